This is an optimization exercise on Yosys and OpenROAD, whose aim is small area, a short achievable clock period and few clock cycles, not a production implementation.
Where RTL was checked, it was by simulation tests only, not by an equivalence proof against the original.
The runs stand in the order in which they began. Some may have run side by side, so a run need not build on the results above it, and the first need not be the original design.
The series may have gaps, and a smaller design here may also do less where the tests do not look.
The RTL of runs 2 and 10 was laid out without a check of its function.

==> flow/design.v <==
`timescale 1ns/1ps
`default_nettype none
module pipe_reg #(
    parameter int W = 1
) (
    input  logic         clk,
    input  logic         arst_n,
    input  logic         in_valid,
    input  logic [W-1:0] in_data,
    output logic         in_ready,
    output logic         out_valid,
    output logic [W-1:0] out_data,
    input  logic         out_ready
);
    logic [W-1:0] mem0;
    logic [W-1:0] mem1;
    logic         head;
    logic         tail;
    logic [1:0]   count;
    logic         push;
    logic         pop;
    assign in_ready  = (count != 2'd2);
    assign out_valid = (count != 2'd0);
    assign out_data  = head ? mem1 : mem0;
    assign push = in_valid && in_ready;
    assign pop  = out_valid && out_ready;
    always_ff @(posedge clk or negedge arst_n) begin
        if (!arst_n) begin
            head  <= 1'b0;
            tail  <= 1'b0;
            count <= 2'd0;
        end else begin
            if (push) begin
                tail <= ~tail;
            end
            if (pop) begin
                head <= ~head;
            end
            count <= count + {1'b0, push} - {1'b0, pop};
        end
    end
    always_ff @(posedge clk) begin
        if (push && !tail) begin
            mem0 <= in_data;
        end
        if (push && tail) begin
            mem1 <= in_data;
        end
    end
endmodule
`default_nettype wire
`timescale 1ns/1ps
`default_nettype none
module route_mask_stage (
    input  logic                                       clk,
    input  logic                                       arst_n,
    input  logic                                       in_valid,
    input  logic [8*(16 + 2 + (2 * (16 + 4 + 2)))-1:0]              in_pe,
    input  logic [4*8-1:0]             in_data,
    output logic                                       in_ready,
    output logic                                       out_valid,
    output logic [(16 + 1 + 4 * 8)-1:0]                         out_side,
    output logic [4*8-1:0]  out_sel,
    output logic [8*(2 * (16 + 4 + 2))-1:0]             out_rows,
    input  logic                                       out_ready
);
    localparam int NPE    = 8;
    localparam int HIW    = 4;
    localparam int AW     = 16;
    localparam int ROW_W  = (2 * (16 + 4 + 2));
    localparam int PE_W   = (16 + 2 + (2 * (16 + 4 + 2)));
    localparam int SIDE_W = (16 + 1 + 4 * 8);
    localparam int SEL_W  = HIW * NPE;
    localparam int MASK_W = SIDE_W + SEL_W + NPE * ROW_W;
    logic [AW-1:0]       head_addr;
    logic                delim;
    logic [SEL_W-1:0]    sel;
    logic [NPE*ROW_W-1:0] rows;
    logic [MASK_W-1:0]   d;
    logic [MASK_W-1:0]   q;
    always_comb begin
        head_addr = '0;
        delim     = 1'b0;
        sel       = '0;
        rows      = '0;
        for (int i = 0; i < NPE; i++) begin
            rows[i*ROW_W +: ROW_W] = in_pe[i*PE_W +: ROW_W];
            if (in_pe[i*PE_W + PE_W - 1]) begin
                head_addr = head_addr | in_pe[i*PE_W + ROW_W + 1 +: AW];
                delim     = delim | in_pe[i*PE_W + ROW_W];
            end
            for (int j = 0; j < HIW; j++) begin
                sel[j*NPE + i] = in_pe[i*PE_W + PE_W - 1] &&
                    (in_pe[i*PE_W + ROW_W + 1 +: 2] == j);
            end
        end
        head_addr[2-1:0] = '0;
    end
    assign d = {head_addr, delim, in_data, sel, rows};
    pipe_reg #(.W(MASK_W)) u_stage_reg (
        .clk       (clk),
        .arst_n    (arst_n),
        .in_valid  (in_valid),
        .in_data   (d),
        .in_ready  (in_ready),
        .out_valid (out_valid),
        .out_data  (q),
        .out_ready (out_ready)
    );
    assign out_side = q[MASK_W-1 -: SIDE_W];
    assign out_sel  = q[NPE*ROW_W +: SEL_W];
    assign out_rows = q[NPE*ROW_W-1:0];
endmodule
`default_nettype wire
`timescale 1ns/1ps
`default_nettype none
module lane_crossbar (
    input  logic                                       clk,
    input  logic                                       arst_n,
    input  logic                                       in_valid,
    input  logic [(16 + 1 + 4 * 8)-1:0]                         in_side,
    input  logic [4*8-1:0]  in_sel,
    input  logic [8*(2 * (16 + 4 + 2))-1:0]             in_rows,
    output logic                                       in_ready,
    output logic                                       out_valid,
    output logic [((16 + 1 + 4 * 8) + 4 * ((2 * (16 + 4 + 2)) + 1))-1:0]                         out_beat,
    input  logic                                       out_ready
);
    localparam int NPE    = 8;
    localparam int HIW    = 4;
    localparam int F      = 2;
    localparam int FL     = $clog2(2);
    localparam int STAGES = 
    ((3 + $clog2(2) - 1) / $clog2(2));
    localparam int ROW_W  = (2 * (16 + 4 + 2));
    localparam int SIDE_W = (16 + 1 + 4 * 8);
    localparam int LANE_W = ((2 * (16 + 4 + 2)) + 1);
    logic                     lvl_valid [STAGES+1];
    logic                     lvl_ready [STAGES+1];
    logic [SIDE_W-1:0]        lvl_side  [STAGES+1];
    logic [HIW*NPE-1:0]       lvl_sel   [STAGES+1];
    logic [HIW*NPE*ROW_W-1:0] lvl_rows  [STAGES+1];
    assign lvl_valid[0] = in_valid;
    assign in_ready     = lvl_ready[0];
    assign lvl_side[0]  = in_side;
    assign lvl_sel[0]   = in_sel;
    for (genvar j = 0; j < HIW; j++) begin : g_lane_in
        assign lvl_rows[0][j*NPE*ROW_W +: NPE*ROW_W] = in_rows;
    end
    for (genvar i = 0; i < STAGES; i++) begin : g_level
        localparam int IN_NUM  = NPE >> (i * FL);
        localparam int OUT_NUM = (IN_NUM > F) ? (IN_NUM / F) : 1;
        localparam int FACTOR  = IN_NUM / OUT_NUM;
        localparam int LW      = SIDE_W + HIW * OUT_NUM * (ROW_W + 1);
        logic [HIW*OUT_NUM-1:0]       d_sel;
        logic [HIW*OUT_NUM*ROW_W-1:0] d_rows;
        logic [LW-1:0]                d;
        logic [LW-1:0]                q;
        always_comb begin
            d_sel  = '0;
            d_rows = '0;
            for (int j = 0; j < HIW; j++) begin
                for (int k = 0; k < OUT_NUM; k++) begin
                    for (int m = 0; m < FACTOR; m++) begin
                        d_sel[j*OUT_NUM + k] = d_sel[j*OUT_NUM + k] |
                            lvl_sel[i][j*NPE + k*FACTOR + m];
                        d_rows[(j*OUT_NUM + k)*ROW_W +: ROW_W] =
                            d_rows[(j*OUT_NUM + k)*ROW_W +: ROW_W] |
                            (lvl_rows[i][(j*NPE + k*FACTOR + m)*ROW_W +: ROW_W] &
                             {ROW_W{lvl_sel[i][j*NPE + k*FACTOR + m]}});
                    end
                end
            end
        end
        assign d = {lvl_side[i], d_sel, d_rows};
        pipe_reg #(.W(LW)) u_level_reg (
            .clk       (clk),
            .arst_n    (arst_n),
            .in_valid  (lvl_valid[i]),
            .in_data   (d),
            .in_ready  (lvl_ready[i]),
            .out_valid (lvl_valid[i+1]),
            .out_data  (q),
            .out_ready (lvl_ready[i+1])
        );
        assign lvl_side[i+1] = q[LW-1 -: SIDE_W];
        for (genvar j = 0; j < HIW; j++) begin : g_lane_out
            assign lvl_sel[i+1][j*NPE +: NPE] =
                {{(NPE-OUT_NUM){1'b0}}, q[HIW*OUT_NUM*ROW_W + j*OUT_NUM +: OUT_NUM]};
            assign lvl_rows[i+1][j*NPE*ROW_W +: NPE*ROW_W] =
                {{((NPE-OUT_NUM)*ROW_W){1'b0}}, q[j*OUT_NUM*ROW_W +: OUT_NUM*ROW_W]};
        end
    end
    assign out_valid         = lvl_valid[STAGES];
    assign lvl_ready[STAGES] = out_ready;
    assign out_beat[((16 + 1 + 4 * 8) + 4 * ((2 * (16 + 4 + 2)) + 1))-1 -: SIDE_W] = lvl_side[STAGES];
    for (genvar j = 0; j < HIW; j++) begin : g_lane_beat
        assign out_beat[j*LANE_W +: LANE_W] =
            {lvl_sel[STAGES][j*NPE], lvl_rows[STAGES][j*NPE*ROW_W +: ROW_W]};
    end
endmodule
`default_nettype wire
`timescale 1ns/1ps
`default_nettype none
module reorder_crossbar (
    input  logic                                clk,
    input  logic                                arst_n,
    input  logic                                in_valid,
    input  logic [8*(16 + 2 + (2 * (16 + 4 + 2)))-1:0]       in_pe,
    input  logic [4*8-1:0]      in_data,
    output logic                                in_ready,
    output logic                                out_valid,
    output logic [((16 + 1 + 4 * 8) + 4 * ((2 * (16 + 4 + 2)) + 1))-1:0]                  out_beat,
    input  logic                                out_ready
);
    logic                                       mask_valid;
    logic                                       mask_ready;
    logic [(16 + 1 + 4 * 8)-1:0]                         mask_side;
    logic [4*8-1:0]  mask_sel;
    logic [8*(2 * (16 + 4 + 2))-1:0]             mask_rows;
    logic                                       xbar_valid;
    logic                                       xbar_ready;
    logic [((16 + 1 + 4 * 8) + 4 * ((2 * (16 + 4 + 2)) + 1))-1:0]                         xbar_beat;
    route_mask_stage u_mask (
        .clk       (clk),
        .arst_n    (arst_n),
        .in_valid  (in_valid),
        .in_pe     (in_pe),
        .in_data   (in_data),
        .in_ready  (in_ready),
        .out_valid (mask_valid),
        .out_side  (mask_side),
        .out_sel   (mask_sel),
        .out_rows  (mask_rows),
        .out_ready (mask_ready)
    );
    lane_crossbar u_xbar (
        .clk       (clk),
        .arst_n    (arst_n),
        .in_valid  (mask_valid),
        .in_side   (mask_side),
        .in_sel    (mask_sel),
        .in_rows   (mask_rows),
        .in_ready  (mask_ready),
        .out_valid (xbar_valid),
        .out_beat  (xbar_beat),
        .out_ready (xbar_ready)
    );
    pipe_reg #(.W(((16 + 1 + 4 * 8) + 4 * ((2 * (16 + 4 + 2)) + 1)))) u_out_reg (
        .clk       (clk),
        .arst_n    (arst_n),
        .in_valid  (xbar_valid),
        .in_data   (xbar_beat),
        .in_ready  (xbar_ready),
        .out_valid (out_valid),
        .out_data  (out_beat),
        .out_ready (out_ready)
    );
endmodule
`default_nettype wire
==> flow/run.sh <==
#!/bin/bash
# synth_recipe.tcl (not shown) runs the flow's synth.tcl, then flattens the netlist and writes it again
# the make line also repeats each setting of config.mk as NAME=value (left out here)
make -C /OpenROAD-flow-scripts/flow DESIGN_CONFIG=/design/flow/config.mk WORK_HOME=/design/flow/orfs CLKGATE_MAP_FILE= SYNTH_SCRIPT=/design/flow/synth_recipe.tcl finish
==> flow/config.mk <==
export PLATFORM = sky130hd
export DESIGN_NAME = reorder_crossbar
export DESIGN_NICKNAME = reorder_crossbar
export VERILOG_FILES = /design/flow/design.v
export SDC_FILE = /design/flow/constraint.sdc
export NUM_CORES = 4
export LEC_CHECK = 0
export CAP_MARGIN = 20
export CORE_AREA = 5 5 645 645
export DIE_AREA = 0 0 650 650
export SLEW_MARGIN = 20
==> flow/constraint.sdc <==
create_clock -name core_clock -period 4.0 [get_ports {clk}]
set_input_delay 0.8000 -clock core_clock [delete_from_list [all_inputs] [get_ports {clk}]]
set_output_delay 0.8000 -clock core_clock [all_outputs]
set_load 0.01 [all_outputs]
==> results of run 1 <==
## synth_stat cells, types with 2 or more instances
cell                       instances  share of area
sky130_fd_sc_hd__dfrtp_1          20         0.0032
sky130_fd_sc_hd__mux2i_1        1409          0.089
sky130_fd_sc_hd__nand2_1          40        0.00095
sky130_fd_sc_hd__a22oi_1          60         0.0028
sky130_fd_sc_hd__nand4_1          15        0.00059
sky130_fd_sc_hd__nor3b_1           8        0.00038
sky130_fd_sc_hd__and3b_1           5        0.00028
sky130_fd_sc_hd__clkbuf_1         29        0.00069
sky130_fd_sc_hd__and3_1            9        0.00036
sky130_fd_sc_hd__mux2_2          595          0.042
sky130_fd_sc_hd__mux2i_4          52         0.0074
sky130_fd_sc_hd__a22o_1            2        0.00011
sky130_fd_sc_hd__buf_4            68         0.0032
sky130_fd_sc_hd__xnor2_1          19         0.0011
sky130_fd_sc_hd__mux2i_2           3        0.00026
sky130_fd_sc_hd__edfxtp_1       4118           0.78
sky130_fd_sc_hd__buf_2           314         0.0099
sky130_fd_sc_hd__inv_1            19        0.00045
sky130_fd_sc_hd__buf_6            56         0.0040
sky130_fd_sc_hd__nor2_1           20        0.00047
sky130_fd_sc_hd__ha_1             10        0.00079
sky130_fd_sc_hd__buf_12            3        0.00038
sky130_fd_sc_hd__o22ai_1        1234          0.049
sky130_fd_sc_hd__buf_8             2        0.00019
## how the worst min path moves through the flow
stage	from	endpoint	slack, ps	cells past startpoint
2_1_floorplan	u_xbar.g_level[2].u_level_reg.count[1]$_DFF_PN0_	u_xbar.g_level[2].u_level_reg.count[1]$_DFF_PN0_	450	1
3_3_place_gp	u_xbar.g_level[2].u_level_reg.count[1]$_DFF_PN0_	u_xbar.g_level[2].u_level_reg.count[1]$_DFF_PN0_	460	1
3_5_place_dp	u_xbar.g_level[2].u_level_reg.count[1]$_DFF_PN0_	u_xbar.g_level[2].u_level_reg.count[1]$_DFF_PN0_	480	1
4_1_cts	in_pe[132]	u_mask.u_stage_reg.mem0[96]$_DFFE_PP_	310	1
5_1_grt	in_data[24]	u_mask.u_stage_reg.mem1[408]$_DFFE_PP_	350	1
6_report	in_pe[132]	u_mask.u_stage_reg.mem0[96]$_DFFE_PP_	400	1
## registers in the layout (all words and copies together), names as in the netlist, 3 cells and up
| signal | count |
|---|---|
| u_out_reg.mem0 | 227 |
| u_xbar.g_level.u_level_reg.mem1 | 1401 |
| u_xbar.g_level.u_level_reg.mem0 | 1401 |
| u_xbar.g_level.u_level_reg.tail | 3 |
| u_xbar.g_level.u_level_reg.head | 3 |
| u_xbar.g_level.u_level_reg.count | 6 |
| u_mask.u_stage_reg.mem1 | 431 |
| u_out_reg.mem1 | 227 |
| u_mask.u_stage_reg.mem0 | 431 |
## area by class of cell
type                       count  area (sq um)
antenna                       20          50.0
clock buffer                 501         10900
clock inverter               270          2650
fill                       34400        222000
inverter                      19          71.3
multi-input combinational   3487         31100
sequential                  4138        124000
tap                         5451          6820
timing repair buffer        1056         11300
## metrics by stage
step	instances	instance area [sq um]	worst slack (ps)
6_report	14900	187000	237
5_1_grt	14900	187000	114
4_1_cts	14900	187000	141
3_5_place_dp	14200	173000	805
3_3_place_gp	14200	173000	825
2_1_floorplan	8116	158000	-8380
## worst reg2reg max path: stages, from the launching register on
cell and delay (ps):
sky130_fd_sc_hd__dfrtp_4 810, sky130_fd_sc_hd__buf_12 380, sky130_fd_sc_hd__buf_12 370, sky130_fd_sc_hd__mux2i_1 810, sky130_fd_sc_hd__o22ai_1 300
## per-layer routing
layer	vias up	share of wire	global-route usage	routed length, um
met3	935	0.073	0.0356	33600
met5	-	0.000046	0	21
met1	43000	0.37	0.253	169000
li1	35500	-	-	-
met2	3933	0.51	0.370	236000
met4	4	0.048	0.0871	22000
## layout by cell type (no fill, tap or decap), types with 2 or more instances in the layout
cell / Yosys / final
sky130_fd_sc_hd__a22o_1: 2 / 2
sky130_fd_sc_hd__a22oi_1: 60 / 60
sky130_fd_sc_hd__and3_1: 9 / 8
sky130_fd_sc_hd__and3b_1: 5 / 5
sky130_fd_sc_hd__buf_12: 3 / 117
sky130_fd_sc_hd__buf_4: 68 / 178
sky130_fd_sc_hd__bufinv_16: 0 / 37
sky130_fd_sc_hd__clkbuf_1: 29 / 77
sky130_fd_sc_hd__clkbuf_16: 0 / 424
sky130_fd_sc_hd__clkdlybuf4s50_1: 0 / 759
sky130_fd_sc_hd__clkinv_1: 0 / 99
sky130_fd_sc_hd__clkinv_16: 0 / 12
sky130_fd_sc_hd__clkinv_2: 0 / 86
sky130_fd_sc_hd__clkinv_4: 0 / 6
sky130_fd_sc_hd__clkinv_8: 0 / 4
sky130_fd_sc_hd__clkinvlp_4: 0 / 12
sky130_fd_sc_hd__conb_1: 1 / 2
sky130_fd_sc_hd__dfrtp_1: 20 / 15
sky130_fd_sc_hd__dfrtp_4: 0 / 5
sky130_fd_sc_hd__diode_2: 0 / 20
sky130_fd_sc_hd__edfxtp_1: 4118 / 4118
sky130_fd_sc_hd__ha_1: 10 / 10
sky130_fd_sc_hd__inv_1: 19 / 18
sky130_fd_sc_hd__inv_16: 0 / 4
sky130_fd_sc_hd__inv_6: 0 / 8
sky130_fd_sc_hd__inv_8: 0 / 2
sky130_fd_sc_hd__mux2_2: 595 / 595
sky130_fd_sc_hd__mux2i_1: 1409 / 1408
sky130_fd_sc_hd__mux2i_4: 52 / 56
sky130_fd_sc_hd__nand2_1: 40 / 40
sky130_fd_sc_hd__nand4_1: 15 / 15
sky130_fd_sc_hd__nor2_1: 20 / 11
sky130_fd_sc_hd__nor2_4: 0 / 9
sky130_fd_sc_hd__nor3b_1: 8 / 8
sky130_fd_sc_hd__o22ai_1: 1234 / 1233
sky130_fd_sc_hd__xnor2_1: 19 / 19
## kinds of logic after synthesis
family | synth area share
other | 0.0000237
AO/OA/AOI/OAI | 0.0518
adder cells (fa/ha/maj) | 0.000791
XOR/XNOR | 0.00111
AND/OR/NAND/NOR | 0.00315
multiplexers | 0.139
buffers and inverters | 0.0189
flip-flops | 0.785
==> summary.txt, run 1 <==
----------------------------------------------------
[Clocking]
  Buffer depth of the longest clock path ... 4
  Clock buffer count from CTS ... 418
  H-tree level count ... 5
  TritonCTS clock tree ... built
  Number of hold buffers added after cts ... 0
  CTS clock-pin slew for the worst setup and hold paths ... 60 ps
  Number of setup buffers added after CTS ... 0
  Number of sinks handled by clock tree synthesis ... just over 4000
  # resized after CTS ... 0
  Insertion delay of the later-clocked pin in the worst-skew pair ... around 990 ps
  Clock tree root buffer cell ... sky130_fd_sc_hd__clkbuf_16

[Min path]
  Worst hold path type ... in -> reg

[GRT]
  GRT Overall Usage ... 0.209
  Pin count of the biggest net entering global routing ... 111
  Total grt overflow ... 0
  Initial antenna violation count ... 107
  Via count of the first global-routing pass ... 84500
  Wire length of the first global-routing pass ... 632 mm

[Floorplanning]
  Area of the die ... approximately 420000 sq um
  Number of top-level pins ... 763
  Core footprint ... 409000 sq um
  DIE HEIGHT ... between 600 and 700 um
  Effective utilization at floorplan ... 0.387
  Die Span X ... 650 um
  Site Rows ... 235

[STA]
  Total negative slack ... 0 ps
  Worst slew slack as a fraction of its limit ... 0.231
  Final slew viol count ... 0
  Upper clock frequency limit ... about 270 MHz
  Final period utilization ... 0.941
  Final setup viols ... 0
  Setup repair after global routing missed its margin ... false
  Minimum clock period ... between 3000 and 4000 ps
  Post-route worst hold slack ... approximately 400 ps
  Worst setup skew after layout ... 114 ps
  Final-report hold violation count ... 0
  Measured slew at the worst slew-check pin ... 1120 ps

[Setup path]
  Register-to-register path setup slack ... 1000 ps
  Dominant delay contributor by cell family on the critical path ... buffers and inverters
  Data required time at the worst endpoint ... 3200 ps
  Critical Path, Cell by Cell ... buf_12 -> mux2_2 -> clkdlybuf4s50_1
  Highest cell delay on the worst timing path ... 480 ps
  Category of the worst setup path capture point ... output pin
  Worst-path cell with the longest stage delay ... sky130_fd_sc_hd__clkdlybuf4s50_1
  Reg2reg end ... u_xbar.g_level[2].u_level_reg.mem1[137]$_DFFE_PP_
  Crit Path Max Fanout ... between 80 and 90
  Buffering stage count on the worst path with inverters included ... 2
  Crit Path Category ... reg -> out
  Worst endpoint data arrival time ... between 2000 and 3000 ps
  Critical path launch point ... u_out_reg.head$_DFFE_PN0P_
  Number of cells on the critical path ... 3
  Reg2Reg Launch Point ... u_xbar.g_level[1].u_level_reg.head$_DFFE_PN0P_
  Timing endpoint of the critical path ... out_beat[147]
  Element type at the critical path start ... flip-flop
  Depth of the most critical reg-to-reg path ... 4

[Synthesis]
  Commonest register cell after synthesis ... sky130_fd_sc_hd__edfxtp_1
  Synthesized instance count ... 8115
  Synth unique cells ... 29
  Average footprint of a synthesized cell ... just under 20 sq um
  Synth Warn # ... 16
  Flop and latch count out of synthesis ... 4138
  Part of the Yosys area used for sequential elements ... 0.785
  Number of synthesized flops with an enable pin ... ~4100
  Share of flip-flops with an asynchronous set or reset after synthesis ... 0.00483
  Post-synth design cell area ... 158000 sq um

[Drt]
  Initial DRC Count ... 8625
  Detailed-route wire length per cell ... ~31 um
  Iteration count of the initial detailed-routing pass ... 8
  Vias after detailed routing ... between 80000 and 90000
  WL final ... 461 mm
  Via density per instance ... between 5 and 6
  Post-route ant nets ... 0
  Detailed-route DRC error count ... 0

[Finish]
  Util after Layout ... 0.457
  Layout overhead on the synthesized area ... 18.3%
  Fraction of layout cells with a size suffix above 1 ... 0.165
  Nets@finish ... 9662

[Placement]
  Half-perimeter wire length after placement ... about 300 mm
  Number of buffers inserted by port buffering ... 760
  Routability-driven placement congestion ratio ... slightly above 0.8

[Status]
  Status ... timing/DRC/antenna clean

[Job]
  Max-cap check violation count ... 0

----------------------------------------------------
Testbench counts, summed over its fixed seeds: cycles 9,235.
Power of run 1 is not shown: the default activity estimate is doubtful for this run.
==> run 2: changes to the inputs <==
==> flow/design.v (replaced) <==
`timescale 1ns/1ps
`default_nettype none
module reorder_crossbar (
    input  logic                                clk,
    input  logic                                arst_n,
    input  logic                                in_valid,
    input  logic [8*(16 + 2 + (2 * (16 + 4 + 2)))-1:0]       in_pe,
    input  logic [4*8-1:0]      in_data,
    output logic                                in_ready,
    output logic                                out_valid,
    output logic [((16 + 1 + 4 * 8) + 4 * ((2 * (16 + 4 + 2)) + 1))-1:0]                  out_beat,
    input  logic                                out_ready
);
    localparam int NPE    = 8;
    localparam int HIW    = 4;
    localparam int HIWL   = 2;
    localparam int AW     = 16;
    localparam int ROW_W  = (2 * (16 + 4 + 2));
    localparam int PE_W   = (16 + 2 + (2 * (16 + 4 + 2)));
    localparam int LANE_W = ((2 * (16 + 4 + 2)) + 1);
    localparam int DW     = HIW * 8;
    logic load;
    logic hold;
    assign load     = !out_valid || out_ready;
    assign hold     = !load;
    assign in_ready = load;
    logic [HIW-1:0] sel [NPE];
    logic [NPE-1:0] act;
    always_comb begin
        for (int i = 0; i < NPE; i++) begin
            act[i] = load && in_pe[i*PE_W + PE_W - 1];
            for (int j = 0; j < HIW; j++) begin
                sel[i][j] = act[i] &&
                    (in_pe[i*PE_W + ROW_W + 1 +: HIWL] == HIWL'(j));
            end
        end
    end
    logic [AW-1:HIWL]     head_q, head_d;
    logic                 delim_q, delim_d;
    logic [DW-1:0]        data_q, data_d;
    logic [HIW-1:0]       rv_q, rv_d;
    logic [ROW_W-1:0]     row_q [HIW];
    logic [ROW_W-1:0]     row_d [HIW];
    always_comb begin
        head_d  = {(AW-HIWL){hold}} & head_q;
        delim_d = hold & delim_q;
        for (int i = 0; i < NPE; i++) begin
            head_d  = head_d  | ({(AW-HIWL){act[i]}} & in_pe[i*PE_W + ROW_W + 1 + HIWL +: AW-HIWL]);
            delim_d = delim_d | (act[i] & in_pe[i*PE_W + ROW_W]);
        end
        data_d = load ? in_data : data_q;
        for (int j = 0; j < HIW; j++) begin
            rv_d[j]  = hold & rv_q[j];
            row_d[j] = {ROW_W{hold}} & row_q[j];
            for (int i = 0; i < NPE; i++) begin
                rv_d[j]  = rv_d[j]  | sel[i][j];
                row_d[j] = row_d[j] | ({ROW_W{sel[i][j]}} & in_pe[i*PE_W +: ROW_W]);
            end
        end
    end
    always_ff @(posedge clk or negedge arst_n) begin
        if (!arst_n) begin
            out_valid <= 1'b0;
        end else if (load) begin
            out_valid <= in_valid;
        end
    end
    always_ff @(posedge clk) begin
        head_q  <= head_d;
        delim_q <= delim_d;
        data_q  <= data_d;
        rv_q    <= rv_d;
        for (int j = 0; j < HIW; j++) row_q[j] <= row_d[j];
    end
    always_comb begin
        out_beat[((16 + 1 + 4 * 8) + 4 * ((2 * (16 + 4 + 2)) + 1))-1 -: AW-HIWL]   = head_q;
        out_beat[((16 + 1 + 4 * 8) + 4 * ((2 * (16 + 4 + 2)) + 1))-AW +: HIWL]       = '0;
        out_beat[DW + HIW*LANE_W]        = delim_q;
        out_beat[HIW*LANE_W +: DW]       = data_q;
        for (int j = 0; j < HIW; j++)
            out_beat[j*LANE_W +: LANE_W] = {rv_q[j], row_q[j]};
    end
endmodule
`default_nettype wire
--- a/flow/config.mk
+++ b/flow/config.mk
@@ -8,4 +8,4 @@
 export CAP_MARGIN = 20
-export CORE_AREA = 5 5 645 645
-export DIE_AREA = 0 0 650 650
+export CORE_MARGIN = 2
+export CORE_UTILIZATION = 50
 export SLEW_MARGIN = 20
==> run 2 against run 1 <==
Compared with the run above: the flow now stops in I/O pin placement (3_2_place_iop); synthesized cell count decreased by 73%; area after synthesis shrank 89%.
==> summary.txt, run 2 <==
----------------------------------------------------
[Floorplanning]
  Site Rows ... 69 (-71%)
  DIE HEIGHT ... 195 um (-70%)
  Die Span X ... 195 um (-70%)
  Effective utilization at floorplan ... 0.509 (+0.123)

[Status]
  First error message ... [ERROR PPL-0024] Number of IO pins (763) exceeds maximum number of available positions (698). Increase the die perimeter from 778.28um to 1037.68um.
  Status ... stopped before the end
  Fail Step ... I/O pin placement (3_2_place_iop)

[Synthesis]
  Area share of the largest cell type after synthesis ... 0.215 (-0.567)
  Flop and latch count out of synthesis ... 228 (-94%)
  Top-count cell post-synth ... sky130_fd_sc_hd__nand4_1
  Library cell occupying the most area in the post-synthesis netlist ... sky130_fd_sc_hd__dfxtp_1
  Synth cell count leaders ... 451 x sky130_fd_sc_hd__nand4_1, 343 x sky130_fd_sc_hd__a22oi_1, 201 x sky130_fd_sc_hd__clkbuf_1, 195 x sky130_fd_sc_hd__dfxtp_1, 182 x sky130_fd_sc_hd__nand2_1
  Commonest register cell after synthesis ... sky130_fd_sc_hd__dfxtp_1
  Synthesized instance count ... 2212 (-73%)
  Synth unique cells ... 44 (+52%)
  Share of flip-flops with an asynchronous set or reset after synthesis ... 0.00439 (-0.000447)
  Number of synthesized flops with an enable pin ... 32 (-99%)
  Part of the Yosys area used for sequential elements ... 0.269 (-0.516)
  Synth area leaders ... sky130_fd_sc_hd__dfxtp_1 21%, sky130_fd_sc_hd__nand4_1 16%, sky130_fd_sc_hd__a22oi_1 14%
  Post-synth design cell area ... 18200 sq um (-89%)
  Synth Warn # ... 4 (-12)
  Average footprint of a synthesized cell ... 8.21 sq um (-58%)

----------------------------------------------------
run 2: cell types whose count changed after synthesis, moves of 173 or more:
cell / previous run / this run
sky130_fd_sc_hd__a22oi_1: 60 / 343
sky130_fd_sc_hd__buf_2: 314 / 83
sky130_fd_sc_hd__edfxtp_1: 4118 / 32
sky130_fd_sc_hd__mux2_2: 595 / 0
sky130_fd_sc_hd__mux2i_1: 1409 / 0
sky130_fd_sc_hd__o22ai_1: 1234 / 0
sky130_fd_sc_hd__nor4b_1: 0 / 173
sky130_fd_sc_hd__nand4_1: 15 / 451
sky130_fd_sc_hd__dfxtp_1: 0 / 195
run 2: logic make-up after synthesis:
family / count (synthesis) / synth area share
AOI/OAI and AO/OA: 573 / 0.269
buffers and inverters: 362 / 0.0863
DFF: 228 / 0.269
other: 1 / 0.000207
and+or+nand+nor: 1048 / 0.375
==> run 3: changes to the inputs <==
--- a/flow/design.v
+++ b/flow/design.v
@@ -1 +1,40 @@
+`timescale 1ns/1ps
+`default_nettype none
+module xbar_aoi3 (
+    input  logic [2:0] a,
+    input  logic [2:0] b,
+    output logic       y_n
+);
+    assign y_n = !((a[0] & b[0]) | (a[1] & b[1]) | (a[2] & b[2]));
+endmodule
+module xbar_aoi2 (
+    input  logic [1:0] a,
+    input  logic [1:0] b,
+    output logic       y_n
+);
+    assign y_n = !((a[0] & b[0]) | (a[1] & b[1]));
+endmodule
+module xbar_bit (
+    input  logic [7:0] en,
+    input  logic [7:0] d,
+    input  logic       hold,
+    input  logic       q,
+    output logic       nxt
+);
+    logic [2:0] t_n;
+    xbar_aoi3 u_t0 (.a(en[2:0]), .b(d[2:0]), .y_n(t_n[0]));
+    xbar_aoi3 u_t1 (.a(en[5:3]), .b(d[5:3]), .y_n(t_n[1]));
+    xbar_aoi3 u_t2 (.a({hold, en[7:6]}), .b({q, d[7:6]}), .y_n(t_n[2]));
+    assign nxt = !(&t_n);
+endmodule
+module xbar_hold_bit (
+    input  logic load,
+    input  logic d,
+    input  logic hold,
+    input  logic q,
+    output logic nxt
+);
+    assign nxt = (load & d) | (hold & q);
+endmodule
+`default_nettype wire
 `timescale 1ns/1ps
@@ -43,18 +82,31 @@
     logic [ROW_W-1:0]     row_d [HIW];
+    logic [NPE-1:0]       lane_en  [HIW];
+    logic [NPE-1:0]       row_bits [ROW_W];
+    logic [NPE-1:0]       head_bits [AW];
+    logic [NPE-1:0]       delim_bits;
     always_comb begin
-        head_d  = {(AW-HIWL){hold}} & head_q;
-        delim_d = hold & delim_q;
         for (int i = 0; i < NPE; i++) begin
-            head_d  = head_d  | ({(AW-HIWL){act[i]}} & in_pe[i*PE_W + ROW_W + 1 + HIWL +: AW-HIWL]);
-            delim_d = delim_d | (act[i] & in_pe[i*PE_W + ROW_W]);
+            for (int j = 0; j < HIW; j++) lane_en[j][i] = sel[i][j];
+            for (int b = 0; b < ROW_W; b++) row_bits[b][i] = in_pe[i*PE_W + b];
+            for (int b = 0; b < AW; b++) head_bits[b][i] = in_pe[i*PE_W + ROW_W + 1 + b];
+            delim_bits[i] = in_pe[i*PE_W + ROW_W];
         end
-        data_d = load ? in_data : data_q;
-        for (int j = 0; j < HIW; j++) begin
-            rv_d[j]  = hold & rv_q[j];
-            row_d[j] = {ROW_W{hold}} & row_q[j];
-            for (int i = 0; i < NPE; i++) begin
-                rv_d[j]  = rv_d[j]  | sel[i][j];
-                row_d[j] = row_d[j] | ({ROW_W{sel[i][j]}} & in_pe[i*PE_W +: ROW_W]);
-            end
+    end
+    for (genvar b = HIWL; b < AW; b++) begin : g_head
+        xbar_bit u_bit (
+            .en(act), .d(head_bits[b]), .hold(hold), .q(head_q[b]), .nxt(head_d[b]));
+    end
+    xbar_bit u_delim (
+        .en(act), .d(delim_bits), .hold(hold), .q(delim_q), .nxt(delim_d));
+    for (genvar j = 0; j < HIW; j++) begin : g_lane
+        assign rv_d[j] = (hold & rv_q[j]) | (|lane_en[j]);
+        for (genvar b = 0; b < ROW_W; b++) begin : g_row
+            xbar_bit u_bit (
+                .en(lane_en[j]), .d(row_bits[b]), .hold(hold), .q(row_q[j][b]),
+                .nxt(row_d[j][b]));
         end
+    end
+    for (genvar b = 0; b < DW; b++) begin : g_data
+        xbar_hold_bit u_bit (
+            .load(load), .d(in_data[b]), .hold(hold), .q(data_q[b]), .nxt(data_d[b]));
     end
--- a/flow/config.mk
+++ b/flow/config.mk
@@ -8,4 +8,5 @@
 export CAP_MARGIN = 20
-export CORE_MARGIN = 2
-export CORE_UTILIZATION = 50
+export CORE_AREA = 3 3 262 262
+export DIE_AREA = 0 0 265 265
 export SLEW_MARGIN = 20
+export SYNTH_HIERARCHICAL = 1
==> run 3 against run 2 <==
Compared with the run above: the run now finishes clean; synthesized cell count down 50%; area after synthesis down 34%.
==> summary.txt, run 3 <==
----------------------------------------------------
[Status]
  Status ... timing/DRC/antenna clean

[Synthesis]
  Compound-cell area share of the yosys netlist ... 0.502 (+0.233)
  Parity-gate share of the synthesized area counting xor and xnor cells ... 0 (unchanged)
  Synth cell count leaders ... 573 x sky130_fd_sc_hd__a222oi_1, 227 x sky130_fd_sc_hd__dfxtp_1, 197 x sky130_fd_sc_hd__nand3_1, 32 x sky130_fd_sc_hd__a22o_1
  Area share of the largest cell type after synthesis ... 0.476 (+0.261)
  Synth area leaders ... sky130_fd_sc_hd__a222oi_1 48%, sky130_fd_sc_hd__dfxtp_1 38%, sky130_fd_sc_hd__nand3_1 8.2%
  Basic-gate share of the synthesized area counting and, or, nand and nor cells ... 0.114 (-0.261)
  Average footprint of a synthesized cell ... 10.9 sq um (+33%)
  Share of synthesized area spent on multiplexers ... 0 (unchanged)
  Commonest register cell after synthesis ... sky130_fd_sc_hd__dfxtp_1
  Share of synthesized cell area in full adder, half adder and majority cells ... 0 (unchanged)
  Top-count cell post-synth ... sky130_fd_sc_hd__a222oi_1
  Number of synthesized flops with an enable pin ... 0 (-100%)
  Library cell occupying the most area in the post-synthesis netlist ... sky130_fd_sc_hd__a222oi_1
  Flop and latch count out of synthesis ... 228 (unchanged)
  Largest family of logic cells by synthesized area ... compound AO/OA/AOI/OAI gates
  Post-synth design cell area ... 12100 sq um (-34%)
  Synth unique cells ... 33 (-25%)
  Part of the Yosys area used for sequential elements ... 0.379 (+0.110)
  Synth Warn # ... 18 (+14)
  Share of flip-flops with an asynchronous set or reset after synthesis ... 0.00439 (unchanged)
  Synthesized instance count ... 1104 (-50%)

[GRT]
  Pin count of the biggest net entering global routing ... approximately 110
  Wire length of the first global-routing pass ... 148 mm
  Initial antenna violation count ... 43
  Via count of the first global-routing pass ... 19500
  Total grt overflow ... 0
  GRT Overall Usage ... 0.283

[Clocking]
  Insertion delay of the later-clocked pin in the worst-skew pair ... 590 ps
  H-tree level count ... 1
  Buffer depth of the longest clock path ... 3
  Number of hold buffers added after cts ... 0
  # resized after CTS ... 0
  TritonCTS clock tree ... built
  Clock buffer count from CTS ... 30
  Number of sinks handled by clock tree synthesis ... ~230
  Number of setup buffers added after CTS ... 0
  CTS clock-pin slew for the worst setup and hold paths ... 60 ps
  Clock tree root buffer cell ... sky130_fd_sc_hd__clkbuf_16

[Setup path]
  Crit Path Category ... in -> out
  Crit Path Max Fanout ... 6
  Element type at the critical path start ... primary input
  Data required time at the worst endpoint ... 3200 ps
  Category of the worst setup path capture point ... output pin
  Worst endpoint data arrival time ... ~2000 ps

[Finish]
  Nets@finish ... 2463
  Layout overhead on the synthesized area ... 87.0%
  Flip-flop count of the largest register, all copies and words added ... 176
  Largest registers ... row_q (176), data_q (32), head_q (14)
  Most common library cell in the layout ignoring fill and taps ... sky130_fd_sc_hd__clkdlybuf4s50_1
  Util after Layout ... 0.341
  Total of fill cells in the finished design ... 6596
  Register with the most flip-flops ... row_q
  Fraction of layout cells with a size suffix above 1 ... 0.0635
  Top library cells by usage in the layout, fill and taps aside ... 760 x sky130_fd_sc_hd__clkdlybuf4s50_1, 573 x sky130_fd_sc_hd__a222oi_1, 227 x sky130_fd_sc_hd__dfxtp_1

[Drt]
  WL final ... between 100 and 150 mm
  Vias after detailed routing ... 19900
  Iteration count of the initial detailed-routing pass ... 15
  Post-route ant nets ... 0
  Via density per instance ... 7.00
  Initial DRC Count ... about 6800
  Detailed-route DRC error count ... 0
  Detailed-route wire length per cell ... 37.9 um

[Floorplanning]
  Site Rows ... 94 (+36%)
  Area of the die ... 70200 sq um
  Core footprint ... 66100 sq um
  Die Span X ... 265 um (+36%)
  DIE HEIGHT ... 265 um (+36%)
  Number of top-level pins ... 763
  Effective utilization at floorplan ... 0.182 (-0.327)

[STA]
  Total negative slack ... 0 ps
  Final slew viol count ... 0
  Measured slew at the worst slew-check pin ... 998 ps
  Worst slew slack as a fraction of its limit ... 0.335
  Worst setup skew after layout ... 15.0 ps
  Final period utilization ... 0.700
  Minimum clock period ... 2800 ps
  Final-report hold violation count ... 0
  Final setup viols ... 0
  Setup repair after global routing missed its margin ... false
  Upper clock frequency limit ... 357 MHz

[Placement]
  Number of buffers inserted by port buffering ... 760
  Half-perimeter wire length after placement ... roughly 71 mm
  Routability-driven placement congestion ratio ... 0.907

[Min path]
  Worst hold path type ... in -> async

[Job]
  Max-cap check violation count ... 0

----------------------------------------------------
[run 3: cell count changes after synthesis, sizes merged, moves of 105 or more]
cell and delta:
a222oi +570, nand4 -450, a22oi -343, clkbuf -201
nand3 +187, nand2 -175, nor4b -166, buf -105
[run 3: area by class of cell]
| class | count | area (sq um) | area share |
|---|---|---|---|
| timing repair buffer | 801 | 8140 | 0.361 |
| multi-input combinational | 867 | 7680 | 0.341 |
| sequential | 228 | 4570 | 0.203 |
| tap | 864 | 1080 | 0.0479 |
| clock buffer | 47 | 926 | 0.0411 |
| clock inverter | 8 | 71.3 | 0.00316 |
| antenna | 25 | 62.6 | 0.00277 |
| inverter | 3 | 18.8 | 0.000832 |
[run 3: logic make-up after synthesis]
logic type,after synthesis
AOI/OAI and AO/OA,609
buffers and inverters,10
DFF,228
other,1
and+or+nand+nor,256
[run 3: metrics by stage]
stage	std cells	worst slack, ps	hold WS [ps]	cell area (sq um)
floorplan	1105	73.8	477	12200
global placement	2763	800	455	21500
detailed placement	2763	725	455	21500
CTS	2818	1200	336	22500
global route	2842	1190	343	22600
finish	2843	1200	359	22600
[run 3: routing by layer]
layer  wire, um  global-route usage
met4       8220               0.193
met5         26                   0
met2      49200               0.455
met1      34400               0.315
met3      15900               0.101
[run 3: worst paths after layout]
check	slack (ps)	endpoint	startpoint	cells after the start
setup / recovery	1200	in_ready	out_ready	3
hold / removal	360	out_valid$_DFFE_PN0N_	arst_n	1
setup reg to reg	1530	row_q[1][20]$_DFF_P_	out_valid$_DFFE_PN0N_	7
hold reg to reg	470	data_q[1]$_DFF_P_	data_q[1]$_DFF_P_	1
max in group asynchronous	3530	out_valid$_DFFE_PN0N_	arst_n	1
min in group core_clock	470	data_q[1]$_DFF_P_	data_q[1]$_DFF_P_	1
[run 3: critical path, cell delays in order]
cell and delay (ps):
sky130_fd_sc_hd__clkdlybuf4s50_1 460, sky130_fd_sc_hd__nand2b_4 180, sky130_fd_sc_hd__clkdlybuf4s50_1 560
[run 3: Yosys stat by module (local to each module, per instance)]
module / copies in the design / flip-flops and latches
xbar_bit: 191 / 0
xbar_hold_bit: 32 / 0
xbar_aoi3: 573 / 0
reorder_crossbar: 1 / 228
Testbench counts for the RTL of run 3, summed over its fixed seeds: cycles 9,200.
Power of run 3 is not shown: the default activity estimate is doubtful for this run.
==> run 4: changes to the inputs <==
--- a/flow/design.v
+++ b/flow/design.v
@@ -39,2 +39,11 @@
 `default_nettype wire
+`default_nettype none
+module xbar_ready (
+    input  logic out_valid,
+    input  logic out_ready,
+    output logic ready
+);
+    assign ready = !out_valid || out_ready;
+endmodule
+`default_nettype wire
 `timescale 1ns/1ps
@@ -62,5 +71,5 @@
     logic hold;
-    assign load     = !out_valid || out_ready;
-    assign hold     = !load;
-    assign in_ready = load;
+    xbar_ready u_load  (.out_valid(out_valid), .out_ready(out_ready), .ready(load));
+    xbar_ready u_ready (.out_valid(out_valid), .out_ready(out_ready), .ready(in_ready));
+    assign hold = !load;
     logic [HIW-1:0] sel [NPE];
==> flow/flow/run.sh (new file) <==
#!/bin/bash
# Standard layout (standard.sh, the standard flow's own ORFS flow) with two changes:
#  - the port buffers are plain buf_1 cells instead of the delay buffers
#    buffer_ports picks by default (every port still gets its buffer);
#  - clock tree synthesis without dummy balancing loads.
# make's full output goes to standard.log; ORFS keeps each step's log under orfs/logs.
export BUFFER_PORTS_ARGS="-buffer_cell sky130_fd_sc_hd__buf_1"
export CTS_ARGS="-sink_clustering_enable -repair_clock_nets -dont_use_dummy_load"
bash standard.sh > standard.log 2>&1
==> flow/standard.sh (new file) <==
#!/bin/bash
# synth_recipe.tcl (not shown) runs the flow's synth.tcl, then flattens the netlist and writes it again
# the make line also repeats each setting of config.mk as NAME=value (left out here)
make -C /OpenROAD-flow-scripts/flow DESIGN_CONFIG=/design/flow/config.mk WORK_HOME=/design/flow/orfs CLKGATE_MAP_FILE= SYNTH_SCRIPT=/design/flow/synth_recipe.tcl "${@:-finish}"
--- a/flow/config.mk
+++ b/flow/config.mk
@@ -8,5 +8,10 @@
 export CAP_MARGIN = 20
+export CELL_PAD_IN_SITES_DETAIL_PLACEMENT = 2
+export CELL_PAD_IN_SITES_GLOBAL_PLACEMENT = 2
 export CORE_AREA = 3 3 262 262
 export DIE_AREA = 0 0 265 265
+export PLACE_DENSITY = 0.45
+export SETUP_SLACK_MARGIN = 2.0
 export SLEW_MARGIN = 20
 export SYNTH_HIERARCHICAL = 1
+export TNS_END_PERCENT = 0
removed: flow/run.sh
==> run 4 against run 3 <==
Compared with the run above: first-iteration DRC count decreased by 26%; sequential cell count unchanged; critical path type is now in -> reg; critical path depth increased by 3; via count increased by 1.6%; routed wire length increased by 25%; sequential share of layout area increased by 4.3 points; utilization decreased by 6.0 points; fmax increased by 30%; hold slack got worse by 290 ps; clock skew increased by 21 ps; cell area decreased by 17%; register-to-register slack improved by 340 ps.
==> summary.txt, run 4 <==
----------------------------------------------------
[Clocking]
  Number of sinks handled by clock tree synthesis ... 228 (unchanged)
  Buffer depth of the longest clock path ... 3 (unchanged)
  Insertion delay of the later-clocked pin in the worst-skew pair ... 560 ps (-30 ps)
  Number of hold buffers added after cts ... 0 (unchanged)
  Clock buffer count from CTS ... 35 (+17%)
  Clock tree root buffer cell ... sky130_fd_sc_hd__clkbuf_16
  TritonCTS clock tree ... built
  H-tree level count ... 2 (+1)
  CTS clock-pin slew for the worst setup and hold paths ... 60 ps (about the same)

[Setup path]
  Register-to-register path setup slack ... 1870 ps (+340 ps)
  Element type at the critical path start ... primary input
  Critical path launch point ... in_pe[247]
  Crit Path Max Fanout ... 21 (+15)
  Reg2reg end ... row_q[1][15]$_DFF_P_
  Crit Path Category ... in -> reg
  Reg2Reg Launch Point ... out_valid$_DFFE_PN0P_
  Category of the worst setup path capture point ... flip-flop
  Timing endpoint of the critical path ... row_q[2][39]$_DFF_P_
  Data required time at the worst endpoint ... 4490 ps (+1290 ps)
  Worst endpoint data arrival time ... 2640 ps (+640 ps)
  Depth of the most critical reg-to-reg path ... 6 (-1)

[Synthesis]
  Synth Warn # ... 18 (unchanged)
  Average footprint of a synthesized cell ... 11.0 sq um (+0.44%)
  Post-synth design cell area ... 12100 sq um (+0.53%)
  Flop and latch count out of synthesis ... 228 (unchanged)
  Synth unique cells ... 31 (-6.1%)
  Library cell occupying the most area in the post-synthesis netlist ... sky130_fd_sc_hd__a222oi_1
  Synth cell count leaders ... 573 x sky130_fd_sc_hd__a222oi_1, 227 x sky130_fd_sc_hd__dfxtp_1, 193 x sky130_fd_sc_hd__nand3_1, 32 x sky130_fd_sc_hd__a22o_1
  Number of synthesized flops with an enable pin ... 0 (unchanged)
  Top-count cell post-synth ... sky130_fd_sc_hd__a222oi_1
  Commonest register cell after synthesis ... sky130_fd_sc_hd__dfxtp_1
  Synthesized instance count ... 1105 (+0.091%)
  Share of flip-flops with an asynchronous set or reset after synthesis ... 0.00439 (unchanged)
  Synth area leaders ... sky130_fd_sc_hd__a222oi_1 47%, sky130_fd_sc_hd__dfxtp_1 37%, sky130_fd_sc_hd__nand3_1 8.0%
  Part of the Yosys area used for sequential elements ... 0.377 (-0.00199)
  Area share of the largest cell type after synthesis ... 0.473 (-0.00250)

[Drt]
  Detailed-route wire length per cell ... 46.5 um (+23%)
  Initial DRC Count ... 4990 (-26%)
  Post-route ant nets ... 0 (unchanged)
  WL final ... 135 mm (+25%)
  Detailed-route DRC error count ... 0 (unchanged)
  Vias after detailed routing ... 20200 (+1.6%)
  Via density per instance ... 6.97 (-0.43%)
  Iteration count of the initial detailed-routing pass ... 13 (-2)

[GRT]
  Wire length of the first global-routing pass ... 176 mm (+19%)
  Pin count of the biggest net entering global routing ... 79 (-25%)
  Initial antenna violation count ... 45 (+4.7%)
  GRT Overall Usage ... 0.352 (+0.0689)
  Total grt overflow ... 0 (unchanged)
  Via count of the first global-routing pass ... 20100 (+3.1%)

[Finish]
  Nets@finish ... 2539 (+3.1%)
  Design Area, Final ... 18600 sq um (-17%)
  Total of fill cells in the finished design ... 7589 (+15%)
  Most common library cell in the layout ignoring fill and taps ... sky130_fd_sc_hd__buf_1
  Largest registers ... row_q (176), data_q (32), head_q (14)
  Top library cells by usage in the layout, fill and taps aside ... 752 x sky130_fd_sc_hd__buf_1, 573 x sky130_fd_sc_hd__a222oi_1, 227 x sky130_fd_sc_hd__dfxtp_1
  Layout overhead on the synthesized area ... 53.5%
  Fraction of layout cells with a size suffix above 1 ... 0.0978 (+0.0343)
  Util after Layout ... 0.282 (-0.0596)
  Flip-flop count of the largest register, all copies and words added ... 176 (unchanged)
  Register with the most flip-flops ... row_q

[Floorplanning]
  Core footprint ... 66100 sq um (unchanged)
  DIE HEIGHT ... 265 um (unchanged)
  Die Span X ... 265 um (unchanged)
  Site Rows ... 94 (unchanged)
  Number of top-level pins ... 763 (unchanged)
  Effective utilization at floorplan ... 0.183 (+0.000965)
  Area of the die ... 70200 sq um (unchanged)

[STA]
  Setup repair after global routing missed its margin ... true
  Total negative slack ... 0 ps (unchanged)
  Final slew viol count ... 0 (unchanged)
  Least setup slack across all paths after layout ... 1850 ps (+653 ps)
  Worst slew slack as a fraction of its limit ... 0.432 (+0.0969)
  Final period utilization ... 0.537 (-0.163)
  Final setup viols ... 0 (unchanged)
  Minimum clock period ... 2150 ps (-653 ps)
  Upper clock frequency limit ... 466 MHz (+30%)
  Worst setup skew after layout ... 35.5 ps (+20.6 ps)
  Measured slew at the worst slew-check pin ... 852 ps (-145 ps)
  Final-report hold violation count ... 0 (unchanged)

[Status]
  Status ... timing/DRC/antenna clean

[Placement]
  Post-placement setup slack ... 697 ps (-28.0 ps)
  Routability-driven placement congestion ratio ... 0.885 (-2.3%)
  DP Area ... 16700 sq um (-22%)
  Half-perimeter wire length after placement ... 83.5 mm (+17%)
  Number of buffers inserted by port buffering ... 760 (unchanged)

[Job]
  Max-cap check violation count ... 0 (unchanged)

[Min path]
  Worst hold path type ... in -> async

----------------------------------------------------
run 4: cell types whose count changed in the layout (fill, tap and decap cells not counted), moves of 7 or more:
cell,delta
sky130_fd_sc_hd__buf_1,+752
sky130_fd_sc_hd__buf_6,+12
sky130_fd_sc_hd__buf_4,+29
sky130_fd_sc_hd__clkbuf_1,-7
sky130_fd_sc_hd__nand4b_1,+12
sky130_fd_sc_hd__nor4b_4,-7
sky130_fd_sc_hd__clkbuf_16,+8
sky130_fd_sc_hd__clkdlybuf4s50_1,-760
sky130_fd_sc_hd__clkbuf_8,-9
run 4: final cells by class:
cell class	count	area (sq um)	area share
antenna	31	77.6	0.00417
clock buffer	35	876	0.0470
inverter	12	143	0.00766
multi-input combinational	872	7740	0.416
sequential	228	4570	0.246
tap	864	1080	0.0581
timing repair buffer	856	4110	0.221
timing repair inverter	2	17.5	0.000941
run 4: metal layers:
layer  GRT usage  vias up  wire, um
li1            -     7848         -
met1       0.435    10500     52200
met2       0.595     1569     63900
met3      0.0868      230     13900
met4       0.129       26      4620
met5           0        -       172
run 4: critical path, cell delays in order:
cell and delay (ps):
sky130_fd_sc_hd__buf_1 390, sky130_fd_sc_hd__nand4b_1 290, sky130_fd_sc_hd__inv_4 440, sky130_fd_sc_hd__buf_4 380, sky130_fd_sc_hd__a222oi_1 170, sky130_fd_sc_hd__nand3_1 130
run 4: worst min-delay path by stage:
stage | startpoint | to | cells after the start
2_1_floorplan | delim_q$_DFF_P_ | delim_q$_DFF_P_ | 2
3_3_place_gp | data_q[15]$_DFF_P_ | data_q[15]$_DFF_P_ | 1
3_5_place_dp | data_q[2]$_DFF_P_ | data_q[2]$_DFF_P_ | 1
4_1_cts | arst_n | out_valid$_DFFE_PN0P_ | 1
5_1_grt | arst_n | out_valid$_DFFE_PN0P_ | 1
6_report | arst_n | out_valid$_DFFE_PN0P_ | 1
run 4: timing repair:
action                                  in CTS  in global routing
pin swaps                                   12                 18
endpoints found under the setup margin     219                227
cloned                                      13                  9
gates resized for setup                     54                 29
setup buffers                               24                 15
run 4: cell families (layout without fill, tap and decap cells):
kind of cell / Yosys count / count (layout) / synth area share
AO/OA/AOI/OAI: 607 / 607 / 0.498
buffers and inverters: 19 / 905 / 0.00774
flip-flops: 228 / 228 / 0.377
multiplexers: 1 / 1 / 0.000929
other: 1 / 33 / 0.000309
AND/OR/NAND/NOR: 249 / 262 / 0.117
run 4: per-module statistics from Yosys, one instance, submodules excluded:
module,cells inside,cell area (sq um),copies in the design,flops+latches
xbar_ready,1,6.26,2,0
reorder_crossbar,307,5140,1,228
xbar_bit,1,5.00,191,0
xbar_hold_bit,1,8.76,32,0
xbar_aoi3,1,10.0,573,0
run 4: through the flow:
stage	std cells	hold slack, ps
after global placement	2773	452
after detailed placement	2773	454
after global routing	2889	51.2
after CTS	2845	47.3
after floorplan	1106	477
final	2900	67.1
Testbench counts for the RTL of run 4, summed over its fixed seeds: cycles 9,200.
Power of run 4 is not shown: the default activity estimate is doubtful for this run.
==> run 5: changes to the inputs <==
--- a/flow/design.v
+++ b/flow/design.v
@@ -39,11 +39,2 @@
 `default_nettype wire
-`default_nettype none
-module xbar_ready (
-    input  logic out_valid,
-    input  logic out_ready,
-    output logic ready
-);
-    assign ready = !out_valid || out_ready;
-endmodule
-`default_nettype wire
 `timescale 1ns/1ps
@@ -71,5 +62,5 @@
     logic hold;
-    xbar_ready u_load  (.out_valid(out_valid), .out_ready(out_ready), .ready(load));
-    xbar_ready u_ready (.out_valid(out_valid), .out_ready(out_ready), .ready(in_ready));
-    assign hold = !load;
+    assign load     = !out_valid || out_ready;
+    assign hold     = !load;
+    assign in_ready = load;
     logic [HIW-1:0] sel [NPE];
==> run 5 against run 4 <==
Compared with the run above: global-route usage fell by 2.1 points; via count is 3.5% lower; fmax fell by 5.0%; clock-buffer cell count down 1; critical endpoint is now in_ready.
==> summary.txt, run 5 <==
----------------------------------------------------
[Finish]
  Total of fill cells in the finished design ... 7616 (+0.36%)
  Layout overhead on the synthesized area ... 50.0%
  Largest registers ... row_q (176), data_q (32), head_q (14)
  Register with the most flip-flops ... row_q
  Fraction of layout cells with a size suffix above 1 ... 0.0770 (-0.0207)
  Top library cells by usage in the layout, fill and taps aside ... 758 x sky130_fd_sc_hd__buf_1, 573 x sky130_fd_sc_hd__a222oi_1, 227 x sky130_fd_sc_hd__dfxtp_1
  Most common library cell in the layout ignoring fill and taps ... sky130_fd_sc_hd__buf_1
  Number of standard cells in the final layout excluding fillers ... 2860 (-1.4%)
  Flip-flop count of the largest register, all copies and words added ... 176 (unchanged)
  Nets@finish ... 2507 (-1.3%)

[STA]
  Final period utilization ... 0.565 (+0.0285)
  Least setup slack across all paths after layout ... 1740 ps (-114 ps)
  Worst setup skew after layout ... 40.0 ps (+4.50 ps)
  Final-report hold violation count ... 0 (unchanged)
  Final slew viol count ... 0 (unchanged)
  Final setup viols ... 0 (unchanged)
  Upper clock frequency limit ... 442 MHz (-5.0%)
  Minimum clock period ... 2260 ps (+114 ps)
  Setup repair after global routing missed its margin ... true
  Measured slew at the worst slew-check pin ... 1070 ps (+217 ps)
  Worst slew slack as a fraction of its limit ... 0.287 (-0.144)
  Total negative slack ... 0 ps (unchanged)

[Synthesis]
  Top-count cell post-synth ... sky130_fd_sc_hd__a222oi_1
  Post-synth design cell area ... 12100 sq um (-0.53%)
  Share of flip-flops with an asynchronous set or reset after synthesis ... 0.00439 (unchanged)
  Average footprint of a synthesized cell ... 10.9 sq um (-0.44%)
  Library cell occupying the most area in the post-synthesis netlist ... sky130_fd_sc_hd__a222oi_1
  Part of the Yosys area used for sequential elements ... 0.379 (+0.00199)
  Number of synthesized flops with an enable pin ... 0 (unchanged)
  Synth area leaders ... sky130_fd_sc_hd__a222oi_1 48%, sky130_fd_sc_hd__dfxtp_1 38%, sky130_fd_sc_hd__nand3_1 8.2%
  Commonest register cell after synthesis ... sky130_fd_sc_hd__dfxtp_1
  Synth unique cells ... 33 (+6.5%)
  Flop and latch count out of synthesis ... 228 (unchanged)
  Synth cell count leaders ... 573 x sky130_fd_sc_hd__a222oi_1, 227 x sky130_fd_sc_hd__dfxtp_1, 197 x sky130_fd_sc_hd__nand3_1, 32 x sky130_fd_sc_hd__a22o_1
  Synthesized instance count ... 1104 (-0.090%)
  Synth Warn # ... 18 (unchanged)
  Area share of the largest cell type after synthesis ... 0.476 (+0.00250)

[Setup path]
  Reg2Reg Launch Point ... out_valid$_DFFE_PN0N_
  Depth of the most critical reg-to-reg path ... 5 (-1)
  Data required time at the worst endpoint ... 3200 ps (-1290 ps)
  Crit Path Max Fanout ... 5 (-76%)
  Category of the worst setup path capture point ... output pin
  Element type at the critical path start ... primary input
  Reg2reg end ... head_q[12]$_DFF_P_
  Worst endpoint data arrival time ... 1460 ps (-1180 ps)
  Crit Path Category ... in -> out
  Register-to-register path setup slack ... 1760 ps (-110 ps)

[Clocking]
  TritonCTS clock tree ... built
  Insertion delay of the later-clocked pin in the worst-skew pair ... 550 ps (about the same)
  CTS clock-pin slew for the worst setup and hold paths ... 50 ps (about the same)
  Clock tree root buffer cell ... sky130_fd_sc_hd__clkbuf_16
  Buffer depth of the longest clock path ... 3 (unchanged)
  H-tree level count ... 2 (unchanged)
  Clock buffer count from CTS ... 34 (-2.9%)
  Number of sinks handled by clock tree synthesis ... 228 (unchanged)

[GRT]
  Total grt overflow ... 0 (unchanged)
  GRT Overall Usage ... 0.331 (-0.0213)
  Via count of the first global-routing pass ... 20200 (+0.53%)
  Initial antenna violation count ... 36 (-20%)
  Pin count of the biggest net entering global routing ... 75 (-5.1%)
  Wire length of the first global-routing pass ... 167 mm (-4.8%)

[Floorplanning]
  DIE HEIGHT ... 265 um (unchanged)
  Area of the die ... 70200 sq um (unchanged)
  Core footprint ... 66100 sq um (unchanged)
  Site Rows ... 94 (unchanged)
  Die Span X ... 265 um (unchanged)
  Effective utilization at floorplan ... 0.182 (-0.000965)
  Number of top-level pins ... 763 (unchanged)

[Placement]
  Post-placement setup slack ... 499 ps (-199 ps)
  Routability-driven placement congestion ratio ... 0.861 (-2.7%)
  Number of buffers inserted by port buffering ... 760 (unchanged)
  Half-perimeter wire length after placement ... 84.1 mm (+0.71%)
  Placed instance count ... 2777 (+0.14%)

[Drt]
  Detailed-route wire length per cell ... 43.2 um (-7.1%)
  Via density per instance ... 6.81 (-2.2%)
  WL final ... 123 mm (-8.4%)
  Post-route ant nets ... 0 (unchanged)
  Initial DRC Count ... 4333 (-13%)
  Detailed-route DRC error count ... 0 (unchanged)
  Vias after detailed routing ... 19500 (-3.5%)
  Iteration count of the initial detailed-routing pass ... 13 (unchanged)

[Status]
  Status ... timing/DRC/antenna clean

[Min path]
  End point of the worst hold path ... out_valid$_DFFE_PN0N_
  Launch instance of the worst min-delay path ... in_valid
  Hold depth ... 2
  Worst hold path type ... in -> reg

[Job]
  Max-cap check violation count ... 0 (unchanged)

----------------------------------------------------
[run 5: cell types whose count changed after synthesis, moves of 6 or more]
cell                       previous run  this run
sky130_fd_sc_hd__nor2_1               2         8
sky130_fd_sc_hd__inv_1               12         2
sky130_fd_sc_hd__nand4b_1            12         0
sky130_fd_sc_hd__and4bb_2             6         0
sky130_fd_sc_hd__nor4b_1              0         6
[run 5: cell type report]
type	count	area, sq um	area share
Multi-Input combinational cell	869	7740	0.428
Sequential cell	228	4570	0.253
Timing Repair Buffer	836	3700	0.204
Tap cell	864	1080	0.0598
Clock buffer	34	851	0.0470
Antenna cell	23	57.6	0.00318
Timing Repair inverter	3	48.8	0.00270
Inverter	3	40.0	0.00221
[run 5: worst max-delay path by stage]
stage,from,end,slack [ps],cells past startpoint
2_1_floorplan,out_ready,row_q[0][0]$_DFF_P_,820,7
3_5_place_dp,out_ready,row_q[0][32]$_DFF_P_,500,7
3_3_place_gp,out_ready,row_q[0][20]$_DFF_P_,620,7
4_1_cts,out_valid$_DFFE_PN0N_,in_ready,1720,3
6_report,out_ready,in_ready,1740,4
5_1_grt,out_ready,rv_q[2]$_DFF_P_,1720,8
[run 5: layer usage]
layer | share of wire | track usage | wire, um | vias to the layer above
met3 | 0.099 | 0.0826 | 12200 | 199
met1 | 0.37 | 0.391 | 46000 | 10100
met5 | 0.0012 | 0 | 148 | -
met2 | 0.49 | 0.582 | 61100 | 1431
li1 | - | - | - | 7712
met4 | 0.033 | 0.115 | 4020 | 22
[run 5: cell families (layout without fill, tap and decap cells)]
group,Yosys count,count (layout),share of synthesized area
flops,228,228,0.379
compound gates,609,609,0.502
buf+inv,10,876,0.00498
simple gates,256,258,0.114
other cells,1,25,0.000311
[run 5: metrics by stage]
step	instance area [sq um]	hold slack [ps]	util
finish	18100	440	0.274
global route	18100	436	0.273
CTS	18000	408	0.272
floorplan	12300	477	-
global placement	16800	452	0.254
detailed placement	16800	452	0.254
[run 5: timing repair]
| item | 4_1_cts | 5_1_grt |
|---|---|---|
| setup buffers | 18 | 0 |
| gates cloned | 6 | 1 |
| endpoints found under the setup margin | 218 | 228 |
| endpoints found under the hold margin | 1 | 0 |
| hold buffers | 1 | 0 |
| gates resized for setup | 22 | 8 |
| pin swaps | 7 | 0 |
[run 5: per-module statistics from Yosys (local to each module, per instance)]
module,flip-flops and latches,area (sq um),cells
xbar_bit,0,5.00,1
xbar_hold_bit,0,8.76,1
xbar_aoi3,0,10.0,1
reorder_crossbar,228,5090,308
[run 5: critical path, stage by stage]
cell and delay, ps:
sky130_fd_sc_hd__buf_6 110, sky130_fd_sc_hd__nand2b_4 230, sky130_fd_sc_hd__buf_12 190, sky130_fd_sc_hd__buf_6 110
Testbench counts for the RTL of run 5, summed over its fixed seeds: cycles 9,200.
Power of run 5 is not shown: the default activity estimate is doubtful for this run.
==> run 6: changes to the inputs <==
--- a/flow/design.v
+++ b/flow/design.v
@@ -39,2 +39,11 @@
 `default_nettype wire
+`default_nettype none
+module xbar_ready (
+    input  logic out_valid,
+    input  logic out_ready,
+    output logic ready
+);
+    assign ready = !out_valid || out_ready;
+endmodule
+`default_nettype wire
 `timescale 1ns/1ps
@@ -62,5 +71,5 @@
     logic hold;
-    assign load     = !out_valid || out_ready;
-    assign hold     = !load;
-    assign in_ready = load;
+    xbar_ready u_load  (.out_valid(out_valid), .out_ready(out_ready), .ready(load));
+    xbar_ready u_ready (.out_valid(out_valid), .out_ready(out_ready), .ready(in_ready));
+    assign hold = !load;
     logic [HIW-1:0] sel [NPE];
==> flow/flow/run.sh (replaced) <==
#!/bin/bash
# Standard layout (standard.sh, the standard flow's own ORFS flow) with these changes:
#  - the port buffers are plain buf_1 cells instead of the delay buffers
#    buffer_ports picks by default (every port still gets its buffer);
#  - pins are placed by annealing, with each bit slice's pins kept together
#    (flow/pin_groups.txt, made by gen/make_pin_groups.py);
#  - clock tree synthesis without dummy balancing loads.
# make's full output goes to standard.log; ORFS keeps each step's log under orfs/logs.
export BUFFER_PORTS_ARGS="-buffer_cell sky130_fd_sc_hd__buf_1"
export PLACE_PINS_ARGS="-annealing $(cat flow/pin_groups.txt)"
export CTS_ARGS="-sink_clustering_enable -repair_clock_nets -dont_use_dummy_load"
bash standard.sh > standard.log 2>&1
==> flow/flow/pin_groups.txt (new file) <==
-group_pins {in_pe[0] in_pe[62] in_pe[124] in_pe[186] in_pe[248] in_pe[310] in_pe[372] in_pe[434] out_beat[0] out_beat[45] out_beat[90] out_beat[135]} -group_pins {in_pe[1] in_pe[63] in_pe[125] in_pe[187] in_pe[249] in_pe[311] in_pe[373] in_pe[435] out_beat[1] out_beat[46] out_beat[91] out_beat[136]} -group_pins {in_pe[2] in_pe[64] in_pe[126] in_pe[188] in_pe[250] in_pe[312] in_pe[374] in_pe[436] out_beat[2] out_beat[47] out_beat[92] out_beat[137]} -group_pins {in_pe[3] in_pe[65] in_pe[127] in_pe[189] in_pe[251] in_pe[313] in_pe[375] in_pe[437] out_beat[3] out_beat[48] out_beat[93] out_beat[138]} -group_pins {in_pe[4] in_pe[66] in_pe[128] in_pe[190] in_pe[252] in_pe[314] in_pe[376] in_pe[438] out_beat[4] out_beat[49] out_beat[94] out_beat[139]} -group_pins {in_pe[5] in_pe[67] in_pe[129] in_pe[191] in_pe[253] in_pe[315] in_pe[377] in_pe[439] out_beat[5] out_beat[50] out_beat[95] out_beat[140]} -group_pins {in_pe[6] in_pe[68] in_pe[130] in_pe[192] in_pe[254] in_pe[316] in_pe[378] in_pe[440] out_beat[6] out_beat[51] out_beat[96] out_beat[141]} -group_pins {in_pe[7] in_pe[69] in_pe[131] in_pe[193] in_pe[255] in_pe[317] in_pe[379] in_pe[441] out_beat[7] out_beat[52] out_beat[97] out_beat[142]} -group_pins {in_pe[8] in_pe[70] in_pe[132] in_pe[194] in_pe[256] in_pe[318] in_pe[380] in_pe[442] out_beat[8] out_beat[53] out_beat[98] out_beat[143]} -group_pins {in_pe[9] in_pe[71] in_pe[133] in_pe[195] in_pe[257] in_pe[319] in_pe[381] in_pe[443] out_beat[9] out_beat[54] out_beat[99] out_beat[144]} -group_pins {in_pe[10] in_pe[72] in_pe[134] in_pe[196] in_pe[258] in_pe[320] in_pe[382] in_pe[444] out_beat[10] out_beat[55] out_beat[100] out_beat[145]} -group_pins {in_pe[11] in_pe[73] in_pe[135] in_pe[197] in_pe[259] in_pe[321] in_pe[383] in_pe[445] out_beat[11] out_beat[56] out_beat[101] out_beat[146]} -group_pins {in_pe[12] in_pe[74] in_pe[136] in_pe[198] in_pe[260] in_pe[322] in_pe[384] in_pe[446] out_beat[12] out_beat[57] out_beat[102] out_beat[147]} -group_pins {in_pe[13] in_pe[75] in_pe[137] in_pe[199] in_pe[261] in_pe[323] in_pe[385] in_pe[447] out_beat[13] out_beat[58] out_beat[103] out_beat[148]} -group_pins {in_pe[14] in_pe[76] in_pe[138] in_pe[200] in_pe[262] in_pe[324] in_pe[386] in_pe[448] out_beat[14] out_beat[59] out_beat[104] out_beat[149]} -group_pins {in_pe[15] in_pe[77] in_pe[139] in_pe[201] in_pe[263] in_pe[325] in_pe[387] in_pe[449] out_beat[15] out_beat[60] out_beat[105] out_beat[150]} -group_pins {in_pe[16] in_pe[78] in_pe[140] in_pe[202] in_pe[264] in_pe[326] in_pe[388] in_pe[450] out_beat[16] out_beat[61] out_beat[106] out_beat[151]} -group_pins {in_pe[17] in_pe[79] in_pe[141] in_pe[203] in_pe[265] in_pe[327] in_pe[389] in_pe[451] out_beat[17] out_beat[62] out_beat[107] out_beat[152]} -group_pins {in_pe[18] in_pe[80] in_pe[142] in_pe[204] in_pe[266] in_pe[328] in_pe[390] in_pe[452] out_beat[18] out_beat[63] out_beat[108] out_beat[153]} -group_pins {in_pe[19] in_pe[81] in_pe[143] in_pe[205] in_pe[267] in_pe[329] in_pe[391] in_pe[453] out_beat[19] out_beat[64] out_beat[109] out_beat[154]} -group_pins {in_pe[20] in_pe[82] in_pe[144] in_pe[206] in_pe[268] in_pe[330] in_pe[392] in_pe[454] out_beat[20] out_beat[65] out_beat[110] out_beat[155]} -group_pins {in_pe[21] in_pe[83] in_pe[145] in_pe[207] in_pe[269] in_pe[331] in_pe[393] in_pe[455] out_beat[21] out_beat[66] out_beat[111] out_beat[156]} -group_pins {in_pe[22] in_pe[84] in_pe[146] in_pe[208] in_pe[270] in_pe[332] in_pe[394] in_pe[456] out_beat[22] out_beat[67] out_beat[112] out_beat[157]} -group_pins {in_pe[23] in_pe[85] in_pe[147] in_pe[209] in_pe[271] in_pe[333] in_pe[395] in_pe[457] out_beat[23] out_beat[68] out_beat[113] out_beat[158]} -group_pins {in_pe[24] in_pe[86] in_pe[148] in_pe[210] in_pe[272] in_pe[334] in_pe[396] in_pe[458] out_beat[24] out_beat[69] out_beat[114] out_beat[159]} -group_pins {in_pe[25] in_pe[87] in_pe[149] in_pe[211] in_pe[273] in_pe[335] in_pe[397] in_pe[459] out_beat[25] out_beat[70] out_beat[115] out_beat[160]} -group_pins {in_pe[26] in_pe[88] in_pe[150] in_pe[212] in_pe[274] in_pe[336] in_pe[398] in_pe[460] out_beat[26] out_beat[71] out_beat[116] out_beat[161]} -group_pins {in_pe[27] in_pe[89] in_pe[151] in_pe[213] in_pe[275] in_pe[337] in_pe[399] in_pe[461] out_beat[27] out_beat[72] out_beat[117] out_beat[162]} -group_pins {in_pe[28] in_pe[90] in_pe[152] in_pe[214] in_pe[276] in_pe[338] in_pe[400] in_pe[462] out_beat[28] out_beat[73] out_beat[118] out_beat[163]} -group_pins {in_pe[29] in_pe[91] in_pe[153] in_pe[215] in_pe[277] in_pe[339] in_pe[401] in_pe[463] out_beat[29] out_beat[74] out_beat[119] out_beat[164]} -group_pins {in_pe[30] in_pe[92] in_pe[154] in_pe[216] in_pe[278] in_pe[340] in_pe[402] in_pe[464] out_beat[30] out_beat[75] out_beat[120] out_beat[165]} -group_pins {in_pe[31] in_pe[93] in_pe[155] in_pe[217] in_pe[279] in_pe[341] in_pe[403] in_pe[465] out_beat[31] out_beat[76] out_beat[121] out_beat[166]} -group_pins {in_pe[32] in_pe[94] in_pe[156] in_pe[218] in_pe[280] in_pe[342] in_pe[404] in_pe[466] out_beat[32] out_beat[77] out_beat[122] out_beat[167]} -group_pins {in_pe[33] in_pe[95] in_pe[157] in_pe[219] in_pe[281] in_pe[343] in_pe[405] in_pe[467] out_beat[33] out_beat[78] out_beat[123] out_beat[168]} -group_pins {in_pe[34] in_pe[96] in_pe[158] in_pe[220] in_pe[282] in_pe[344] in_pe[406] in_pe[468] out_beat[34] out_beat[79] out_beat[124] out_beat[169]} -group_pins {in_pe[35] in_pe[97] in_pe[159] in_pe[221] in_pe[283] in_pe[345] in_pe[407] in_pe[469] out_beat[35] out_beat[80] out_beat[125] out_beat[170]} -group_pins {in_pe[36] in_pe[98] in_pe[160] in_pe[222] in_pe[284] in_pe[346] in_pe[408] in_pe[470] out_beat[36] out_beat[81] out_beat[126] out_beat[171]} -group_pins {in_pe[37] in_pe[99] in_pe[161] in_pe[223] in_pe[285] in_pe[347] in_pe[409] in_pe[471] out_beat[37] out_beat[82] out_beat[127] out_beat[172]} -group_pins {in_pe[38] in_pe[100] in_pe[162] in_pe[224] in_pe[286] in_pe[348] in_pe[410] in_pe[472] out_beat[38] out_beat[83] out_beat[128] out_beat[173]} -group_pins {in_pe[39] in_pe[101] in_pe[163] in_pe[225] in_pe[287] in_pe[349] in_pe[411] in_pe[473] out_beat[39] out_beat[84] out_beat[129] out_beat[174]} -group_pins {in_pe[40] in_pe[102] in_pe[164] in_pe[226] in_pe[288] in_pe[350] in_pe[412] in_pe[474] out_beat[40] out_beat[85] out_beat[130] out_beat[175]} -group_pins {in_pe[41] in_pe[103] in_pe[165] in_pe[227] in_pe[289] in_pe[351] in_pe[413] in_pe[475] out_beat[41] out_beat[86] out_beat[131] out_beat[176]} -group_pins {in_pe[42] in_pe[104] in_pe[166] in_pe[228] in_pe[290] in_pe[352] in_pe[414] in_pe[476] out_beat[42] out_beat[87] out_beat[132] out_beat[177]} -group_pins {in_pe[43] in_pe[105] in_pe[167] in_pe[229] in_pe[291] in_pe[353] in_pe[415] in_pe[477] out_beat[43] out_beat[88] out_beat[133] out_beat[178]} -group_pins {in_pe[47] in_pe[109] in_pe[171] in_pe[233] in_pe[295] in_pe[357] in_pe[419] in_pe[481] out_beat[215]} -group_pins {in_pe[48] in_pe[110] in_pe[172] in_pe[234] in_pe[296] in_pe[358] in_pe[420] in_pe[482] out_beat[216]} -group_pins {in_pe[49] in_pe[111] in_pe[173] in_pe[235] in_pe[297] in_pe[359] in_pe[421] in_pe[483] out_beat[217]} -group_pins {in_pe[50] in_pe[112] in_pe[174] in_pe[236] in_pe[298] in_pe[360] in_pe[422] in_pe[484] out_beat[218]} -group_pins {in_pe[51] in_pe[113] in_pe[175] in_pe[237] in_pe[299] in_pe[361] in_pe[423] in_pe[485] out_beat[219]} -group_pins {in_pe[52] in_pe[114] in_pe[176] in_pe[238] in_pe[300] in_pe[362] in_pe[424] in_pe[486] out_beat[220]} -group_pins {in_pe[53] in_pe[115] in_pe[177] in_pe[239] in_pe[301] in_pe[363] in_pe[425] in_pe[487] out_beat[221]} -group_pins {in_pe[54] in_pe[116] in_pe[178] in_pe[240] in_pe[302] in_pe[364] in_pe[426] in_pe[488] out_beat[222]} -group_pins {in_pe[55] in_pe[117] in_pe[179] in_pe[241] in_pe[303] in_pe[365] in_pe[427] in_pe[489] out_beat[223]} -group_pins {in_pe[56] in_pe[118] in_pe[180] in_pe[242] in_pe[304] in_pe[366] in_pe[428] in_pe[490] out_beat[224]} -group_pins {in_pe[57] in_pe[119] in_pe[181] in_pe[243] in_pe[305] in_pe[367] in_pe[429] in_pe[491] out_beat[225]} -group_pins {in_pe[58] in_pe[120] in_pe[182] in_pe[244] in_pe[306] in_pe[368] in_pe[430] in_pe[492] out_beat[226]} -group_pins {in_pe[59] in_pe[121] in_pe[183] in_pe[245] in_pe[307] in_pe[369] in_pe[431] in_pe[493] out_beat[227]} -group_pins {in_pe[60] in_pe[122] in_pe[184] in_pe[246] in_pe[308] in_pe[370] in_pe[432] in_pe[494] out_beat[228]} -group_pins {in_data[0] out_beat[180]} -group_pins {in_data[1] out_beat[181]} -group_pins {in_data[2] out_beat[182]} -group_pins {in_data[3] out_beat[183]} -group_pins {in_data[4] out_beat[184]} -group_pins {in_data[5] out_beat[185]} -group_pins {in_data[6] out_beat[186]} -group_pins {in_data[7] out_beat[187]} -group_pins {in_data[8] out_beat[188]} -group_pins {in_data[9] out_beat[189]} -group_pins {in_data[10] out_beat[190]} -group_pins {in_data[11] out_beat[191]} -group_pins {in_data[12] out_beat[192]} -group_pins {in_data[13] out_beat[193]} -group_pins {in_data[14] out_beat[194]} -group_pins {in_data[15] out_beat[195]} -group_pins {in_data[16] out_beat[196]} -group_pins {in_data[17] out_beat[197]} -group_pins {in_data[18] out_beat[198]} -group_pins {in_data[19] out_beat[199]} -group_pins {in_data[20] out_beat[200]} -group_pins {in_data[21] out_beat[201]} -group_pins {in_data[22] out_beat[202]} -group_pins {in_data[23] out_beat[203]} -group_pins {in_data[24] out_beat[204]} -group_pins {in_data[25] out_beat[205]} -group_pins {in_data[26] out_beat[206]} -group_pins {in_data[27] out_beat[207]} -group_pins {in_data[28] out_beat[208]} -group_pins {in_data[29] out_beat[209]} -group_pins {in_data[30] out_beat[210]} -group_pins {in_data[31] out_beat[211]}
==> run 6 against run 5 <==
Compared with the run above: synthesized cell count is essentially flat; area after synthesis grew 0.53%; the flow now stops in I/O pin placement (3_2_place_iop).
==> summary.txt, run 6 <==
----------------------------------------------------
[Synthesis]
  Flop and latch count out of synthesis ... 228 (unchanged)
  Synth area leaders ... sky130_fd_sc_hd__a222oi_1 47%, sky130_fd_sc_hd__dfxtp_1 37%, sky130_fd_sc_hd__nand3_1 8.0%
  Commonest register cell after synthesis ... sky130_fd_sc_hd__dfxtp_1
  Library cell occupying the most area in the post-synthesis netlist ... sky130_fd_sc_hd__a222oi_1
  Area share of the largest cell type after synthesis ... 0.473 (-0.00250)
  Synth unique cells ... 31 (-6.1%)
  Synthesized instance count ... 1105 (+0.091%)
  Average footprint of a synthesized cell ... 11.0 sq um (+0.44%)
  Part of the Yosys area used for sequential elements ... 0.377 (-0.00199)
  Top-count cell post-synth ... sky130_fd_sc_hd__a222oi_1
  Number of synthesized flops with an enable pin ... 0 (unchanged)
  Share of flip-flops with an asynchronous set or reset after synthesis ... 0.00439 (unchanged)
  Synth cell count leaders ... 573 x sky130_fd_sc_hd__a222oi_1, 227 x sky130_fd_sc_hd__dfxtp_1, 193 x sky130_fd_sc_hd__nand3_1, 32 x sky130_fd_sc_hd__a22o_1
  Post-synth design cell area ... 12100 sq um (+0.53%)
  Synth Warn # ... 18 (unchanged)

[Floorplanning]
  Site Rows ... 94 (unchanged)
  Die Span X ... 265 um (unchanged)
  Effective utilization at floorplan ... 0.183 (+0.000965)
  DIE HEIGHT ... 265 um (unchanged)

[Status]
  Status ... stopped before the end
  First error message ... [ERROR PPL-0107] Invalid pin placement.
  Fail Step ... I/O pin placement (3_2_place_iop)

----------------------------------------------------
run 6: modules after synthesis (local to each module, per instance):
module | flip-flops and latches | cells inside
xbar_aoi3 | 0 | 1
xbar_ready | 0 | 1
xbar_hold_bit | 0 | 1
xbar_bit | 0 | 1
reorder_crossbar | 228 | 307
run 6: cells by family after synthesis:
| kind of cell | count (synthesis) | synth area share |
|---|---|---|
| flops | 228 | 0.377 |
| mux | 1 | 0.000929 |
| other cells | 1 | 0.000309 |
| simple gates | 249 | 0.117 |
| buf+inv | 19 | 0.00774 |
| compound gates | 607 | 0.498 |
Testbench counts for the RTL of run 6, summed over its fixed seeds: cycles 9,200.
==> run 7: changes to the inputs <==
--- a/flow/flow/run.sh
+++ b/flow/flow/run.sh
@@ -6,3 +6,4 @@
 #    (flow/pin_groups.txt, made by gen/make_pin_groups.py);
-#  - clock tree synthesis without dummy balancing loads.
+#  - clock tree synthesis without dummy balancing loads, with sink clusters
+#    of up to 30 registers within 200 um.
 # make's full output goes to standard.log; ORFS keeps each step's log under orfs/logs.
@@ -10,3 +11,3 @@
 export PLACE_PINS_ARGS="-annealing $(cat flow/pin_groups.txt)"
-export CTS_ARGS="-sink_clustering_enable -repair_clock_nets -dont_use_dummy_load"
+export CTS_ARGS="-sink_clustering_enable -repair_clock_nets -dont_use_dummy_load -sink_clustering_size 30 -sink_clustering_max_diameter 200"
 bash standard.sh > standard.log 2>&1
==> run 7 against run 6 <==
Compared with the run above: the flow again stops in I/O pin placement (3_2_place_iop); area after synthesis unchanged; synthesized cell count unchanged.
==> summary.txt, run 7 <==
----------------------------------------------------
[Status]
  Status ... stopped before the end
  First error message ... [ERROR PPL-0107] Invalid pin placement.
  Fail Step ... I/O pin placement (3_2_place_iop)

[Synthesis]
  Area share of the largest cell type after synthesis ... 0.473 (unchanged)
  Number of synthesized flops with an enable pin ... 0 (unchanged)
  Post-synth design cell area ... 12100 sq um (unchanged)
  Average footprint of a synthesized cell ... 11.0 sq um (unchanged)
  Flop and latch count out of synthesis ... 228 (unchanged)
  Synth area leaders ... sky130_fd_sc_hd__a222oi_1 47%, sky130_fd_sc_hd__dfxtp_1 37%, sky130_fd_sc_hd__nand3_1 8.0%
  Synth Warn # ... 18 (unchanged)
  Library cell occupying the most area in the post-synthesis netlist ... sky130_fd_sc_hd__a222oi_1
  Commonest register cell after synthesis ... sky130_fd_sc_hd__dfxtp_1
  Synth unique cells ... 31 (unchanged)
  Share of flip-flops with an asynchronous set or reset after synthesis ... 0.00439 (unchanged)
  Part of the Yosys area used for sequential elements ... 0.377 (unchanged)
  Synth cell count leaders ... 573 x sky130_fd_sc_hd__a222oi_1, 227 x sky130_fd_sc_hd__dfxtp_1, 193 x sky130_fd_sc_hd__nand3_1, 32 x sky130_fd_sc_hd__a22o_1
  Synthesized instance count ... 1105 (unchanged)
  Top-count cell post-synth ... sky130_fd_sc_hd__a222oi_1

[Floorplanning]
  DIE HEIGHT ... 265 um (unchanged)
  Effective utilization at floorplan ... 0.183 (unchanged)
  Die Span X ... 265 um (unchanged)
  Site Rows ... 94 (unchanged)

----------------------------------------------------
==> run 7: cell counts after synthesis <==
No cell type changed its count.
==> run 7: cells by family after synthesis <==
| kind of cell | count (synthesis) | synth area share |
|---|---|---|
| AOI/OAI and AO/OA | 607 | 0.498 |
| buffers and inverters | 19 | 0.00774 |
| DFF | 228 | 0.377 |
| muxes | 1 | 0.000929 |
| other | 1 | 0.000309 |
| and+or+nand+nor | 249 | 0.117 |
==> run 7: modules after synthesis, one instance, submodules excluded <==
module | copies in the design | cells inside | cell area, sq um | flops+latches
xbar_bit | 191 | 1 | 5.00 | 0
reorder_crossbar | 1 | 307 | 5140 | 228
xbar_aoi3 | 573 | 1 | 10.0 | 0
xbar_hold_bit | 32 | 1 | 8.76 | 0
xbar_ready | 2 | 1 | 6.26 | 0
==> run 8: changes to the inputs <==
==> flow/flow/run.sh (replaced) <==
#!/bin/bash
# Standard layout (standard.sh, the standard flow's own ORFS flow) with two changes:
#  - the port buffers are plain buf_1 cells instead of the delay buffers
#    buffer_ports picks by default (every port still gets its buffer);
#  - clock tree synthesis without dummy balancing loads, with sink clusters
#    of up to 20 registers within 150 um.
# make's full output goes to standard.log; ORFS keeps each step's log under orfs/logs.
export BUFFER_PORTS_ARGS="-buffer_cell sky130_fd_sc_hd__buf_1"
export CTS_ARGS="-sink_clustering_enable -repair_clock_nets -dont_use_dummy_load -sink_clustering_size 20 -sink_clustering_max_diameter 150"
bash standard.sh > standard.log 2>&1
removed: flow/flow/pin_groups.txt
==> run 8 against run 7 <==
Compared with the run above: the run now finishes clean; area after synthesis is the same; synthesized cell count did not move.
==> summary.txt, run 8 <==
----------------------------------------------------
[Status]
  Status ... timing/DRC/antenna clean

[STA]
  Worst setup skew after layout ... 21.6 ps
  Measured slew at the worst slew-check pin ... 824 ps
  Minimum clock period ... approximately 2200 ps
  Worst slew slack as a fraction of its limit ... 0.449
  Final period utilization ... 0.550
  Upper clock frequency limit ... 455 MHz
  Final setup viols ... 0
  Final slew viol count ... 0
  Final-report hold violation count ... 0
  Setup repair after global routing missed its margin ... true

[Synthesis]
  Library cell occupying the most area in the post-synthesis netlist ... sky130_fd_sc_hd__a222oi_1
  Synth Warn # ... 18 (unchanged)
  Area share of the largest cell type after synthesis ... 0.473 (unchanged)
  Synth unique cells ... 31 (unchanged)
  Synth cell count leaders ... 573 x sky130_fd_sc_hd__a222oi_1, 227 x sky130_fd_sc_hd__dfxtp_1, 193 x sky130_fd_sc_hd__nand3_1, 32 x sky130_fd_sc_hd__a22o_1
  Flop and latch count out of synthesis ... 228 (unchanged)
  Part of the Yosys area used for sequential elements ... 0.377 (unchanged)
  Share of flip-flops with an asynchronous set or reset after synthesis ... 0.00439 (unchanged)
  Synthesized instance count ... 1105 (unchanged)
  Commonest register cell after synthesis ... sky130_fd_sc_hd__dfxtp_1
  Top-count cell post-synth ... sky130_fd_sc_hd__a222oi_1
  Post-synth design cell area ... 12100 sq um (unchanged)
  Average footprint of a synthesized cell ... 11.0 sq um (unchanged)
  Synth area leaders ... sky130_fd_sc_hd__a222oi_1 47%, sky130_fd_sc_hd__dfxtp_1 37%, sky130_fd_sc_hd__nand3_1 8.0%
  Number of synthesized flops with an enable pin ... 0 (unchanged)

[Clocking]
  Number of sinks handled by clock tree synthesis ... 228
  Buffer depth of the longest clock path ... 3
  Insertion delay of the later-clocked pin in the worst-skew pair ... 520 ps
  Clock buffer count from CTS ... 15
  TritonCTS clock tree ... built
  CTS clock-pin slew for the worst setup and hold paths ... 90 ps
  Clock tree root buffer cell ... sky130_fd_sc_hd__clkbuf_16
  H-tree level count ... 1

[Finish]
  Layout overhead on the synthesized area ... 51.9%
  Flip-flop count of the largest register, all copies and words added ... 176
  Number of standard cells in the final layout excluding fillers ... 2891
  Total of fill cells in the finished design ... 7608
  Largest registers ... row_q (176), data_q (32), head_q (14)
  Most common library cell in the layout ignoring fill and taps ... sky130_fd_sc_hd__buf_1
  Top library cells by usage in the layout, fill and taps aside ... 757 x sky130_fd_sc_hd__buf_1, 573 x sky130_fd_sc_hd__a222oi_1, 227 x sky130_fd_sc_hd__dfxtp_1
  Register with the most flip-flops ... row_q
  Fraction of layout cells with a size suffix above 1 ... 0.0934
  Nets@finish ... roughly 2500

[Drt]
  Via density per instance ... 6.94
  Detailed-route wire length per cell ... 46.6 um
  Detailed-route DRC error count ... 0
  Iteration count of the initial detailed-routing pass ... 9
  Initial DRC Count ... 5064
  WL final ... 135 mm
  Vias after detailed routing ... about 20000
  Post-route ant nets ... 0

[GRT]
  Via count of the first global-routing pass ... 20200
  Initial antenna violation count ... 37
  Global routing's busiest layer ... met2
  Pin count of the biggest net entering global routing ... roughly 80
  Met1 Usage GRT ... 0.439
  Total grt overflow ... 0
  GRT Overall Usage ... 0.355
  Wire length of the first global-routing pass ... 177 mm
  Met3 usage in global routing ... 0.0868
  Global-route met2 utilization ... 0.600

[Setup path]
  Element type at the critical path start ... primary input
  Category of the worst setup path capture point ... flip-flop
  Worst-path cell with the longest stage delay ... sky130_fd_sc_hd__and4bb_4
  Critical Path, Cell by Cell ... buf_1 -> and4bb_4 -> buf_4 -> a222oi_1 -> nand3_1
  Data required time at the worst endpoint ... about 4400 ps
  Crit Path Category ... in -> reg
  Crit Path Max Fanout ... 17
  Worst endpoint data arrival time ... ~2600 ps
  Highest cell delay on the worst timing path ... ~670 ps

[Placement]
  Number of buffers inserted by port buffering ... 760
  Half-perimeter wire length after placement ... 83.5 mm
  Placed instance count ... around 2800
  Routability-driven placement congestion ratio ... 0.885

[Floorplanning]
  Die Span X ... 265 um (unchanged)
  Area of the die ... 70200 sq um
  DIE HEIGHT ... 265 um (unchanged)
  Site Rows ... 94 (unchanged)
  Number of top-level pins ... 763
  Effective utilization at floorplan ... 0.183 (unchanged)
  Core footprint ... 66100 sq um

[Min path]
  Worst hold path type ... in -> async

[Job]
  Max-cap check violation count ... 0

----------------------------------------------------
## run 8: path summary, 6_finish.rpt
| check | startpoint | to | slack, ps | depth (start not counted) |
|---|---|---|---|---|
| min in group core_clock | data_q[2]$_DFF_P_ | data_q[2]$_DFF_P_ | 480 | 1 |
| min reg2reg | data_q[2]$_DFF_P_ | data_q[2]$_DFF_P_ | 480 | 1 |
| max in group asynchronous | arst_n | out_valid$_DFFE_PN0P_ | 3750 | 1 |
| max | in_pe[61] | row_q[0][8]$_DFF_P_ | 1800 | 5 |
| max reg2reg | out_valid$_DFFE_PN0P_ | row_q[3][25]$_DFF_P_ | 1820 | 7 |
| min | arst_n | out_valid$_DFFE_PN0P_ | 70 | 1 |
## run 8: what timing repair did
action	in CTS	in global routing
setup buffers	36	14
hold buffers	0	0
gates resized for setup	73	12
gates cloned	21	8
pin swaps	23	21
setup endpoints to repair	226	234
## run 8: critical path: cells and delay by family
| family | cells | cell delay (ps) |
|---|---|---|
| buffers and inverters | 2 | 860 |
| AND/OR/NAND/NOR | 2 | 780 |
| AO/OA/AOI/OAI | 1 | 180 |
## run 8: metrics by stage
stage / worst slack [ps] / utilization / TNS, ps / instance area (sq um) / hold slack [ps]
2_1_floorplan: -1680 / - / -155810 / 12200 / 477
3_3_place_gp: 737 / 0.252 / 0 / 16700 / 452
3_5_place_dp: 697 / 0.252 / 0 / 16700 / 454
4_1_cts: 1860 / 0.273 / 0 / 18100 / 34.0
5_1_grt: 1760 / 0.278 / 0 / 18400 / 35.9
6_report: 1800 / 0.279 / 0 / 18400 / 70.9
## run 8: kinds of logic after synthesis
family / share of synthesized area
compound gates: 0.498
flops: 0.377
other cells: 0.000309
buf+inv: 0.00774
simple gates: 0.117
mux: 0.000929
## run 8: Yosys stat by module (local to each module, per instance)
module / flops+latches / copies in the design / cells inside
xbar_bit: 0 / 191 / 1
reorder_crossbar: 228 / 1 / 307
xbar_hold_bit: 0 / 32 / 1
xbar_ready: 0 / 2 / 1
xbar_aoi3: 0 / 573 / 1
## run 8: final cells by class
class | count | area [sq um] | share of cell area
antenna | 24 | 60.1 | 0.00326
timing repair buffer | 873 | 4410 | 0.240
inverter | 12 | 154 | 0.00835
tap | 864 | 1080 | 0.0587
sequential | 228 | 4570 | 0.248
timing repair inverter | 4 | 31.3 | 0.00170
multi-input combinational | 871 | 7740 | 0.420
clock buffer | 15 | 375 | 0.0204
## run 8: routing by layer
metal	wire length (um)	vias to the layer above
met3	15000	274
met5	137	-
li1	-	7831
met4	5360	22
met1	50700	10300
met2	63600	1622
Power of run 8 is not shown: the default activity estimate is doubtful for this run.
==> run 9: changes to the inputs <==
==> flow/flow/run.sh (replaced) <==
#!/bin/bash
# Standard layout (standard.sh, the standard flow's own ORFS flow) with these changes:
#  - the port buffers are plain buf_1 cells instead of the delay buffers
#    buffer_ports picks by default (every port still gets its buffer);
#  - after ORFS's pin placement, flow/place_pins.tcl lays the pins out in the
#    order of flow/pin_order.txt (made by gen/make_pin_order.py), which keeps
#    each bit slice's inputs and outputs together;
#  - clock tree synthesis without dummy balancing loads.
# make's full output goes to standard.log; ORFS keeps each step's log under orfs/logs.
export BUFFER_PORTS_ARGS="-buffer_cell sky130_fd_sc_hd__buf_1"
export POST_IO_PLACEMENT_TCL="$PWD/flow/place_pins.tcl"
export FLOW_PIN_ORDER="$PWD/flow/pin_order.txt"
export CTS_ARGS="-sink_clustering_enable -repair_clock_nets -dont_use_dummy_load"
bash standard.sh > standard.log 2>&1
==> flow/flow/pin_order.txt (new file) <==
in_pe[0]
in_pe[62]
in_pe[124]
in_pe[186]
out_beat[0]
out_beat[45]
out_beat[90]
out_beat[135]
in_pe[248]
in_pe[310]
in_pe[372]
in_pe[434]
in_pe[1]
in_pe[63]
in_pe[125]
in_pe[187]
out_beat[1]
out_beat[46]
out_beat[91]
out_beat[136]
in_pe[249]
in_pe[311]
in_pe[373]
in_pe[435]
in_pe[2]
in_pe[64]
in_pe[126]
in_pe[188]
out_beat[2]
out_beat[47]
out_beat[92]
out_beat[137]
in_pe[250]
in_pe[312]
in_pe[374]
in_pe[436]
in_pe[3]
in_pe[65]
in_pe[127]
in_pe[189]
out_beat[3]
out_beat[48]
out_beat[93]
out_beat[138]
in_pe[251]
in_pe[313]
in_pe[375]
in_pe[437]
in_pe[4]
in_pe[66]
in_pe[128]
in_pe[190]
out_beat[4]
out_beat[49]
out_beat[94]
out_beat[139]
in_pe[252]
in_pe[314]
in_pe[376]
in_pe[438]
in_pe[5]
in_pe[67]
in_pe[129]
in_pe[191]
out_beat[5]
out_beat[50]
out_beat[95]
out_beat[140]
in_pe[253]
in_pe[315]
in_pe[377]
in_pe[439]
in_pe[6]
in_pe[68]
in_pe[130]
in_pe[192]
out_beat[6]
out_beat[51]
out_beat[96]
out_beat[141]
in_pe[254]
in_pe[316]
in_pe[378]
in_pe[440]
in_pe[7]
in_pe[69]
in_pe[131]
in_pe[193]
out_beat[7]
out_beat[52]
out_beat[97]
out_beat[142]
in_pe[255]
in_pe[317]
in_pe[379]
in_pe[441]
in_pe[8]
in_pe[70]
in_pe[132]
in_pe[194]
out_beat[8]
out_beat[53]
out_beat[98]
out_beat[143]
in_pe[256]
in_pe[318]
in_pe[380]
in_pe[442]
in_pe[9]
in_pe[71]
in_pe[133]
in_pe[195]
out_beat[9]
out_beat[54]
out_beat[99]
out_beat[144]
in_pe[257]
in_pe[319]
in_pe[381]
in_pe[443]
in_pe[10]
in_pe[72]
in_pe[134]
in_pe[196]
out_beat[10]
out_beat[55]
out_beat[100]
out_beat[145]
in_pe[258]
in_pe[320]
in_pe[382]
in_pe[444]
in_pe[11]
in_pe[73]
in_pe[135]
in_pe[197]
out_beat[11]
out_beat[56]
out_beat[101]
out_beat[146]
in_pe[259]
in_pe[321]
in_pe[383]
in_pe[445]
in_pe[12]
in_pe[74]
in_pe[136]
in_pe[198]
out_beat[12]
out_beat[57]
out_beat[102]
out_beat[147]
in_pe[260]
in_pe[322]
in_pe[384]
in_pe[446]
in_pe[13]
in_pe[75]
in_pe[137]
in_pe[199]
out_beat[13]
out_beat[58]
out_beat[103]
out_beat[148]
in_pe[261]
in_pe[323]
in_pe[385]
in_pe[447]
in_pe[14]
in_pe[76]
in_pe[138]
in_pe[200]
out_beat[14]
out_beat[59]
out_beat[104]
out_beat[149]
in_pe[262]
in_pe[324]
in_pe[386]
in_pe[448]
in_pe[15]
in_pe[77]
in_pe[139]
in_pe[201]
out_beat[15]
out_beat[60]
out_beat[105]
out_beat[150]
in_pe[263]
in_pe[325]
in_pe[387]
in_pe[449]
in_pe[16]
in_pe[78]
in_pe[140]
in_pe[202]
out_beat[16]
out_beat[61]
out_beat[106]
out_beat[151]
in_pe[264]
in_pe[326]
in_pe[388]
in_pe[450]
in_pe[17]
in_pe[79]
in_pe[141]
in_pe[203]
out_beat[17]
out_beat[62]
out_beat[107]
out_beat[152]
in_pe[265]
in_pe[327]
in_pe[389]
in_pe[451]
in_pe[18]
in_pe[80]
in_pe[142]
in_pe[204]
out_beat[18]
out_beat[63]
out_beat[108]
out_beat[153]
in_pe[266]
in_pe[328]
in_pe[390]
in_pe[452]
in_pe[19]
in_pe[81]
in_pe[143]
in_pe[205]
out_beat[19]
out_beat[64]
out_beat[109]
out_beat[154]
in_pe[267]
in_pe[329]
in_pe[391]
in_pe[453]
in_pe[20]
in_pe[82]
in_pe[144]
in_pe[206]
out_beat[20]
out_beat[65]
out_beat[110]
out_beat[155]
in_pe[268]
in_pe[330]
in_pe[392]
in_pe[454]
in_pe[21]
in_pe[83]
in_pe[145]
in_pe[207]
out_beat[21]
out_beat[66]
out_beat[111]
out_beat[156]
in_pe[269]
in_pe[331]
in_pe[393]
in_pe[455]
in_pe[22]
in_pe[84]
in_pe[146]
in_pe[208]
out_beat[22]
out_beat[67]
out_beat[112]
out_beat[157]
in_pe[270]
in_pe[332]
in_pe[394]
in_pe[456]
in_pe[23]
in_pe[85]
in_pe[147]
in_pe[209]
out_beat[23]
out_beat[68]
out_beat[113]
out_beat[158]
in_pe[271]
in_pe[333]
in_pe[395]
in_pe[457]
in_pe[24]
in_pe[86]
in_pe[148]
in_pe[210]
out_beat[24]
out_beat[69]
out_beat[114]
out_beat[159]
in_pe[272]
in_pe[334]
in_pe[396]
in_pe[458]
in_pe[25]
in_pe[87]
in_pe[149]
in_pe[211]
out_beat[25]
out_beat[70]
out_beat[115]
out_beat[160]
in_pe[273]
in_pe[335]
in_pe[397]
in_pe[459]
in_pe[26]
in_pe[88]
in_pe[150]
in_pe[212]
out_beat[26]
out_beat[71]
out_beat[116]
out_beat[161]
in_pe[274]
in_pe[336]
in_pe[398]
in_pe[460]
in_pe[27]
in_pe[89]
in_pe[151]
in_pe[213]
out_beat[27]
out_beat[72]
out_beat[117]
out_beat[162]
in_pe[275]
in_pe[337]
in_pe[399]
in_pe[461]
in_pe[28]
in_pe[90]
in_pe[152]
in_pe[214]
out_beat[28]
out_beat[73]
out_beat[118]
out_beat[163]
in_pe[276]
in_pe[338]
in_pe[400]
in_pe[462]
in_pe[29]
in_pe[91]
in_pe[153]
in_pe[215]
out_beat[29]
out_beat[74]
out_beat[119]
out_beat[164]
in_pe[277]
in_pe[339]
in_pe[401]
in_pe[463]
in_pe[30]
in_pe[92]
in_pe[154]
in_pe[216]
out_beat[30]
out_beat[75]
out_beat[120]
out_beat[165]
in_pe[278]
in_pe[340]
in_pe[402]
in_pe[464]
in_pe[31]
in_pe[93]
in_pe[155]
in_pe[217]
out_beat[31]
out_beat[76]
out_beat[121]
out_beat[166]
in_pe[279]
in_pe[341]
in_pe[403]
in_pe[465]
in_pe[32]
in_pe[94]
in_pe[156]
in_pe[218]
out_beat[32]
out_beat[77]
out_beat[122]
out_beat[167]
in_pe[280]
in_pe[342]
in_pe[404]
in_pe[466]
in_pe[33]
in_pe[95]
in_pe[157]
in_pe[219]
out_beat[33]
out_beat[78]
out_beat[123]
out_beat[168]
in_pe[281]
in_pe[343]
in_pe[405]
in_pe[467]
in_pe[34]
in_pe[96]
in_pe[158]
in_pe[220]
out_beat[34]
out_beat[79]
out_beat[124]
out_beat[169]
in_pe[282]
in_pe[344]
in_pe[406]
in_pe[468]
in_pe[35]
in_pe[97]
in_pe[159]
in_pe[221]
out_beat[35]
out_beat[80]
out_beat[125]
out_beat[170]
in_pe[283]
in_pe[345]
in_pe[407]
in_pe[469]
in_pe[36]
in_pe[98]
in_pe[160]
in_pe[222]
out_beat[36]
out_beat[81]
out_beat[126]
out_beat[171]
in_pe[284]
in_pe[346]
in_pe[408]
in_pe[470]
in_pe[37]
in_pe[99]
in_pe[161]
in_pe[223]
out_beat[37]
out_beat[82]
out_beat[127]
out_beat[172]
in_pe[285]
in_pe[347]
in_pe[409]
in_pe[471]
in_pe[38]
in_pe[100]
in_pe[162]
in_pe[224]
out_beat[38]
out_beat[83]
out_beat[128]
out_beat[173]
in_pe[286]
in_pe[348]
in_pe[410]
in_pe[472]
in_pe[39]
in_pe[101]
in_pe[163]
in_pe[225]
out_beat[39]
out_beat[84]
out_beat[129]
out_beat[174]
in_pe[287]
in_pe[349]
in_pe[411]
in_pe[473]
in_pe[40]
in_pe[102]
in_pe[164]
in_pe[226]
out_beat[40]
out_beat[85]
out_beat[130]
out_beat[175]
in_pe[288]
in_pe[350]
in_pe[412]
in_pe[474]
in_pe[41]
in_pe[103]
in_pe[165]
in_pe[227]
out_beat[41]
out_beat[86]
out_beat[131]
out_beat[176]
in_pe[289]
in_pe[351]
in_pe[413]
in_pe[475]
in_pe[42]
in_pe[104]
in_pe[166]
in_pe[228]
out_beat[42]
out_beat[87]
out_beat[132]
out_beat[177]
in_pe[290]
in_pe[352]
in_pe[414]
in_pe[476]
in_pe[43]
in_pe[105]
in_pe[167]
in_pe[229]
out_beat[43]
out_beat[88]
out_beat[133]
out_beat[178]
in_pe[291]
in_pe[353]
in_pe[415]
in_pe[477]
in_pe[47]
in_pe[109]
in_pe[171]
in_pe[233]
out_beat[215]
in_pe[295]
in_pe[357]
in_pe[419]
in_pe[481]
in_pe[61]
in_pe[45]
in_pe[46]
in_pe[44]
in_pe[123]
in_pe[107]
in_pe[108]
in_pe[106]
in_pe[185]
in_pe[169]
in_pe[170]
in_pe[168]
in_pe[247]
in_pe[231]
in_pe[232]
in_pe[230]
in_pe[309]
in_pe[293]
in_pe[294]
in_pe[292]
in_pe[371]
in_pe[355]
in_pe[356]
in_pe[354]
in_pe[433]
in_pe[417]
in_pe[418]
in_pe[416]
in_pe[495]
in_pe[479]
in_pe[480]
in_pe[478]
in_valid
in_ready
out_ready
out_valid
clk
arst_n
out_beat[212]
out_beat[213]
out_beat[214]
out_beat[44]
out_beat[89]
out_beat[134]
out_beat[179]
in_pe[48]
in_pe[110]
in_pe[172]
in_pe[234]
out_beat[216]
in_pe[296]
in_pe[358]
in_pe[420]
in_pe[482]
in_pe[49]
in_pe[111]
in_pe[173]
in_pe[235]
out_beat[217]
in_pe[297]
in_pe[359]
in_pe[421]
in_pe[483]
in_pe[50]
in_pe[112]
in_pe[174]
in_pe[236]
out_beat[218]
in_pe[298]
in_pe[360]
in_pe[422]
in_pe[484]
in_pe[51]
in_pe[113]
in_pe[175]
in_pe[237]
out_beat[219]
in_pe[299]
in_pe[361]
in_pe[423]
in_pe[485]
in_pe[52]
in_pe[114]
in_pe[176]
in_pe[238]
out_beat[220]
in_pe[300]
in_pe[362]
in_pe[424]
in_pe[486]
in_pe[53]
in_pe[115]
in_pe[177]
in_pe[239]
out_beat[221]
in_pe[301]
in_pe[363]
in_pe[425]
in_pe[487]
in_pe[54]
in_pe[116]
in_pe[178]
in_pe[240]
out_beat[222]
in_pe[302]
in_pe[364]
in_pe[426]
in_pe[488]
in_pe[55]
in_pe[117]
in_pe[179]
in_pe[241]
out_beat[223]
in_pe[303]
in_pe[365]
in_pe[427]
in_pe[489]
in_pe[56]
in_pe[118]
in_pe[180]
in_pe[242]
out_beat[224]
in_pe[304]
in_pe[366]
in_pe[428]
in_pe[490]
in_pe[57]
in_pe[119]
in_pe[181]
in_pe[243]
out_beat[225]
in_pe[305]
in_pe[367]
in_pe[429]
in_pe[491]
in_pe[58]
in_pe[120]
in_pe[182]
in_pe[244]
out_beat[226]
in_pe[306]
in_pe[368]
in_pe[430]
in_pe[492]
in_pe[59]
in_pe[121]
in_pe[183]
in_pe[245]
out_beat[227]
in_pe[307]
in_pe[369]
in_pe[431]
in_pe[493]
in_pe[60]
in_pe[122]
in_pe[184]
in_pe[246]
out_beat[228]
in_pe[308]
in_pe[370]
in_pe[432]
in_pe[494]
in_data[0]
out_beat[180]
in_data[1]
out_beat[181]
in_data[2]
out_beat[182]
in_data[3]
out_beat[183]
in_data[4]
out_beat[184]
in_data[5]
out_beat[185]
in_data[6]
out_beat[186]
in_data[7]
out_beat[187]
in_data[8]
out_beat[188]
in_data[9]
out_beat[189]
in_data[10]
out_beat[190]
in_data[11]
out_beat[191]
in_data[12]
out_beat[192]
in_data[13]
out_beat[193]
in_data[14]
out_beat[194]
in_data[15]
out_beat[195]
in_data[16]
out_beat[196]
in_data[17]
out_beat[197]
in_data[18]
out_beat[198]
in_data[19]
out_beat[199]
in_data[20]
out_beat[200]
in_data[21]
out_beat[201]
in_data[22]
out_beat[202]
in_data[23]
out_beat[203]
in_data[24]
out_beat[204]
in_data[25]
out_beat[205]
in_data[26]
out_beat[206]
in_data[27]
out_beat[207]
in_data[28]
out_beat[208]
in_data[29]
out_beat[209]
in_data[30]
out_beat[210]
in_data[31]
out_beat[211]
==> flow/flow/place_pins.tcl (new file) <==
# Runs after ORFS's io placement (POST_IO_PLACEMENT_TCL): lays the pins out
# around the die in the order of flow/pin_order.txt, clockwise from the top
# left, spread evenly over the same slots place_pins uses (every second
# met2 track on the top and bottom edges, every second met3 track on the
# left and right), then saves the result in place of place_pins' own.
set block [ord::get_db_block]
set die [$block getDieArea]
set dbu [$block getDefUnits]
set W [expr {[$die xMax] / double($dbu)}]
set H [expr {[$die yMax] / double($dbu)}]
set avoid 10.0

set fh [open $::env(FLOW_PIN_ORDER) r]
set order {}
foreach line [split [read $fh] "\n"] {
  set line [string trim $line]
  if { $line ne "" } { lappend order $line }
}
close $fh

# slots: {layer x y} clockwise
set slots {}
# top edge, left to right (met2 tracks at 0.23 + 0.46 k)
for { set k 0 } { 1 } { incr k 2 } {
  set x [expr {0.23 + 0.46 * $k}]
  if { $x < $avoid } { continue }
  if { $x > $W - $avoid } { break }
  lappend slots [list met2 $x $H]
}
# right edge, top to bottom (met3 tracks at 0.34 + 0.68 k)
set ks {}
for { set k 0 } { 1 } { incr k 2 } {
  set y [expr {0.34 + 0.68 * $k}]
  if { $y > $H - $avoid } { break }
  if { $y >= $avoid } { lappend ks $y }
}
foreach y [lreverse $ks] { lappend slots [list met3 $W $y] }
# bottom edge, right to left
set xs {}
for { set k 0 } { 1 } { incr k 2 } {
  set x [expr {0.23 + 0.46 * $k}]
  if { $x > $W - $avoid } { break }
  if { $x >= $avoid } { lappend xs $x }
}
foreach x [lreverse $xs] { lappend slots [list met2 $x 0.0] }
# left edge, bottom to top
foreach y $ks { lappend slots [list met3 0.0 $y] }

set ns [llength $slots]
set np [llength $order]
puts "place_pins.tcl: $np pins over $ns slots"
if { $np > $ns } { error "not enough pin slots" }
set i 0
foreach name $order {
  set s [lindex $slots [expr {int($i * double($ns) / $np)}]]
  lassign $s layer x y
  if { $layer eq "met2" } {
    set size {0.14 0.485}
  } else {
    set size {0.8 0.3}
  }
  place_pin -pin_name $name -layer $layer -location [list $x $y] \
    -pin_size $size -force_to_die_boundary
  incr i
}
orfs_write_db $::env(RESULTS_DIR)/3_2_place_iop.odb
write_pin_placement $::env(RESULTS_DIR)/3_2_place_iop.tcl
==> run 9 against run 8 <==
Compared with the run above: still clean; register-to-register slack improved by 70 ps; cell area decreased by 1.1%; utilization decreased by 0.30 points; sequential share of layout area increased by 0.27 points; non-clock buffer count decreased by 48; worst setup slack improved by 90 ps; fmax increased by 4.3%; area after synthesis unchanged; largest cell class unchanged.
==> summary.txt, run 9 <==
----------------------------------------------------
[Finish]
  Register with the most flip-flops ... row_q
  Largest registers ... row_q (176), data_q (32), head_q (14)
  Top library cells by usage in the layout, fill and taps aside ... 756 x sky130_fd_sc_hd__buf_1, 573 x sky130_fd_sc_hd__a222oi_1, 227 x sky130_fd_sc_hd__dfxtp_1
  Fraction of layout cells with a size suffix above 1 ... 0.0770 (-0.0163)
  Flip-flop count of the largest register, all copies and words added ... 176 (unchanged)
  Nets@finish ... 2507 (-1.2%)
  Layout overhead on the synthesized area ... 50.3%
  Most common library cell in the layout ignoring fill and taps ... sky130_fd_sc_hd__buf_1

[Placement]
  Half-perimeter wire length after placement ... 79.2 mm (-5.1%)
  Post-placement setup slack ... 693 ps (-4.03 ps)
  Routability-driven placement congestion ratio ... 0.830 (-6.3%)
  Number of buffers inserted by port buffering ... 760 (unchanged)

[Synthesis]
  Synth unique cells ... 31 (unchanged)
  Average footprint of a synthesized cell ... 11.0 sq um (unchanged)
  Library cell occupying the most area in the post-synthesis netlist ... sky130_fd_sc_hd__a222oi_1
  Part of the Yosys area used for sequential elements ... 0.377 (unchanged)
  Synth Warn # ... 18 (unchanged)
  Area share of the largest cell type after synthesis ... 0.473 (unchanged)
  Top-count cell post-synth ... sky130_fd_sc_hd__a222oi_1
  Post-synth design cell area ... 12100 sq um (unchanged)
  Flop and latch count out of synthesis ... 228 (unchanged)
  Commonest register cell after synthesis ... sky130_fd_sc_hd__dfxtp_1
  Synth cell count leaders ... 573 x sky130_fd_sc_hd__a222oi_1, 227 x sky130_fd_sc_hd__dfxtp_1, 193 x sky130_fd_sc_hd__nand3_1, 32 x sky130_fd_sc_hd__a22o_1
  Synth area leaders ... sky130_fd_sc_hd__a222oi_1 47%, sky130_fd_sc_hd__dfxtp_1 37%, sky130_fd_sc_hd__nand3_1 8.0%
  Number of synthesized flops with an enable pin ... 0 (unchanged)
  Synthesized instance count ... 1105 (unchanged)
  Share of flip-flops with an asynchronous set or reset after synthesis ... 0.00439 (unchanged)

[Floorplanning]
  DIE HEIGHT ... 265 um (unchanged)
  Area of the die ... 70200 sq um (unchanged)
  Number of top-level pins ... 763 (unchanged)
  Core footprint ... 66100 sq um (unchanged)
  Site Rows ... 94 (unchanged)
  Die Span X ... 265 um (unchanged)
  Effective utilization at floorplan ... 0.183 (unchanged)

[STA]
  Final slew viol count ... 0 (unchanged)
  Minimum clock period ... 2110 ps (-89.9 ps)
  Worst slew slack as a fraction of its limit ... 0.327 (-0.122)
  Final-report hold violation count ... 0 (unchanged)
  Least setup slack across all paths after layout ... 1890 ps (+89.9 ps)
  Measured slew at the worst slew-check pin ... 1010 ps (+185 ps)
  Worst setup skew after layout ... 29.9 ps (+8.30 ps)
  Final setup viols ... 0 (unchanged)
  Final period utilization ... 0.527 (-0.0225)
  Setup repair after global routing missed its margin ... true
  Upper clock frequency limit ... 474 MHz (+4.3%)

[Setup path]
  Highest cell delay on the worst timing path ... 430 ps (-240 ps)
  Worst endpoint data arrival time ... 2510 ps (-130 ps)
  Element type at the critical path start ... primary input
  Category of the worst setup path capture point ... flip-flop
  Crit Path Category ... in -> reg
  Critical Path, Cell by Cell ... buf_1 -> nand4b_1 -> buf_4 -> clkinv_4 -> buf_6 -> a222oi_1 -> nand3_1
  Crit Path Max Fanout ... 31 (+14)
  Data required time at the worst endpoint ... 4400 ps (-40 ps)
  Worst-path cell with the longest stage delay ... sky130_fd_sc_hd__a222oi_1

[GRT]
  GRT Overall Usage ... 0.339 (-0.0164)
  Total grt overflow ... 0 (unchanged)
  Pin count of the biggest net entering global routing ... 71 (-10%)
  Via count of the first global-routing pass ... 20200 (-0.060%)
  Initial antenna violation count ... 31 (-16%)
  Wire length of the first global-routing pass ... 170 mm (-3.9%)

[Drt]
  Highest metal layer with signal wires ... met5
  WL met1 ... 47.5 mm (-6.3%)
  WL final ... 131 mm (-3.0%)
  Post-route ant nets ... 0 (unchanged)
  Detailed-route DRC error count ... 0 (unchanged)
  Via density per instance ... 6.98 (+0.60%)
  Met3 routed wirelength ... 13.1 mm (-13%)
  Iteration count of the initial detailed-routing pass ... 10 (+1)
  Initial DRC Count ... 4831 (-4.6%)
  Sum of met2 wire segment lengths after detailed routing ... 63.7 mm (+0.23%)
  Detailed-route wire length per cell ... 45.7 um (-2.0%)
  Vias after detailed routing ... 20000 (-0.45%)

[Clocking]
  H-tree level count ... 2 (+1)
  Insertion delay of the later-clocked pin in the worst-skew pair ... 560 ps (+40 ps)
  Number of sinks handled by clock tree synthesis ... 228 (unchanged)
  Buffer depth of the longest clock path ... 3 (unchanged)
  Clock buffer count from CTS ... 36 (+21)
  CTS clock-pin slew for the worst setup and hold paths ... 50 ps (-40 ps)
  TritonCTS clock tree ... built
  Clock tree root buffer cell ... sky130_fd_sc_hd__clkbuf_16

[Status]
  Status ... timing/DRC/antenna clean

[Min path]
  Worst hold path type ... in -> reg

[Job]
  Max-cap check violation count ... 0 (unchanged)

----------------------------------------------------
run 9: changes by cell type in the layout (fill, tap and decap cells not counted), moves of 3 or more:
cell	before	now
sky130_fd_sc_hd__and4_2	4	0
sky130_fd_sc_hd__and4_4	4	13
sky130_fd_sc_hd__buf_16	11	4
sky130_fd_sc_hd__buf_4	61	29
sky130_fd_sc_hd__buf_6	9	3
sky130_fd_sc_hd__bufbuf_16	3	0
sky130_fd_sc_hd__clkbuf_16	20	40
sky130_fd_sc_hd__clkbuf_2	0	3
sky130_fd_sc_hd__clkinv_4	0	3
sky130_fd_sc_hd__inv_6	4	0
run 9: repair_timing:
item,4_1_cts,5_1_grt
setup endpoints to repair,258,218
cloned,11,8
pin swaps,8,27
endpoints found under the hold margin,1,0
gates resized for setup,30,27
setup buffers,9,13
hold buffers,1,0
run 9: worst paths after layout:
path / from / end / slack (ps) / cells after the start
worst max-delay path: in_pe[170] / row_q[1][19]$_DFF_P_ / 1890 / 7
worst min-delay path: in_data[21] / data_q[21]$_DFF_P_ / 450 / 2
worst max register to register: out_valid$_DFFE_PN0P_ / row_q[3][10]$_DFF_P_ / 1890 / 4
worst min register to register: data_q[21]$_DFF_P_ / data_q[21]$_DFF_P_ / 470 / 1
max in group asynchronous: arst_n / out_valid$_DFFE_PN0P_ / 3310 / 2
min in group asynchronous: arst_n / out_valid$_DFFE_PN0P_ / 580 / 2
run 9: through the flow:
stage / hold slack [ps] / cell area, sq um / setup TNS, ps / instances / util
after global routing: 439 / 18200 / 0 / 2855 / 0.275
after CTS: 418 / 17800 / 0 / 2816 / 0.270
after global placement: 450 / 16600 / 0 / 2759 / 0.251
after floorplan: 477 / 12200 / -155810 / 1106 / -
final: 454 / 18200 / 0 / 2861 / 0.276
after detailed placement: 455 / 16600 / 0 / 2759 / 0.251
run 9: critical path, delay by kind of cell:
family	cells	cell delay, ps
AO/OA/AOI/OAI	1	430
buffers and inverters	4	940
AND/OR/NAND/NOR	2	290
run 9: layout make-up:
type / count / area, sq um
inverters: 12 / 92.6
flip-flops and latches: 228 / 4570
multi-input cells: 872 / 7710
repair buffers: 825 / 3800
well taps: 864 / 1080
clock buffers: 36 / 901
fillers: 7620 / 47900
diodes: 24 / 60.1
run 9: cells by family after synthesis:
logic type	Yosys count	synth area share
buffers and inverters	19	0.00774
muxes	1	0.000929
other	1	0.000309
AOI/OAI and AO/OA	607	0.498
and+or+nand+nor	249	0.117
DFF	228	0.377
run 9: routing by layer:
metal  global-route usage  up-vias
met3               0.0711      312
li1                     -     7773
met1                0.399    10300
met4                0.164        8
met2                0.586     1599
met5                    0        -
run 9: modules after synthesis (local to each module, per instance):
module,cell area (sq um),copies in the design,cells
xbar_hold_bit,8.76,32,1
reorder_crossbar,5140,1,307
xbar_aoi3,10.0,573,1
xbar_ready,6.26,2,1
xbar_bit,5.00,191,1
Power of run 9 is not shown: the default activity estimate is doubtful for this run.
==> run 10: changes to the inputs <==
--- a/flow/design.v
+++ b/flow/design.v
@@ -48,2 +48,14 @@
 `default_nettype wire
+`default_nettype none
+module xbar_sel (
+    input  logic       load,
+    input  logic       mask,
+    input  logic [1:0] addr,
+    output logic [3:0] sel
+);
+    always_comb begin
+        for (int j = 0; j < 4; j++) sel[j] = load && mask && (addr == 2'(j));
+    end
+endmodule
+`default_nettype wire
 `timescale 1ns/1ps
@@ -74,4 +86,5 @@
     assign hold = !load;
-    logic [HIW-1:0] sel [NPE];
+    localparam int NCP = 2;
     logic [NPE-1:0] act;
+    logic [HIW-1:0] sel [NCP][NPE];
     always_comb begin
@@ -79,6 +92,9 @@
             act[i] = load && in_pe[i*PE_W + PE_W - 1];
-            for (int j = 0; j < HIW; j++) begin
-                sel[i][j] = act[i] &&
-                    (in_pe[i*PE_W + ROW_W + 1 +: HIWL] == HIWL'(j));
-            end
+        end
+    end
+    for (genvar c = 0; c < NCP; c++) begin : g_copy
+        for (genvar i = 0; i < NPE; i++) begin : g_pe
+            xbar_sel u_sel (
+                .load(load), .mask(in_pe[i*PE_W + PE_W - 1]),
+                .addr(in_pe[i*PE_W + ROW_W + 1 +: HIWL]), .sel(sel[c][i]));
         end
@@ -91,3 +107,3 @@
     logic [ROW_W-1:0]     row_d [HIW];
-    logic [NPE-1:0]       lane_en  [HIW];
+    logic [NPE-1:0]       lane_en  [NCP][HIW];
     logic [NPE-1:0]       row_bits [ROW_W];
@@ -97,3 +113,4 @@
         for (int i = 0; i < NPE; i++) begin
-            for (int j = 0; j < HIW; j++) lane_en[j][i] = sel[i][j];
+            for (int c = 0; c < NCP; c++)
+                for (int j = 0; j < HIW; j++) lane_en[c][j][i] = sel[c][i][j];
             for (int b = 0; b < ROW_W; b++) row_bits[b][i] = in_pe[i*PE_W + b];
@@ -110,6 +127,6 @@
     for (genvar j = 0; j < HIW; j++) begin : g_lane
-        assign rv_d[j] = (hold & rv_q[j]) | (|lane_en[j]);
+        assign rv_d[j] = (hold & rv_q[j]) | (|lane_en[0][j]);
         for (genvar b = 0; b < ROW_W; b++) begin : g_row
             xbar_bit u_bit (
-                .en(lane_en[j]), .d(row_bits[b]), .hold(hold), .q(row_q[j][b]),
+                .en(lane_en[b*NCP/ROW_W][j]), .d(row_bits[b]), .hold(hold), .q(row_q[j][b]),
                 .nxt(row_d[j][b]));
==> run 10 against run 9 <==
Compared with the run above: synthesized cell count rose by 1.4%; sequential share of layout area decreased by 0.19 points; final cell count is 0.56% higher; sequential cell count did not move; critical path type is now reg -> reg; largest cell class unchanged.
==> summary.txt, run 10 <==
----------------------------------------------------
[STA]
  Measured slew at the worst slew-check pin ... 1040 ps (+28.4 ps)
  Worst slew slack as a fraction of its limit ... 0.308 (-0.0189)
  Minimum clock period ... 2110 ps (+3.76 ps)
  Worst setup skew after layout ... 44.2 ps (+14.4 ps)
  Setup repair after global routing missed its margin ... true
  Final-report hold violation count ... 0 (unchanged)
  Final slew viol count ... 0 (unchanged)
  Post-route worst hold slack ... 32.8 ps (-421 ps)
  Least setup slack across all paths after layout ... 1890 ps (-3.76 ps)
  Final setup viols ... 0 (unchanged)
  Final period utilization ... 0.528 (+0.000940)
  Upper clock frequency limit ... 473 MHz (-0.18%)

[Placement]
  Post-placement setup slack ... 1050 ps (+354 ps)
  Placed instance count ... 2749 (-0.36%)
  DP Area ... 16500 sq um (-0.60%)
  Routability-driven placement congestion ratio ... 0.880 (+6.0%)
  Number of buffers inserted by port buffering ... 760 (unchanged)
  Half-perimeter wire length after placement ... 84.5 mm (+6.6%)

[Synthesis]
  Commonest register cell after synthesis ... sky130_fd_sc_hd__dfxtp_1
  Number of synthesized flops with an enable pin ... 0 (unchanged)
  Post-synth design cell area ... 12500 sq um (+2.9%)
  Top-count cell post-synth ... sky130_fd_sc_hd__a222oi_1
  Library cell occupying the most area in the post-synthesis netlist ... sky130_fd_sc_hd__a222oi_1
  Synthesized instance count ... 1121 (+1.4%)
  Synth unique cells ... 17 (-45%)
  Share of flip-flops with an asynchronous set or reset after synthesis ... 0.00439 (unchanged)
  Synth area leaders ... sky130_fd_sc_hd__a222oi_1 46%, sky130_fd_sc_hd__dfxtp_1 36%, sky130_fd_sc_hd__nand3_1 7.8%
  Part of the Yosys area used for sequential elements ... 0.366 (-0.0107)
  Synth Warn # ... 18 (unchanged)
  Flop and latch count out of synthesis ... 228 (unchanged)
  Average footprint of a synthesized cell ... 11.1 sq um (+1.5%)
  Synth cell count leaders ... 573 x sky130_fd_sc_hd__a222oi_1, 227 x sky130_fd_sc_hd__dfxtp_1, 195 x sky130_fd_sc_hd__nand3_1, 32 x sky130_fd_sc_hd__a22o_1, 32 x sky130_fd_sc_hd__and4b_2
  Area share of the largest cell type after synthesis ... 0.460 (-0.0135)

[Floorplanning]
  Area of the die ... 70200 sq um (unchanged)
  Site Rows ... 94 (unchanged)
  Effective utilization at floorplan ... 0.189 (+0.00538)
  Number of top-level pins ... 763 (unchanged)
  Core footprint ... 66100 sq um (unchanged)
  Die Span X ... 265 um (unchanged)
  DIE HEIGHT ... 265 um (unchanged)

[GRT]
  Via count of the first global-routing pass ... 20200 (+0.29%)
  Initial antenna violation count ... 34 (+9.7%)
  Wire length of the first global-routing pass ... 167 mm (-2.3%)
  Pin count of the biggest net entering global routing ... 127 (+79%)
  GRT Overall Usage ... 0.328 (-0.0103)
  Total grt overflow ... 0 (unchanged)

[Setup path]
  Critical path launch point ... out_valid$_DFFE_PN0P_
  Element type at the critical path start ... flip-flop
  Crit Path Category ... reg -> reg
  Depth of the most critical reg-to-reg path ... 5 (+1)
  Reg2reg end ... row_q[3][20]$_DFF_P_
  Timing endpoint of the critical path ... row_q[3][20]$_DFF_P_
  Reg2Reg Launch Point ... out_valid$_DFFE_PN0P_
  Register-to-register path setup slack ... 1890 ps (about the same)
  Category of the worst setup path capture point ... flip-flop
  Data required time at the worst endpoint ... 4410 ps (about the same)
  Worst endpoint data arrival time ... 2530 ps (+20 ps)
  Crit Path Max Fanout ... 16 (-48%)

[Job]
  Max-cap check violation count ... 0 (unchanged)

[Clocking]
  Clock tree root buffer cell ... sky130_fd_sc_hd__clkbuf_16
  Number of sinks handled by clock tree synthesis ... 228 (unchanged)
  Insertion delay of the later-clocked pin in the worst-skew pair ... 560 ps (about the same)
  TritonCTS clock tree ... built
  H-tree level count ... 2 (unchanged)
  CTS clock-pin slew for the worst setup and hold paths ... 50 ps (about the same)
  Number of hold buffers added after cts ... 0 (-1)
  Buffer depth of the longest clock path ... 3 (unchanged)
  Clock buffer count from CTS ... 36 (unchanged)

[Finish]
  Top library cells by usage in the layout, fill and taps aside ... 741 x sky130_fd_sc_hd__buf_1, 573 x sky130_fd_sc_hd__a222oi_1, 227 x sky130_fd_sc_hd__dfxtp_1
  Design Area, Final ... 18400 sq um (+0.76%)
  Number of standard cells in the final layout excluding fillers ... 2877 (+0.56%)
  Layout overhead on the synthesized area ... 47.1%
  Register with the most flip-flops ... row_q
  Nets@finish ... 2517 (+0.40%)
  Flip-flop count of the largest register, all copies and words added ... 176 (unchanged)
  Largest registers ... row_q (176), data_q (32), head_q (14)
  Fraction of layout cells with a size suffix above 1 ... 0.101 (+0.0243)
  Most common library cell in the layout ignoring fill and taps ... sky130_fd_sc_hd__buf_1

[Drt]
  Iteration count of the initial detailed-routing pass ... 14 (+4)
  Vias after detailed routing ... 20900 (+4.8%)
  Via density per instance ... 7.28 (+4.2%)
  Initial DRC Count ... 5228 (+8.2%)
  Detailed-route wire length per cell ... 47.7 um (+4.5%)
  Post-route ant nets ... 0 (unchanged)
  WL final ... 137 mm (+5.0%)
  Detailed-route DRC error count ... 0 (unchanged)

[Status]
  Status ... timing/DRC/antenna clean

[Min path]
  Worst hold path type ... in -> async

----------------------------------------------------
==> run 10: changes by cell type after synthesis, sizes merged, moves of 3 or more <==
cell    previous run  this run
and4bb             6        16
nor4               2         8
nand2b             2         6
nor3               3         0
nand4b            12         0
and4b              3        32
nand2              3         0
and4               7        16
inv               12         1
==> run 10: cell families after synthesis <==
| group | after synthesis | share of synthesized area |
|---|---|---|
| DFF | 228 | 0.366 |
| other | 1 | 0.000300 |
| AOI/OAI and AO/OA | 605 | 0.482 |
| buffers and inverters | 5 | 0.00301 |
| muxes | 1 | 0.000902 |
| and+or+nand+nor | 281 | 0.148 |
==> run 10: layout make-up <==
type	instances	area, sq um
clock buffers	36	901
well taps	864	1080
flip-flops and latches	228	4570
multi-input cells	932	8580
diodes	30	75.1
fillers	7641	47700
repair buffers	786	3140
inverters	1	7.51
==> run 10: how the worst min path moves through the flow <==
stage	to	slack (ps)	cells after the start
6_report	out_valid$_DFFE_PN0P_	30	1
5_1_grt	out_valid$_DFFE_PN0P_	10	1
4_1_cts	out_valid$_DFFE_PN0P_	5	1
3_5_place_dp	data_q[11]$_DFF_P_	450	1
3_3_place_gp	data_q[28]$_DFF_P_	450	1
2_1_floorplan	delim_q$_DFF_P_	470	2
==> run 10: per-module statistics from Yosys, one instance, submodules excluded <==
module	copies in the design	flops+latches	area, sq um	cells
xbar_aoi3	573	0	10.0	1
xbar_bit	191	0	5.00	1
xbar_sel	16	0	45.0	4
xbar_ready	2	0	6.26	1
xbar_hold_bit	32	0	8.76	1
reorder_crossbar	1	228	4780	259
==> run 10: layer usage <==
layer,up-vias,part of all wire,track usage
li1,7976,-,-
met1,10700,0.36,0.394
met2,1871,0.47,0.558
met3,347,0.12,0.0789
met4,16,0.046,0.144
met5,-,0.00062,0
==> run 10: critical path, cell delays in order, from the launching register on <==
cell and delay (ps):
sky130_fd_sc_hd__dfrtp_2 500, sky130_fd_sc_hd__buf_4 200, sky130_fd_sc_hd__nand2b_4 190, sky130_fd_sc_hd__and4_2 510, sky130_fd_sc_hd__a222oi_1 470, sky130_fd_sc_hd__nand3_1 120
==> run 10: per-stage QoR <==
| stage | setup TNS, ps | utilization |
|---|---|---|
| final | 0 | 0.278 |
| after global routing | 0 | 0.277 |
| after CTS | 0 | 0.266 |
| after detailed placement | 0 | 0.249 |
| after global placement | 0 | 0.249 |
| after floorplan | -55630 | - |
==> run 10: timing repair <==
| item | 4_1_cts | 5_1_grt |
|---|---|---|
| cloned | 4 | 40 |
| pin swaps | 3 | 27 |
| resized for setup | 53 | 68 |
| setup buffers | 1 | 17 |
| endpoints found under the setup margin | 222 | 225 |
Power of run 10 is not shown: the default activity estimate is doubtful for this run.
==> run 11: changes to the inputs <==
--- a/flow/design.v
+++ b/flow/design.v
@@ -48,14 +48,2 @@
 `default_nettype wire
-`default_nettype none
-module xbar_sel (
-    input  logic       load,
-    input  logic       mask,
-    input  logic [1:0] addr,
-    output logic [3:0] sel
-);
-    always_comb begin
-        for (int j = 0; j < 4; j++) sel[j] = load && mask && (addr == 2'(j));
-    end
-endmodule
-`default_nettype wire
 `timescale 1ns/1ps
@@ -86,5 +74,4 @@
     assign hold = !load;
-    localparam int NCP = 2;
+    logic [HIW-1:0] sel [NPE];
     logic [NPE-1:0] act;
-    logic [HIW-1:0] sel [NCP][NPE];
     always_comb begin
@@ -92,9 +79,6 @@
             act[i] = load && in_pe[i*PE_W + PE_W - 1];
-        end
-    end
-    for (genvar c = 0; c < NCP; c++) begin : g_copy
-        for (genvar i = 0; i < NPE; i++) begin : g_pe
-            xbar_sel u_sel (
-                .load(load), .mask(in_pe[i*PE_W + PE_W - 1]),
-                .addr(in_pe[i*PE_W + ROW_W + 1 +: HIWL]), .sel(sel[c][i]));
+            for (int j = 0; j < HIW; j++) begin
+                sel[i][j] = act[i] &&
+                    (in_pe[i*PE_W + ROW_W + 1 +: HIWL] == HIWL'(j));
+            end
         end
@@ -107,3 +91,3 @@
     logic [ROW_W-1:0]     row_d [HIW];
-    logic [NPE-1:0]       lane_en  [NCP][HIW];
+    logic [NPE-1:0]       lane_en  [HIW];
     logic [NPE-1:0]       row_bits [ROW_W];
@@ -113,4 +97,3 @@
         for (int i = 0; i < NPE; i++) begin
-            for (int c = 0; c < NCP; c++)
-                for (int j = 0; j < HIW; j++) lane_en[c][j][i] = sel[c][i][j];
+            for (int j = 0; j < HIW; j++) lane_en[j][i] = sel[i][j];
             for (int b = 0; b < ROW_W; b++) row_bits[b][i] = in_pe[i*PE_W + b];
@@ -127,6 +110,6 @@
     for (genvar j = 0; j < HIW; j++) begin : g_lane
-        assign rv_d[j] = (hold & rv_q[j]) | (|lane_en[0][j]);
+        assign rv_d[j] = (hold & rv_q[j]) | (|lane_en[j]);
         for (genvar b = 0; b < ROW_W; b++) begin : g_row
             xbar_bit u_bit (
-                .en(lane_en[b*NCP/ROW_W][j]), .d(row_bits[b]), .hold(hold), .q(row_q[j][b]),
+                .en(lane_en[j]), .d(row_bits[b]), .hold(hold), .q(row_q[j][b]),
                 .nxt(row_d[j][b]));
--- a/flow/config.mk
+++ b/flow/config.mk
@@ -13,5 +13,3 @@
 export PLACE_DENSITY = 0.45
-export SETUP_SLACK_MARGIN = 2.0
 export SLEW_MARGIN = 20
 export SYNTH_HIERARCHICAL = 1
-export TNS_END_PERCENT = 0
==> run 11 against run 10 <==
Compared with the run above: final cell count shrank 2.0%; hold slack improved by 430 ps; clock skew rose by 5.4 ps; global-route usage fell by 0.55 points; first-iteration DRC count down 10%; cell area is 4.5% lower; register-to-register slack worse by 710 ps; via count shrank 7.7%; synthesized cell count decreased by 1.4%; routed wire length decreased by 12%; sequential share of layout area up 1.2 points; non-clock buffer count increased by 11.
==> summary.txt, run 11 <==
----------------------------------------------------
[Synthesis]
  Post-synth design cell area ... 12100 sq um (-2.8%)
  Area share of the largest cell type after synthesis ... 0.473 (+0.0135)
  Commonest register cell after synthesis ... sky130_fd_sc_hd__dfxtp_1
  Synth unique cells ... 31 (+14)
  Average footprint of a synthesized cell ... 11.0 sq um (-1.4%)
  Library cell occupying the most area in the post-synthesis netlist ... sky130_fd_sc_hd__a222oi_1
  Share of flip-flops with an asynchronous set or reset after synthesis ... 0.00439 (unchanged)
  Synth Warn # ... 18 (unchanged)
  Top-count cell post-synth ... sky130_fd_sc_hd__a222oi_1
  Part of the Yosys area used for sequential elements ... 0.377 (+0.0107)
  Number of synthesized flops with an enable pin ... 0 (unchanged)
  Synthesized instance count ... 1105 (-1.4%)
  Synth cell count leaders ... 573 x sky130_fd_sc_hd__a222oi_1, 227 x sky130_fd_sc_hd__dfxtp_1, 193 x sky130_fd_sc_hd__nand3_1, 32 x sky130_fd_sc_hd__a22o_1
  Flop and latch count out of synthesis ... 228 (unchanged)
  Synth area leaders ... sky130_fd_sc_hd__a222oi_1 47%, sky130_fd_sc_hd__dfxtp_1 37%, sky130_fd_sc_hd__nand3_1 8.0%

[Floorplanning]
  Area of the die ... 70200 sq um (unchanged)
  Die Span X ... 265 um (unchanged)
  Number of top-level pins ... 763 (unchanged)
  Core footprint ... 66100 sq um (unchanged)
  Site Rows ... 94 (unchanged)
  DIE HEIGHT ... 265 um (unchanged)
  Effective utilization at floorplan ... 0.183 (-0.00538)

[Min path]
  Launch instance of the worst min-delay path ... in_data[8]
  Worst hold path type ... in -> reg

[STA]
  Final setup viols ... 0 (unchanged)
  Final period utilization ... 0.709 (+0.180)
  Worst slew slack as a fraction of its limit ... 0.230 (-0.0786)
  Measured slew at the worst slew-check pin ... 1160 ps (+118 ps)
  Setup repair after global routing missed its margin ... false
  Post-route worst hold slack ... 466 ps (+433 ps)
  Minimum clock period ... 2830 ps (+722 ps)
  Final-report hold violation count ... 0 (unchanged)
  Final slew viol count ... 0 (unchanged)
  Worst setup skew after layout ... 49.6 ps (+5.38 ps)
  Upper clock frequency limit ... 353 MHz (-25%)
  Total negative slack ... 0 ps (unchanged)
  Least setup slack across all paths after layout ... 1170 ps (-722 ps)

[Setup path]
  Category of the worst setup path capture point ... flip-flop
  Critical path launch point ... out_ready
  Data required time at the worst endpoint ... 4410 ps (about the same)
  Crit Path Max Fanout ... 79 (+63)
  Highest cell delay on the worst timing path ... 460 ps (-50 ps)
  Buffering stage count on the worst path with inverters included ... 5 (+4)
  Element type at the critical path start ... primary input
  Crit Path Category ... in -> reg
  Critical Path, Cell by Cell ... buf_1 -> nand2b_4 -> buf_4 -> buf_4 -> clkinvlp_4 -> buf_4 -> a222oi_1 -> nand3_1
  Worst endpoint data arrival time ... 3240 ps (+710 ps)
  Dominant delay contributor by cell family on the critical path ... buffers and inverters
  Worst-path cell with the longest stage delay ... sky130_fd_sc_hd__buf_4
  Reg2Reg Launch Point ... out_valid$_DFFE_PN0P_
  Most used cell, CP ... sky130_fd_sc_hd__buf_4

[Finish]
  Total of fill cells in the finished design ... 7716 (+0.98%)
  Largest registers ... row_q (176), data_q (32), head_q (14)
  Top library cells by usage in the layout, fill and taps aside ... 760 x sky130_fd_sc_hd__buf_1, 573 x sky130_fd_sc_hd__a222oi_1, 227 x sky130_fd_sc_hd__dfxtp_1
  Register with the most flip-flops ... row_q
  Layout overhead on the synthesized area ... 44.6%
  Flip-flop count of the largest register, all copies and words added ... 176 (unchanged)
  Nets@finish ... 2465 (-2.1%)
  Number of standard cells in the final layout excluding fillers ... 2820 (-2.0%)
  Fraction of layout cells with a size suffix above 1 ... 0.0533 (-0.0480)
  Most common library cell in the layout ignoring fill and taps ... sky130_fd_sc_hd__buf_1

[Clocking]
  Number of setup buffers added after CTS ... 0 (-1)
  Buffer depth of the longest clock path ... 3 (unchanged)
  Clock buffer count from CTS ... 35 (-2.8%)
  Insertion delay of the later-clocked pin in the worst-skew pair ... 560 ps (about the same)
  H-tree level count ... 2 (unchanged)
  Number of sinks handled by clock tree synthesis ... 228 (unchanged)
  TritonCTS clock tree ... built
  Clock tree root buffer cell ... sky130_fd_sc_hd__clkbuf_16
  CTS clock-pin slew for the worst setup and hold paths ... 50 ps (about the same)

[Drt]
  Iteration count of the initial detailed-routing pass ... 11 (-3)
  Detailed-route wire length per cell ... 43.0 um (-9.9%)
  Vias after detailed routing ... 19300 (-7.7%)
  Via density per instance ... 6.85 (-5.8%)
  Post-route ant nets ... 0 (unchanged)
  Detailed-route DRC error count ... 0 (unchanged)
  WL final ... 121 mm (-12%)
  Initial DRC Count ... 4691 (-10%)

[GRT]
  GRT Overall Usage ... 0.323 (-0.00547)
  Wire length of the first global-routing pass ... 164 mm (-1.4%)
  Initial antenna violation count ... 35 (+2.9%)
  Total grt overflow ... 0 (unchanged)
  Via count of the first global-routing pass ... 20000 (-0.83%)
  Pin count of the biggest net entering global routing ... 145 (+14%)

[Placement]
  Post-placement setup slack ... 645 ps (-402 ps)
  Placed instance count ... 2759 (+0.36%)
  Half-perimeter wire length after placement ... 79.4 mm (-6.0%)
  Number of buffers inserted by port buffering ... 760 (unchanged)
  Routability-driven placement congestion ratio ... 0.827 (-6.0%)

[Status]
  Status ... timing/DRC/antenna clean

[Job]
  Max-cap check violation count ... 0 (unchanged)

----------------------------------------------------
-- run 11: path summary, 6_finish.rpt --
| check | end | slack [ps] | cells after the start |
|---|---|---|---|
| worst max-delay path | row_q[1][1]$_DFF_P_ | 1170 | 8 |
| worst min-delay path | data_q[8]$_DFF_P_ | 470 | 2 |
| worst max register to register | row_q[1][1]$_DFF_P_ | 1180 | 7 |
| worst min register to register | data_q[23]$_DFF_P_ | 470 | 1 |
| max in group asynchronous | out_valid$_DFFE_PN0P_ | 3300 | 2 |
| min in group asynchronous | out_valid$_DFFE_PN0P_ | 600 | 2 |
-- run 11: worst register-to-register path: cells and delay by family (launching register included) --
| family | cells | cell delay [ps] |
|---|---|---|
| buffers and inverters | 4 | 1420 |
| AO/OA/AOI/OAI | 1 | 520 |
| flip-flops | 1 | 450 |
| AND/OR/NAND/NOR | 2 | 340 |
-- run 11: cell families (layout without fill, tap and decap cells) --
| group | count (synthesis) | after routing | synth area share |
|---|---|---|---|
| buffers and inverters | 19 | 844 | 0.00774 |
| multiplexers | 1 | 1 | 0.000929 |
| flip-flops | 228 | 228 | 0.377 |
| AND/OR/NAND/NOR | 249 | 249 | 0.117 |
| AO/OA/AOI/OAI | 607 | 607 | 0.498 |
| other | 1 | 27 | 0.000309 |
-- run 11: through the flow --
stage	cell area [sq um]	utilization
after global placement	16600	0.251
after global routing	17500	0.265
after floorplan	12200	-
after detailed placement	16600	0.251
after CTS	17500	0.264
final	17500	0.265
-- run 11: final cells by class --
type                            instances  area, sq um  area share
Timing Repair Buffer                  797         3330       0.190
Clock buffer                           35          876      0.0500
Tap cell                              864         1080      0.0617
Inverter                               12         52.6     0.00300
Antenna cell                           25         62.6     0.00357
Sequential cell                       228         4570       0.261
Multi-Input combinational cell        859         7560       0.431
-- run 11: layer usage --
layer,wire [um],share of wire,GRT usage
met3,11300,0.093,0.0592
met4,5330,0.044,0.152
met1,45000,0.37,0.385
met5,70,0.00058,0
met2,59600,0.49,0.561
-- run 11: repair_timing --
item / in CTS / in global routing
gates resized for setup: 0 / 0
hold endpoints to repair: 1 / 0
hold buffers: 1 / 0
endpoints found under the setup margin: 0 / 0
-- run 11: modules after synthesis, one instance, submodules excluded --
module / flops+latches / times used / area, sq um
reorder_crossbar: 228 / 1 / 5140
xbar_ready: 0 / 2 / 6.26
xbar_bit: 0 / 191 / 5.00
xbar_aoi3: 0 / 573 / 10.0
xbar_hold_bit: 0 / 32 / 8.76
Testbench counts for the RTL of run 11, summed over its fixed seeds: cycles 9,200.
Power of run 11 is not shown: the default activity estimate is doubtful for this run.
==> run 12: changes to the inputs <==
--- a/flow/config.mk
+++ b/flow/config.mk
@@ -13,3 +13,5 @@
 export PLACE_DENSITY = 0.45
+export SETUP_SLACK_MARGIN = 2.4
 export SLEW_MARGIN = 20
 export SYNTH_HIERARCHICAL = 1
+export TNS_END_PERCENT = 0
==> run 12 against run 11 <==
Compared with the run above: worst setup slack better by 680 ps; die area unchanged; register-to-register slack improved by 670 ps; first-iteration DRC count shrank 4.6%; sequential cell count did not move; via count is 2.7% higher; hold slack got worse by 15 ps; sequential share of layout area decreased by 0.70 points; clock-buffer cell count up 1; area after synthesis unchanged; critical endpoint is now row_q[0][10]$_DFF_P_; highest routed layer unchanged.
==> summary.txt, run 12 <==
----------------------------------------------------
[Status]
  Status ... timing/DRC/antenna clean

[Placement]
  DP Area ... 16600 sq um (about the same)
  Half-perimeter wire length after placement ... 79.2 mm (-0.14%)
  Number of buffers inserted by port buffering ... 760 (unchanged)
  Routability-driven placement congestion ratio ... 0.830 (+0.36%)

[Synthesis]
  Share of synthesized area spent on multiplexers ... 0.000929 (unchanged)
  Number of synthesized flops with an enable pin ... 0 (unchanged)
  Synthesized instance count ... 1105 (unchanged)
  Post-synth design cell area ... 12100 sq um (unchanged)
  Basic-gate share of the synthesized area counting and, or, nand and nor cells ... 0.117 (unchanged)
  Average footprint of a synthesized cell ... 11.0 sq um (unchanged)
  Share of flip-flops with an asynchronous set or reset after synthesis ... 0.00439 (unchanged)
  Area share of the largest cell type after synthesis ... 0.473 (unchanged)
  Flop and latch count out of synthesis ... 228 (unchanged)
  Top-count cell post-synth ... sky130_fd_sc_hd__a222oi_1
  Part of the Yosys area used for sequential elements ... 0.377 (unchanged)
  Commonest register cell after synthesis ... sky130_fd_sc_hd__dfxtp_1
  Synth unique cells ... 31 (unchanged)
  Share of synthesized cell area in full adder, half adder and majority cells ... 0 (unchanged)
  Parity-gate share of the synthesized area counting xor and xnor cells ... 0 (unchanged)
  Largest family of logic cells by synthesized area ... compound AO/OA/AOI/OAI gates
  Synth Warn # ... 18 (unchanged)
  Synth area leaders ... sky130_fd_sc_hd__a222oi_1 47%, sky130_fd_sc_hd__dfxtp_1 37%, sky130_fd_sc_hd__nand3_1 8.0%
  Compound-cell area share of the yosys netlist ... 0.498 (unchanged)
  Library cell occupying the most area in the post-synthesis netlist ... sky130_fd_sc_hd__a222oi_1
  Synth cell count leaders ... 573 x sky130_fd_sc_hd__a222oi_1, 227 x sky130_fd_sc_hd__dfxtp_1, 193 x sky130_fd_sc_hd__nand3_1, 32 x sky130_fd_sc_hd__a22o_1

[STA]
  Final setup viols ... 0 (unchanged)
  Final slew viol count ... 0 (unchanged)
  Setup repair after global routing missed its margin ... true
  Upper clock frequency limit ... 464 MHz (+31%)
  Final period utilization ... 0.539 (-0.169)
  Worst setup skew after layout ... 33.4 ps (-16.2 ps)
  Post-route worst hold slack ... 451 ps (-15.1 ps)
  Measured slew at the worst slew-check pin ... 1060 ps (-93.6 ps)
  Final-report hold violation count ... 0 (unchanged)
  Worst slew slack as a fraction of its limit ... 0.292 (+0.0624)
  Minimum clock period ... 2160 ps (-677 ps)

[Finish]
  Layout overhead on the synthesized area ... 48.6%
  Area of all sequential standard cells ... 4570 sq um (about the same)
  Top library cells by usage in the layout, fill and taps aside ... 757 x sky130_fd_sc_hd__buf_1, 573 x sky130_fd_sc_hd__a222oi_1, 227 x sky130_fd_sc_hd__dfxtp_1
  Multi-input gate area ... 7710 sq um (+2.0%)
  Register with the most flip-flops ... row_q
  Total of fill cells in the finished design ... 7635 (-1.0%)
  Most common library cell in the layout ignoring fill and taps ... sky130_fd_sc_hd__buf_1
  Nets@finish ... 2495 (+1.2%)
  Largest registers ... row_q (176), data_q (32), head_q (14)
  Design Area, Final ... 18000 sq um (+2.8%)
  Fraction of layout cells with a size suffix above 1 ... 0.0709 (+0.0175)
  Flip-flop count of the largest register, all copies and words added ... 176 (unchanged)

[GRT]
  Pin count of the biggest net entering global routing ... 71 (-51%)
  GRT Overall Usage ... 0.345 (+0.0224)
  Wire length of the first global-routing pass ... 173 mm (+5.5%)
  Via count of the first global-routing pass ... 20300 (+1.2%)
  Total grt overflow ... 0 (unchanged)
  Initial antenna violation count ... 34 (-2.9%)

[Floorplanning]
  Site Rows ... 94 (unchanged)
  Effective utilization at floorplan ... 0.183 (unchanged)
  Number of top-level pins ... 763 (unchanged)
  Core footprint ... 66100 sq um (unchanged)
  Area of the die ... 70200 sq um (unchanged)
  DIE HEIGHT ... 265 um (unchanged)
  Die Span X ... 265 um (unchanged)

[Min path]
  Hold depth ... 2 (unchanged)
  End point of the worst hold path ... data_q[21]$_DFF_P_
  Worst hold path type ... in -> reg
  Launch instance of the worst min-delay path ... in_data[21]

[Setup path]
  Worst endpoint data arrival time ... 2540 ps (-700 ps)
  Element type at the critical path start ... primary input
  Category of the worst setup path capture point ... flip-flop
  Register-to-register path setup slack ... 1850 ps (+670 ps)
  Crit Path Max Fanout ... 35 (-56%)
  Depth of the most critical reg-to-reg path ... 4 (-3)
  Reg2Reg Launch Point ... out_valid$_DFFE_PN0P_
  Data required time at the worst endpoint ... 4380 ps (-30 ps)
  Crit Path Category ... in -> reg
  Reg2reg end ... row_q[3][6]$_DFF_P_

[Clocking]
  TritonCTS clock tree ... built
  Number of sinks handled by clock tree synthesis ... 228 (unchanged)
  CTS clock-pin slew for the worst setup and hold paths ... 50 ps (about the same)
  H-tree level count ... 2 (unchanged)
  Insertion delay of the later-clocked pin in the worst-skew pair ... 560 ps (about the same)
  Clock tree root buffer cell ... sky130_fd_sc_hd__clkbuf_16
  Buffer depth of the longest clock path ... 3 (unchanged)
  Clock buffer count from CTS ... 36 (+2.9%)

[Drt]
  WL final ... 130 mm (+6.8%)
  Via density per instance ... 6.96 (+1.6%)
  Detailed-route DRC error count ... 0 (unchanged)
  Vias after detailed routing ... 19800 (+2.7%)
  Initial DRC Count ... 4474 (-4.6%)
  Post-route ant nets ... 0 (unchanged)
  Iteration count of the initial detailed-routing pass ... 10 (-1)
  Detailed-route wire length per cell ... 45.5 um (+5.7%)

[Job]
  Max-cap check violation count ... 0 (unchanged)

----------------------------------------------------
==> run 12: cell counts after synthesis <==
No cell type changed its count.
==> run 12: cell families after synthesis <==
| group | Yosys count |
|---|---|
| AOI/OAI and AO/OA | 607 |
| other | 1 |
| muxes | 1 |
| DFF | 228 |
| and+or+nand+nor | 249 |
| buffers and inverters | 19 |
==> run 12: per-stage QoR <==
step / cells / TNS (ps) / util / worst slack [ps]
3_5_place_dp: 2759 / 0 / 0.251 / 693
2_1_floorplan: 1106 / -155810 / - / -1680
6_report: 2850 / 0 / 0.273 / 1840
4_1_cts: 2824 / 0 / 0.271 / 1930
5_1_grt: 2844 / 0 / 0.272 / 1810
3_3_place_gp: 2759 / 0 / 0.251 / 837
==> run 12: final cells by class <==
cell class | count | area share
Timing Repair Buffer | 813 | 0.201
Sequential cell | 228 | 0.254
Inverter | 12 | 0.00417
Antenna cell | 25 | 0.00347
Clock buffer | 36 | 0.0500
Tap cell | 864 | 0.0600
Multi-Input combinational cell | 872 | 0.428
==> run 12: how the worst max path moves through the flow <==
stage / slack, ps / to / cells after the start / startpoint
finish: 1840 / row_q[0][10]$_DFF_P_ / 6 / out_ready
global placement: 840 / row_q[1][33]$_DFF_P_ / 7 / out_ready
CTS: 1930 / in_ready / 2 / out_valid$_DFFE_PN0P_
detailed placement: 690 / row_q[1][31]$_DFF_P_ / 7 / out_ready
global route: 1810 / row_q[3][26]$_DFF_P_ / 9 / out_valid$_DFFE_PN0P_
floorplan: -1680 / row_q[3][0]$_DFF_P_ / 7 / out_ready
==> run 12: worst max-delay path, stage by stage <==
cell,delay [ps]
sky130_fd_sc_hd__buf_2,130
sky130_fd_sc_hd__nand2b_2,310
sky130_fd_sc_hd__and4bb_4,390
sky130_fd_sc_hd__buf_12,270
sky130_fd_sc_hd__a222oi_1,480
sky130_fd_sc_hd__nand3_1,130
==> run 12: Yosys stat by module (local to each module, per instance) <==
module            area, sq um  cells  flip-flops and latches
xbar_hold_bit            8.76      1                       0
xbar_bit                 5.00      1                       0
xbar_aoi3                10.0      1                       0
reorder_crossbar         5140    307                     228
xbar_ready               6.26      1                       0
==> run 12: per-layer routing <==
layer | GRT usage | vias up | share of wire
met4 | 0.174 | 12 | 0.050
li1 | - | 7741 | -
met1 | 0.405 | 10300 | 0.37
met5 | 0 | - | 0.00051
met3 | 0.0744 | 315 | 0.094
met2 | 0.596 | 1522 | 0.49
==> run 12: repair_timing <==
item / in CTS / in global routing
resized for setup: 41 / 2
hold buffers: 1 / 0
gates cloned: 15 / 1
pin swaps: 16 / 7
setup buffers: 13 / 0
hold endpoints to repair: 1 / 0
endpoints found under the setup margin: 456 / 456
Power of run 12 is not shown: the default activity estimate is doubtful for this run.
==> run 13: changes to the inputs <==
--- a/flow/flow/run.sh
+++ b/flow/flow/run.sh
@@ -7,3 +7,3 @@
 #    each bit slice's inputs and outputs together;
-#  - clock tree synthesis without dummy balancing loads.
+#  - clock tree synthesis from clkbuf_8 cells, without dummy balancing loads.
 # make's full output goes to standard.log; ORFS keeps each step's log under orfs/logs.
@@ -12,3 +12,3 @@
 export FLOW_PIN_ORDER="$PWD/flow/pin_order.txt"
-export CTS_ARGS="-sink_clustering_enable -repair_clock_nets -dont_use_dummy_load"
+export CTS_ARGS="-sink_clustering_enable -repair_clock_nets -dont_use_dummy_load -buf_list sky130_fd_sc_hd__clkbuf_8"
 bash standard.sh > standard.log 2>&1
--- a/flow/config.mk
+++ b/flow/config.mk
@@ -13,3 +13,3 @@
 export PLACE_DENSITY = 0.45
-export SETUP_SLACK_MARGIN = 2.4
+export SETUP_SLACK_MARGIN = 2.0
 export SLEW_MARGIN = 20
==> run 13 against run 12 <==
Compared with the run above: synthesized cell count unchanged; sequential share of layout area up 0.22 points; sequential cell count unchanged; via count down 0.40%; cell area down 0.76%; clock-buffer cell count up 16; still clean on timing, DRC and antenna; non-clock buffer count up 3; hold slack worse by 110 ps.
==> summary.txt, run 13 <==
----------------------------------------------------
[GRT]
  Initial antenna violation count ... 34 (unchanged)
  Pin count of the biggest net entering global routing ... 71 (unchanged)
  Wire length of the first global-routing pass ... 170 mm (-1.6%)
  Via count of the first global-routing pass ... 20300 (-0.0049%)
  Total grt overflow ... 0 (unchanged)
  GRT Overall Usage ... 0.338 (-0.00730)

[Synthesis]
  Synth cell count leaders ... 573 x sky130_fd_sc_hd__a222oi_1, 227 x sky130_fd_sc_hd__dfxtp_1, 193 x sky130_fd_sc_hd__nand3_1, 32 x sky130_fd_sc_hd__a22o_1
  Synth unique cells ... 31 (unchanged)
  Library cell occupying the most area in the post-synthesis netlist ... sky130_fd_sc_hd__a222oi_1
  Commonest register cell after synthesis ... sky130_fd_sc_hd__dfxtp_1
  Synth area leaders ... sky130_fd_sc_hd__a222oi_1 47%, sky130_fd_sc_hd__dfxtp_1 37%, sky130_fd_sc_hd__nand3_1 8.0%
  Flop and latch count out of synthesis ... 228 (unchanged)
  Synthesized instance count ... 1105 (unchanged)
  Top-count cell post-synth ... sky130_fd_sc_hd__a222oi_1
  Area share of the largest cell type after synthesis ... 0.473 (unchanged)
  Share of flip-flops with an asynchronous set or reset after synthesis ... 0.00439 (unchanged)
  Average footprint of a synthesized cell ... 11.0 sq um (unchanged)
  Number of synthesized flops with an enable pin ... 0 (unchanged)
  Part of the Yosys area used for sequential elements ... 0.377 (unchanged)
  Synth Warn # ... 18 (unchanged)
  Post-synth design cell area ... 12100 sq um (unchanged)

[Finish]
  Most common library cell in the layout ignoring fill and taps ... sky130_fd_sc_hd__buf_1
  Total of fill cells in the finished design ... 7672 (+0.48%)
  Top library cells by usage in the layout, fill and taps aside ... 751 x sky130_fd_sc_hd__buf_1, 573 x sky130_fd_sc_hd__a222oi_1, 223 x sky130_fd_sc_hd__dfxtp_1
  Layout overhead on the synthesized area ... 47.5%
  Fraction of layout cells with a size suffix above 1 ... 0.0844 (+0.0135)
  Number of standard cells in the final layout excluding fillers ... 2869 (+0.67%)
  Util after Layout ... 0.271 (-0.00208)
  Nets@finish ... 2513 (+0.72%)
  Register with the most flip-flops ... row_q
  Largest registers ... row_q (176), data_q (32), head_q (14)
  Flip-flop count of the largest register, all copies and words added ... 176 (unchanged)

[Drt]
  Initial DRC Count ... 4711 (+5.3%)
  Post-route ant nets ... 0 (unchanged)
  Iteration count of the initial detailed-routing pass ... 11 (+1)
  Vias after detailed routing ... 19800 (-0.40%)
  Detailed-route wire length per cell ... 45.1 um (-0.75%)
  Detailed-route DRC error count ... 0 (unchanged)
  WL final ... 129 mm (about the same)
  Via density per instance ... 6.89 (-1.1%)

[Clocking]
  Clock tree root buffer cell ... sky130_fd_sc_hd__clkbuf_8
  CTS clock-pin slew for the worst setup and hold paths ... 60 ps (about the same)
  TritonCTS clock tree ... built
  Clock buffer count from CTS ... 52 (+44%)
  H-tree level count ... 2 (unchanged)
  Insertion delay of the later-clocked pin in the worst-skew pair ... 680 ps (+120 ps)
  Number of sinks handled by clock tree synthesis ... 228 (unchanged)
  Buffer depth of the longest clock path ... 3 (unchanged)

[Floorplanning]
  DIE HEIGHT ... 265 um (unchanged)
  Effective utilization at floorplan ... 0.183 (unchanged)
  Site Rows ... 94 (unchanged)
  Die Span X ... 265 um (unchanged)
  Number of top-level pins ... 763 (unchanged)
  Area of the die ... 70200 sq um (unchanged)
  Core footprint ... 66100 sq um (unchanged)

[Setup path]
  Critical Path, Cell by Cell ... nand2b_2 -> and4b_2 -> a311o_1 -> or4_1
  Element type at the critical path start ... flip-flop
  Data required time at the worst endpoint ... 4480 ps (+100 ps)
  Worst-path cell with the longest stage delay ... sky130_fd_sc_hd__and4b_2
  Crit Path Category ... reg -> reg
  Highest cell delay on the worst timing path ... 580 ps (+100 ps)
  Worst endpoint data arrival time ... 2660 ps (+120 ps)
  Category of the worst setup path capture point ... flip-flop
  Crit Path Max Fanout ... 18 (-49%)

[STA]
  Minimum clock period ... 2180 ps (+19.9 ps)
  Final slew viol count ... 0 (unchanged)
  Final-report hold violation count ... 0 (unchanged)
  Final setup viols ... 0 (unchanged)
  Upper clock frequency limit ... 459 MHz (-0.91%)
  Setup repair after global routing missed its margin ... true
  Worst slew slack as a fraction of its limit ... 0.315 (+0.0224)
  Measured slew at the worst slew-check pin ... 1030 ps (-33.7 ps)
  Worst setup skew after layout ... 71.2 ps (+37.8 ps)
  Final period utilization ... 0.544 (+0.00497)

[Placement]
  Half-perimeter wire length after placement ... 79.2 mm (unchanged)
  Routability-driven placement congestion ratio ... 0.830 (unchanged)
  Number of buffers inserted by port buffering ... 760 (unchanged)
  Placed instance count ... 2759 (unchanged)

[Status]
  Status ... timing/DRC/antenna clean

[Job]
  Max-cap check violation count ... 0 (unchanged)

[Min path]
  Worst hold path type ... in -> reg

----------------------------------------------------
==> run 13: cell counts after synthesis <==
Identical to the previous run, type by type.
==> run 13: modules after synthesis (local to each module, per instance) <==
module	cells	flip-flops and latches	area, sq um	times used
reorder_crossbar	307	228	5140	1
xbar_hold_bit	1	0	8.76	32
xbar_bit	1	0	5.00	191
xbar_ready	1	0	6.26	2
xbar_aoi3	1	0	10.0	573
==> run 13: per-layer routing <==
metal	track usage	wire length [um]	vias to the layer above
met5	0	83	-
met4	0.153	5950	14
met3	0.0783	13200	299
met2	0.586	62900	1540
met1	0.397	47400	10100
li1	-	-	7773
==> run 13: repair_timing <==
item / 4_1_cts / 5_1_grt
hold endpoints to repair: 1 / 0
endpoints found under the setup margin: 416 / 397
cloned: 9 / 6
setup buffers: 9 / 7
gates resized for setup: 39 / 16
pin swaps: 8 / 19
hold buffers: 1 / 0
==> run 13: critical path, delay by kind of cell (launching register included) <==
| family | cells | cell delay (ps) |
|---|---|---|
| AND/OR/NAND/NOR | 3 | 1160 |
| flip-flops | 1 | 490 |
| AO/OA/AOI/OAI | 1 | 390 |
==> run 13: path summary, 6_finish.rpt <==
check                                      startpoint                    end  slack, ps  cells past startpoint
min in group asynchronous                      arst_n  out_valid$_DFFE_PN0P_        500                      2
worst min-delay path                      in_data[21]     data_q[21]$_DFF_P_        340                      2
worst max register to register  out_valid$_DFFE_PN0P_        rv_q[1]$_DFF_P_       1820                      4
worst max-delay path            out_valid$_DFFE_PN0P_        rv_q[1]$_DFF_P_       1820                      4
worst min register to register     data_q[27]$_DFF_P_     data_q[27]$_DFF_P_        470                      1
max in group asynchronous                      arst_n  out_valid$_DFFE_PN0P_       3380                      2
==> run 13: cell type report <==
type / count / area, sq um / share of cell area
diodes: 26 / 65.1 / 0.00364
clock buffers: 52 / 716 / 0.0400
inverters: 12 / 92.6 / 0.00518
multi-input cells: 871 / 7700 / 0.430
flip-flops and latches: 228 / 4580 / 0.256
well taps: 864 / 1080 / 0.0605
repair buffers: 816 / 3650 / 0.204
==> run 13: logic make-up (layout without fill, tap and decap cells) <==
logic type	after synthesis	count (layout)	share of synthesized area
compound gates	607	607	0.498
simple gates	249	261	0.117
flops	228	228	0.377
buf+inv	19	880	0.00774
other cells	1	28	0.000309
mux	1	1	0.000929
==> run 13: through the flow <==
step                instance area [sq um]  setup slack [ps]  hold slack, ps  TNS, ps
floorplan                           12200             -1680             477  -155810
global placement                    16600               837             450        0
detailed placement                  16600               693             455        0
CTS                                 17600              1850             298        0
global route                        17900              1800             318        0
finish                              17900              1820             345        0
Power of run 13 is not shown: the default activity estimate is doubtful for this run.
==> run 14: changes to the inputs <==
--- a/flow/flow/run.sh
+++ b/flow/flow/run.sh
@@ -7,3 +7,3 @@
 #    each bit slice's inputs and outputs together;
-#  - clock tree synthesis from clkbuf_8 cells, without dummy balancing loads.
+#  - clock tree synthesis without dummy balancing loads.
 # make's full output goes to standard.log; ORFS keeps each step's log under orfs/logs.
@@ -12,3 +12,3 @@
 export FLOW_PIN_ORDER="$PWD/flow/pin_order.txt"
-export CTS_ARGS="-sink_clustering_enable -repair_clock_nets -dont_use_dummy_load -buf_list sky130_fd_sc_hd__clkbuf_8"
+export CTS_ARGS="-sink_clustering_enable -repair_clock_nets -dont_use_dummy_load"
 bash standard.sh > standard.log 2>&1
--- a/flow/config.mk
+++ b/flow/config.mk
@@ -8,7 +8,7 @@
 export CAP_MARGIN = 20
-export CELL_PAD_IN_SITES_DETAIL_PLACEMENT = 2
-export CELL_PAD_IN_SITES_GLOBAL_PLACEMENT = 2
+export CELL_PAD_IN_SITES_DETAIL_PLACEMENT = 1
+export CELL_PAD_IN_SITES_GLOBAL_PLACEMENT = 1
 export CORE_AREA = 3 3 262 262
 export DIE_AREA = 0 0 265 265
-export PLACE_DENSITY = 0.45
+export PLACE_DENSITY = 0.5
 export SETUP_SLACK_MARGIN = 2.0
==> run 14 against run 13 <==
Compared with the run above: final cell count fell by 1.4%; hold slack improved by 92 ps; synthesized cell count did not move; critical path depth rose by 2; cell area fell by 0.73%; clock-buffer cell count fell by 21; via count fell by 0.84%; utilization fell by 0.20 points; sequential share of layout area rose by 0.16 points; routed wire length fell by 15%; die area did not move; clock skew fell by 19 ps; highest routed layer is now met4.
==> summary.txt, run 14 <==
----------------------------------------------------
[Clocking]
  Insertion delay of the later-clocked pin in the worst-skew pair ... 610 ps (-70 ps)
  CTS clock-pin slew for the worst setup and hold paths ... 60 ps (about the same)
  H-tree level count ... 1 (-1)
  Number of sinks handled by clock tree synthesis ... 228 (unchanged)
  Buffer depth of the longest clock path ... 3 (unchanged)
  Clock tree root buffer cell ... sky130_fd_sc_hd__clkbuf_16
  TritonCTS clock tree ... built
  Clock buffer count from CTS ... 31 (-40%)

[GRT]
  Wire length of the first global-routing pass ... 145 mm (-15%)
  Via count of the first global-routing pass ... 20100 (-0.69%)
  GRT Overall Usage ... 0.278 (-0.0604)
  Total grt overflow ... 0 (unchanged)
  Pin count of the biggest net entering global routing ... 95 (+34%)
  Initial antenna violation count ... 10 (-71%)

[Synthesis]
  Synth area leaders ... sky130_fd_sc_hd__a222oi_1 47%, sky130_fd_sc_hd__dfxtp_1 37%, sky130_fd_sc_hd__nand3_1 8.0%
  Top-count cell post-synth ... sky130_fd_sc_hd__a222oi_1
  Share of flip-flops with an asynchronous set or reset after synthesis ... 0.00439 (unchanged)
  Number of synthesized flops with an enable pin ... 0 (unchanged)
  Area share of the largest cell type after synthesis ... 0.473 (unchanged)
  Synth unique cells ... 31 (unchanged)
  Synthesized instance count ... 1105 (unchanged)
  Commonest register cell after synthesis ... sky130_fd_sc_hd__dfxtp_1
  Synth Warn # ... 18 (unchanged)
  Library cell occupying the most area in the post-synthesis netlist ... sky130_fd_sc_hd__a222oi_1
  Synth cell count leaders ... 573 x sky130_fd_sc_hd__a222oi_1, 227 x sky130_fd_sc_hd__dfxtp_1, 193 x sky130_fd_sc_hd__nand3_1, 32 x sky130_fd_sc_hd__a22o_1
  Post-synth design cell area ... 12100 sq um (unchanged)
  Average footprint of a synthesized cell ... 11.0 sq um (unchanged)
  Part of the Yosys area used for sequential elements ... 0.377 (unchanged)
  Flop and latch count out of synthesis ... 228 (unchanged)

[Placement]
  Number of buffers inserted by port buffering ... 760 (unchanged)
  Post-placement setup slack ... 994 ps (+300 ps)
  Half-perimeter wire length after placement ... 65.5 mm (-17%)
  DP Area ... 16600 sq um (+0.13%)
  Routability-driven placement congestion ratio ... 0.868 (+4.7%)

[Setup path]
  Critical path launch point ... in_pe[231]
  Worst-path cell with the longest stage delay ... sky130_fd_sc_hd__buf_1
  Critical Path, Cell by Cell ... buf_1 -> nand4b_1 -> inv_6 -> buf_12 -> a222oi_1 -> nand3_1
  Worst endpoint data arrival time ... 2550 ps (-110 ps)
  Category of the worst setup path capture point ... flip-flop
  Data required time at the worst endpoint ... 4440 ps (-40 ps)
  Crit Path Category ... in -> reg
  Crit Path Max Fanout ... 28 (+10)
  Element type at the critical path start ... primary input
  Reg2Reg Launch Point ... out_valid$_DFFE_PN0P_
  Highest cell delay on the worst timing path ... 450 ps (-130 ps)

[STA]
  Total negative slack ... 0 ps (unchanged)
  Post-route worst hold slack ... 437 ps (+92.4 ps)
  Upper clock frequency limit ... 475 MHz (+3.5%)
  Final period utilization ... 0.526 (-0.0183)
  Measured slew at the worst slew-check pin ... 991 ps (-36.8 ps)
  Worst slew slack as a fraction of its limit ... 0.339 (+0.0246)
  Final-report hold violation count ... 0 (unchanged)
  Minimum clock period ... 2100 ps (-73.1 ps)
  Least setup slack across all paths after layout ... 1900 ps (+73.1 ps)
  Worst setup skew after layout ... 52.2 ps (-18.9 ps)
  Setup repair after global routing missed its margin ... true
  Final setup viols ... 0 (unchanged)
  Final slew viol count ... 0 (unchanged)

[Drt]
  WL final ... 110 mm (-15%)
  Post-route ant nets ... 0 (unchanged)
  Via density per instance ... 6.93 (+0.52%)
  Vias after detailed routing ... 19600 (-0.84%)
  Iteration count of the initial detailed-routing pass ... 13 (+2)
  Detailed-route DRC error count ... 0 (unchanged)
  Detailed-route wire length per cell ... 39.0 um (-14%)
  Initial DRC Count ... 5463 (+16%)

[Status]
  Status ... timing/DRC/antenna clean

[Finish]
  Flip-flop count of the largest register, all copies and words added ... 176 (unchanged)
  Multi-input gate area ... 7700 sq um (about the same)
  Most common library cell in the layout ignoring fill and taps ... sky130_fd_sc_hd__buf_1
  Total of fill cells in the finished design ... 7956 (+3.7%)
  Design Area, Final ... 17800 sq um (-0.73%)
  Nets@finish ... 2493 (-0.80%)
  Top library cells by usage in the layout, fill and taps aside ... 751 x sky130_fd_sc_hd__buf_1, 573 x sky130_fd_sc_hd__a222oi_1, 227 x sky130_fd_sc_hd__dfxtp_1
  Fraction of layout cells with a size suffix above 1 ... 0.0740 (-0.0104)
  Register with the most flip-flops ... row_q
  Largest registers ... row_q (176), data_q (32), head_q (14)
  Area of all sequential standard cells ... 4570 sq um (-0.11%)
  Layout overhead on the synthesized area ... 46.4%

[Floorplanning]
  Number of top-level pins ... 763 (unchanged)
  Site Rows ... 94 (unchanged)
  Core footprint ... 66100 sq um (unchanged)
  Die Span X ... 265 um (unchanged)
  Effective utilization at floorplan ... 0.183 (unchanged)
  Area of the die ... 70200 sq um (unchanged)
  DIE HEIGHT ... 265 um (unchanged)

[Min path]
  Launch instance of the worst min-delay path ... in_data[13]
  Worst hold path type ... in -> reg

[Job]
  Max-cap check violation count ... 0 (unchanged)

----------------------------------------------------
## run 14: per-module statistics from Yosys, one instance, submodules excluded
module | flops+latches | cells inside | cell area (sq um)
reorder_crossbar | 228 | 307 | 5140
xbar_aoi3 | 0 | 1 | 10.0
xbar_hold_bit | 0 | 1 | 8.76
xbar_ready | 0 | 1 | 6.26
xbar_bit | 0 | 1 | 5.00
## run 14: final timing paths
check                                        end  slack (ps)  cells after the start
max                         row_q[2][43]$_DFF_P_        1900                      6
min                           data_q[13]$_DFF_P_         440                      2
max reg2reg                      rv_q[1]$_DFF_P_        1940                      5
min reg2reg                   data_q[14]$_DFF_P_         470                      1
max in group asynchronous  out_valid$_DFFE_PN0P_        3350                      2
min in group asynchronous  out_valid$_DFFE_PN0P_         540                      2
## run 14: stage by stage
step / cells / util
final: 2830 / 0.269
after global routing: 2830 / 0.269
after CTS: 2806 / 0.265
after detailed placement: 2765 / 0.251
after global placement: 2765 / 0.251
after floorplan: 1106 / -
## run 14: final cells by class
class,count,area share
diodes,7,0.000987
clock buffers,31,0.0437
inverters,12,0.00359
multi-input cells,872,0.434
flip-flops and latches,228,0.257
well taps,864,0.0609
repair buffers,816,0.199
## run 14: critical path: cells and delay by family
kind / cells / cell delay, ps
compound gates: 1 / 400
buf+inv: 3 / 880
simple gates: 2 / 450
## run 14: repair_timing
action / in CTS / in global routing
setup endpoints to repair: 254 / 223
hold endpoints to repair: 1 / 0
cloned: 4 / 9
pin swaps: 2 / 19
setup buffers: 5 / 8
hold buffers: 1 / 0
gates resized for setup: 13 / 38
## run 14: layer usage
layer  wire length (um)  share of wire  vias up  global-route usage
li1                   -              -     7709                   -
met1              38500           0.35     9716               0.324
met2              53100           0.48     1812               0.483
met3              12700           0.12      361              0.0509
met4               5950          0.054        0               0.147
met5                  0              0        -                   0
## run 14: logic make-up (layout without fill, tap and decap cells)
kind of cell / count (synthesis) / after routing / share of synthesized area
compound gates: 607 / 607 / 0.498
other cells: 1 / 9 / 0.000309
simple gates: 249 / 262 / 0.117
mux: 1 / 1 / 0.000929
flops: 228 / 228 / 0.377
buf+inv: 19 / 859 / 0.00774
Power of run 14 is not shown: the default activity estimate is doubtful for this run.
==> run 15: changes to the inputs <==
--- a/flow/flow/run.sh
+++ b/flow/flow/run.sh
@@ -7,2 +7,4 @@
 #    each bit slice's inputs and outputs together;
+#  - after global placement, flow/upsize_ports.tcl makes the port buffers of
+#    the widely fanned-out control inputs buf_4;
 #  - clock tree synthesis without dummy balancing loads.
@@ -12,2 +14,3 @@
 export FLOW_PIN_ORDER="$PWD/flow/pin_order.txt"
+export POST_GLOBAL_PLACE_TCL="$PWD/flow/upsize_ports.tcl"
 export CTS_ARGS="-sink_clustering_enable -repair_clock_nets -dont_use_dummy_load"
==> flow/flow/upsize_ports.tcl (new file) <==
# Runs after global placement (POST_GLOBAL_PLACE_TCL): the port buffers of
# the control inputs (each PE's mask and lane-select address bits, and
# out_ready), whose nets fan out across the whole design, become buf_4
# instead of buf_1. Every port keeps its one buffer.
set block [ord::get_db_block]
set ports {out_ready}
for { set i 0 } { $i < 8 } { incr i } {
  foreach b {61 45 46} { lappend ports "in_pe\[[expr {$i * 62 + $b}]\]" }
}
set master [[ord::get_db] findMaster sky130_fd_sc_hd__buf_4]
set n 0
foreach p $ports {
  set bt [$block findBTerm $p]
  if { $bt eq "NULL" } { continue }
  foreach it [[$bt getNet] getITerms] {
    set inst [$it getInst]
    if { [[$inst getMaster] getName] eq "sky130_fd_sc_hd__buf_1" } {
      $inst swapMaster $master
      incr n
    }
  }
}
puts "upsize_ports.tcl: $n port buffers now buf_4"
==> run 15 against run 14 <==
Compared with the run above: area after synthesis unchanged; critical endpoint is now row_q[3][7]$_DFF_P_; non-clock buffer count down 8; critical path depth down 2; first-iteration DRC count down 9.2%; synthesized cell count unchanged.
==> summary.txt, run 15 <==
----------------------------------------------------
[Finish]
  Fraction of layout cells with a size suffix above 1 ... 0.0747 (+0.000648)
  Most common library cell in the layout ignoring fill and taps ... sky130_fd_sc_hd__buf_1
  Nets@finish ... 2476 (-0.68%)
  Register with the most flip-flops ... row_q
  Layout overhead on the synthesized area ... 45.3%
  Flip-flop count of the largest register, all copies and words added ... 176 (unchanged)
  Top library cells by usage in the layout, fill and taps aside ... 734 x sky130_fd_sc_hd__buf_1, 573 x sky130_fd_sc_hd__a222oi_1, 227 x sky130_fd_sc_hd__dfxtp_1
  Largest registers ... row_q (176), data_q (32), head_q (14)

[Synthesis]
  Area share of the largest cell type after synthesis ... 0.473 (unchanged)
  Synth cell count leaders ... 573 x sky130_fd_sc_hd__a222oi_1, 227 x sky130_fd_sc_hd__dfxtp_1, 193 x sky130_fd_sc_hd__nand3_1, 32 x sky130_fd_sc_hd__a22o_1
  Number of synthesized flops with an enable pin ... 0 (unchanged)
  Synthesized instance count ... 1105 (unchanged)
  Part of the Yosys area used for sequential elements ... 0.377 (unchanged)
  Library cell occupying the most area in the post-synthesis netlist ... sky130_fd_sc_hd__a222oi_1
  Post-synth design cell area ... 12100 sq um (unchanged)
  Synth Warn # ... 18 (unchanged)
  Commonest register cell after synthesis ... sky130_fd_sc_hd__dfxtp_1
  Top-count cell post-synth ... sky130_fd_sc_hd__a222oi_1
  Synth unique cells ... 31 (unchanged)
  Synth area leaders ... sky130_fd_sc_hd__a222oi_1 47%, sky130_fd_sc_hd__dfxtp_1 37%, sky130_fd_sc_hd__nand3_1 8.0%
  Flop and latch count out of synthesis ... 228 (unchanged)
  Average footprint of a synthesized cell ... 11.0 sq um (unchanged)
  Share of flip-flops with an asynchronous set or reset after synthesis ... 0.00439 (unchanged)

[Floorplanning]
  Site Rows ... 94 (unchanged)
  DIE HEIGHT ... 265 um (unchanged)
  Area of the die ... 70200 sq um (unchanged)
  Number of top-level pins ... 763 (unchanged)
  Die Span X ... 265 um (unchanged)
  Effective utilization at floorplan ... 0.183 (unchanged)
  Core footprint ... 66100 sq um (unchanged)

[STA]
  Upper clock frequency limit ... 472 MHz (-0.67%)
  Minimum clock period ... 2120 ps (+14.1 ps)
  Worst slew slack as a fraction of its limit ... 0.340 (+0.000771)
  Final-report hold violation count ... 0 (unchanged)
  Total negative slack ... 0 ps (unchanged)
  Measured slew at the worst slew-check pin ... 990 ps (-1.16 ps)
  Worst setup skew after layout ... 60.8 ps (+8.58 ps)
  Setup repair after global routing missed its margin ... true
  Final slew viol count ... 0 (unchanged)
  Final period utilization ... 0.530 (+0.00354)
  Final setup viols ... 0 (unchanged)
  Least setup slack across all paths after layout ... 1880 ps (-14.1 ps)
  Post-route worst hold slack ... 457 ps (+19.4 ps)

[Drt]
  Iteration count of the initial detailed-routing pass ... 11 (-2)
  Detailed-route DRC error count ... 0 (unchanged)
  Vias after detailed routing ... 19300 (-1.6%)
  Post-route ant nets ... 0 (unchanged)
  Detailed-route wire length per cell ... 37.2 um (-4.4%)
  WL final ... 105 mm (-5.1%)
  Initial DRC Count ... 4962 (-9.2%)
  Via density per instance ... 6.86 (-0.90%)

[Status]
  Status ... timing/DRC/antenna clean

[Clocking]
  Buffer depth of the longest clock path ... 3 (unchanged)
  Clock tree root buffer cell ... sky130_fd_sc_hd__clkbuf_16
  Insertion delay of the later-clocked pin in the worst-skew pair ... 620 ps (about the same)
  Number of sinks handled by clock tree synthesis ... 228 (unchanged)
  CTS clock-pin slew for the worst setup and hold paths ... 60 ps (about the same)
  Clock buffer count from CTS ... 31 (unchanged)
  TritonCTS clock tree ... built
  H-tree level count ... 1 (unchanged)

[Setup path]
  Reg2Reg Launch Point ... out_valid$_DFFE_PN0P_
  Element type at the critical path start ... flip-flop
  Worst endpoint data arrival time ... 2610 ps (+60 ps)
  Depth of the most critical reg-to-reg path ... 4 (-1)
  Crit Path Category ... reg -> reg
  Data required time at the worst endpoint ... 4490 ps (+50 ps)
  Category of the worst setup path capture point ... flip-flop
  Critical path launch point ... out_valid$_DFFE_PN0P_
  Register-to-register path setup slack ... 1880 ps (-60 ps)
  Crit Path Max Fanout ... 45 (+61%)
  Timing endpoint of the critical path ... row_q[3][7]$_DFF_P_
  Reg2reg end ... row_q[3][7]$_DFF_P_

[Placement]
  Half-perimeter wire length after placement ... 65.2 mm (-0.32%)
  Number of buffers inserted by port buffering ... 760 (unchanged)
  Post-placement setup slack ... 1010 ps (+18.0 ps)

[GRT]
  Total grt overflow ... 0 (unchanged)
  Initial antenna violation count ... 4 (-6)
  GRT Overall Usage ... 0.276 (-0.00204)
  Pin count of the biggest net entering global routing ... 95 (unchanged)
  Via count of the first global-routing pass ... 20100 (-0.11%)
  Wire length of the first global-routing pass ... 145 mm (-0.61%)

[Job]
  Max-cap check violation count ... 0 (unchanged)

[Min path]
  Worst hold path type ... in -> reg

----------------------------------------------------
## run 15: cell counts after synthesis
Identical to the previous run, type by type.
## run 15: critical path, stage by stage (launching register included)
cell and delay, ps:
sky130_fd_sc_hd__dfrtp_2 450, sky130_fd_sc_hd__nand2b_4 240, sky130_fd_sc_hd__and4_4 920, sky130_fd_sc_hd__a222oi_1 280, sky130_fd_sc_hd__nand3_1 120
## run 15: worst min path at each step
stage | startpoint | to | cells after the start
floorplan | delim_q$_DFF_P_ | delim_q$_DFF_P_ | 2
global placement | data_q[19]$_DFF_P_ | data_q[19]$_DFF_P_ | 1
detailed placement | data_q[8]$_DFF_P_ | data_q[8]$_DFF_P_ | 1
CTS | in_data[4] | data_q[4]$_DFF_P_ | 2
global route | in_data[6] | data_q[6]$_DFF_P_ | 2
finish | in_data[16] | data_q[16]$_DFF_P_ | 2
## run 15: timing repair
| item | 4_1_cts | 5_1_grt |
|---|---|---|
| gates resized for setup | 13 | 7 |
| pin swaps | 3 | 2 |
| hold endpoints to repair | 1 | 0 |
| setup buffers | 5 | 0 |
| hold buffers | 1 | 0 |
| cloned | 4 | 0 |
| setup endpoints to repair | 252 | 229 |
## run 15: area by class of cell
cell class | count | area, sq um
Tap cell | 864 | 1080
Timing Repair Buffer | 808 | 3540
Antenna cell | 4 | 10.0
Multi-Input combinational cell | 863 | 7590
Clock buffer | 31 | 776
Inverter | 12 | 56.3
Sequential cell | 228 | 4570
Fill cell | 7918 | 48500
## run 15: stage by stage
step                utilization  std cells  area (sq um)
floorplan                     -       1106         12200
global placement          0.251       2765         16600
detailed placement        0.252       2765         16700
CTS                       0.266       2806         17600
global route              0.267       2810         17600
finish                    0.267       2810         17600
## run 15: cells by family (layout without fill, tap and decap cells)
logic type | count (synthesis) | after routing | share of synthesized area
compound gates | 607 | 607 | 0.498
simple gates | 249 | 253 | 0.117
flops | 228 | 228 | 0.377
buf+inv | 19 | 851 | 0.00774
other cells | 1 | 6 | 0.000309
mux | 1 | 1 | 0.000929
## run 15: layer usage
layer,wire [um],vias to the layer above,track usage,part of all wire
met5,0,-,0,0
met4,5590,0,0.146,0.053
met3,11800,372,0.0519,0.11
met2,50800,1765,0.483,0.49
met1,36500,9491,0.319,0.35
li1,-,7657,-,-
## run 15: modules after synthesis, one instance, submodules excluded
module	flip-flops and latches	cell area (sq um)	cells inside	copies in the design
reorder_crossbar	228	5140	307	1
xbar_aoi3	0	10.0	1	573
xbar_hold_bit	0	8.76	1	32
xbar_ready	0	6.26	1	2
xbar_bit	0	5.00	1	191
Power of run 15 is not shown: the default activity estimate is doubtful for this run.
==> run 16: changes to the inputs <==
--- a/flow/flow/run.sh
+++ b/flow/flow/run.sh
@@ -7,4 +7,2 @@
 #    each bit slice's inputs and outputs together;
-#  - after global placement, flow/upsize_ports.tcl makes the port buffers of
-#    the widely fanned-out control inputs buf_4;
 #  - clock tree synthesis without dummy balancing loads.
@@ -14,3 +12,2 @@
 export FLOW_PIN_ORDER="$PWD/flow/pin_order.txt"
-export POST_GLOBAL_PLACE_TCL="$PWD/flow/upsize_ports.tcl"
 export CTS_ARGS="-sink_clustering_enable -repair_clock_nets -dont_use_dummy_load"
--- a/flow/config.mk
+++ b/flow/config.mk
@@ -16,2 +16,2 @@
 export SYNTH_HIERARCHICAL = 1
-export TNS_END_PERCENT = 0
+export TNS_END_PERCENT = 5
removed: flow/flow/upsize_ports.tcl
==> run 16 against run 15 <==
Compared with the run above: largest cell class unchanged; highest routed layer is now met5; critical path depth increased by 4; area after synthesis did not move; fmax increased by 3.8%; cell area up 5.3%; hold slack worse by 20 ps; non-clock buffer count grew 48.
==> summary.txt, run 16 <==
----------------------------------------------------
[Synthesis]
  Synth Warn # ... 18 (unchanged)
  Synth unique cells ... 31 (unchanged)
  Synth cell count leaders ... 573 x sky130_fd_sc_hd__a222oi_1, 227 x sky130_fd_sc_hd__dfxtp_1, 193 x sky130_fd_sc_hd__nand3_1, 32 x sky130_fd_sc_hd__a22o_1
  Synthesized instance count ... 1105 (unchanged)
  Average footprint of a synthesized cell ... 11.0 sq um (unchanged)
  Synth area leaders ... sky130_fd_sc_hd__a222oi_1 47%, sky130_fd_sc_hd__dfxtp_1 37%, sky130_fd_sc_hd__nand3_1 8.0%
  Part of the Yosys area used for sequential elements ... 0.377 (unchanged)
  Number of synthesized flops with an enable pin ... 0 (unchanged)
  Commonest register cell after synthesis ... sky130_fd_sc_hd__dfxtp_1
  Share of flip-flops with an asynchronous set or reset after synthesis ... 0.00439 (unchanged)
  Library cell occupying the most area in the post-synthesis netlist ... sky130_fd_sc_hd__a222oi_1
  Area share of the largest cell type after synthesis ... 0.473 (unchanged)
  Flop and latch count out of synthesis ... 228 (unchanged)
  Post-synth design cell area ... 12100 sq um (unchanged)
  Top-count cell post-synth ... sky130_fd_sc_hd__a222oi_1

[Finish]
  Layout overhead on the synthesized area ... 53.1%
  Most common library cell in the layout ignoring fill and taps ... sky130_fd_sc_hd__buf_1
  Nets@finish ... 2535 (+2.4%)
  Util after Layout ... 0.281 (+0.0142)
  Register with the most flip-flops ... row_q
  Fraction of layout cells with a size suffix above 1 ... 0.0950 (+0.0203)
  Largest registers ... row_q (176), data_q (32), head_q (14)
  Total of fill cells in the finished design ... 7909 (-0.11%)
  Design Area, Final ... 18600 sq um (+5.3%)
  Flip-flop count of the largest register, all copies and words added ... 176 (unchanged)
  Top library cells by usage in the layout, fill and taps aside ... 749 x sky130_fd_sc_hd__buf_1, 573 x sky130_fd_sc_hd__a222oi_1, 227 x sky130_fd_sc_hd__dfxtp_1

[STA]
  Final-report hold violation count ... 0 (unchanged)
  Upper clock frequency limit ... 490 MHz (+3.8%)
  Minimum clock period ... 2040 ps (-76.8 ps)
  Final period utilization ... 0.510 (-0.0192)
  Worst slew slack as a fraction of its limit ... 0.429 (+0.0889)
  Measured slew at the worst slew-check pin ... 857 ps (-133 ps)
  Final setup viols ... 0 (unchanged)
  Worst setup skew after layout ... 54.7 ps (-6.12 ps)
  Setup repair after global routing missed its margin ... true
  Final slew viol count ... 0 (unchanged)

[Drt]
  WL final ... 117 mm (+12%)
  Post-route ant nets ... 0 (unchanged)
  Vias after detailed routing ... 20000 (+3.7%)
  Detailed-route DRC error count ... 0 (unchanged)
  Iteration count of the initial detailed-routing pass ... 13 (+2)
  Via density per instance ... 6.96 (+1.4%)
  Initial DRC Count ... 5658 (+14%)
  Detailed-route wire length per cell ... 40.7 um (+9.2%)

[GRT]
  Via count of the first global-routing pass ... 20100 (-0.020%)
  Pin count of the biggest net entering global routing ... 95 (unchanged)
  GRT Overall Usage ... 0.278 (+0.00204)
  Wire length of the first global-routing pass ... 145 mm (+0.60%)
  Total grt overflow ... 0 (unchanged)
  Initial antenna violation count ... 10 (+6)

[Setup path]
  Category of the worst setup path capture point ... flip-flop
  Worst endpoint data arrival time ... 2550 ps (-60 ps)
  Element type at the critical path start ... flip-flop
  Critical Path, Cell by Cell ... buf_6 -> nand2b_4 -> buf_4 -> nand2_1 -> nor3b_2 -> buf_12 -> a222oi_1 -> nand3_1
  Crit Path Max Fanout ... 45 (unchanged)
  Highest cell delay on the worst timing path ... 430 ps (-490 ps)
  Data required time at the worst endpoint ... 4510 ps (+20 ps)
  Register-to-register path setup slack ... 1960 ps (+80 ps)
  Worst-path cell with the longest stage delay ... sky130_fd_sc_hd__dfrtp_2
  Crit Path Category ... reg -> reg

[Placement]
  Number of buffers inserted by port buffering ... 760 (unchanged)
  DP Area ... 16600 sq um (-0.56%)
  Routability-driven placement congestion ratio ... 0.868
  Half-perimeter wire length after placement ... 65.5 mm (+0.32%)

[Clocking]
  TritonCTS clock tree ... built
  H-tree level count ... 1 (unchanged)
  Insertion delay of the later-clocked pin in the worst-skew pair ... 620 ps (about the same)
  Number of sinks handled by clock tree synthesis ... 228 (unchanged)
  Buffer depth of the longest clock path ... 3 (unchanged)
  Clock tree root buffer cell ... sky130_fd_sc_hd__clkbuf_16
  Clock buffer count from CTS ... 31 (unchanged)
  CTS clock-pin slew for the worst setup and hold paths ... 60 ps (about the same)

[Floorplanning]
  DIE HEIGHT ... 265 um (unchanged)
  Effective utilization at floorplan ... 0.183 (unchanged)
  Core footprint ... 66100 sq um (unchanged)
  Area of the die ... 70200 sq um (unchanged)
  Number of top-level pins ... 763 (unchanged)
  Site Rows ... 94 (unchanged)
  Die Span X ... 265 um (unchanged)

[Status]
  Status ... timing/DRC/antenna clean

[Min path]
  Worst hold path type ... in -> reg

[Job]
  Max-cap check violation count ... 0 (unchanged)

----------------------------------------------------
==> run 16: cell counts after synthesis <==
No cell type changed its count.
==> run 16: stage by stage <==
stage	TNS, ps	instances	setup slack (ps)	hold WS [ps]
2_1_floorplan	-155810	1106	-1680	477
3_3_place_gp	0	2765	1040	450
3_5_place_dp	0	2765	994	451
4_1_cts	0	2806	1880	389
5_1_grt	0	2872	1920	418
6_report	0	2873	1960	437
==> run 16: what timing repair did <==
item                                    4_1_cts  5_1_grt
gates cloned                                  4       25
hold buffers                                  1        0
setup buffers                                 5       34
pin swaps                                     2       67
endpoints found under the setup margin      254      223
hold endpoints to repair                      1        0
gates resized for setup                      13       86
==> run 16: cell type report <==
| class | count | area [sq um] | area share |
|---|---|---|---|
| multi-input combinational | 874 | 7740 | 0.417 |
| tap | 864 | 1080 | 0.0582 |
| sequential | 228 | 4570 | 0.246 |
| timing repair buffer | 856 | 4240 | 0.228 |
| inverter | 12 | 134 | 0.00721 |
| antenna | 8 | 20.0 | 0.00108 |
| clock buffer | 31 | 776 | 0.0418 |
==> run 16: worst paths after layout <==
path	from	to	cells past startpoint
setup / recovery	out_valid$_DFFE_PN0P_	row_q[1][4]$_DFF_P_	8
hold / removal	in_data[13]	data_q[13]$_DFF_P_	2
setup reg to reg	out_valid$_DFFE_PN0P_	row_q[1][4]$_DFF_P_	8
hold reg to reg	data_q[14]$_DFF_P_	data_q[14]$_DFF_P_	1
max in group asynchronous	arst_n	out_valid$_DFFE_PN0P_	2
min in group asynchronous	arst_n	out_valid$_DFFE_PN0P_	2
==> run 16: cell families after synthesis <==
group | count (synthesis) | share of synthesized area
simple gates | 249 | 0.117
buf+inv | 19 | 0.00774
flops | 228 | 0.377
other cells | 1 | 0.000309
compound gates | 607 | 0.498
mux | 1 | 0.000929
==> run 16: per-module statistics from Yosys (local to each module, per instance) <==
module	area (sq um)	cells
xbar_ready	6.26	1
reorder_crossbar	5140	307
xbar_aoi3	10.0	1
xbar_hold_bit	8.76	1
xbar_bit	5.00	1
==> run 16: metal layers <==
layer	share of wire	GRT usage	vias to the layer above
li1	-	-	7805
met1	0.34	0.324	9854
met2	0.48	0.484	1970
met3	0.13	0.0503	361
met4	0.051	0.146	2
met5	0.00011	0	-
==> run 16: worst max-delay path, delay by kind of cell, from the launching register on <==
kind,cells,cell delay (ps)
buffers and inverters,3,630
AND/OR/NAND/NOR,4,670
AO/OA/AOI/OAI,1,160
flip-flops,1,430
Power of run 16 is not shown: the default activity estimate is doubtful for this run.
==> run 17: changes to the inputs <==
--- a/flow/config.mk
+++ b/flow/config.mk
@@ -8,3 +8,3 @@
 export CAP_MARGIN = 20
-export CELL_PAD_IN_SITES_DETAIL_PLACEMENT = 1
+export CELL_PAD_IN_SITES_DETAIL_PLACEMENT = 0
 export CELL_PAD_IN_SITES_GLOBAL_PLACEMENT = 1
@@ -12,3 +12,3 @@
 export DIE_AREA = 0 0 265 265
-export PLACE_DENSITY = 0.5
+export PLACE_DENSITY = 0.55
 export SETUP_SLACK_MARGIN = 2.0
@@ -16,2 +16,2 @@
 export SYNTH_HIERARCHICAL = 1
-export TNS_END_PERCENT = 5
+export TNS_END_PERCENT = 0
==> run 17 against run 16 <==
Compared with the run above: critical endpoint is now row_q[2][16]$_DFF_P_; non-clock buffer count decreased by 34; highest routed layer is now met4; cell area decreased by 3.8%; worst setup slack got worse by 17 ps; critical path type unchanged; critical path depth down 2.
==> summary.txt, run 17 <==
----------------------------------------------------
[Clocking]
  Clock buffer count from CTS ... 34 (+9.7%)
  Insertion delay of the later-clocked pin in the worst-skew pair ... 530 ps (-90 ps)
  CTS clock-pin slew for the worst setup and hold paths ... 50 ps (about the same)
  TritonCTS clock tree ... built
  Number of sinks handled by clock tree synthesis ... 228 (unchanged)
  Buffer depth of the longest clock path ... 3 (unchanged)
  Clock tree root buffer cell ... sky130_fd_sc_hd__clkbuf_16
  H-tree level count ... 2 (+1)

[Setup path]
  Crit Path Max Fanout ... 35 (-22%)
  Depth of the most critical reg-to-reg path ... 6 (-2)
  Critical path launch point ... out_valid$_DFFE_PN0P_
  Register-to-register path setup slack ... 1940 ps (-20 ps)
  Crit Path Category ... reg -> reg
  Timing endpoint of the critical path ... row_q[2][16]$_DFF_P_
  Critical Path, Cell by Cell ... nand2b_4 -> nand4b_1 -> inv_2 -> buf_12 -> a222oi_1 -> nand3_1
  Category of the worst setup path capture point ... flip-flop
  Reg2reg end ... row_q[2][16]$_DFF_P_
  Worst endpoint data arrival time ... 2450 ps (-100 ps)
  Worst-path cell with the longest stage delay ... sky130_fd_sc_hd__dfrtp_2
  Highest cell delay on the worst timing path ... 510 ps (+80 ps)
  Data required time at the worst endpoint ... 4400 ps (-110 ps)
  Reg2Reg Launch Point ... out_valid$_DFFE_PN0P_
  Element type at the critical path start ... flip-flop

[Synthesis]
  Average footprint of a synthesized cell ... 11.0 sq um (unchanged)
  Synth Warn # ... 18 (unchanged)
  Commonest register cell after synthesis ... sky130_fd_sc_hd__dfxtp_1
  Largest family of logic cells by synthesized area ... compound AO/OA/AOI/OAI gates
  Synth area leaders ... sky130_fd_sc_hd__a222oi_1 47%, sky130_fd_sc_hd__dfxtp_1 37%, sky130_fd_sc_hd__nand3_1 8.0%
  Top-count cell post-synth ... sky130_fd_sc_hd__a222oi_1
  Share of synthesized cell area in full adder, half adder and majority cells ... 0 (unchanged)
  Compound-cell area share of the yosys netlist ... 0.498 (unchanged)
  Parity-gate share of the synthesized area counting xor and xnor cells ... 0 (unchanged)
  Synthesized instance count ... 1105 (unchanged)
  Synth cell count leaders ... 573 x sky130_fd_sc_hd__a222oi_1, 227 x sky130_fd_sc_hd__dfxtp_1, 193 x sky130_fd_sc_hd__nand3_1, 32 x sky130_fd_sc_hd__a22o_1
  Share of synthesized area spent on multiplexers ... 0.000929 (unchanged)
  Post-synth design cell area ... 12100 sq um (unchanged)
  Share of flip-flops with an asynchronous set or reset after synthesis ... 0.00439 (unchanged)
  Number of synthesized flops with an enable pin ... 0 (unchanged)
  Part of the Yosys area used for sequential elements ... 0.377 (unchanged)
  Synth unique cells ... 31 (unchanged)
  Flop and latch count out of synthesis ... 228 (unchanged)
  Basic-gate share of the synthesized area counting and, or, nand and nor cells ... 0.117 (unchanged)
  Library cell occupying the most area in the post-synthesis netlist ... sky130_fd_sc_hd__a222oi_1
  Area share of the largest cell type after synthesis ... 0.473 (unchanged)

[Floorplanning]
  Site Rows ... 94 (unchanged)
  Area of the die ... 70200 sq um (unchanged)
  DIE HEIGHT ... 265 um (unchanged)
  Die Span X ... 265 um (unchanged)
  Number of top-level pins ... 763 (unchanged)
  Effective utilization at floorplan ... 0.183 (unchanged)
  Core footprint ... 66100 sq um (unchanged)

[Placement]
  Half-perimeter wire length after placement ... 62.6 mm (-4.4%)
  DP Area ... 16700 sq um (+0.60%)
  Number of buffers inserted by port buffering ... 760 (unchanged)
  Routability-driven placement congestion ratio ... 0.902 (+3.9%)

[Finish]
  Top library cells by usage in the layout, fill and taps aside ... 753 x sky130_fd_sc_hd__buf_1, 573 x sky130_fd_sc_hd__a222oi_1, 227 x sky130_fd_sc_hd__dfxtp_1
  Fraction of layout cells with a size suffix above 1 ... 0.0774 (-0.0175)
  Largest registers ... row_q (176), data_q (32), head_q (14)
  Most common library cell in the layout ignoring fill and taps ... sky130_fd_sc_hd__buf_1
  Layout overhead on the synthesized area ... 47.3%
  Area of all sequential standard cells ... 4570 sq um (unchanged)
  Flip-flop count of the largest register, all copies and words added ... 176 (unchanged)
  Register with the most flip-flops ... row_q
  Total of fill cells in the finished design ... 7267 (-8.1%)
  Multi-input gate area ... 7650 sq um (-1.2%)
  Nets@finish ... 2497 (-1.5%)
  Design Area, Final ... 17900 sq um (-3.8%)

[Min path]
  Worst hold path type ... reg -> reg

[Status]
  Status ... timing/DRC/antenna clean

[GRT]
  Pin count of the biggest net entering global routing ... 83 (-13%)
  Wire length of the first global-routing pass ... 138 mm (-4.9%)
  GRT Overall Usage ... 0.263 (-0.0148)
  Via count of the first global-routing pass ... 19400 (-3.6%)
  Initial antenna violation count ... 6 (-4)
  Total grt overflow ... 0 (unchanged)

[STA]
  Final setup viols ... 0 (unchanged)
  Total negative slack ... 0 ps (unchanged)
  Worst slew slack as a fraction of its limit ... 0.366 (-0.0632)
  Final slew viol count ... 0 (unchanged)
  Minimum clock period ... 2060 ps (+17.2 ps)
  Upper clock frequency limit ... 486 MHz (-0.83%)
  Post-route worst hold slack ... 471 ps (+34.0 ps)
  Setup repair after global routing missed its margin ... true
  Final-report hold violation count ... 0 (unchanged)
  Final period utilization ... 0.515 (+0.00429)
  Measured slew at the worst slew-check pin ... 952 ps (+94.8 ps)
  Worst setup skew after layout ... 25.0 ps (-29.7 ps)

[Drt]
  WL final ... 100 mm (-14%)
  Via density per instance ... 6.83 (-1.8%)
  Iteration count of the initial detailed-routing pass ... 15 (+2)
  Detailed-route wire length per cell ... 35.4 um (-13%)
  Post-route ant nets ... 0 (unchanged)
  Detailed-route DRC error count ... 0 (unchanged)
  Initial DRC Count ... 5801 (+2.5%)
  Vias after detailed routing ... 19300 (-3.2%)

[Job]
  Max-cap check violation count ... 0 (unchanged)

----------------------------------------------------
==> run 17: cell count changes in the layout (fill, tap and decap cells not counted), moves of 6 or more <==
cell	before	now
sky130_fd_sc_hd__buf_16	6	0
sky130_fd_sc_hd__buf_6	11	5
sky130_fd_sc_hd__bufinv_8	6	0
sky130_fd_sc_hd__and4_4	14	7
sky130_fd_sc_hd__buf_4	43	33
sky130_fd_sc_hd__clkbuf_2	11	0
sky130_fd_sc_hd__buf_2	0	7
sky130_fd_sc_hd__clkbuf_16	42	34
==> run 17: cells by family after synthesis <==
logic type             after synthesis
AO/OA/AOI/OAI                      607
buffers and inverters               19
flip-flops                         228
multiplexers                         1
other                                1
AND/OR/NAND/NOR                    249
==> run 17: Yosys stat by module, one instance, submodules excluded <==
module / cells / times used / cell area, sq um
xbar_bit: 1 / 191 / 5.00
xbar_ready: 1 / 2 / 6.26
xbar_hold_bit: 1 / 32 / 8.76
xbar_aoi3: 1 / 573 / 10.0
reorder_crossbar: 307 / 1 / 5140
==> run 17: worst min path at each step <==
stage / startpoint / endpoint / slack (ps) / depth (start not counted)
floorplan: delim_q$_DFF_P_ / delim_q$_DFF_P_ / 480 / 2
global placement: data_q[27]$_DFF_P_ / data_q[27]$_DFF_P_ / 450 / 1
detailed placement: data_q[16]$_DFF_P_ / data_q[16]$_DFF_P_ / 450 / 1
CTS: in_data[26] / data_q[26]$_DFF_P_ / 440 / 2
global route: in_data[31] / data_q[31]$_DFF_P_ / 470 / 2
finish: data_q[23]$_DFF_P_ / data_q[23]$_DFF_P_ / 470 / 1
==> run 17: routing by layer <==
metal  up-vias  track usage  wire length, um
met5         -     0.000676                0
met4         0        0.120             4250
met3       325       0.0575            13000
met2      2046        0.467            49800
met1      9267        0.301            33100
li1       7707            -                -
==> run 17: final cells by class <==
type | count | area share
inverters | 12 | 0.00385
diodes | 5 | 0.000700
well taps | 864 | 0.0605
flip-flops and latches | 228 | 0.256
repair buffers | 822 | 0.203
multi-input cells | 867 | 0.428
clock buffers | 34 | 0.0476
==> run 17: what timing repair did <==
| action | in CTS | in global routing |
|---|---|---|
| setup buffers | 7 | 3 |
| pin swaps | 6 | 18 |
| setup endpoints to repair | 224 | 197 |
| resized for setup | 32 | 17 |
| hold buffers | 1 | 0 |
| cloned | 6 | 2 |
| hold endpoints to repair | 1 | 0 |
==> run 17: worst max-delay path: cells and delay by family, from the launching register on <==
family	cells	cell delay, ps
flip-flops	1	510
AND/OR/NAND/NOR	3	530
buffers and inverters	2	520
AO/OA/AOI/OAI	1	330
==> run 17: metrics by stage <==
stage / worst slack, ps / utilization / instances
finish: 1940 / 0.270 / 2832
floorplan: -1680 / - / 1106
global placement: 1030 / 0.253 / 2774
CTS: 1930 / 0.269 / 2822
detailed placement: 1000 / 0.253 / 2774
global route: 1880 / 0.270 / 2831
Power of run 17 is not shown: the default activity estimate is doubtful for this run.
==> run 18: changes to the inputs <==
--- a/flow/flow/run.sh
+++ b/flow/flow/run.sh
@@ -7,3 +7,4 @@
 #    each bit slice's inputs and outputs together;
-#  - clock tree synthesis without dummy balancing loads.
+#  - clock tree synthesis without dummy balancing loads, with sink clusters
+#    of up to 20 registers within 150 um.
 # make's full output goes to standard.log; ORFS keeps each step's log under orfs/logs.
@@ -12,3 +13,3 @@
 export FLOW_PIN_ORDER="$PWD/flow/pin_order.txt"
-export CTS_ARGS="-sink_clustering_enable -repair_clock_nets -dont_use_dummy_load"
+export CTS_ARGS="-sink_clustering_enable -repair_clock_nets -dont_use_dummy_load -sink_clustering_size 20 -sink_clustering_max_diameter 150"
 bash standard.sh > standard.log 2>&1
==> run 18 against run 17 <==
Compared with the run above: non-clock buffer count grew 4; register-to-register slack lost 50 ps; utilization down 0.66 points; routed wire length down 1.2%; die area did not move; via count shrank 0.23%; largest cell class unchanged; clock skew rose by 10 ps; first-iteration DRC count down 0.53%.
==> summary.txt, run 18 <==
----------------------------------------------------
[Status]
  Status ... timing/DRC/antenna clean

[Synthesis]
  Synth Warn # ... 18 (unchanged)
  Part of the Yosys area used for sequential elements ... 0.377 (unchanged)
  Synth cell count leaders ... 573 x sky130_fd_sc_hd__a222oi_1, 227 x sky130_fd_sc_hd__dfxtp_1, 193 x sky130_fd_sc_hd__nand3_1, 32 x sky130_fd_sc_hd__a22o_1
  Flop and latch count out of synthesis ... 228 (unchanged)
  Area share of the largest cell type after synthesis ... 0.473 (unchanged)
  Synth area leaders ... sky130_fd_sc_hd__a222oi_1 47%, sky130_fd_sc_hd__dfxtp_1 37%, sky130_fd_sc_hd__nand3_1 8.0%
  Number of synthesized flops with an enable pin ... 0 (unchanged)
  Post-synth design cell area ... 12100 sq um (unchanged)
  Library cell occupying the most area in the post-synthesis netlist ... sky130_fd_sc_hd__a222oi_1
  Commonest register cell after synthesis ... sky130_fd_sc_hd__dfxtp_1
  Synth unique cells ... 31 (unchanged)
  Share of flip-flops with an asynchronous set or reset after synthesis ... 0.00439 (unchanged)
  Top-count cell post-synth ... sky130_fd_sc_hd__a222oi_1
  Average footprint of a synthesized cell ... 11.0 sq um (unchanged)
  Synthesized instance count ... 1105 (unchanged)

[Setup path]
  Element type at the critical path start ... primary input
  Category of the worst setup path capture point ... flip-flop
  Worst-path cell with the longest stage delay ... sky130_fd_sc_hd__and4_2
  Data required time at the worst endpoint ... 4470 ps (+70 ps)
  Crit Path Category ... in -> reg
  Crit Path Max Fanout ... 22 (-37%)
  Critical Path, Cell by Cell ... buf_1 -> and4_2 -> a222oi_1 -> nand3_1
  Buffering stage count on the worst path with inverters included ... 1 (-1)
  Worst endpoint data arrival time ... 2690 ps (+240 ps)
  Highest cell delay on the worst timing path ... 1040 ps (+530 ps)
  Dominant delay contributor by cell family on the critical path ... simple AND/OR/NAND/NOR gates

[Clocking]
  Number of sinks handled by clock tree synthesis ... 228 (unchanged)
  Insertion delay of the later-clocked pin in the worst-skew pair ... 530 ps (about the same)
  Clock tree root buffer cell ... sky130_fd_sc_hd__clkbuf_16
  H-tree level count ... 1 (-1)
  CTS clock-pin slew for the worst setup and hold paths ... 100 ps (+50 ps)
  Clock buffer count from CTS ... 15 (-56%)
  TritonCTS clock tree ... built
  Buffer depth of the longest clock path ... 3 (unchanged)

[Placement]
  Half-perimeter wire length after placement ... 62.6 mm (unchanged)
  DP Area ... 16700 sq um (unchanged)
  Post-placement setup slack ... 1000 ps (unchanged)
  Number of buffers inserted by port buffering ... 760 (unchanged)
  Routability-driven placement congestion ratio ... 0.902 (unchanged)

[STA]
  Worst slew slack as a fraction of its limit ... 0.328 (-0.0379)
  Final setup viols ... 0 (unchanged)
  Setup repair after global routing missed its margin ... true
  Least setup slack across all paths after layout ... 1780 ps (-165 ps)
  Measured slew at the worst slew-check pin ... 1010 ps (+56.9 ps)
  Final slew viol count ... 0 (unchanged)
  Post-route worst hold slack ... 478 ps (+7.51 ps)
  Upper clock frequency limit ... 450 MHz (-7.4%)
  Minimum clock period ... 2220 ps (+165 ps)
  Final period utilization ... 0.556 (+0.0412)
  Final-report hold violation count ... 0 (unchanged)
  Worst setup skew after layout ... 35.3 ps (+10.3 ps)

[Drt]
  WL final ... 99.0 mm (-1.2%)
  Post-route ant nets ... 0 (unchanged)
  WL met1 ... 32.9 mm (-0.60%)
  Vias after detailed routing ... 19300 (-0.23%)
  Detailed-route wire length per cell ... 35.1 um (-0.65%)
  Initial DRC Count ... 5770 (-0.53%)
  Via density per instance ... 6.85 (+0.30%)
  Detailed-route DRC error count ... 0 (unchanged)
  Sum of met2 wire segment lengths after detailed routing ... 48.7 mm (-2.2%)
  Highest metal layer with signal wires ... met4
  Met3 routed wirelength ... 12.9 mm (-1.0%)
  Iteration count of the initial detailed-routing pass ... 17 (+2)

[Finish]
  Layout overhead on the synthesized area ... 43.7%
  Fraction of layout cells with a size suffix above 1 ... 0.0652 (-0.0122)
  Largest registers ... row_q (176), data_q (32), head_q (14)
  Util after Layout ... 0.264 (-0.00659)
  Most common library cell in the layout ignoring fill and taps ... sky130_fd_sc_hd__buf_1
  Total of fill cells in the finished design ... 7307 (+0.55%)
  Register with the most flip-flops ... row_q
  Design Area, Final ... 17400 sq um (-2.4%)
  Nets@finish ... 2481 (-0.64%)
  Flip-flop count of the largest register, all copies and words added ... 176 (unchanged)
  Top library cells by usage in the layout, fill and taps aside ... 759 x sky130_fd_sc_hd__buf_1, 573 x sky130_fd_sc_hd__a222oi_1, 227 x sky130_fd_sc_hd__dfxtp_1

[GRT]
  Wire length of the first global-routing pass ... 136 mm (-1.4%)
  Pin count of the biggest net entering global routing ... 83 (unchanged)
  GRT Overall Usage ... 0.257 (-0.00587)
  Via count of the first global-routing pass ... 19300 (-0.59%)
  Total grt overflow ... 0 (unchanged)
  Initial antenna violation count ... 6 (unchanged)

[Floorplanning]
  Site Rows ... 94 (unchanged)
  Die Span X ... 265 um (unchanged)
  Core footprint ... 66100 sq um (unchanged)
  Effective utilization at floorplan ... 0.183 (unchanged)
  Area of the die ... 70200 sq um (unchanged)
  DIE HEIGHT ... 265 um (unchanged)
  Number of top-level pins ... 763 (unchanged)

[Job]
  Max-cap check violation count ... 0 (unchanged)

[Min path]
  Worst hold path type ... in -> reg

----------------------------------------------------
[run 18: cell counts after synthesis]
No cell type changed its count.
[run 18: path summary, 6_finish.rpt]
kind	from	endpoint	slack, ps	cells after the start
max in group asynchronous	arst_n	out_valid$_DFFE_PN0P_	3340	2
worst max-delay path	in_pe[371]	row_q[3][8]$_DFF_P_	1780	4
worst min-delay path	in_data[29]	data_q[29]$_DFF_P_	480	2
worst min register to register	data_q[23]$_DFF_P_	data_q[23]$_DFF_P_	480	1
min in group asynchronous	arst_n	out_valid$_DFFE_PN0P_	550	2
worst max register to register	out_valid$_DFFE_PN0P_	row_q[3][8]$_DFF_P_	1890	4
[run 18: Yosys stat by module, one instance, submodules excluded]
module | times used | cells | flops+latches
xbar_hold_bit | 32 | 1 | 0
xbar_bit | 191 | 1 | 0
xbar_aoi3 | 573 | 1 | 0
xbar_ready | 2 | 1 | 0
reorder_crossbar | 1 | 307 | 228
[run 18: repair_timing]
item,in CTS,in global routing
resized for setup,30,13
pin swaps,4,9
cloned,4,4
hold buffers,1,0
setup buffers,6,7
endpoints found under the hold margin,1,0
setup endpoints to repair,230,195
[run 18: logic make-up after synthesis]
| logic type | count (synthesis) | synth area share |
|---|---|---|
| multiplexers | 1 | 0.000929 |
| AO/OA/AOI/OAI | 607 | 0.498 |
| flip-flops | 228 | 0.377 |
| AND/OR/NAND/NOR | 249 | 0.117 |
| other | 1 | 0.000309 |
| buffers and inverters | 19 | 0.00774 |
[run 18: area by class of cell]
type / count / area, sq um / share of cell area
multi-input cells: 866 / 7640 / 0.438
flip-flops and latches: 228 / 4570 / 0.262
repair buffers: 826 / 3670 / 0.211
well taps: 864 / 1080 / 0.0620
clock buffers: 15 / 375 / 0.0215
inverters: 12 / 72.6 / 0.00416
diodes: 6 / 15.0 / 0.000862
[run 18: metrics by stage]
stage | TNS (ps) | cells
6_report | 0 | 2817
2_1_floorplan | -155810 | 1106
3_3_place_gp | 0 | 2774
3_5_place_dp | 0 | 2774
5_1_grt | 0 | 2816
4_1_cts | 0 | 2800
[run 18: per-layer routing]
layer / GRT usage / up-vias
met5: 0 / -
met4: 0.124 / 0
met3: 0.0530 / 305
met2: 0.454 / 2025
met1: 0.296 / 9299
li1: - / 7671
Power of run 18 is not shown: the default activity estimate is doubtful for this run.

## what the ideal ports hide
The results above use ideal ports. As a check the final layouts listed here were re-extracted and re-timed, cells and wires unchanged. Step 1 (the two cells are an assumption about what drives the block):
set clk [get_ports {clk}]
set_driving_cell -lib_cell sky130_fd_sc_hd__clkbuf_16 $clk
set_driving_cell -lib_cell sky130_fd_sc_hd__buf_2 [delete_from_list [all_inputs] $clk]
Step 2 times the ports against the registers' clock, not the clock port: input delays grow and output delays shrink by t, the midpoint of the rising clock arrivals with the driver on. a / b / c = ideal / step 1 / step 2; a / b = the first two.
| run | shift t [ns] | setup slack, ns | worst data-port slew with drivers (ns) | pins driven straight from the clock port |
|---|---|---|---|---|
| run 1 | 1.042 | 0.237 / 0.129 / 0.853 | 0.27 | 1 |
| run 3 | 0.641 | 1.200 / 1.171 / 0.638 | 0.23 | 1 |
| run 4 | 0.599 | 1.853 / 1.833 / 1.234 | 0.15 | 1 |
| run 5 | 0.599 | 1.739 / 1.678 / 1.184 | 0.16 | 1 |
| run 8 | 0.583 | 1.802 / 1.798 / 1.215 | 0.15 | 1 |
| run 9 | 0.599 | 1.892 / 1.882 / 1.305 | 0.15 | 1 |
| run 10 | 0.601 | 1.888 / 1.871 / 1.371 | 0.17 | 1 |
| run 11 | 0.593 | 1.166 / 1.175 / 0.602 | 0.13 | 1 |
| run 12 | 0.602 | 1.843 / 1.850 / 1.278 | 0.15 | 1 |
| run 13 | 0.694 | 1.823 / 1.777 / 1.161 | 0.15 | 1 |
| run 14 | 0.646 | 1.896 / 1.857 / 1.248 | 0.09 | 1 |
| run 15 | 0.637 | 1.882 / 1.882 / 1.284 | 0.11 | 1 |
| run 16 | 0.641 | 1.958 / 1.930 / 1.338 | 0.10 | 1 |
| run 17 | 0.570 | 1.941 / 1.906 / 1.424 | 0.09 | 1 |
| run 18 | 0.571 | 1.776 / 1.790 / 1.219 | 0.09 | 1 |
After both steps setup and hold are still met in every run listed. For run 13, which loses most, drivers alone change the setup slack by -0.046 ns; drivers and shift together by -0.662 ns.
